Source: an optimization exercise on an open RTL-to-GDS flow (aim: small area, a short achievable clock period and few clock cycles per item). Production flows keep margins and buffers that such runs may drop. RTL that was checked went through simulation tests only; none was proved equivalent to the original. The runs stand in the order in which they began. Some may have run side by side, so a run need not build on the results above it, and the first need not be the original design. Some runs may be left out. An edit can pass the tests and still lose a function that they never use. No functional check of the RTL was part of runs 6 to 14, 18 and 20. Power figures rest on the tool's default switching activity, not on a simulated workload.

[flow/design.v]
`timescale 1ns / 1ps
package ose_pkg;
    typedef logic [3:0] t_cmd;
    typedef logic [1:0] t_status;
    typedef logic [2:0] t_wr_op;
    typedef logic [2:0] t_sel_op;
    localparam t_cmd CMD_INSERT      = 4'd0;
    localparam t_cmd CMD_REMOVE      = 4'd1;
    localparam t_cmd CMD_EXISTS      = 4'd2;
    localparam t_cmd CMD_MIN         = 4'd3;
    localparam t_cmd CMD_MAX         = 4'd4;
    localparam t_cmd CMD_EXTRACT_MIN = 4'd5;
    localparam t_cmd CMD_EXTRACT_MAX = 4'd6;
    localparam t_cmd CMD_PRED        = 4'd7;
    localparam t_cmd CMD_PRED_REMOVE = 4'd8;
    localparam t_cmd CMD_SUCC        = 4'd9;
    localparam t_cmd CMD_SUCC_REMOVE = 4'd10;
    localparam t_cmd CMD_CLEAR       = 4'd11;
    localparam t_status ST_OK        = 2'd0;
    localparam t_status ST_EMPTY     = 2'd1;
    localparam t_status ST_NOT_FOUND = 2'd2;
    localparam t_status ST_FULL      = 2'd3;
    localparam t_wr_op WR_HOLD    = 3'd0;   
    localparam t_wr_op WR_INSERT  = 3'd1;   
    localparam t_wr_op WR_RM_LT   = 3'd2;   
    localparam t_wr_op WR_RM_LE   = 3'd3;   
    localparam t_wr_op WR_RM_PRED = 3'd4;   
    localparam t_wr_op WR_RM_ALL  = 3'd5;   
    localparam t_sel_op SEL_NONE = 3'd0;
    localparam t_sel_op SEL_MIN  = 3'd1;
    localparam t_sel_op SEL_MAX  = 3'd2;
    localparam t_sel_op SEL_PRED = 3'd3;
    localparam t_sel_op SEL_SUCC = 3'd4;
    typedef struct packed {
        logic    search;   
        t_wr_op  wr_op;
        t_sel_op sel_op;
    } t_cell_ctl;
endpackage
`timescale 1ns / 1ps
module ose_cell #(
    parameter int KEY_WIDTH = 32,
    parameter int CNT_W     = 7,
    parameter int IDX       = 0
) (
    input  logic                 i_clk,
    input  ose_pkg::t_cell_ctl   i_ctl,
    input  logic [KEY_WIDTH-1:0] i_key,
    input  logic [CNT_W-1:0]     i_count,
    input  logic [KEY_WIDTH-1:0] i_prv_key,
    input  logic                 i_prv_lt,
    input  logic                 i_prv_le,
    input  logic [KEY_WIDTH-1:0] i_nxt_key,
    input  logic                 i_nxt_lt,
    input  logic                 i_nxt_occ,
    output logic [KEY_WIDTH-1:0] o_key,
    output logic                 o_lt,
    output logic                 o_le,
    output logic                 o_occ,
    output logic [KEY_WIDTH-1:0] o_pick
);
    logic [KEY_WIDTH-1:0] r_key, n_key;
    logic                 r_lt, r_le;
    logic                 w_occ, w_sel;
    assign w_occ = CNT_W'(IDX) < i_count;
    always_comb begin
        n_key = r_key;
        unique case (i_ctl.wr_op)
            ose_pkg::WR_HOLD:    n_key = r_key;
            ose_pkg::WR_INSERT: begin
                if (!r_lt) begin
                    n_key = i_prv_lt ? i_key : i_prv_key;
                end
            end
            ose_pkg::WR_RM_LT:   if (!r_lt) n_key = i_nxt_key;
            ose_pkg::WR_RM_LE:   if (!r_le) n_key = i_nxt_key;
            ose_pkg::WR_RM_PRED: if (!i_nxt_lt) n_key = i_nxt_key;
            ose_pkg::WR_RM_ALL:  n_key = i_nxt_key;
            default:    n_key = r_key;
        endcase
    end
    always_comb begin
        unique case (i_ctl.sel_op)
            ose_pkg::SEL_NONE: w_sel = 1'b0;
            ose_pkg::SEL_MIN:  w_sel = (IDX == 0);
            ose_pkg::SEL_MAX:  w_sel = w_occ && !i_nxt_occ;
            ose_pkg::SEL_PRED: w_sel = r_lt && !i_nxt_lt;
            ose_pkg::SEL_SUCC: w_sel = w_occ && !r_le && i_prv_le;
            default:  w_sel = 1'b0;
        endcase
    end
    always_ff @(posedge i_clk) begin
        r_key <= n_key;
        if (i_ctl.search) begin
            r_lt <= w_occ && (r_key < i_key);
            r_le <= w_occ && (r_key <= i_key);
        end
    end
    assign o_key  = r_key;
    assign o_lt   = r_lt;
    assign o_le   = r_le;
    assign o_occ  = w_occ;
    assign o_pick = w_sel ? r_key : '0;
endmodule
`timescale 1ns / 1ps
module ordered_set_engine #(
    parameter int CAPACITY  = 32,
    parameter int KEY_WIDTH = 16
) (
    input  logic                             i_clk,
    input  logic                             i_rst_n,
    input  logic                             i_in_valid,
    output logic                             o_in_stall,
    input  ose_pkg::t_cmd                    i_command,
    input  logic [31:0]                      i_key,
    output logic                             o_out_valid,
    input  logic                             i_out_stall,
    output ose_pkg::t_status                 o_status,
    output logic [31:0]                      o_value,
    output logic                             o_hit,
    output logic [$clog2(CAPACITY+1)-1:0]    o_count
);
    localparam int CNT_W = $clog2(CAPACITY + 1);
    logic [KEY_WIDTH-1:0] w_key  [CAPACITY];
    logic [KEY_WIDTH-1:0] w_pick [CAPACITY];
    logic [CAPACITY-1:0]  w_lt, w_le, w_occ;
    logic                 r_busy;
    ose_pkg::t_cmd                 r_cmd;
    logic [KEY_WIDTH-1:0] r_key;
    logic [CNT_W-1:0]     r_count, n_count;
    logic                 r_out_valid;
    ose_pkg::t_status              r_status, n_status;
    logic [31:0]          r_value;
    logic                 r_hit, n_hit;
    logic                 w_accept;
    logic [63:0]          w_key64;
    logic [KEY_WIDTH-1:0] w_key_in, w_cell_key, w_pick_or;
    logic [63:0]          w_pick64;
    ose_pkg::t_cell_ctl            w_ctl;
    logic                 w_empty, w_full, w_found, w_pred_ok, w_succ_ok;
    assign o_in_stall = r_busy || (r_out_valid && i_out_stall);
    assign w_accept   = i_in_valid && !o_in_stall;
    assign w_key64    = 64'(i_key);
    assign w_key_in   = w_key64[KEY_WIDTH-1:0];
    assign w_cell_key = r_busy ? r_key : w_key_in;
    assign w_empty   = (r_count == '0);
    assign w_full    = (r_count == CNT_W'(CAPACITY));
    assign w_found   = |(w_le & ~w_lt);
    assign w_pred_ok = w_lt[0];
    assign w_succ_ok = |(w_occ & ~w_le);
    always_comb begin
        w_ctl.search = w_accept;
        w_ctl.wr_op  = ose_pkg::WR_HOLD;
        w_ctl.sel_op = ose_pkg::SEL_NONE;
        n_status     = ose_pkg::ST_OK;
        n_hit        = 1'b0;
        n_count      = r_count;
        unique case (r_cmd)
            ose_pkg::CMD_INSERT: begin
                if (w_found) begin
                    n_status = ose_pkg::ST_NOT_FOUND;
                end else if (w_full) begin
                    n_status = ose_pkg::ST_FULL;
                end else begin
                    n_hit       = 1'b1;
                    w_ctl.wr_op = ose_pkg::WR_INSERT;
                    n_count     = r_count + CNT_W'(1);
                end
            end
            ose_pkg::CMD_REMOVE, ose_pkg::CMD_EXISTS: begin
                if (w_empty) begin
                    n_status = ose_pkg::ST_EMPTY;
                end else if (w_found) begin
                    n_hit = 1'b1;
                    if (r_cmd == ose_pkg::CMD_REMOVE) begin
                        w_ctl.wr_op = ose_pkg::WR_RM_LT;
                        n_count     = r_count - CNT_W'(1);
                    end
                end else begin
                    n_status = ose_pkg::ST_NOT_FOUND;
                end
            end
            ose_pkg::CMD_MIN, ose_pkg::CMD_EXTRACT_MIN: begin
                if (w_empty) begin
                    n_status = ose_pkg::ST_EMPTY;
                end else begin
                    w_ctl.sel_op = ose_pkg::SEL_MIN;
                    if (r_cmd == ose_pkg::CMD_EXTRACT_MIN) begin
                        w_ctl.wr_op = ose_pkg::WR_RM_ALL;
                        n_count     = r_count - CNT_W'(1);
                    end
                end
            end
            ose_pkg::CMD_MAX, ose_pkg::CMD_EXTRACT_MAX: begin
                if (w_empty) begin
                    n_status = ose_pkg::ST_EMPTY;
                end else begin
                    w_ctl.sel_op = ose_pkg::SEL_MAX;
                    if (r_cmd == ose_pkg::CMD_EXTRACT_MAX) begin
                        n_count = r_count - CNT_W'(1);
                    end
                end
            end
            ose_pkg::CMD_PRED, ose_pkg::CMD_PRED_REMOVE: begin
                if (w_empty) begin
                    n_status = ose_pkg::ST_EMPTY;
                end else if (!w_pred_ok) begin
                    n_status = ose_pkg::ST_NOT_FOUND;
                end else begin
                    w_ctl.sel_op = ose_pkg::SEL_PRED;
                    if (r_cmd == ose_pkg::CMD_PRED_REMOVE) begin
                        w_ctl.wr_op = ose_pkg::WR_RM_PRED;
                        n_count     = r_count - CNT_W'(1);
                    end
                end
            end
            ose_pkg::CMD_SUCC, ose_pkg::CMD_SUCC_REMOVE: begin
                if (w_empty) begin
                    n_status = ose_pkg::ST_EMPTY;
                end else if (!w_succ_ok) begin
                    n_status = ose_pkg::ST_NOT_FOUND;
                end else begin
                    w_ctl.sel_op = ose_pkg::SEL_SUCC;
                    if (r_cmd == ose_pkg::CMD_SUCC_REMOVE) begin
                        w_ctl.wr_op = ose_pkg::WR_RM_LE;
                        n_count     = r_count - CNT_W'(1);
                    end
                end
            end
            ose_pkg::CMD_CLEAR: n_count = '0;
            default: ;   
        endcase
        if (!r_busy) begin
            w_ctl.wr_op  = ose_pkg::WR_HOLD;
            w_ctl.sel_op = ose_pkg::SEL_NONE;
        end
    end
    for (genvar g = 0; g < CAPACITY; g++) begin : g_cell
        logic [KEY_WIDTH-1:0] prv_key, nxt_key;
        logic                 prv_lt, prv_le, nxt_lt, nxt_occ;
        if (g == 0) begin : g_first
            assign prv_key = '0;
            assign prv_lt  = 1'b1;
            assign prv_le  = 1'b1;
        end else begin : g_inner_prv
            assign prv_key = w_key[g-1];
            assign prv_lt  = w_lt[g-1];
            assign prv_le  = w_le[g-1];
        end
        if (g == CAPACITY - 1) begin : g_last
            assign nxt_key = '0;
            assign nxt_lt  = 1'b0;
            assign nxt_occ = 1'b0;
        end else begin : g_inner_nxt
            assign nxt_key = w_key[g+1];
            assign nxt_lt  = w_lt[g+1];
            assign nxt_occ = w_occ[g+1];
        end
        ose_cell #(
            .KEY_WIDTH (KEY_WIDTH),
            .CNT_W     (CNT_W),
            .IDX       (g)
        ) u_cell (
            .i_clk     (i_clk),
            .i_ctl     (w_ctl),
            .i_key     (w_cell_key),
            .i_count   (r_count),
            .i_prv_key (prv_key),
            .i_prv_lt  (prv_lt),
            .i_prv_le  (prv_le),
            .i_nxt_key (nxt_key),
            .i_nxt_lt  (nxt_lt),
            .i_nxt_occ (nxt_occ),
            .o_key     (w_key[g]),
            .o_lt      (w_lt[g]),
            .o_le      (w_le[g]),
            .o_occ     (w_occ[g]),
            .o_pick    (w_pick[g])
        );
    end
    always_comb begin
        w_pick_or = '0;
        for (int i = 0; i < CAPACITY; i++) begin
            w_pick_or = w_pick_or | w_pick[i];
        end
    end
    assign w_pick64 = 64'(w_pick_or);
    always_ff @(posedge i_clk) begin
        if (!i_rst_n) begin
            r_busy      <= 1'b0;
            r_count     <= '0;
            r_out_valid <= 1'b0;
        end else begin
            r_busy <= w_accept;
            if (r_busy) begin
                r_count     <= n_count;
                r_out_valid <= 1'b1;
            end else if (!i_out_stall) begin
                r_out_valid <= 1'b0;
            end
        end
    end
    always_ff @(posedge i_clk) begin
        if (w_accept) begin
            r_cmd <= i_command;
            r_key <= w_key_in;
        end
        if (r_busy) begin
            r_status <= n_status;
            r_value  <= w_pick64[31:0];
            r_hit    <= n_hit;
        end
    end
    assign o_out_valid = r_out_valid;
    assign o_status    = r_status;
    assign o_value     = r_value;
    assign o_hit       = r_hit;
    assign o_count     = r_count;
endmodule
[flow/run.sh]
#!/bin/bash
# synth_recipe.tcl (not shown) runs the flow's synth.tcl, then flattens the netlist and writes it again
# the make line also repeats each setting of config.mk as NAME=value (left out here)
make -C /OpenROAD-flow-scripts/flow DESIGN_CONFIG=/design/flow/config.mk WORK_HOME=/design/flow/orfs CLKGATE_MAP_FILE= SYNTH_SCRIPT=/design/flow/synth_recipe.tcl finish
[flow/config.mk]
export PLATFORM = sky130hd
export DESIGN_NAME = ordered_set_engine
export DESIGN_NICKNAME = ordered_set_engine
export VERILOG_FILES = /design/flow/design.v
export SDC_FILE = /design/flow/constraint.sdc
export NUM_CORES = 4
export LEC_CHECK = 0
export CAP_MARGIN = 20
export CORE_MARGIN = 2
export CORE_UTILIZATION = 25
export GPL_ROUTABILITY_DRIVEN = 1
export PLACE_DENSITY = 0.35
export SLEW_MARGIN = 20
[flow/constraint.sdc]
create_clock -name core_clock -period 12.0 [get_ports {i_clk}]
set_input_delay 2.4000 -clock core_clock [delete_from_list [all_inputs] [get_ports {i_clk}]]
set_output_delay 2.4000 -clock core_clock [all_outputs]
set_load 0.01 [all_outputs]
==> reports/qor.csv, run 1 <==
stage,metric,value,unit
sta,holdWs,0.5733,ns
sta,post-route-period-util,57.70,%
critical_path,arrival,7.34,ns
clocking,path_clk_slew,0.06,ns
critical_path,required,12.41,ns
sta,relSlewSlack,14.34,%
cells_and_area,syn_to_final_growth,17.75,%
critical_path,endpoint_kind,flop,
placement,numPortBuffers,50,
sta,slew_violations,0,
global_routing,grt_pass1_vias,49260,
cells_and_area,fin_nets,6101,
detailed_routing,drtPass1Iterations,7,
critical_path,crit_chain,"buf_4, buf_4, or4_4, o211ai_2, buf_4, o2bb2ai_1, or2_1, a221oi_1, nand4_1, a2111oi_1, buf_4, nand4_1",
placement,routabilityCongestion,1.076,
floorplanning,io-pin-count,83,
clocking,numCtsBuffers,88,
status,status,finished clean,
sta,fin_ws,5.075,ns
power_and_ir_drop,switching_share,32.22,%
detailed_routing,drc,0,
global_routing,grt_overflow,0,
clocking,htreeDepth,3,
global_routing,grtUsageTotal,42.48,%
floorplanning,fp.dieW,460.4,um
sta,finalClockSkew,0.03477,ns
power_and_ir_drop,power_frac_seq,39.2,%
power_and_ir_drop,p_sw,2.049,mW
clocking,clockRootBuffer,clkbuf_16,
synth,synth_top_area_share,35.47,%
synth,post-synth-top-area-cell,edfxtp_1,
synth,synth_edf_count,615,
power_and_ir_drop,combPwrFrac,18.7,%
global_routing,antenna_found_initial,131,
sta,worstMarginPinSlew,1.285,ns
power_and_ir_drop,leakage,22.24,nW
synth,syn_avg_cell_area,9.760,um2
run,drv_cap,0,
floorplanning,core-area,0.2071,mm2
clocking,clock_latency,0.79,ns
detailed_routing,vias,54910,
detailed_routing,routedWlPerCell,54.68,um
synth,synth-seq-cells,623,
synth,synth_cell_types,83,
clocking,clockBufferDepth,3,
critical_path,critical-path-slowest-cell,a221oi_1,
clocking,cts_tree,done,
placement,dp_hpwl,347800,um
floorplanning,rows,167,
sta,max_clock_freq,0.1444,GHz
floorplanning,start_util,25.15,%
synth,yosysWarningCount,35,
floorplanning,die_area,0.2119,mm2
detailed_routing,routed_via_density,6.490,
synth,ys_top_cells_by_area,"edfxtp_1, ha_1, mux2_1",
global_routing,grt_max_degree,133,
sta,finalHoldViolCount,0,
synth,ys.flop_type,edfxtp_1,
synth,synth_most_common_cell,a21oi_1,
floorplanning,fp.dieH,460.4,um
synth,syn_area,0.05207,mm2
power_and_ir_drop,intPower,4.310,mW
detailed_routing,ant_nets,0,
critical_path,max_stage_delay,1.09,ns
placement,dp_worst_setup_slack,5.542,ns
synth,synth_seq_area_share,35.77,%
synth,async_flop_share,0,%
critical_path,cp_max_fo,26,
detailed_routing,drt_iter0_drc,9022,
sta,setup_viol,0,
power_and_ir_drop,power.density,103.7,mW/mm2
detailed_routing,routed_wirelength,462700,um
cells_and_area,layout-drive-gt1-share,13.54,%
global_routing,grt_pass1_wl,576300,um
power_and_ir_drop,ir_drop,0.0001141,V
clocking,ctsResizeCount,0,
synth,synth_commonest_cells,"a21oi_1, edfxtp_1, nor2_1, ha_1, mux2_1",
clocking,cts_sinks,623,
worst_hold_path,hp-class,flop to flop,
critical_path,setup.worst_path.class,flop to flop,
clocking,hold_buffers,0,
synth,netlist_instances,5335,
power_and_ir_drop,clkPwrFrac,42.1,%
critical_path,crit_path_start_kind,flop,
critical_path,crit_path_frequent_cell,buf_4,
sta,rsz0062_at_grt,no,
clocking,cts_setup_buffers,0,
sta,finalSetupTns,0,ns
sta,finalCriticalPeriod,6.925,ns
==> power by group through the flow <==
| stage | Combinational [mW] | Sequential, mW | Clock, mW |
|---|---|---|---|
| after floorplan | 0.645 | 2.50 | 0 |
| after global placement | 1.13 | 2.53 | 0 |
| after detailed placement | 1.15 | 2.53 | 0 |
| after CTS | 1.15 | 2.49 | 2.73 |
| after global routing | 1.25 | 2.49 | 2.79 |
| final | 1.19 | 2.49 | 2.68 |
==> path summary, 6_finish.rpt <==
kind | startpoint | slack, ns | to | cells past startpoint
worst max-delay path | r_count[5] | 5.08 | r_value[11] | 12
worst min-delay path | g_cell[26].u_cell.r_key[13] | 0.57 | g_cell[25].u_cell.r_key[13] | 1
worst max register to register | r_count[5] | 5.08 | r_value[11] | 12
worst min register to register | g_cell[26].u_cell.r_key[13] | 0.57 | g_cell[25].u_cell.r_key[13] | 1
==> per-layer routing <==
metal | vias to the layer above | GRT usage (%) | wire (um)
met5 | - | 0 | 195
met4 | 30 | 31.04 | 37980
met3 | 980 | 10.75 | 44400
met2 | 3869 | 60.51 | 190500
met1 | 28520 | 55.22 | 189600
li1 | 21520 | - | -
==> state kept, by name (all words and copies together) (netlist names) <==
signal,flops
g_cell.u_cell.r_lt,32
g_cell.u_cell.r_key,512
r_count,6
r_cmd,4
r_hit,1
r_value,16
r_out_valid,1
r_busy,1
g_cell.u_cell.r_le,32
r_key,16
r_status,2
==> area by class of cell <==
cell class | instances | area, um2
well taps | 2788 | 3488
multi-input cells | 4223 | 31860
clock inverters | 46 | 422.9
fillers | 21740 | 145800
inverters | 93 | 349.1
diodes | 60 | 150.1
flip-flops and latches | 623 | 18640
clock buffers | 112 | 2335
repair buffers | 516 | 4066
==> metrics by stage <==
| stage | cell area, um2 | instances | util (%) | total power, mW |
|---|---|---|---|---|
| global route | 61180 | 8410 | 29.55 | 6.523 |
| finish | 61310 | 8461 | 29.61 | 6.359 |
| detailed placement | 58380 | 8241 | 28.19 | 3.680 |
| floorplan | 52130 | 5350 | - | 3.142 |
| CTS | 61130 | 8399 | 29.52 | 6.368 |
| global placement | 58320 | 8238 | 28.16 | 3.667 |
==> cell families (layout without fill, tap and decap cells) <==
family | count (synthesis) | in the layout | synth area share, %
DFF | 623 | 623 | 35.77
xor gates and xnor gates | 4 | 4 | 0.06729
muxes | 513 | 513 | 10.93
AOI/OAI and AO/OA | 1742 | 1742 | 22.65
other | 1 | 76 | 0.007202
adders and majority gates | 516 | 516 | 12.40
and+or+nand+nor | 1432 | 1432 | 13.67
buffers and inverters | 504 | 767 | 4.498
==> worst max-delay path, delay by kind of cell, from the launching register on <==
| family | cells | cell delay, ns |
|---|---|---|
| AND/OR/NAND/NOR | 4 | 2.32 |
| flip-flops | 1 | 0.32 |
| AO/OA/AOI/OAI | 4 | 2.69 |
| buffers and inverters | 4 | 1.23 |
==> placed cells by master (no fill, tap or decap), drive strengths merged, types with 24 or more instances in the layout <==
cell type / n
mux2i: 68
o21a: 109
and4: 24
and2: 27
a221oi: 92
a22oi: 166
nor2b: 111
edfxtp: 615
a211oi: 42
ha: 516
clkdlybuf4s50: 50
a21oi: 630
a2111oi: 34
nor3: 68
clkinv: 36
o22ai: 48
o2bb2ai: 26
nor2: 546
o211ai: 40
clkbuf: 112
nand4: 161
nand2: 196
o21ai: 150
buf: 466
a22o: 102
inv: 95
a21o: 83
and3: 48
nand3: 103
nand2b: 39
a32oi: 26
mux2: 445
diode: 60
a222oi: 58
Testbench counts, summed over its fixed seeds: cycles 24,006, ops 12,000.
==> run 2, diff against run 1 <==
==> flow/design.v (replaced) <==
`timescale 1ns / 1ps
package ose_pkg;
    typedef logic [3:0] t_cmd;
    typedef logic [1:0] t_status;
    localparam t_cmd CMD_INSERT      = 4'd0;
    localparam t_cmd CMD_REMOVE      = 4'd1;
    localparam t_cmd CMD_EXISTS      = 4'd2;
    localparam t_cmd CMD_MIN         = 4'd3;
    localparam t_cmd CMD_MAX         = 4'd4;
    localparam t_cmd CMD_EXTRACT_MIN = 4'd5;
    localparam t_cmd CMD_EXTRACT_MAX = 4'd6;
    localparam t_cmd CMD_PRED        = 4'd7;
    localparam t_cmd CMD_PRED_REMOVE = 4'd8;
    localparam t_cmd CMD_SUCC        = 4'd9;
    localparam t_cmd CMD_SUCC_REMOVE = 4'd10;
    localparam t_cmd CMD_CLEAR       = 4'd11;
    localparam t_status ST_OK        = 2'd0;
    localparam t_status ST_EMPTY     = 2'd1;
    localparam t_status ST_NOT_FOUND = 2'd2;
    localparam t_status ST_FULL      = 2'd3;
endpackage
`timescale 1ns / 1ps
module ose_cell #(
    parameter int KEY_WIDTH = 16
) (
    input  logic                 i_clk,
    input  logic [KEY_WIDTH-1:0] i_key,       
    input  logic                 i_occ,       
    input  logic                 i_ld_prv,    
    input  logic                 i_ld_key,    
    input  logic                 i_ld_nxt,    
    input  logic [KEY_WIDTH-1:0] i_prv_key,
    input  logic [KEY_WIDTH-1:0] i_nxt_key,
    output logic [KEY_WIDTH-1:0] o_key,
    output logic                 o_lt,        
    output logic                 o_eq         
);
    logic [KEY_WIDTH-1:0] r_key;
    always_ff @(posedge i_clk) begin
        if (i_ld_nxt)      r_key <= i_nxt_key;
        else if (i_ld_key) r_key <= i_key;
        else if (i_ld_prv) r_key <= i_prv_key;
    end
    assign o_key = r_key;
    assign o_lt  = i_occ && (r_key < i_key);
    assign o_eq  = i_occ && (r_key == i_key);
endmodule
`timescale 1ns / 1ps
module ordered_set_engine #(
    parameter int CAPACITY  = 32,
    parameter int KEY_WIDTH = 16
) (
    input  logic                             i_clk,
    input  logic                             i_rst_n,
    input  logic                             i_in_valid,
    output logic                             o_in_stall,
    input  ose_pkg::t_cmd                    i_command,
    input  logic [31:0]                      i_key,
    output logic                             o_out_valid,
    input  logic                             i_out_stall,
    output ose_pkg::t_status                 o_status,
    output logic [31:0]                      o_value,
    output logic                             o_hit,
    output logic [$clog2(CAPACITY+1)-1:0]    o_count
);
    localparam int CNT_W = $clog2(CAPACITY + 1);
    logic                 r_q_valid;
    ose_pkg::t_cmd        r_q_cmd;
    logic [KEY_WIDTH-1:0] r_q_key;
    logic [CNT_W-1:0]     r_count, n_count;
    logic                 r_o_valid, r_s_valid;
    ose_pkg::t_status     r_o_status, r_s_status, n_status;
    logic [KEY_WIDTH-1:0] r_o_value, r_s_value, n_value;
    logic                 r_o_hit, r_s_hit, n_hit;
    logic [CNT_W-1:0]     r_o_count, r_s_count;
    logic [KEY_WIDTH-1:0] w_key [CAPACITY];
    logic [CAPACITY-1:0]  w_lt, w_eq, w_le, w_gt, w_occ;
    logic [CAPACITY-1:0]  w_ld_prv, w_ld_key, w_ld_nxt, w_pick;
    logic w_accept, w_go, w_take;
    logic w_empty, w_full, w_found, w_pred_ok, w_succ_ok;
    logic c_ins, c_rm_lt, c_rm_all, c_rm_pred, c_rm_le;
    logic c_min, c_max, c_pred, c_succ;
    assign o_in_stall = r_s_valid;
    assign w_accept   = i_in_valid && !r_s_valid;
    assign w_go       = r_q_valid && !r_s_valid;
    assign w_take     = r_o_valid && !i_out_stall;
    for (genvar g = 0; g < CAPACITY; g++) begin : g_occ
        assign w_occ[g] = CNT_W'(g) < r_count;
    end
    assign w_le      = w_lt | w_eq;
    assign w_gt      = w_occ & ~w_le;
    assign w_empty   = !w_occ[0];
    assign w_full    = w_occ[CAPACITY-1];
    assign w_found   = |w_eq;
    assign w_pred_ok = w_lt[0];
    assign w_succ_ok = |w_gt;
    always_comb begin
        c_ins     = 1'b0;
        c_rm_lt   = 1'b0;
        c_rm_all  = 1'b0;
        c_rm_pred = 1'b0;
        c_rm_le   = 1'b0;
        c_min     = 1'b0;
        c_max     = 1'b0;
        c_pred    = 1'b0;
        c_succ    = 1'b0;
        n_status  = ose_pkg::ST_OK;
        n_hit     = 1'b0;
        n_count   = r_count;
        unique case (r_q_cmd)
            ose_pkg::CMD_INSERT: begin
                if (w_found) begin
                    n_status = ose_pkg::ST_NOT_FOUND;
                end else if (w_full) begin
                    n_status = ose_pkg::ST_FULL;
                end else begin
                    n_hit   = 1'b1;
                    c_ins   = 1'b1;
                    n_count = r_count + CNT_W'(1);
                end
            end
            ose_pkg::CMD_REMOVE, ose_pkg::CMD_EXISTS: begin
                if (w_found) begin
                    n_hit = 1'b1;
                    if (r_q_cmd == ose_pkg::CMD_REMOVE) begin
                        c_rm_lt = 1'b1;
                        n_count = r_count - CNT_W'(1);
                    end
                end else if (w_empty) begin
                    n_status = ose_pkg::ST_EMPTY;
                end else begin
                    n_status = ose_pkg::ST_NOT_FOUND;
                end
            end
            ose_pkg::CMD_MIN, ose_pkg::CMD_EXTRACT_MIN: begin
                if (w_empty) begin
                    n_status = ose_pkg::ST_EMPTY;
                end else begin
                    c_min = 1'b1;
                    if (r_q_cmd == ose_pkg::CMD_EXTRACT_MIN) begin
                        c_rm_all = 1'b1;
                        n_count  = r_count - CNT_W'(1);
                    end
                end
            end
            ose_pkg::CMD_MAX, ose_pkg::CMD_EXTRACT_MAX: begin
                if (w_empty) begin
                    n_status = ose_pkg::ST_EMPTY;
                end else begin
                    c_max = 1'b1;
                    if (r_q_cmd == ose_pkg::CMD_EXTRACT_MAX) begin
                        n_count = r_count - CNT_W'(1);
                    end
                end
            end
            ose_pkg::CMD_PRED, ose_pkg::CMD_PRED_REMOVE: begin
                if (w_empty) begin
                    n_status = ose_pkg::ST_EMPTY;
                end else if (!w_pred_ok) begin
                    n_status = ose_pkg::ST_NOT_FOUND;
                end else begin
                    c_pred = 1'b1;
                    if (r_q_cmd == ose_pkg::CMD_PRED_REMOVE) begin
                        c_rm_pred = 1'b1;
                        n_count   = r_count - CNT_W'(1);
                    end
                end
            end
            ose_pkg::CMD_SUCC, ose_pkg::CMD_SUCC_REMOVE: begin
                if (w_empty) begin
                    n_status = ose_pkg::ST_EMPTY;
                end else if (!w_succ_ok) begin
                    n_status = ose_pkg::ST_NOT_FOUND;
                end else begin
                    c_succ = 1'b1;
                    if (r_q_cmd == ose_pkg::CMD_SUCC_REMOVE) begin
                        c_rm_le = 1'b1;
                        n_count = r_count - CNT_W'(1);
                    end
                end
            end
            ose_pkg::CMD_CLEAR: n_count = '0;
            default: ;   
        endcase
    end
    for (genvar g = 0; g < CAPACITY; g++) begin : g_ctl
        logic prv_lt, nxt_lt, prv_gt, nxt_occ;
        if (g == 0) begin : g_first
            assign prv_lt = 1'b1;
            assign prv_gt = 1'b0;
        end else begin : g_inner_prv
            assign prv_lt = w_lt[g-1];
            assign prv_gt = w_gt[g-1];
        end
        if (g == CAPACITY - 1) begin : g_last
            assign nxt_lt  = 1'b0;
            assign nxt_occ = 1'b0;
        end else begin : g_inner_nxt
            assign nxt_lt  = w_lt[g+1];
            assign nxt_occ = w_occ[g+1];
        end
        assign w_ld_key[g] = w_go && c_ins && !w_lt[g] && prv_lt;
        assign w_ld_prv[g] = w_go && c_ins && !w_lt[g] && !prv_lt;
        assign w_ld_nxt[g] = w_go && ((c_rm_lt && !w_lt[g]) || c_rm_all ||
                                      (c_rm_pred && !nxt_lt) || (c_rm_le && !w_le[g]));
        assign w_pick[g]   = (c_min && (g == 0)) ||
                             (c_max && w_occ[g] && !nxt_occ) ||
                             (c_pred && w_lt[g] && !nxt_lt) ||
                             (c_succ && w_gt[g] && !prv_gt);
    end
    for (genvar g = 0; g < CAPACITY; g++) begin : g_cell
        logic [KEY_WIDTH-1:0] prv_key, nxt_key;
        if (g == 0) begin : g_first
            assign prv_key = '0;
        end else begin : g_inner_prv
            assign prv_key = w_key[g-1];
        end
        if (g == CAPACITY - 1) begin : g_last
            assign nxt_key = '0;
        end else begin : g_inner_nxt
            assign nxt_key = w_key[g+1];
        end
        ose_cell #(
            .KEY_WIDTH (KEY_WIDTH)
        ) u_cell (
            .i_clk     (i_clk),
            .i_key     (r_q_key),
            .i_occ     (w_occ[g]),
            .i_ld_prv  (w_ld_prv[g]),
            .i_ld_key  (w_ld_key[g]),
            .i_ld_nxt  (w_ld_nxt[g]),
            .i_prv_key (prv_key),
            .i_nxt_key (nxt_key),
            .o_key     (w_key[g]),
            .o_lt      (w_lt[g]),
            .o_eq      (w_eq[g])
        );
    end
    always_comb begin
        n_value = '0;
        for (int i = 0; i < CAPACITY; i++) begin
            n_value = n_value | (w_key[i] & {KEY_WIDTH{w_pick[i]}});
        end
    end
    always_ff @(posedge i_clk) begin
        if (!i_rst_n) begin
            r_q_valid <= 1'b0;
            r_count   <= '0;
            r_o_valid <= 1'b0;
            r_s_valid <= 1'b0;
        end else begin
            if (!r_s_valid) begin
                r_q_valid <= i_in_valid;
            end
            if (w_go) begin
                r_count <= n_count;
            end
            if (!r_o_valid || w_take) begin
                r_o_valid <= r_s_valid || w_go;
                r_s_valid <= 1'b0;
            end else if (w_go) begin
                r_s_valid <= 1'b1;
            end
        end
    end
    always_ff @(posedge i_clk) begin
        if (!r_s_valid) begin
            r_q_cmd <= i_command;
            r_q_key <= i_key[KEY_WIDTH-1:0];
        end
        if (!r_o_valid || w_take) begin
            if (r_s_valid) begin
                r_o_status <= r_s_status;
                r_o_value  <= r_s_value;
                r_o_hit    <= r_s_hit;
                r_o_count  <= r_s_count;
            end else begin
                r_o_status <= n_status;
                r_o_value  <= n_value;
                r_o_hit    <= n_hit;
                r_o_count  <= n_count;
            end
        end
        if (!r_s_valid) begin
            r_s_status <= n_status;
            r_s_value  <= n_value;
            r_s_hit    <= n_hit;
            r_s_count  <= n_count;
        end
    end
    assign o_out_valid = r_o_valid;
    assign o_status    = r_o_status;
    assign o_value     = 32'(r_o_value);
    assign o_hit       = r_o_hit;
    assign o_count     = r_o_count;
endmodule
==> reports/qor.csv, run 2 <==
stage,metric,value,unit,change
status,status,finished clean,,
cells_and_area,num-fill-cells,21460,,-1.3%
detailed_routing,drtPass1Iterations,8,,+1
power_and_ir_drop,leakage,21.98,nW,-1.2%
cells_and_area,multi_input_area,0.03292,mm2,+3.3%
clocking,cts_setup_buffers,0,,unchanged
floorplanning,die_area,0.2100,mm2,-0.93%
cells_and_area,layout-drive-gt1-share,26.36,%,+13 points
placement,routabilityCongestion,1.089,,+1.2%
power_and_ir_drop,ir_drop,0.0001168,V,+2.3%
global_routing,antenna_found_initial,116,,-11%
sta,slew_violations,0,,unchanged
floorplanning,rows,166,,-0.60%
sta,finalHoldViolCount,0,,unchanged
synth,ys.flop_type,edfxtp_1,,
clocking,path_clk_slew,0.06,ns,about the same
detailed_routing,drc,0,,unchanged
clocking,clock_latency,0.81,ns,+0.02 ns
placement,dp_hpwl,354800,um,+2.0%
sta,finalCriticalPeriod,8.204,ns,+1.280 ns
synth,synth_commonest_cells,"mux2_2, edfxtp_1, ha_1, nand2_1, a21oi_1",,
global_routing,grt_pass1_vias,48710,,-1.1%
synth,syn_avg_cell_area,10.13,um2,+3.8%
cells_and_area,register_area,0.01725,mm2,-7.4%
synth,synth_top_area_share,31.49,%,-4.0 points
detailed_routing,drt_iter0_drc,8557,,-5.2%
critical_path,crit_path_start_kind,flop,,
cells_and_area,mostFrequentLayoutCell,mux2_2,,
clocking,numCtsBuffers,84,,-4.5%
critical_path,endpoint_kind,flop,,
synth,netlist_instances,5093,,-4.5%
sta,finalSetupTns,0,ns,unchanged
critical_path,crit_path_frequent_cell,buf_4,,
synth,async_flop_share,0,%,unchanged
critical_path,crit_chain,"buf_4, inv_2, buf_4, ha_1, nand4_1, or3_1, nor4_1, buf_4, nor4_2, nand4_1, and2_1, buf_4, nor2_4, buf_4, a31oi_2",,
sta,holdWs,0.4663,ns,-0.1070 ns
detailed_routing,ant_nets,0,,unchanged
detailed_routing,vias,53240,,-3.0%
synth,synth_edf_count,541,,-12%
sta,post-route-period-util,68.37,%,+11 points
synth,syn_area,0.05158,mm2,-0.93%
sta,worstMarginPinSlew,1.306,ns,+0.02135 ns
global_routing,grtUsageTotal,41.42,%,-1.1 points
cells_and_area,top_register,g_cell.u_cell.r_key,,
detailed_routing,routed_via_density,6.550,,+0.92%
floorplanning,io-pin-count,83,,unchanged
synth,post-synth-top-area-cell,edfxtp_1,,
global_routing,grt_max_degree,50,,-62%
floorplanning,fp.dieW,458.2,um,-0.46%
clocking,ctsResizeCount,0,,unchanged
run,drv_cap,0,,unchanged
sta,setup_viol,0,,unchanged
power_and_ir_drop,power,6.069,mW,-4.6%
critical_path,arrival,8.53,ns,+1.19 ns
critical_path,critical-path-slowest-cell,nand4_1,,
cells_and_area,syn_to_final_growth,17.23,%,
critical_path,required,12.32,ns,-0.09 ns
sta,rsz0062_at_grt,no,,
sta,relSlewSlack,12.92,%,-1.4 points
sta,max_clock_freq,0.1219,GHz,-16%
clocking,clockRootBuffer,clkbuf_16,,
floorplanning,start_util,25.19,%,+0.042 points
cells_and_area,mostFrequentLayoutCells,"mux2_2, edfxtp_1, ha_1, buf_4, nand2_1",,
clocking,clockBufferDepth,3,,unchanged
floorplanning,core-area,0.2048,mm2,-1.1%
critical_path,setup.worst_path.class,flop to flop,,
synth,synth_seq_area_share,33.43,%,-2.3 points
detailed_routing,routedWlPerCell,55.17,um,+0.90%
synth,synth-seq-cells,591,,-5.1%
synth,synth_most_common_cell,mux2_2,,
detailed_routing,routed_wirelength,448500,um,-3.1%
clocking,htreeDepth,3,,unchanged
clocking,cts_tree,done,,
critical_path,max_stage_delay,1.08,ns,about the same
cells_and_area,largest_register_ffs,512,,unchanged
sta,finalClockSkew,0.08524,ns,+0.05047 ns
power_and_ir_drop,power.density,100.4,mW/mm2,-3.2%
global_routing,grt_pass1_wl,559800,um,-2.9%
synth,yosysWarningCount,3,,-91%
cells_and_area,fin_nets,5882,,-3.6%
worst_hold_path,hp-class,flop to flop,,
synth,synth_cell_types,105,,+27%
floorplanning,fp.dieH,458.2,um,-0.46%
clocking,hold_buffers,0,,unchanged
critical_path,cp_max_fo,30,,+15%
synth,ys_top_cells_by_area,"edfxtp_1, mux2_2, ha_1",,
global_routing,grt_overflow,0,,unchanged
placement,numPortBuffers,50,,unchanged
clocking,cts_sinks,591,,-5.1%
-- run 2: cell types whose count changed after synthesis, moves of 63 or more --
cell,change
nor2_1,-310
inv_1,+64
mux2_2,+631
mux2i_1,+63
nand2_1,+167
a21oi_1,-321
edfxtp_1,-74
o21a_1,-90
mux2_1,-386
clkbuf_1,-117
-- run 2: final timing paths --
path,slack (ns),startpoint,cells after the start,end
setup / recovery,3.80,r_q_key[15],15,g_cell[1].u_cell.r_key[2]
hold / removal,0.47,r_s_count[0],2,r_s_count[0]
setup reg to reg,3.80,r_q_key[15],15,g_cell[1].u_cell.r_key[2]
hold reg to reg,0.47,r_s_count[0],2,r_s_count[0]
-- run 2: kinds of logic (layout without fill, tap and decap cells) --
logic type / Yosys count / in the layout / share of synthesized area [%]
other: 1 / 62 / 0.007270
multiplexers: 821 / 821 / 17.60
XOR/XNOR: 8 / 8 / 0.1358
flip-flops: 591 / 591 / 33.43
AO/OA/AOI/OAI: 1316 / 1316 / 18.38
adder cells (fa/ha/maj): 515 / 515 / 12.49
AND/OR/NAND/NOR: 1363 / 1363 / 13.88
buffers and inverters: 478 / 765 / 4.068
-- run 2: critical path, delay by kind of cell (launching register included) --
| kind | cells | cell delay, ns |
|---|---|---|
| flops | 1 | 0.32 |
| buf+inv | 6 | 2.49 |
| compound gates | 1 | 0.49 |
| simple gates | 7 | 3.98 |
| fa+ha+maj | 1 | 0.33 |
-- run 2: stage by stage --
step	cell area [um2]	setup slack, ns	instances	util (%)
after floorplan	51640	6.130	5108	-
after global placement	57560	4.040	7923	28.11
after detailed placement	57590	4.041	7924	28.12
after CTS	60240	3.964	8078	29.42
after global routing	60370	3.971	8090	29.48
final	60470	3.796	8129	29.53
-- run 2: final cells by class --
type / instances / share of cell area [%]
clock buffers: 103 / 3.594
diodes: 46 / 0.1904
clock inverters: 51 / 0.7842
multi-input cells: 4039 / 54.44
repair buffers: 454 / 5.928
flip-flops and latches: 591 / 28.53
inverters: 157 / 0.9766
well taps: 2688 / 5.562
-- run 2: layer usage --
layer / GRT usage (%) / vias to the layer above / share of wire [%]
met5: 0 / - / 0.073
met4: 25.06 / 46 / 7.1
met3: 9.862 / 868 / 9.3
met2: 60.97 / 3388 / 42
met1: 54.63 / 28090 / 42
li1: - / 20850 / -
-- run 2: power breakdown --
part           leakage [nW]  total, mW  internal [mW]  switching [mW]
combinational          15.3       1.05          0.301           0.751
clock                  1.30       2.58           1.42            1.15
sequential             5.39       2.44           2.30           0.140
Testbench counts for the RTL of run 2, summed over its fixed seeds: cycles 12,012, ops 12,000.
==> run 3, diff against run 2 <==
--- a/flow/design.v
+++ b/flow/design.v
@@ -25,6 +25,7 @@
 ) (
     input  logic                 i_clk,
+    input  logic                 i_flag_en,   
+    input  logic [KEY_WIDTH-1:0] i_cmp_key,   
     input  logic [KEY_WIDTH-1:0] i_key,       
-    input  logic                 i_occ,       
     input  logic                 i_ld_prv,    
     input  logic                 i_ld_key,    
@@ -32,17 +33,46 @@
     input  logic [KEY_WIDTH-1:0] i_prv_key,
     input  logic [KEY_WIDTH-1:0] i_nxt_key,
+    input  logic                 i_prv_clt,   
+    input  logic                 i_prv_ceq,
+    input  logic                 i_nxt_clt,   
+    input  logic                 i_nxt_ceq,
+    input  logic                 i_key_clt,   
+    input  logic                 i_key_ceq,
     output logic [KEY_WIDTH-1:0] o_key,
+    output logic                 o_clt,       
+    output logic                 o_ceq,       
     output logic                 o_lt,        
-    output logic                 o_eq         
+    output logic                 o_eq
 );
     logic [KEY_WIDTH-1:0] r_key;
+    logic                 r_lt, r_eq;
+    logic                 w_clt, w_ceq;
+    assign w_clt = r_key < i_cmp_key;
+    assign w_ceq = r_key == i_cmp_key;
     always_ff @(posedge i_clk) begin
         if (i_ld_nxt)      r_key <= i_nxt_key;
         else if (i_ld_key) r_key <= i_key;
         else if (i_ld_prv) r_key <= i_prv_key;
+        if (i_flag_en) begin
+            if (i_ld_nxt) begin
+                r_lt <= i_nxt_clt;
+                r_eq <= i_nxt_ceq;
+            end else if (i_ld_key) begin
+                r_lt <= i_key_clt;
+                r_eq <= i_key_ceq;
+            end else if (i_ld_prv) begin
+                r_lt <= i_prv_clt;
+                r_eq <= i_prv_ceq;
+            end else begin
+                r_lt <= w_clt;
+                r_eq <= w_ceq;
+            end
+        end
     end
     assign o_key = r_key;
-    assign o_lt  = i_occ && (r_key < i_key);
-    assign o_eq  = i_occ && (r_key == i_key);
+    assign o_clt = w_clt;
+    assign o_ceq = w_ceq;
+    assign o_lt  = r_lt;
+    assign o_eq  = r_eq;
 endmodule
 `timescale 1ns / 1ps
@@ -65,7 +95,7 @@
 );
     localparam int CNT_W = $clog2(CAPACITY + 1);
-    logic                 r_q_valid;
-    ose_pkg::t_cmd        r_q_cmd;
-    logic [KEY_WIDTH-1:0] r_q_key;
+    logic                 r_q_valid, r_b_valid;
+    ose_pkg::t_cmd        r_q_cmd, r_b_cmd;
+    logic [KEY_WIDTH-1:0] r_q_key, r_b_key;
     logic [CNT_W-1:0]     r_count, n_count;
     logic                 r_o_valid, r_s_valid;
@@ -76,4 +106,6 @@
     logic [KEY_WIDTH-1:0] w_key [CAPACITY];
     logic [CAPACITY-1:0]  w_lt, w_eq, w_le, w_gt, w_occ;
+    logic [CAPACITY-1:0]  w_flt, w_feq, w_clt, w_ceq;
+    logic                 w_key_clt, w_key_ceq;
     logic [CAPACITY-1:0]  w_ld_prv, w_ld_key, w_ld_nxt, w_pick;
     logic w_accept, w_go, w_take;
@@ -83,9 +115,11 @@
     assign o_in_stall = r_s_valid;
     assign w_accept   = i_in_valid && !r_s_valid;
-    assign w_go       = r_q_valid && !r_s_valid;
+    assign w_go       = r_b_valid && !r_s_valid;
     assign w_take     = r_o_valid && !i_out_stall;
     for (genvar g = 0; g < CAPACITY; g++) begin : g_occ
         assign w_occ[g] = CNT_W'(g) < r_count;
     end
+    assign w_lt      = w_occ & w_flt;
+    assign w_eq      = w_occ & w_feq;
     assign w_le      = w_lt | w_eq;
     assign w_gt      = w_occ & ~w_le;
@@ -108,5 +142,5 @@
         n_hit     = 1'b0;
         n_count   = r_count;
-        unique case (r_q_cmd)
+        unique case (r_b_cmd)
             ose_pkg::CMD_INSERT: begin
                 if (w_found) begin
@@ -123,5 +157,5 @@
                 if (w_found) begin
                     n_hit = 1'b1;
-                    if (r_q_cmd == ose_pkg::CMD_REMOVE) begin
+                    if (r_b_cmd == ose_pkg::CMD_REMOVE) begin
                         c_rm_lt = 1'b1;
                         n_count = r_count - CNT_W'(1);
@@ -138,5 +172,5 @@
                 end else begin
                     c_min = 1'b1;
-                    if (r_q_cmd == ose_pkg::CMD_EXTRACT_MIN) begin
+                    if (r_b_cmd == ose_pkg::CMD_EXTRACT_MIN) begin
                         c_rm_all = 1'b1;
                         n_count  = r_count - CNT_W'(1);
@@ -149,5 +183,5 @@
                 end else begin
                     c_max = 1'b1;
-                    if (r_q_cmd == ose_pkg::CMD_EXTRACT_MAX) begin
+                    if (r_b_cmd == ose_pkg::CMD_EXTRACT_MAX) begin
                         n_count = r_count - CNT_W'(1);
                     end
@@ -161,5 +195,5 @@
                 end else begin
                     c_pred = 1'b1;
-                    if (r_q_cmd == ose_pkg::CMD_PRED_REMOVE) begin
+                    if (r_b_cmd == ose_pkg::CMD_PRED_REMOVE) begin
                         c_rm_pred = 1'b1;
                         n_count   = r_count - CNT_W'(1);
@@ -174,5 +208,5 @@
                 end else begin
                     c_succ = 1'b1;
-                    if (r_q_cmd == ose_pkg::CMD_SUCC_REMOVE) begin
+                    if (r_b_cmd == ose_pkg::CMD_SUCC_REMOVE) begin
                         c_rm_le = 1'b1;
                         n_count = r_count - CNT_W'(1);
@@ -209,15 +243,26 @@
                              (c_succ && w_gt[g] && !prv_gt);
     end
+    assign w_key_clt = r_b_key < r_q_key;
+    assign w_key_ceq = r_b_key == r_q_key;
     for (genvar g = 0; g < CAPACITY; g++) begin : g_cell
         logic [KEY_WIDTH-1:0] prv_key, nxt_key;
+        logic                 prv_clt, prv_ceq, nxt_clt, nxt_ceq;
         if (g == 0) begin : g_first
             assign prv_key = '0;
+            assign prv_clt = 1'b0;
+            assign prv_ceq = 1'b0;
         end else begin : g_inner_prv
             assign prv_key = w_key[g-1];
+            assign prv_clt = w_clt[g-1];
+            assign prv_ceq = w_ceq[g-1];
         end
         if (g == CAPACITY - 1) begin : g_last
             assign nxt_key = '0;
+            assign nxt_clt = 1'b0;
+            assign nxt_ceq = 1'b0;
         end else begin : g_inner_nxt
             assign nxt_key = w_key[g+1];
+            assign nxt_clt = w_clt[g+1];
+            assign nxt_ceq = w_ceq[g+1];
         end
         ose_cell #(
@@ -225,6 +270,7 @@
         ) u_cell (
             .i_clk     (i_clk),
-            .i_key     (r_q_key),
-            .i_occ     (w_occ[g]),
+            .i_flag_en (!r_s_valid),
+            .i_cmp_key (r_q_key),
+            .i_key     (r_b_key),
             .i_ld_prv  (w_ld_prv[g]),
             .i_ld_key  (w_ld_key[g]),
@@ -232,7 +278,15 @@
             .i_prv_key (prv_key),
             .i_nxt_key (nxt_key),
+            .i_prv_clt (prv_clt),
+            .i_prv_ceq (prv_ceq),
+            .i_nxt_clt (nxt_clt),
+            .i_nxt_ceq (nxt_ceq),
+            .i_key_clt (w_key_clt),
+            .i_key_ceq (w_key_ceq),
             .o_key     (w_key[g]),
-            .o_lt      (w_lt[g]),
-            .o_eq      (w_eq[g])
+            .o_clt     (w_clt[g]),
+            .o_ceq     (w_ceq[g]),
+            .o_lt      (w_flt[g]),
+            .o_eq      (w_feq[g])
         );
     end
@@ -246,4 +300,5 @@
         if (!i_rst_n) begin
             r_q_valid <= 1'b0;
+            r_b_valid <= 1'b0;
             r_count   <= '0;
             r_o_valid <= 1'b0;
@@ -252,4 +307,5 @@
             if (!r_s_valid) begin
                 r_q_valid <= i_in_valid;
+                r_b_valid <= r_q_valid;
             end
             if (w_go) begin
@@ -268,4 +324,6 @@
             r_q_cmd <= i_command;
             r_q_key <= i_key[KEY_WIDTH-1:0];
+            r_b_cmd <= r_q_cmd;
+            r_b_key <= r_q_key;
         end
         if (!r_o_valid || w_take) begin
==> reports/qor.csv, run 3 <==
stage,metric,value,unit,change
status,status,finished clean,,
global_routing,use_met1,40.69,%,-14 points
clocking,ctsResizeCount,0,,unchanged
power_and_ir_drop,power,6.756,mW,+11%
detailed_routing,routedWlPerCell,42.52,um,-23%
synth,syn_avg_cell_area,9.803,um2,-3.2%
critical_path,setup.worst_path.class,flop to flop,,
global_routing,antenna_found_initial,32,,-72%
critical_path,reg2reg_depth,15,,unchanged
power_and_ir_drop,ir_drop,0.0001164,V,-0.30%
critical_path,crit_buf_inv,5,,-1
critical_path,critical-path-top-delay-family,compound AO/OA/AOI/OAI gates,,
synth,ys_top_cells_by_area,"edfxtp_1, ha_1, mux2i_1",,
placement,dpl-instance-area,0.05953,mm2,+3.4%
clocking,cts_sinks,676,,+14%
sta,setup_viol,0,,unchanged
cells_and_area,mostFrequentLayoutCells,"edfxtp_1, nand2_1, ha_1, mux2i_1, o21ai_0",,
synth,syn_area,0.05465,mm2,+6.0%
sta,finalCriticalPeriod,6.557,ns,-1.647 ns
worst_hold_path,hold_depth,0,,-2
sta,finalSetupTns,0,ns,unchanged
clocking,path_clk_slew,0.06,ns,about the same
cells_and_area,largest_register_ffs,512,,unchanged
synth,synth_most_common_cell,edfxtp_1,,
synth,netlist_instances,5575,,+9.5%
global_routing,grt_max_degree,64,,+28%
floorplanning,core-area,0.2172,mm2,+6.0%
detailed_routing,drc,0,,unchanged
detailed_routing,drt_iter0_drc,7796,,-8.9%
detailed_routing,routed_via_density,6.208,,-5.2%
synth,synth_cell_types,105,,unchanged
clocking,clockBufferDepth,3,,unchanged
critical_path,arrival,6.79,ns,-1.74 ns
detailed_routing,routed_wirelength,364100,um,-19%
placement,dpl.cell_count,8373,,+5.7%
synth,ys.flop_type,edfxtp_1,,
cells_and_area,register_area,0.01980,mm2,+15%
cells_and_area,final_area,0.06279,mm2,+3.8%
sta,finalClockSkew,0.05867,ns,-0.02657 ns
critical_path,max_stage_delay,0.96,ns,-0.12 ns
cells_and_area,multi_input_area,0.03336,mm2,+1.3%
clocking,clockRootBuffer,clkbuf_16,,
clocking,htreeDepth,3,,unchanged
clocking,cts_tree,done,,
critical_path,required,12.23,ns,-0.09 ns
cells_and_area,top_regs,"g_cell.u_cell.r_key (512), g_cell.u_cell.r_eq (32), g_cell.u_cell.r_lt (32)",,
global_routing,grt_overflow,0,,unchanged
critical_path,crit_path_start_kind,flop,,
clocking,cts_setup_buffers,0,,unchanged
synth,synth_commonest_cells,"edfxtp_1, nand2_1, ha_1, mux2i_1, o21ai_0",,
detailed_routing,drtPass1Iterations,7,,-1
cells_and_area,syn_to_final_growth,14.88,%,
global_routing,grt_use_met3,7.226,%,-2.6 points
floorplanning,die_area,0.2224,mm2,+5.9%
global_routing,grt_pass1_wl,479800,um,-14%
placement,numPortBuffers,50,,unchanged
critical_path,endpoint_kind,flop,,
synth,yosysWarningCount,3,,unchanged
worst_hold_path,hp-class,flop to flop,,
critical_path,crit_cells,15,,unchanged
critical_path,critical-path-slowest-cell,nand2_1,,
synth,async_flop_share,0,%,unchanged
floorplanning,start_util,25.17,%,about the same
placement,routabilityCongestion,1.011,,-7.2%
global_routing,grt.met2_usage,48.47,%,-12 points
synth,synth-seq-cells,676,,+14%
cells_and_area,final_cells,8562,,+5.3%
cells_and_area,final_core_util,28.91,%,-0.62 points
synth,synth_seq_area_share,36.21,%,+2.8 points
clocking,hold_buffers,0,,unchanged
sta,relSlewSlack,23.60,%,+11 points
floorplanning,rows,171,,+3.0%
sta,slew_violations,0,,unchanged
detailed_routing,ant_nets,0,,unchanged
sta,max_clock_freq,0.1525,GHz,+25%
global_routing,grtUsageTotal,31.71,%,-9.7 points
sta,worstMarginPinSlew,1.143,ns,-0.1630 ns
cells_and_area,fin_nets,6191,,+5.3%
critical_path,crit_chain,"buf_4, inv_1, ha_1, buf_4, nor2b_1, buf_4, o311ai_0, o2111ai_1, or3_1, o21ai_4, buf_4, a21oi_2, o21ai_2, a21o_1, nand2_1",,
global_routing,busiest_layer,met2,,
power_and_ir_drop,power.density,107.6,mW/mm2,+7.2%
floorplanning,fp.dieW,471.6,um,+2.9%
cells_and_area,num-fill-cells,22670,,+5.6%
clocking,clock_latency,0.80,ns,about the same
critical_path,cp_max_fo,24,,-20%
floorplanning,fp.dieH,471.6,um,+2.9%
detailed_routing,vias,53150,,-0.17%
floorplanning,io-pin-count,83,,unchanged
cells_and_area,mostFrequentLayoutCell,edfxtp_1,,
sta,post-route-period-util,54.64,%,-14 points
cells_and_area,top_register,g_cell.u_cell.r_key,,
run,drv_cap,0,,unchanged
synth,synth_edf_count,625,,+16%
global_routing,grt_pass1_vias,50240,,+3.1%
sta,finalHoldViolCount,0,,unchanged
critical_path,crit_path_frequent_cell,buf_4,,
power_and_ir_drop,leakage,23.59,nW,+7.3%
cells_and_area,layout-drive-gt1-share,14.33,%,-12 points
clocking,numCtsBuffers,95,,+13%
placement,dp_hpwl,274500,um,-23%
synth,synth_top_area_share,34.34,%,+2.8 points
synth,post-synth-top-area-cell,edfxtp_1,,
sta,rsz0062_at_grt,no,,
run 3: power breakdown:
group,switching (mW),internal [mW]
clock,1.30,1.71
combinational,0.688,0.312
sequential,0.113,2.63
run 3: metal layers:
| layer | share of wire, % | vias up |
|---|---|---|
| met2 | 43 | 3036 |
| met5 | 0.015 | - |
| met3 | 8.5 | 946 |
| met4 | 7.2 | 8 |
| met1 | 41 | 27030 |
| li1 | - | 22130 |
run 3: final cells by class:
type / instances / area share [%]
inverter: 80 / 0.4862
antenna: 8 / 0.03188
clock inverter: 41 / 0.7074
clock buffer: 137 / 4.344
multi-input combinational: 4445 / 53.13
sequential: 676 / 31.53
tap: 2854 / 5.687
timing repair buffer: 321 / 4.087
run 3: logic make-up after synthesis:
| logic type | count (synthesis) | synth area share (%) |
|---|---|---|
| AO/OA/AOI/OAI | 1810 | 22.74 |
| AND/OR/NAND/NOR | 1453 | 12.86 |
| buffers and inverters | 469 | 3.800 |
| other | 1 | 0.006861 |
| adder cells (fa/ha/maj) | 532 | 12.18 |
| multiplexers | 631 | 12.16 |
| flip-flops | 676 | 36.21 |
| XOR/XNOR | 3 | 0.04808 |
run 3: worst paths after layout:
kind / to / slack [ns] / from
max: g_cell[3].u_cell.r_key[11] / 5.44 / r_count[1]
min: r_b_cmd[0] / 0.43 / r_q_cmd[0]
max reg2reg: g_cell[3].u_cell.r_key[11] / 5.44 / r_count[1]
min reg2reg: r_b_cmd[0] / 0.43 / r_q_cmd[0]
run 3: metrics by stage:
stage                     hold slack, ns  setup slack (ns)
after floorplan                   0.4003             7.485
after global placement            0.4083             5.658
after detailed placement          0.4130             5.563
after CTS                         0.4302             5.538
after global routing              0.4389             5.277
final                             0.4295             5.443
Testbench counts for the RTL of run 3, summed over its fixed seeds: cycles 12,018, ops 12,000.
==> run 4, diff against run 3 <==
==> flow/flow/run.sh (new file) <==
#!/bin/bash
# Standard layout, with timing repair aimed well below the clock period.
bash standard.sh SETUP_SLACK_MARGIN=8.5 TNS_END_PERCENT=100 finish > standard.log 2>&1
==> flow/standard.sh (new file) <==
#!/bin/bash
# synth_recipe.tcl (not shown) runs the flow's synth.tcl, then flattens the netlist and writes it again
# the make line also repeats each setting of config.mk as NAME=value (left out here)
make -C /OpenROAD-flow-scripts/flow DESIGN_CONFIG=/design/flow/config.mk WORK_HOME=/design/flow/orfs CLKGATE_MAP_FILE= SYNTH_SCRIPT=/design/flow/synth_recipe.tcl "${@:-finish}"
removed: flow/run.sh
==> reports/qor.csv, run 4 <==
stage,metric,value,unit,change
synth,synth_edf_count,625,,unchanged
cells_and_area,mostFrequentLayoutCells,"edfxtp_1, ha_1, mux2i_1, nand2_1, buf_4",,
synth,netlist_instances,5575,,unchanged
synth,syn_area,0.05465,mm2,unchanged
worst_hold_path,hp-class,flop to flop,,
global_routing,grt_pass1_wl,506000,um,+5.5%
clocking,path_clk_slew,0.06,ns,about the same
critical_path,endpoint_kind,flop,,
synth,synth-seq-cells,676,,unchanged
synth,yosysWarningCount,3,,unchanged
detailed_routing,routed_wirelength,405900,um,+11%
detailed_routing,routedWlPerCell,44.66,um,+5.0%
critical_path,crit_path_start_kind,flop,,
critical_path,r2r_end,g_cell[2].u_cell.r_key[10],,
floorplanning,rows,171,,unchanged
detailed_routing,drtPass1Iterations,10,,+3
clocking,numCtsBuffers,96,,+1.1%
placement,routabilityCongestion,0.9743,,-3.6%
cells_and_area,mostFrequentLayoutCell,edfxtp_1,,
sta,finalClockSkew,0.05936,ns,+0.0006903 ns
critical_path,crit_path_start,r_count[1],,
status,so_faults,"capacitance limit, slew limit",,
synth,ys.flop_type,edfxtp_1,,
sta,max_clock_freq,0.2474,GHz,+62%
status,status,finished with violations,,
synth,synth_seq_area_share,36.21,%,unchanged
sta,finalHoldViolCount,0,,unchanged
detailed_routing,drt_iter0_drc,9182,,+18%
placement,dpl.cell_count,8307,,-0.79%
critical_path,required,12.44,ns,+0.21 ns
clocking,hold_buffers,0,,unchanged
worst_hold_path,hold_end,r_b_cmd[1],,
placement,dp_hpwl,260400,um,-5.1%
global_routing,grt_max_degree,60,,-6.3%
floorplanning,io-pin-count,83,,unchanged
global_routing,antenna_found_initial,13,,-59%
placement,numPortBuffers,50,,unchanged
critical_path,reg2reg_depth,15,,unchanged
global_routing,grtUsageTotal,33.39,%,+1.7 points
detailed_routing,routed_via_density,6.419,,+3.4%
sta,fin_ws,7.958,ns,+2.515 ns
sta,finalCriticalPeriod,4.042,ns,-2.515 ns
floorplanning,die_area,0.2224,mm2,unchanged
critical_path,setup.worst_path.class,flop to flop,,
clocking,htreeDepth,3,,unchanged
clocking,clock_latency,0.79,ns,about the same
run,drv_cap,1,,+1
cells_and_area,top_register,g_cell.u_cell.r_key,,
synth,syn_avg_cell_area,9.803,um2,unchanged
critical_path,r2r-start,r_count[1],,
floorplanning,core-area,0.2172,mm2,unchanged
synth,ys_top_cells_by_area,"edfxtp_1, ha_1, mux2i_1",,
global_routing,grt_pass1_vias,52540,,+4.6%
cells_and_area,final_cells,9087,,+6.1%
cells_and_area,layout-drive-gt1-share,32.04,%,+18 points
sta,rsz0062_at_grt,yes,,
power_and_ir_drop,ir_drop,0.0001118,V,-4.0%
sta,post-route-period-util,33.69,%,-21 points
cells_and_area,top_regs,"g_cell.u_cell.r_key (512), g_cell.u_cell.r_eq (32), g_cell.u_cell.r_lt (32)",,
placement,dp_worst_setup_slack,5.683,ns,+0.1201 ns
floorplanning,start_util,25.17,%,unchanged
worst_hold_path,hold_depth,0,,unchanged
critical_path,regToRegSetupSlack,7.96,ns,+2.51 ns
synth,synth_most_common_cell,edfxtp_1,,
sta,finalSetupTns,0,ns,unchanged
detailed_routing,vias,58330,,+9.7%
sta,worstMarginPinSlew,1.696,ns,+0.5526 ns
floorplanning,fp.dieW,471.6,um,unchanged
worst_hold_path,min_from,r_q_cmd[1],,
power_and_ir_drop,power.density,92.69,mW/mm2,-14%
sta,slew_violations,4,,+4
synth,synth_top_area_share,34.34,%,unchanged
clocking,clockBufferDepth,3,,unchanged
cells_and_area,final_core_util,35.34,%,+6.4 points
synth,synth_commonest_cells,"edfxtp_1, nand2_1, ha_1, mux2i_1, o21ai_0",,
global_routing,grt_overflow,0,,unchanged
detailed_routing,ant_nets,0,,unchanged
synth,post-synth-top-area-cell,edfxtp_1,,
floorplanning,fp.dieH,471.6,um,unchanged
synth,async_flop_share,0,%,unchanged
clocking,cts_tree,done,,
clocking,cts_sinks,676,,unchanged
clocking,clockRootBuffer,clkbuf_16,,
detailed_routing,drc,0,,unchanged
cells_and_area,largest_register_ffs,512,,unchanged
cells_and_area,syn_to_final_growth,40.41,%,
cells_and_area,fin_nets,6723,,+8.6%
sta,holdWs,0.4205,ns,-0.009002 ns
power_and_ir_drop,leakage,29.74,nW,+26%
sta,relSlewSlack,-13.06,%,-37 points
sta,setup_viol,0,,unchanged
critical_path,arrival,4.48,ns,-2.31 ns
synth,synth_cell_types,105,,unchanged
critical_path,cp_max_fo,8,,-67%
[run 4: cell families after synthesis]
kind of cell / count (synthesis) / synth area share (%)
muxes: 631 / 12.16
buffers and inverters: 469 / 3.800
DFF: 676 / 36.21
other: 1 / 0.006861
and+or+nand+nor: 1453 / 12.86
xor gates and xnor gates: 3 / 0.04808
adders and majority gates: 532 / 12.18
AOI/OAI and AO/OA: 1810 / 22.74
[run 4: metal layers]
metal,vias to the layer above,global-route usage (%),routed length [um]
met3,983,8.218,48000
met4,4,15.69,24020
li1,23320,-,-
met1,29710,46.74,173300
met5,-,0,192
met2,4316,47.68,160400
[run 4: area by class of cell]
cell class	instances	area, um2
well taps	2854	3571
clock buffers	115	2515
flip-flops and latches	676	19810
fillers	21550	140400
inverters	80	404.1
repair buffers	810	11150
diodes	6	15.01
clock inverters	59	643.1
multi-input cells	4487	38630
[run 4: worst max-delay path by stage]
stage,to,slack (ns),cells after the start
floorplan,g_cell[20].u_cell.r_key[10],8.36,14
global placement,g_cell[27].u_cell.r_key[12],5.69,14
detailed placement,g_cell[27].u_cell.r_key[13],5.68,14
CTS,g_cell[7].u_cell.r_key[9],8.03,16
global route,g_cell[20].u_cell.r_key[9],7.97,17
finish,g_cell[2].u_cell.r_key[10],7.96,15
[run 4: worst max-delay path, cell delays in order (launching register included)]
cell and delay (ns):
dfxtp_4 0.35, buf_12 0.14, inv_8 0.07, ha_4 0.21, buf_4 0.15, nor4b_4 0.25
nor4_2 0.11, a2111o_1 0.43, or4_4 0.57, buf_6 0.15, buf_12 0.13, o211ai_1 0.33
a22o_4 0.20, buf_6 0.10, a21oi_4 0.15, nand2b_4 0.38
[run 4: where the power goes]
part / switching, mW / internal (mW) / leakage, nW
clock: 1.31 / 1.73 / 1.55
sequential: 0.123 / 2.63 / 6.32
combinational: 0.818 / 0.504 / 21.9
[run 4: metrics by stage]
step | power [mW] | area (um2)
after floorplan | 3.246 | 55140
after global placement | 3.700 | 59300
after detailed placement | 3.705 | 59330
after CTS | 6.971 | 71300
after global routing | 7.256 | 76730
final | 7.113 | 76740
[run 4: repair_timing]
item,in CTS,in global routing
pin swaps,189,265
setup buffers,306,147
cloned,91,55
gates resized for setup,1082,764
endpoints found under the setup margin,1155,1147
==> run 5, diff against run 4 <==
--- a/flow/design.v
+++ b/flow/design.v
@@ -26,4 +26,5 @@
     input  logic                 i_clk,
     input  logic                 i_flag_en,   
+    input  logic                 i_occ_nxt,   
     input  logic [KEY_WIDTH-1:0] i_cmp_key,   
     input  logic [KEY_WIDTH-1:0] i_key,       
@@ -45,27 +46,24 @@
     output logic                 o_eq
 );
-    logic [KEY_WIDTH-1:0] r_key;
-    logic                 r_lt, r_eq;
-    logic                 w_clt, w_ceq;
-    assign w_clt = r_key < i_cmp_key;
-    assign w_ceq = r_key == i_cmp_key;
+    localparam int W = KEY_WIDTH;
+    logic [W-1:0] r_key, n_key;
+    logic         r_lt, r_eq, n_lt, n_eq;
+    logic         w_hold, w_clt, w_ceq;
+    assign w_clt  = r_key < i_cmp_key;
+    assign w_ceq  = r_key == i_cmp_key;
+    assign w_hold = !(i_ld_prv || i_ld_key || i_ld_nxt);
+    assign n_key  = ({W{w_hold}}   & r_key)     |
+                    ({W{i_ld_nxt}} & i_nxt_key) |
+                    ({W{i_ld_key}} & i_key)     |
+                    ({W{i_ld_prv}} & i_prv_key);
+    assign n_lt   = i_occ_nxt && ((w_hold && w_clt) || (i_ld_nxt && i_nxt_clt) ||
+                                  (i_ld_key && i_key_clt) || (i_ld_prv && i_prv_clt));
+    assign n_eq   = i_occ_nxt && ((w_hold && w_ceq) || (i_ld_nxt && i_nxt_ceq) ||
+                                  (i_ld_key && i_key_ceq) || (i_ld_prv && i_prv_ceq));
     always_ff @(posedge i_clk) begin
-        if (i_ld_nxt)      r_key <= i_nxt_key;
-        else if (i_ld_key) r_key <= i_key;
-        else if (i_ld_prv) r_key <= i_prv_key;
+        r_key <= n_key;
         if (i_flag_en) begin
-            if (i_ld_nxt) begin
-                r_lt <= i_nxt_clt;
-                r_eq <= i_nxt_ceq;
-            end else if (i_ld_key) begin
-                r_lt <= i_key_clt;
-                r_eq <= i_key_ceq;
-            end else if (i_ld_prv) begin
-                r_lt <= i_prv_clt;
-                r_eq <= i_prv_ceq;
-            end else begin
-                r_lt <= w_clt;
-                r_eq <= w_ceq;
-            end
+            r_lt <= n_lt;
+            r_eq <= n_eq;
         end
     end
@@ -99,4 +97,5 @@
     logic [KEY_WIDTH-1:0] r_q_key, r_b_key;
     logic [CNT_W-1:0]     r_count, n_count;
+    logic [CAPACITY-1:0]  r_occ, n_occ;
     logic                 r_o_valid, r_s_valid;
     ose_pkg::t_status     r_o_status, r_s_status, n_status;
@@ -105,25 +104,20 @@
     logic [CNT_W-1:0]     r_o_count, r_s_count;
     logic [KEY_WIDTH-1:0] w_key [CAPACITY];
-    logic [CAPACITY-1:0]  w_lt, w_eq, w_le, w_gt, w_occ;
-    logic [CAPACITY-1:0]  w_flt, w_feq, w_clt, w_ceq;
-    logic                 w_key_clt, w_key_ceq;
+    logic [CAPACITY-1:0]  w_lt, w_eq, w_le, w_gt;
+    logic [CAPACITY-1:0]  w_clt, w_ceq;
     logic [CAPACITY-1:0]  w_ld_prv, w_ld_key, w_ld_nxt, w_pick;
-    logic w_accept, w_go, w_take;
+    logic                 w_key_clt, w_key_ceq;
+    logic w_move, w_go, w_take;
     logic w_empty, w_full, w_found, w_pred_ok, w_succ_ok;
-    logic c_ins, c_rm_lt, c_rm_all, c_rm_pred, c_rm_le;
+    logic c_ins, c_rm, c_clr, c_rm_lt, c_rm_all, c_rm_pred, c_rm_le;
     logic c_min, c_max, c_pred, c_succ;
     assign o_in_stall = r_s_valid;
-    assign w_accept   = i_in_valid && !r_s_valid;
+    assign w_move     = !r_s_valid;
     assign w_go       = r_b_valid && !r_s_valid;
     assign w_take     = r_o_valid && !i_out_stall;
-    for (genvar g = 0; g < CAPACITY; g++) begin : g_occ
-        assign w_occ[g] = CNT_W'(g) < r_count;
-    end
-    assign w_lt      = w_occ & w_flt;
-    assign w_eq      = w_occ & w_feq;
     assign w_le      = w_lt | w_eq;
-    assign w_gt      = w_occ & ~w_le;
-    assign w_empty   = !w_occ[0];
-    assign w_full    = w_occ[CAPACITY-1];
+    assign w_gt      = r_occ & ~w_le;
+    assign w_empty   = !r_occ[0];
+    assign w_full    = r_occ[CAPACITY-1];
     assign w_found   = |w_eq;
     assign w_pred_ok = w_lt[0];
@@ -131,4 +125,6 @@
     always_comb begin
         c_ins     = 1'b0;
+        c_rm      = 1'b0;
+        c_clr     = 1'b0;
         c_rm_lt   = 1'b0;
         c_rm_all  = 1'b0;
@@ -141,5 +137,4 @@
         n_status  = ose_pkg::ST_OK;
         n_hit     = 1'b0;
-        n_count   = r_count;
         unique case (r_b_cmd)
             ose_pkg::CMD_INSERT: begin
@@ -149,7 +144,6 @@
                     n_status = ose_pkg::ST_FULL;
                 end else begin
-                    n_hit   = 1'b1;
-                    c_ins   = 1'b1;
-                    n_count = r_count + CNT_W'(1);
+                    n_hit = 1'b1;
+                    c_ins = 1'b1;
                 end
             end
@@ -158,6 +152,6 @@
                     n_hit = 1'b1;
                     if (r_b_cmd == ose_pkg::CMD_REMOVE) begin
+                        c_rm    = 1'b1;
                         c_rm_lt = 1'b1;
-                        n_count = r_count - CNT_W'(1);
                     end
                 end else if (w_empty) begin
@@ -173,6 +167,6 @@
                     c_min = 1'b1;
                     if (r_b_cmd == ose_pkg::CMD_EXTRACT_MIN) begin
+                        c_rm     = 1'b1;
                         c_rm_all = 1'b1;
-                        n_count  = r_count - CNT_W'(1);
                     end
                 end
@@ -184,5 +178,5 @@
                     c_max = 1'b1;
                     if (r_b_cmd == ose_pkg::CMD_EXTRACT_MAX) begin
-                        n_count = r_count - CNT_W'(1);
+                        c_rm = 1'b1;
                     end
                 end
@@ -196,6 +190,6 @@
                     c_pred = 1'b1;
                     if (r_b_cmd == ose_pkg::CMD_PRED_REMOVE) begin
+                        c_rm      = 1'b1;
                         c_rm_pred = 1'b1;
-                        n_count   = r_count - CNT_W'(1);
                     end
                 end
@@ -209,13 +203,29 @@
                     c_succ = 1'b1;
                     if (r_b_cmd == ose_pkg::CMD_SUCC_REMOVE) begin
+                        c_rm    = 1'b1;
                         c_rm_le = 1'b1;
-                        n_count = r_count - CNT_W'(1);
                     end
                 end
             end
-            ose_pkg::CMD_CLEAR: n_count = '0;
+            ose_pkg::CMD_CLEAR: c_clr = 1'b1;
             default: ;   
         endcase
     end
+    always_comb begin
+        n_count = r_count;
+        n_occ   = r_occ;
+        if (w_go) begin
+            if (c_clr) begin
+                n_count = '0;
+                n_occ   = '0;
+            end else if (c_ins) begin
+                n_count = r_count + CNT_W'(1);
+                n_occ   = {r_occ[CAPACITY-2:0], 1'b1};
+            end else if (c_rm) begin
+                n_count = r_count - CNT_W'(1);
+                n_occ   = {1'b0, r_occ[CAPACITY-1:1]};
+            end
+        end
+    end
     for (genvar g = 0; g < CAPACITY; g++) begin : g_ctl
         logic prv_lt, nxt_lt, prv_gt, nxt_occ;
@@ -232,5 +242,5 @@
         end else begin : g_inner_nxt
             assign nxt_lt  = w_lt[g+1];
-            assign nxt_occ = w_occ[g+1];
+            assign nxt_occ = r_occ[g+1];
         end
         assign w_ld_key[g] = w_go && c_ins && !w_lt[g] && prv_lt;
@@ -239,5 +249,5 @@
                                       (c_rm_pred && !nxt_lt) || (c_rm_le && !w_le[g]));
         assign w_pick[g]   = (c_min && (g == 0)) ||
-                             (c_max && w_occ[g] && !nxt_occ) ||
+                             (c_max && r_occ[g] && !nxt_occ) ||
                              (c_pred && w_lt[g] && !nxt_lt) ||
                              (c_succ && w_gt[g] && !prv_gt);
@@ -270,5 +280,6 @@
         ) u_cell (
             .i_clk     (i_clk),
-            .i_flag_en (!r_s_valid),
+            .i_flag_en (w_move),
+            .i_occ_nxt (n_occ[g]),
             .i_cmp_key (r_q_key),
             .i_key     (r_b_key),
@@ -287,6 +298,6 @@
             .o_clt     (w_clt[g]),
             .o_ceq     (w_ceq[g]),
-            .o_lt      (w_flt[g]),
-            .o_eq      (w_feq[g])
+            .o_lt      (w_lt[g]),
+            .o_eq      (w_eq[g])
         );
     end
@@ -302,14 +313,14 @@
             r_b_valid <= 1'b0;
             r_count   <= '0;
+            r_occ     <= '0;
             r_o_valid <= 1'b0;
             r_s_valid <= 1'b0;
         end else begin
-            if (!r_s_valid) begin
+            if (w_move) begin
                 r_q_valid <= i_in_valid;
                 r_b_valid <= r_q_valid;
             end
-            if (w_go) begin
-                r_count <= n_count;
-            end
+            r_count <= n_count;
+            r_occ   <= n_occ;
             if (!r_o_valid || w_take) begin
                 r_o_valid <= r_s_valid || w_go;
@@ -321,5 +332,5 @@
     end
     always_ff @(posedge i_clk) begin
-        if (!r_s_valid) begin
+        if (w_move) begin
             r_q_cmd <= i_command;
             r_q_key <= i_key[KEY_WIDTH-1:0];
==> flow/flow/run.sh (replaced) <==
#!/bin/bash
# Standard layout (standard.sh) with two changes:
#  - synthesis maps the logic with an area-oriented ABC script (flow/abc_area.script);
#    flow/synth_area.tcl is synth_recipe.tcl with only the ABC script swapped;
#  - timing repair aims well below the clock period (SETUP_SLACK_MARGIN), on all endpoints.
set -e
FL=$PWD/flow
export MY_ABC_SCRIPT=$FL/abc_area.script
bash standard.sh SYNTH_SCRIPT=$FL/synth_area.tcl \
    SETUP_SLACK_MARGIN=8.1 TNS_END_PERCENT=100 SKIP_GATE_CLONING=1 \
    CORE_UTILIZATION=45 PLACE_DENSITY=0.6 finish > standard.log 2>&1
==> flow/flow/abc_area.script (new file) <==
strash
&get -n
&st
&dch
&nf -a
&put
topo
stime -c
==> flow/flow/synth_area.tcl (new file) <==
proc synth {args} { yosys synth -nofsm -noshare {*}$args }
proc abc {args} {
  set i [lsearch -exact $args -script]
  if { $i >= 0 && [info exists ::env(MY_ABC_SCRIPT)] } { lset args [expr {$i+1}] $::env(MY_ABC_SCRIPT) }
  yosys abc {*}$args
}
source $::env(SCRIPTS_DIR)/synth.tcl
# left out here: clear keep_hierarchy, flatten, clean up, hide names made inside functions, write 1_2_yosys.v
--- a/flow/config.mk
+++ b/flow/config.mk
@@ -8,6 +8,6 @@
 export CAP_MARGIN = 20
 export CORE_MARGIN = 2
-export CORE_UTILIZATION = 25
+export CORE_UTILIZATION = 45
 export GPL_ROUTABILITY_DRIVEN = 1
-export PLACE_DENSITY = 0.35
+export PLACE_DENSITY = 0.6
 export SLEW_MARGIN = 20
==> reports/qor.csv, run 5 <==
stage,metric,value,unit,change
floorplanning,core-area,0.09642,mm2,-56%
critical_path,endpoint_kind,flop,,
synth,syn_area,0.04365,mm2,-20%
sta,rsz0062_at_grt,yes,,
synth,synth_seq_area_share,35.43,%,-0.78 points
floorplanning,fp.dieW,315.5,um,-33%
global_routing,grt_pass1_vias,44560,,-15%
synth,synth_top_area_share,26.55,%,-7.8 points
clocking,hold_buffers,0,,unchanged
clocking,cts_tree,done,,
cells_and_area,mostFrequentLayoutCells,"nand2_1, dfxtp_1, ha_1, a222oi_1, a21oi_1",,
placement,dp_hpwl,153900,um,-41%
synth,synth_cell_types,54,,-49%
synth,synth_most_common_cell,nand2_1,,
synth,synth_fa_ha_area_share,15.19,%,+3.0 points
synth,syn_avg_cell_area,8.741,um2,-11%
sta,slew_violations,0,,-4
detailed_routing,ant_nets,0,,unchanged
critical_path,required,12.42,ns,-0.02 ns
sta,setup_viol,0,,unchanged
clocking,htreeDepth,3,,unchanged
worst_hold_path,hold_end,r_b_cmd[0],,
synth,netlist_instances,4994,,-10%
global_routing,grtUsageTotal,43.23,%,+9.8 points
power_and_ir_drop,ir_drop,0.0001080,V,-3.4%
clocking,numCtsBuffers,85,,-11%
critical_path,arrival,4.68,ns,+0.20 ns
run,drv_cap,0,,-1
clocking,cts_sinks,708,,+4.7%
synth,synthMuxAreaShare,0.02293,%,-12 points
worst_hold_path,min_from,r_q_cmd[0],,
floorplanning,die_area,0.09951,mm2,-55%
floorplanning,io-pin-count,83,,unchanged
detailed_routing,routedWlPerCell,32.92,um,-26%
worst_hold_path,hp-class,flop to flop,,
synth,ys.flop_type,dfxtp_1,,
detailed_routing,routed_via_density,7.268,,+13%
critical_path,reg2reg_depth,15,,unchanged
sta,finalClockSkew,0.03770,ns,-0.02166 ns
synth,synth_compound_area_share,28.08,%,+5.3 points
floorplanning,fp.dieH,315.5,um,-33%
sta,finalHoldViolCount,0,,unchanged
sta,worstMarginPinSlew,1.105,ns,-0.5912 ns
sta,max_clock_freq,0.2350,GHz,-5.0%
sta,post-route-period-util,35.45,%,+1.8 points
floorplanning,start_util,45.27,%,+20 points
sta,holdWs,0.4223,ns,+0.001785 ns
floorplanning,rows,114,,-33%
detailed_routing,drc,0,,unchanged
cells_and_area,top_register,g_cell.u_cell.r_key,,
critical_path,crit_chain,"nor3b_1, buf_4, nor4_4, nand4_1, o211ai_1, clkbuf_16, buf_16, buf_16, buf_12, o21ai_4, buf_6, a22o_4, a221oi_4, nand4_1, o31a_1",,
detailed_routing,drt_iter0_drc,10610,,+16%
detailed_routing,drtPass1Iterations,14,,+4
synth,synth_commonest_cells,"nand2_1, dfxtp_1, ha_1, a222oi_1, a21oi_1",,
global_routing,antenna_found_initial,18,,+5
critical_path,critical-path-slowest-cell,a221oi_4,,
critical_path,r2r_end,r_o_value[15],,
synth,synth-seq-cells,708,,+4.7%
synth,yosysWarningCount,3,,unchanged
cells_and_area,fin_nets,6012,,-11%
clocking,clockRootBuffer,clkbuf_16,,
synth,post-synth-top-area-cell,dfxtp_1,,
placement,numPortBuffers,50,,unchanged
synth,synth_comb_area_leader,compound AO/OA/AOI/OAI gates,,
power_and_ir_drop,leakage,22.94,nW,-23%
critical_path,cp_max_fo,7,,-1
cells_and_area,mostFrequentLayoutCell,nand2_1,,
synth,ys_top_cells_by_area,"dfxtp_1, ha_1, a222oi_1",,
cells_and_area,layout-drive-gt1-share,13.41,%,-19 points
clocking,clockBufferDepth,3,,unchanged
status,status,finished clean,,
critical_path,setup.worst_path.class,flop to flop,,
power_and_ir_drop,power.density,105.2,mW/mm2,+13%
critical_path,max_stage_delay,0.47,ns,-0.10 ns
global_routing,grt_max_degree,115,,+92%
critical_path,crit_path_start_kind,flop,,
detailed_routing,vias,49350,,-15%
cells_and_area,largest_register_ffs,512,,unchanged
synth,synth_edf_count,129,,-79%
global_routing,grt_overflow,0,,unchanged
clocking,path_clk_slew,0.06,ns,about the same
sta,finalCriticalPeriod,4.255,ns,+0.2123 ns
cells_and_area,syn_to_final_growth,23.14,%,
clocking,clock_latency,0.70,ns,-0.09 ns
detailed_routing,routed_wirelength,223600,um,-45%
placement,routabilityCongestion,1.047,,+7.4%
worst_hold_path,hold_depth,0,,unchanged
global_routing,grt_pass1_wl,316300,um,-37%
critical_path,regToRegSetupSlack,7.75,ns,-0.21 ns
sta,finalSetupTns,0,ns,unchanged
synth,yosys.area_share.simple,20.24,%,+7.4 points
power_and_ir_drop,power,5.653,mW,-21%
synth,synthXorXnorAreaFrac,0.1003,%,+0.052 points
sta,relSlewSlack,25.68,%,+39 points
critical_path,r2r-start,r_occ[28],,
synth,async_flop_share,0,%,unchanged
run 5: changes by cell type after synthesis, moves of 99 or more:
cell,previous run,this run
dfxtp_1,51,579
nand2_1,564,1370
a222oi_1,72,527
mux2_2,209,0
mux2i_1,393,1
a21o_1,119,20
clkbuf_1,251,0
o21a_1,107,6
edfxtp_1,625,129
o21ai_0,370,116
run 5: cell type report:
| type | count | area (um2) |
|---|---|---|
| Timing Repair Buffer | 362 | 3301 |
| Fill cell | 8920 | 42670 |
| Multi-Input combinational cell | 4209 | 30230 |
| Sequential cell | 708 | 15490 |
| Tap cell | 1276 | 1597 |
| Clock inverter | 29 | 369.1 |
| Antenna cell | 3 | 7.507 |
| Clock buffer | 128 | 2464 |
| Inverter | 76 | 297.8 |
run 5: metrics by stage:
stage          area [um2]  setup slack (ns)  instances  util, %
2_1_floorplan       43870             7.682       5009        -
3_3_place_gp        47400             6.483       6486    49.16
3_5_place_dp        47470             6.423       6488    49.23
4_1_cts             52710             7.954       6731    54.67
5_1_grt             53750             7.835       6789    55.74
6_report            53750             7.745       6791    55.75
run 5: repair_timing:
action	CTS	global route
hold endpoints to repair	0	0
setup endpoints to repair	683	234
pin swaps	37	41
resized for setup	309	99
setup buffers	86	57
run 5: how the worst max path moves through the flow:
stage	from	end	slack, ns	cells past startpoint
final	r_occ[28]	r_o_value[15]	7.75	15
after global routing	r_occ[14]	r_o_value[15]	7.84	15
after CTS	r_occ[13]	r_o_value[6]	7.95	17
after detailed placement	g_cell[12].u_cell.r_lt	r_o_value[13]	6.42	11
after global placement	g_cell[4].u_cell.r_lt	r_o_value[13]	6.48	10
after floorplan	g_cell[27].u_cell.r_lt	r_o_value[3]	7.68	9
run 5: worst max-delay path: cells and delay by family, from the launching register on:
kind,cells,cell delay (ns)
flip-flops,1,0.36
buffers and inverters,6,0.89
AO/OA/AOI/OAI,5,1.50
AND/OR/NAND/NOR,4,1.21
run 5: power by group:
group	leakage, nW	total (mW)	switching [mW]	internal [mW]
Clock	1.38	2.71	1.13	1.59
Combinational	15.4	0.425	0.301	0.124
Sequential	6.19	2.51	0.0616	2.45
run 5: routing by layer:
metal	vias to the layer above	share of wire, %	global-route usage, %
met2	3758	41	62.40
met4	24	8.0	28.65
li1	21150	-	-
met3	801	14	10.91
met5	-	0.068	0
met1	23620	37	56.98
run 5: cell families (layout without fill, tap and decap cells):
logic type / Yosys count / in the layout
buf+inv: 92 / 595
mux: 1 / 1
flops: 708 / 708
simple gates: 2081 / 2081
xor+xnor: 5 / 5
other cells: 1 / 19
fa+ha+maj: 530 / 530
compound gates: 1576 / 1576
Testbench counts for the RTL of run 5, summed over its fixed seeds: cycles 12,018, ops 12,000.
==> run 6, diff against run 5 <==
--- a/flow/design.v
+++ b/flow/design.v
@@ -111,5 +111,5 @@
     logic w_empty, w_full, w_found, w_pred_ok, w_succ_ok;
     logic c_ins, c_rm, c_clr, c_rm_lt, c_rm_all, c_rm_pred, c_rm_le;
-    logic c_min, c_max, c_pred, c_succ;
+    logic k_min, k_max, k_pred, k_succ;
     assign o_in_stall = r_s_valid;
     assign w_move     = !r_s_valid;
@@ -131,8 +131,4 @@
         c_rm_pred = 1'b0;
         c_rm_le   = 1'b0;
-        c_min     = 1'b0;
-        c_max     = 1'b0;
-        c_pred    = 1'b0;
-        c_succ    = 1'b0;
         n_status  = ose_pkg::ST_OK;
         n_hit     = 1'b0;
@@ -165,5 +161,4 @@
                     n_status = ose_pkg::ST_EMPTY;
                 end else begin
-                    c_min = 1'b1;
                     if (r_b_cmd == ose_pkg::CMD_EXTRACT_MIN) begin
                         c_rm     = 1'b1;
@@ -176,5 +171,4 @@
                     n_status = ose_pkg::ST_EMPTY;
                 end else begin
-                    c_max = 1'b1;
                     if (r_b_cmd == ose_pkg::CMD_EXTRACT_MAX) begin
                         c_rm = 1'b1;
@@ -188,5 +182,4 @@
                     n_status = ose_pkg::ST_NOT_FOUND;
                 end else begin
-                    c_pred = 1'b1;
                     if (r_b_cmd == ose_pkg::CMD_PRED_REMOVE) begin
                         c_rm      = 1'b1;
@@ -201,5 +194,4 @@
                     n_status = ose_pkg::ST_NOT_FOUND;
                 end else begin
-                    c_succ = 1'b1;
                     if (r_b_cmd == ose_pkg::CMD_SUCC_REMOVE) begin
                         c_rm    = 1'b1;
@@ -212,4 +204,8 @@
         endcase
     end
+    assign k_min  = (r_b_cmd == ose_pkg::CMD_MIN)  || (r_b_cmd == ose_pkg::CMD_EXTRACT_MIN);
+    assign k_max  = (r_b_cmd == ose_pkg::CMD_MAX)  || (r_b_cmd == ose_pkg::CMD_EXTRACT_MAX);
+    assign k_pred = (r_b_cmd == ose_pkg::CMD_PRED) || (r_b_cmd == ose_pkg::CMD_PRED_REMOVE);
+    assign k_succ = (r_b_cmd == ose_pkg::CMD_SUCC) || (r_b_cmd == ose_pkg::CMD_SUCC_REMOVE);
     always_comb begin
         n_count = r_count;
@@ -248,8 +244,8 @@
         assign w_ld_nxt[g] = w_go && ((c_rm_lt && !w_lt[g]) || c_rm_all ||
                                       (c_rm_pred && !nxt_lt) || (c_rm_le && !w_le[g]));
-        assign w_pick[g]   = (c_min && (g == 0)) ||
-                             (c_max && r_occ[g] && !nxt_occ) ||
-                             (c_pred && w_lt[g] && !nxt_lt) ||
-                             (c_succ && w_gt[g] && !prv_gt);
+        assign w_pick[g]   = (k_min && (g == 0) && r_occ[0]) ||
+                             (k_max && r_occ[g] && !nxt_occ) ||
+                             (k_pred && w_lt[g] && !nxt_lt) ||
+                             (k_succ && w_gt[g] && !prv_gt);
     end
     assign w_key_clt = r_b_key < r_q_key;
==> flow/flow/run.sh (replaced) <==
#!/bin/bash
# Standard layout (standard.sh) with these changes:
#  - synthesis maps the logic with an area-oriented ABC script (flow/abc_area.script);
#    flow/synth_area.tcl is synth_recipe.tcl with only the ABC script swapped;
#  - timing repair aims below the clock period (SETUP_SLACK_MARGIN), on all endpoints;
#  - placement density and clock tree settings as given below.
set -e
FL=$PWD/flow
export MY_ABC_SCRIPT=$FL/abc_area.script
bash standard.sh SYNTH_SCRIPT=$FL/synth_area.tcl SETUP_SLACK_MARGIN=8.1 TNS_END_PERCENT=100 SKIP_GATE_CLONING=1 CORE_UTILIZATION=35 PLACE_DENSITY=0.5 CTS_CLUSTER_SIZE=30 CTS_CLUSTER_DIAMETER=100 finish > standard.log 2>&1
==> flow/flow/abc_area.script (replaced) <==
strash
&get -n
&st
&dch -f
&nf -a -R 1000
&put
topo
stime -c
--- a/flow/config.mk
+++ b/flow/config.mk
@@ -8,6 +8,6 @@
 export CAP_MARGIN = 20
 export CORE_MARGIN = 2
-export CORE_UTILIZATION = 45
+export CORE_UTILIZATION = 35
 export GPL_ROUTABILITY_DRIVEN = 1
-export PLACE_DENSITY = 0.6
+export PLACE_DENSITY = 0.5
 export SLEW_MARGIN = 20
==> reports/qor.csv, run 6 <==
stage,metric,value,unit,change
status,status,finished clean,,
critical_path,r2r-start,r_b_cmd[2],,
critical_path,critical-path-slowest-cell,a222oi_1,,
synth,ys_top_cells_by_area,"dfxtp_1, ha_1, a222oi_1",,
critical_path,cp_max_fo,17,,+10
clocking,clockRootBuffer,clkbuf_16,,
detailed_routing,drt_iter0_drc,8480,,-20%
critical_path,crit_path_start_kind,flop,,
synth,synth_top_area_share,26.82,%,+0.27 points
clocking,clockBufferDepth,3,,unchanged
worst_hold_path,hp-class,flop to flop,,
cells_and_area,syn_to_final_growth,14.56,%,
sta,slew_violations,0,,unchanged
critical_path,crit_path_frequent_cell,buf_4,,
synth,synth_seq_area_share,35.79,%,+0.36 points
power_and_ir_drop,ir_drop,0.0001280,V,+19%
power_and_ir_drop,power.density,92.73,mW/mm2,-12%
cells_and_area,top_register,g_cell.u_cell.r_key,,
power_and_ir_drop,p_sw,1.359,mW,-8.7%
synth,syn_area,0.04322,mm2,-1.0%
floorplanning,rows,128,,+12%
sta,holdWs,0.4379,ns,+0.01562 ns
worst_hold_path,min_from,r_q_cmd[0],,
sta,post-route-period-util,33.25,%,-2.2 points
critical_path,endpoint_kind,flop,,
global_routing,grt_pass1_wl,288600,um,-8.8%
placement,dp_hpwl,142000,um,-7.8%
sta,finalClockSkew,0.04842,ns,+0.01072 ns
floorplanning,die_area,0.1263,mm2,+27%
global_routing,grt_overflow,0,,unchanged
detailed_routing,vias,45700,,-7.4%
power_and_ir_drop,clkPwrFrac,35.6,%,-12 points
placement,dpl.cell_count,6787,,+4.6%
sta,finalHoldViolCount,0,,unchanged
power_and_ir_drop,switching_share,29.61,%,+3.3 points
synth,synth_edf_count,129,,unchanged
placement,routabilityCongestion,0.9043,,-14%
cells_and_area,layout-drive-gt1-share,8.250,%,-5.2 points
sta,relSlewSlack,14.44,%,-11 points
clocking,cts_sinks,708,,unchanged
synth,synth_cell_types,51,,-5.6%
synth,synth_commonest_cells,"nand2_1, a222oi_1, dfxtp_1, ha_1, a21oi_1",,
synth,post-synth-top-area-cell,dfxtp_1,,
cells_and_area,largest_register_ffs,512,,unchanged
floorplanning,io-pin-count,83,,unchanged
global_routing,grt_max_degree,90,,-22%
synth,async_flop_share,0,%,unchanged
floorplanning,start_util,35.37,%,-9.9 points
power_and_ir_drop,combPwrFrac,9.5,%,+2.0 points
placement,dpl-instance-area,0.04724,mm2,-0.48%
placement,numPortBuffers,50,,unchanged
cells_and_area,final_cells,6923,,+1.9%
sta,worstMarginPinSlew,1.272,ns,+0.1671 ns
cells_and_area,final_area,0.04951,mm2,-7.9%
critical_path,setup.worst_path.class,flop to flop,,
sta,finalCriticalPeriod,3.990,ns,-0.2645 ns
critical_path,regToRegSetupSlack,8.01,ns,+0.26 ns
critical_path,arrival,4.37,ns,-0.31 ns
worst_hold_path,hold_depth,0,,unchanged
run,drv_cap,0,,unchanged
cells_and_area,mostFrequentLayoutCell,nand2_1,,
clocking,cts_tree,done,,
floorplanning,fp.dieH,355.4,um,+13%
synth,synth-seq-cells,708,,unchanged
detailed_routing,drtPass1Iterations,15,,+1
worst_hold_path,hold_end,r_b_cmd[0],,
synth,netlist_instances,4942,,-1.0%
sta,finalSetupTns,0,ns,unchanged
detailed_routing,ant_nets,0,,unchanged
detailed_routing,routed_via_density,6.602,,-9.2%
clocking,htreeDepth,2,,-1
cells_and_area,fin_nets,5838,,-2.9%
sta,max_clock_freq,0.2506,GHz,+6.6%
sta,rsz0062_at_grt,yes,,
sta,setup_viol,0,,unchanged
clocking,hold_buffers,0,,unchanged
detailed_routing,routedWlPerCell,28.58,um,-13%
cells_and_area,num-fill-cells,12290,,+38%
synth,yosysWarningCount,3,,unchanged
cells_and_area,final_core_util,40.51,%,-15 points
synth,synth_most_common_cell,nand2_1,,
power_and_ir_drop,leakage,21.59,nW,-5.9%
cells_and_area,mostFrequentLayoutCells,"nand2_1, a222oi_1, dfxtp_1, ha_1, a21oi_1",,
power_and_ir_drop,intPower,3.231,mW,-22%
critical_path,required,12.38,ns,-0.04 ns
critical_path,reg2reg_depth,14,,-1
critical_path,crit_chain,"nand2b_4, nor3_1, o21bai_2, buf_12, buf_6, buf_16, nand2_1, o21ai_1, buf_4, a222oi_1, buf_4, nand4_1, nor2_1, a2bb2oi_1",,
clocking,clock_latency,0.68,ns,-0.02 ns
clocking,numCtsBuffers,38,,-55%
floorplanning,core-area,0.1222,mm2,+27%
synth,syn_avg_cell_area,8.744,um2,about the same
critical_path,max_stage_delay,0.74,ns,+0.27 ns
global_routing,antenna_found_initial,12,,-6
critical_path,r2r_end,r_o_value[3],,
floorplanning,fp.dieW,355.4,um,+13%
detailed_routing,routed_wirelength,197900,um,-12%
clocking,path_clk_slew,0.12,ns,+0.06 ns
global_routing,grtUsageTotal,29.97,%,-13 points
global_routing,grt_pass1_vias,42090,,-5.5%
synth,ys.flop_type,dfxtp_1,,
power_and_ir_drop,power_frac_seq,55.0,%,+11 points
detailed_routing,drc,0,,unchanged
[run 6: how the worst max path moves through the flow]
stage / startpoint / to / slack (ns) / cells past startpoint
floorplan: g_cell[23].u_cell.r_eq / g_cell[31].u_cell.r_eq / 7.98 / 8
global placement: g_cell[3].u_cell.r_lt / g_cell[30].u_cell.r_lt / 6.99 / 13
detailed placement: g_cell[15].u_cell.r_lt / r_o_count[5] / 7.01 / 13
CTS: r_b_cmd[0] / r_o_value[11] / 8.10 / 12
global route: g_cell[22].u_cell.r_eq / g_cell[27].u_cell.r_lt / 8.03 / 17
finish: r_b_cmd[2] / r_o_value[3] / 8.01 / 14
[run 6: worst max-delay path, delay by kind of cell (launching register included)]
family	cells	cell delay, ns
AO/OA/AOI/OAI	4	1.28
buffers and inverters	5	0.97
flip-flops	1	0.44
AND/OR/NAND/NOR	5	0.97
[run 6: logic make-up (layout without fill, tap and decap cells)]
family	Yosys count	count (layout)	share of synthesized area, %
XOR/XNOR	3	3	0.06081
flip-flops	708	708	35.79
other	1	17	0.008678
buffers and inverters	113	453	1.120
AO/OA/AOI/OAI	1545	1545	27.35
AND/OR/NAND/NOR	2012	2012	19.64
adder cells (fa/ha/maj)	530	530	15.34
multiplexers	30	30	0.6949
[run 6: area by class of cell]
cell class / count / area, um2 / area share (%)
Tap cell: 1625 / 2033 / 4.107
Clock buffer: 40 / 979.7 / 1.979
Multi-Input combinational cell: 4136 / 28000 / 56.56
Antenna cell: 1 / 2.502 / 0.005055
Inverter: 97 / 379.1 / 0.7658
Clock inverter: 29 / 280.3 / 0.5661
Timing Repair Buffer: 287 / 2361 / 4.769
Sequential cell: 708 / 15470 / 31.25
[run 6: power groups by stage]
stage | logic [mW] | registers (mW) | clock network, mW
after floorplan | 0.221 | 2.57 | 0
after global placement | 0.397 | 2.58 | 0
after detailed placement | 0.406 | 2.58 | 0
after CTS | 0.413 | 2.52 | 1.66
after global routing | 0.474 | 2.53 | 1.73
final | 0.435 | 2.52 | 1.63
[run 6: per-stage QoR]
step,power [mW],worst slack (ns)
finish,4.590,8.010
global route,4.733,8.032
CTS,4.596,8.103
detailed placement,2.983,7.007
global placement,2.974,6.991
floorplan,2.786,7.983
[run 6: metal layers]
layer | up-vias | part of all wire [%] | global-route usage, %
li1 | 20620 | - | -
met1 | 22150 | 42 | 41.02
met2 | 2467 | 44 | 47.40
met3 | 452 | 9.1 | 4.185
met4 | 12 | 4.6 | 12.10
met5 | - | 0.040 | 0
[run 6: repair_timing]
| item | CTS | global route |
|---|---|---|
| endpoints found under the setup margin | 681 | 366 |
| setup buffers | 17 | 49 |
| pin swaps | 10 | 10 |
| resized for setup | 128 | 63 |
==> run 7, diff against run 6 <==
--- a/flow/design.v
+++ b/flow/design.v
@@ -98,5 +98,5 @@
     logic [CNT_W-1:0]     r_count, n_count;
     logic [CAPACITY-1:0]  r_occ, n_occ;
-    logic                 r_o_valid, r_s_valid;
+    logic                 r_o_valid, r_s_valid, r_in_ready;
     ose_pkg::t_status     r_o_status, r_s_status, n_status;
     logic [KEY_WIDTH-1:0] r_o_value, r_s_value, n_value;
@@ -112,5 +112,5 @@
     logic c_ins, c_rm, c_clr, c_rm_lt, c_rm_all, c_rm_pred, c_rm_le;
     logic k_min, k_max, k_pred, k_succ;
-    assign o_in_stall = r_s_valid;
+    assign o_in_stall = !r_in_ready;
     assign w_move     = !r_s_valid;
     assign w_go       = r_b_valid && !r_s_valid;
@@ -310,6 +310,7 @@
             r_count   <= '0;
             r_occ     <= '0;
-            r_o_valid <= 1'b0;
-            r_s_valid <= 1'b0;
+            r_o_valid  <= 1'b0;
+            r_s_valid  <= 1'b0;
+            r_in_ready <= 1'b1;
         end else begin
             if (w_move) begin
@@ -320,8 +321,10 @@
             r_occ   <= n_occ;
             if (!r_o_valid || w_take) begin
-                r_o_valid <= r_s_valid || w_go;
-                r_s_valid <= 1'b0;
+                r_o_valid  <= r_s_valid || w_go;
+                r_s_valid  <= 1'b0;
+                r_in_ready <= 1'b1;
             end else if (w_go) begin
-                r_s_valid <= 1'b1;
+                r_s_valid  <= 1'b1;
+                r_in_ready <= 1'b0;
             end
         end
--- a/flow/flow/run.sh
+++ b/flow/flow/run.sh
@@ -8,3 +8,3 @@
 FL=$PWD/flow
 export MY_ABC_SCRIPT=$FL/abc_area.script
-bash standard.sh SYNTH_SCRIPT=$FL/synth_area.tcl SETUP_SLACK_MARGIN=8.1 TNS_END_PERCENT=100 SKIP_GATE_CLONING=1 CORE_UTILIZATION=35 PLACE_DENSITY=0.5 CTS_CLUSTER_SIZE=30 CTS_CLUSTER_DIAMETER=100 finish > standard.log 2>&1
+bash standard.sh SYNTH_SCRIPT=$FL/synth_area.tcl SETUP_SLACK_MARGIN=8.1 TNS_END_PERCENT=100 SKIP_GATE_CLONING=1 CORE_UTILIZATION=35 PLACE_DENSITY=0.5 CTS_CLUSTER_SIZE=24 CTS_CLUSTER_DIAMETER=80 finish > standard.log 2>&1
==> reports/qor.csv, run 7 <==
stage,metric,value,unit,change
sta,holdWs,0.4270,ns,-0.01095 ns
power_and_ir_drop,ir_drop,0.0001216,V,-5.0%
floorplanning,fp.dieH,355.6,um,about the same
synth,async_flop_share,0,%,unchanged
clocking,hold_buffers,0,,unchanged
power_and_ir_drop,intPower,3.609,mW,+12%
clocking,clockBufferDepth,3,,unchanged
floorplanning,rows,129,,+0.78%
sta,finalHoldViolCount,0,,unchanged
power_and_ir_drop,clkPwrFrac,42.0,%,+6.4 points
cells_and_area,mostFrequentLayoutCells,"nand2_1, a222oi_1, dfxtp_1, ha_1, a21oi_1",,
detailed_routing,ant_nets,0,,unchanged
placement,dpl.cell_count,6829,,+0.62%
floorplanning,io-pin-count,83,,unchanged
clocking,path_clk_slew,0.09,ns,-0.03 ns
clocking,clockRootBuffer,clkbuf_16,,
synth,yosysWarningCount,3,,unchanged
cells_and_area,layout-drive-gt1-share,9.030,%,+0.78 points
sta,post-route-period-util,34.31,%,+1.1 points
power_and_ir_drop,leakage,22.04,nW,+2.1%
sta,setup_viol,0,,unchanged
sta,max_clock_freq,0.2429,GHz,-3.1%
synth,ys.flop_type,dfxtp_1,,
placement,dp_hpwl,143900,um,+1.4%
clocking,htreeDepth,2,,unchanged
run,drv_cap,0,,unchanged
placement,numPortBuffers,50,,unchanged
power_and_ir_drop,switching_share,29.51,%,-0.095 points
power_and_ir_drop,power_frac_seq,49.3,%,-5.7 points
critical_path,arrival,4.58,ns,+0.21 ns
critical_path,required,12.46,ns,+0.08 ns
cells_and_area,top_register,g_cell.u_cell.r_key,,
synth,syn_avg_cell_area,8.703,um2,-0.48%
sta,worstMarginPinSlew,1.261,ns,-0.01118 ns
clocking,cts_sinks,709,,+0.14%
synth,synth_top_area_share,26.83,%,about the same
cells_and_area,mostFrequentLayoutCell,nand2_1,,
cells_and_area,syn_to_final_growth,16.85,%,
power_and_ir_drop,p_sw,1.511,mW,+11%
floorplanning,die_area,0.1265,mm2,+0.15%
synth,syn_area,0.04328,mm2,+0.15%
synth,synth-seq-cells,709,,+0.14%
sta,rsz0062_at_grt,yes,,
critical_path,setup.worst_path.class,flop to flop,,
synth,synth_edf_count,129,,unchanged
floorplanning,core-area,0.1232,mm2,+0.78%
global_routing,antenna_found_initial,3,,-9
detailed_routing,vias,45900,,+0.44%
synth,synth_seq_area_share,35.78,%,about the same
critical_path,cp_max_fo,6,,-11
detailed_routing,drtPass1Iterations,14,,-1
sta,finalSetupTns,0,ns,unchanged
synth,post-synth-top-area-cell,dfxtp_1,,
global_routing,grt_pass1_wl,293600,um,+1.7%
detailed_routing,routed_wirelength,201200,um,+1.7%
sta,finalCriticalPeriod,4.118,ns,+0.1275 ns
detailed_routing,routedWlPerCell,28.71,um,+0.45%
sta,finalClockSkew,0.04138,ns,-0.007042 ns
status,status,finished clean,,
clocking,cts_tree,done,,
cells_and_area,final_core_util,41.06,%,+0.55 points
cells_and_area,final_cells,7010,,+1.3%
floorplanning,start_util,35.14,%,-0.22 points
power_and_ir_drop,power.density,101.2,mW/mm2,+9.2%
floorplanning,fp.dieW,355.6,um,about the same
critical_path,endpoint_kind,flop,,
synth,ys_top_cells_by_area,"dfxtp_1, ha_1, a222oi_1",,
global_routing,grt_pass1_vias,42550,,+1.1%
global_routing,grt_overflow,0,,unchanged
detailed_routing,routed_via_density,6.548,,-0.81%
clocking,clock_latency,0.73,ns,+0.05 ns
synth,synth_commonest_cells,"nand2_1, a222oi_1, dfxtp_1, ha_1, a21oi_1",,
synth,synth_most_common_cell,nand2_1,,
global_routing,grtUsageTotal,30.67,%,+0.70 points
sta,slew_violations,0,,unchanged
power_and_ir_drop,power,5.120,mW,+12%
synth,netlist_instances,4973,,+0.63%
global_routing,grt_max_degree,76,,-16%
detailed_routing,drt_iter0_drc,7879,,-7.1%
sta,relSlewSlack,15.19,%,+0.75 points
synth,synth_cell_types,52,,+2.0%
cells_and_area,largest_register_ffs,512,,unchanged
critical_path,crit_path_start_kind,flop,,
detailed_routing,drc,0,,unchanged
placement,routabilityCongestion,0.9052,,about the same
clocking,numCtsBuffers,53,,+39%
power_and_ir_drop,combPwrFrac,8.7,%,-0.8 points
cells_and_area,fin_nets,5896,,+0.99%
worst_hold_path,hp-class,flop to flop,,
run 7: cell types whose count changed after synthesis, moves of 7 or more:
cell / change
a21o_1: -8
nor2_1: +10
nand2_1: +12
a222oi_1: -12
a22oi_1: +12
a21oi_1: +7
nand4_1: +13
run 7: cell families after synthesis:
kind of cell	Yosys count	share of synthesized area [%]
AOI/OAI and AO/OA	1536	27.01
xor gates and xnor gates	3	0.06072
adders and majority gates	530	15.32
buffers and inverters	114	1.127
DFF	709	35.78
muxes	30	0.6938
other	1	0.008665
and+or+nand+nor	2050	20.00
run 7: stage by stage:
step | setup slack, ns | instance area, um2
detailed placement | 7.161 | 47360
CTS | 8.036 | 50090
global placement | 7.017 | 47290
global route | 8.002 | 50560
floorplan | 8.040 | 43400
finish | 7.883 | 50570
run 7: area by class of cell:
class	count	area (um2)
diodes	2	5.005
clock buffers	61	1440
clock inverters	39	548.0
fillers	12370	72580
inverters	98	387.9
multi-input cells	4165	28100
flip-flops and latches	709	15490
well taps	1637	2048
repair buffers	299	2555
run 7: routing by layer:
layer  routed length, um  vias up  track usage [%]  part of all wire (%)
li1                    -    20790                -                     -
met1               82280    22270            41.04                    41
met2               90350     2409            48.55                    45
met3               16690      432            3.380                   8.3
met4               11910        2            16.24                   5.9
met5                  16        -                0                0.0080
run 7: worst max-delay path, cell delays in order, from the launching register on:
cell and delay, ns:
edfxtp_1 0.47, buf_4 0.20, nand2b_4 0.08, o21bai_4 0.08, buf_12 0.14, nand2_4 0.06, nor2_2 0.03, a21oi_1 0.10
o21ai_1 0.11, buf_6 0.16, a222oi_1 0.75, nand4_1 0.62, nor2_4 0.36, nand4_1 0.30, o22a_2 0.35
run 7: power groups by stage:
| stage | sequential (mW) | clock, mW | combinational, mW |
|---|---|---|---|
| global route | 2.53 | 2.26 | 0.485 |
| floorplan | 2.57 | 0 | 0.220 |
| global placement | 2.58 | 0 | 0.399 |
| finish | 2.52 | 2.15 | 0.447 |
| detailed placement | 2.58 | 0 | 0.408 |
| CTS | 2.52 | 2.18 | 0.429 |
run 7: final timing paths:
path | end | start | slack, ns | cells past startpoint
worst max-delay path | r_o_value[5] | r_b_cmd[2] | 7.88 | 14
worst min register to register | r_b_cmd[2] | r_q_cmd[2] | 0.43 | 0
worst max register to register | r_o_value[5] | r_b_cmd[2] | 7.88 | 14
worst min-delay path | r_b_cmd[2] | r_q_cmd[2] | 0.43 | 0
run 7: repair_timing:
action,CTS,global route
setup buffers,50,28
pin swaps,18,27
gates resized for setup,136,57
gates cloned,0,0
endpoints found under the setup margin,678,109
==> run 8, diff against run 7 <==
--- a/flow/design.v
+++ b/flow/design.v
@@ -108,4 +108,5 @@
     logic [CAPACITY-1:0]  w_ld_prv, w_ld_key, w_ld_nxt, w_pick;
     logic                 w_key_clt, w_key_ceq;
+    logic                 r_found, n_found, w_rm_ceq;
     logic w_move, w_go, w_take;
     logic w_empty, w_full, w_found, w_pred_ok, w_succ_ok;
@@ -120,5 +121,5 @@
     assign w_empty   = !r_occ[0];
     assign w_full    = r_occ[CAPACITY-1];
-    assign w_found   = |w_eq;
+    assign w_found   = r_found;
     assign w_pred_ok = w_lt[0];
     assign w_succ_ok = |w_gt;
@@ -298,4 +299,13 @@
         );
     end
+    assign w_rm_ceq = c_rm_lt ? w_key_ceq : |(w_pick & w_ceq);
+    assign n_found  = !(w_go && c_clr) &&
+                      ((|(r_occ & w_ceq) && !(w_go && c_rm && w_rm_ceq)) ||
+                       (w_go && c_ins && w_key_ceq));
+    always_ff @(posedge i_clk) begin
+        if (w_move) begin
+            r_found <= n_found;
+        end
+    end
     always_comb begin
         n_value = '0;
--- a/flow/flow/run.sh
+++ b/flow/flow/run.sh
@@ -8,3 +8,3 @@
 FL=$PWD/flow
 export MY_ABC_SCRIPT=$FL/abc_area.script
-bash standard.sh SYNTH_SCRIPT=$FL/synth_area.tcl SETUP_SLACK_MARGIN=8.1 TNS_END_PERCENT=100 SKIP_GATE_CLONING=1 CORE_UTILIZATION=35 PLACE_DENSITY=0.5 CTS_CLUSTER_SIZE=24 CTS_CLUSTER_DIAMETER=80 finish > standard.log 2>&1
+bash standard.sh SYNTH_SCRIPT=$FL/synth_area.tcl SETUP_SLACK_MARGIN=8.1 TNS_END_PERCENT=100 SKIP_GATE_CLONING=1 CORE_UTILIZATION=35 PLACE_DENSITY=0.5 CTS_CLUSTER_SIZE=30 CTS_CLUSTER_DIAMETER=80 finish > standard.log 2>&1
==> reports/qor.csv, run 8 <==
stage,metric,value,unit,change
clocking,cts_tree,done,,
global_routing,grt_pass1_wl,295600,um,+0.69%
sta,rsz0062_at_grt,yes,,
floorplanning,io-pin-count,83,,unchanged
power_and_ir_drop,combPwrFrac,8.5,%,-0.2 points
placement,dpl.cell_count,6926,,+1.4%
global_routing,grt_overflow,0,,unchanged
critical_path,r2r-start,r_b_cmd[0],,
global_routing,grt_use_met3,4.561,%,+1.2 points
detailed_routing,routedWlPerCell,28.67,um,-0.13%
clocking,clockRootBuffer,clkbuf_16,,
sta,worstMarginPinSlew,1.155,ns,-0.1051 ns
synth,synth-seq-cells,710,,+0.14%
clocking,path_clk_slew,0.11,ns,+0.02 ns
sta,holdWs,0.4132,ns,-0.01379 ns
critical_path,setup.worst_path.class,flop to flop,,
cells_and_area,final_cells,7090,,+1.1%
cells_and_area,register_area,0.01551,mm2,+0.19%
sta,finalSetupTns,0,ns,unchanged
cells_and_area,num-fill-cells,12580,,+1.7%
sta,relSlewSlack,22.97,%,+7.8 points
critical_path,max_stage_delay,0.63,ns,-0.12 ns
synth,syn_area,0.04359,mm2,+0.71%
status,status,finished clean,,
cells_and_area,largest_register_ffs,512,,unchanged
run,drv_cap,0,,unchanged
synth,ys.flop_type,dfxtp_1,,
sta,post-route-period-util,34.08,%,-0.23 points
worst_hold_path,min_from,r_o_valid,,
critical_path,crit_path_start,r_b_cmd[0],,
detailed_routing,vias,46370,,+1.0%
clocking,hold_buffers,0,,unchanged
clocking,clock_latency,0.73,ns,about the same
floorplanning,die_area,0.1274,mm2,+0.71%
clocking,htreeDepth,2,,unchanged
critical_path,arrival,4.56,ns,-0.02 ns
power_and_ir_drop,p_sw,1.519,mW,+0.52%
synth,synth_edf_count,130,,+0.78%
sta,setup_viol,0,,unchanged
power_and_ir_drop,leakage,22.14,nW,+0.46%
cells_and_area,layout-drive-gt1-share,9.321,%,+0.29 points
sta,finalHoldViolCount,0,,unchanged
synth,async_flop_share,0,%,unchanged
critical_path,crit_buf_inv,6,,+3
critical_path,critical-path-top-delay-family,compound AO/OA/AOI/OAI gates,,
detailed_routing,drt_iter0_drc,8554,,+8.6%
synth,synth_cell_types,50,,-3.8%
global_routing,grt_max_degree,86,,+13%
cells_and_area,final_core_util,41.21,%,+0.15 points
floorplanning,rows,129,,unchanged
synth,yosysWarningCount,3,,unchanged
global_routing,antenna_found_initial,7,,+4
floorplanning,start_util,35.26,%,+0.11 points
sta,finalClockSkew,0.05231,ns,+0.01093 ns
detailed_routing,drtPass1Iterations,11,,-3
placement,dpl-instance-area,0.04812,mm2,+1.6%
synth,post-synth-top-area-cell,dfxtp_1,,
sta,finalCriticalPeriod,4.089,ns,-0.02801 ns
critical_path,cp_max_fo,11,,+5
cells_and_area,syn_to_final_growth,16.89,%,about the same
power_and_ir_drop,power_frac_seq,49.9,%,+0.6 points
detailed_routing,routed_wirelength,203300,um,+1.0%
cells_and_area,multi_input_area,0.02827,mm2,+0.61%
critical_path,required,12.47,ns,about the same
detailed_routing,routed_via_density,6.540,,-0.12%
floorplanning,fp.dieH,356.9,um,+0.35%
critical_path,crit_chain,"buf_6, buf_6, nand2_4, o21bai_4, buf_12, buf_8, a22oi_2, o21ai_2, buf_6, a222oi_1, buf_4, nand4_1, or3_4, o22a_1",,
synth,synth_most_common_cell,nand2_1,,
placement,numPortBuffers,50,,unchanged
power_and_ir_drop,ir_drop,0.0001633,V,+34%
synth,syn_avg_cell_area,8.690,um2,-0.15%
floorplanning,core-area,0.1236,mm2,+0.39%
power_and_ir_drop,power,5.051,mW,-1.3%
power_and_ir_drop,clkPwrFrac,41.6,%,-0.4 points
detailed_routing,drc,0,,unchanged
detailed_routing,ant_nets,0,,unchanged
cells_and_area,mostFrequentLayoutCells,"nand2_1, a222oi_1, dfxtp_1, ha_1, a21oi_1",,
floorplanning,fp.dieW,356.9,um,+0.35%
clocking,cts_sinks,710,,+0.14%
worst_hold_path,hp-class,flop to flop,,
global_routing,grt_pass1_vias,42930,,+0.90%
power_and_ir_drop,intPower,3.532,mW,-2.1%
global_routing,busiest_layer,met2,,
cells_and_area,final_area,0.05095,mm2,+0.75%
cells_and_area,top_register,g_cell.u_cell.r_key,,
placement,routabilityCongestion,0.9298,,+2.7%
clocking,clockBufferDepth,3,,unchanged
cells_and_area,mostFrequentLayoutCell,nand2_1,,
clocking,numCtsBuffers,53,,unchanged
global_routing,use_met1,40.14,%,-0.91 points
placement,dp_hpwl,148100,um,+2.9%
power_and_ir_drop,power.density,99.14,mW/mm2,-2.1%
sta,slew_violations,0,,unchanged
critical_path,critical-path-slowest-cell,a222oi_1,,
synth,netlist_instances,5016,,+0.86%
global_routing,grtUsageTotal,30.59,%,-0.083 points
sta,max_clock_freq,0.2445,GHz,+0.68%
sta,fin_ws,7.911,ns,+0.02801 ns
power_and_ir_drop,switching_share,30.07,%,+0.56 points
placement,dp_worst_setup_slack,7.255,ns,+0.09380 ns
synth,synth_seq_area_share,35.59,%,-0.18 points
critical_path,crit_path_start_kind,flop,,
synth,ys_top_cells_by_area,"dfxtp_1, ha_1, a222oi_1",,
synth,synth_top_area_share,26.64,%,-0.19 points
synth,synth_commonest_cells,"nand2_1, a222oi_1, dfxtp_1, ha_1, a21oi_1",,
critical_path,crit_path_frequent_cell,buf_6,,
global_routing,grt.met2_usage,48.79,%,+0.25 points
critical_path,endpoint_kind,flop,,
cells_and_area,fin_nets,5975,,+1.3%
run 8: timing repair:
action / CTS / global route
setup endpoints to repair: 385 / 123
pin swaps: 19 / 19
resized for setup: 76 / 50
setup buffers: 25 / 36
hold endpoints to repair: 0 / 0
run 8: final timing paths:
| path | end | slack [ns] | cells after the start |
|---|---|---|---|
| setup / recovery | r_o_value[2] | 7.91 | 14 |
| hold / removal | r_in_ready | 0.41 | 1 |
| setup reg to reg | r_o_value[2] | 7.91 | 14 |
| hold reg to reg | r_in_ready | 0.41 | 1 |
run 8: worst reg2reg max path, stage by stage, from the launching register on:
cell,delay (ns)
edfxtp_1,0.50
buf_6,0.17
buf_6,0.12
nand2_4,0.07
o21bai_4,0.06
buf_12,0.15
buf_8,0.15
a22oi_2,0.21
o21ai_2,0.09
buf_6,0.15
a222oi_1,0.64
buf_4,0.29
nand4_1,0.43
or3_4,0.59
o22a_1,0.21
run 8: power groups by stage:
stage          clock network, mW  logic [mW]  registers [mW]
2_1_floorplan                  0       0.209            2.57
3_3_place_gp                   0       0.393            2.57
3_5_place_dp                   0       0.400            2.57
4_1_cts                     2.14       0.410            2.52
5_1_grt                     2.22       0.469            2.52
6_report                    2.10       0.430            2.52
run 8: area by class of cell:
cell class | count | area share (%)
multi-input cells | 4195 | 55.49
well taps | 1637 | 4.020
diodes | 3 | 0.01473
clock buffers | 60 | 2.817
clock inverters | 40 | 0.9700
flip-flops and latches | 710 | 30.45
repair buffers | 335 | 5.400
inverters | 110 | 0.8350
run 8: kinds of logic after synthesis:
family	share of synthesized area [%]
other	0.008603
AO/OA/AOI/OAI	28.28
adder cells (fa/ha/maj)	15.21
AND/OR/NAND/NOR	19.60
flip-flops	35.59
XOR/XNOR	0.08039
buffers and inverters	1.223
run 8: metal layers:
layer,vias to the layer above,wire (um)
li1,21020,-
met2,2285,91150
met4,6,11480
met1,22600,83900
met5,-,33
met3,453,16710
==> run 9, diff against run 8 <==
--- a/flow/design.v
+++ b/flow/design.v
@@ -109,5 +109,5 @@
     logic                 w_key_clt, w_key_ceq;
     logic                 r_found, n_found, w_rm_ceq;
-    logic w_move, w_go, w_take;
+    logic w_move, w_go, w_take, w_o_hold, w_o_from_s, w_o_from_n;
     logic w_empty, w_full, w_found, w_pred_ok, w_succ_ok;
     logic c_ins, c_rm, c_clr, c_rm_lt, c_rm_all, c_rm_pred, c_rm_le;
@@ -117,4 +117,7 @@
     assign w_go       = r_b_valid && !r_s_valid;
     assign w_take     = r_o_valid && !i_out_stall;
+    assign w_o_hold   = r_o_valid && i_out_stall;
+    assign w_o_from_s = !w_o_hold && r_s_valid;
+    assign w_o_from_n = !w_o_hold && !r_s_valid;
     assign w_le      = w_lt | w_eq;
     assign w_gt      = r_occ & ~w_le;
@@ -347,17 +350,15 @@
             r_b_key <= r_q_key;
         end
-        if (!r_o_valid || w_take) begin
-            if (r_s_valid) begin
-                r_o_status <= r_s_status;
-                r_o_value  <= r_s_value;
-                r_o_hit    <= r_s_hit;
-                r_o_count  <= r_s_count;
-            end else begin
-                r_o_status <= n_status;
-                r_o_value  <= n_value;
-                r_o_hit    <= n_hit;
-                r_o_count  <= n_count;
-            end
-        end
+        r_o_status <= ({2{w_o_hold}}         & r_o_status) |
+                      ({2{w_o_from_s}}       & r_s_status) |
+                      ({2{w_o_from_n}}       & n_status);
+        r_o_value  <= ({KEY_WIDTH{w_o_hold}}   & r_o_value)  |
+                      ({KEY_WIDTH{w_o_from_s}} & r_s_value)  |
+                      ({KEY_WIDTH{w_o_from_n}} & n_value);
+        r_o_hit    <= (w_o_hold && r_o_hit) || (w_o_from_s && r_s_hit) ||
+                      (w_o_from_n && n_hit);
+        r_o_count  <= ({CNT_W{w_o_hold}}     & r_o_count)  |
+                      ({CNT_W{w_o_from_s}}   & r_s_count)  |
+                      ({CNT_W{w_o_from_n}}   & n_count);
         if (!r_s_valid) begin
             r_s_status <= n_status;
--- a/flow/flow/run.sh
+++ b/flow/flow/run.sh
@@ -8,3 +8,3 @@
 FL=$PWD/flow
 export MY_ABC_SCRIPT=$FL/abc_area.script
-bash standard.sh SYNTH_SCRIPT=$FL/synth_area.tcl SETUP_SLACK_MARGIN=8.1 TNS_END_PERCENT=100 SKIP_GATE_CLONING=1 CORE_UTILIZATION=35 PLACE_DENSITY=0.5 CTS_CLUSTER_SIZE=30 CTS_CLUSTER_DIAMETER=80 finish > standard.log 2>&1
+bash standard.sh SYNTH_SCRIPT=$FL/synth_area.tcl SETUP_SLACK_MARGIN=8.4 TNS_END_PERCENT=100 SKIP_GATE_CLONING=1 CORE_UTILIZATION=35 PLACE_DENSITY=0.5 CTS_CLUSTER_SIZE=30 CTS_CLUSTER_DIAMETER=80 "BUFFER_PORTS_ARGS=-buffer_cell sky130_fd_sc_hd__buf_2" finish > standard.log 2>&1
==> reports/qor.csv, run 9 <==
stage,metric,value,unit,change
cells_and_area,largest_register_ffs,512,,unchanged
detailed_routing,ant_nets,0,,unchanged
critical_path,cp_max_fo,7,,-4
critical_path,endpoint_kind,flop,,
cells_and_area,layout-drive-gt1-share,17.34,%,+8.0 points
synth,synth_comb_area_leader,compound AO/OA/AOI/OAI gates,,
detailed_routing,drtPass1Iterations,14,,+3
run,drv_cap,0,,unchanged
cells_and_area,num-fill-cells,12220,,-2.9%
floorplanning,die_area,0.1281,mm2,+0.59%
power_and_ir_drop,power.density,93.96,mW/mm2,-5.2%
synth,synth_compound_area_share,28.39,%,+0.11 points
floorplanning,io-pin-count,83,,unchanged
synth,synth_cell_types,45,,-10%
detailed_routing,routed_via_density,6.643,,+1.6%
cells_and_area,register_area,0.01555,mm2,+0.23%
sta,setup_viol,0,,unchanged
synth,post-synth-top-area-cell,dfxtp_1,,
sta,holdWs,0.4271,ns,+0.01391 ns
global_routing,antenna_found_initial,9,,+2
critical_path,required,12.61,ns,+0.14 ns
synth,yosysWarningCount,3,,unchanged
detailed_routing,routed_wirelength,218400,um,+7.5%
synth,synth_fa_ha_area_share,15.12,%,-0.090 points
critical_path,crit_path_start_kind,flop,,
status,status,finished clean,,
synth,syn_avg_cell_area,8.676,um2,-0.16%
critical_path,setup.worst_path.class,flop to flop,,
clocking,clockRootBuffer,clkbuf_16,,
placement,dp_hpwl,151000,um,+2.0%
cells_and_area,mostFrequentLayoutCells,"nand2_1, a222oi_1, dfxtp_1, ha_1, a21oi_1",,
worst_hold_path,hp-class,flop to flop,,
cells_and_area,mostFrequentLayoutCell,nand2_1,,
sta,relSlewSlack,11.48,%,-11 points
power_and_ir_drop,ir_drop,0.0001293,V,-21%
synth,synth_edf_count,130,,unchanged
synth,synth_seq_area_share,35.38,%,-0.21 points
sta,finalClockSkew,0.05813,ns,+0.005821 ns
global_routing,grtUsageTotal,32.50,%,+1.9 points
synth,async_flop_share,0,%,unchanged
cells_and_area,fin_nets,6149,,+2.9%
clocking,cts_tree,done,,
cells_and_area,syn_to_final_growth,24.79,%,
global_routing,grt_overflow,0,,unchanged
clocking,cts_sinks,710,,unchanged
clocking,htreeDepth,2,,unchanged
synth,synth-seq-cells,710,,unchanged
synth,netlist_instances,5054,,+0.76%
critical_path,arrival,4.77,ns,+0.21 ns
floorplanning,fp.dieH,358.0,um,+0.29%
detailed_routing,drc,0,,unchanged
floorplanning,fp.dieW,358.0,um,+0.29%
detailed_routing,routedWlPerCell,30.06,um,+4.8%
clocking,path_clk_slew,0.09,ns,-0.02 ns
floorplanning,start_util,35.37,%,+0.12 points
clocking,clockBufferDepth,3,,unchanged
synth,syn_area,0.04385,mm2,+0.60%
detailed_routing,drt_iter0_drc,8682,,+1.5%
cells_and_area,top_register,g_cell.u_cell.r_key,,
synth,synthMuxAreaShare,0,%,unchanged
sta,max_clock_freq,0.2405,GHz,-1.6%
sta,finalSetupTns,0,ns,unchanged
sta,worstMarginPinSlew,1.328,ns,+0.1724 ns
global_routing,grt_max_degree,88,,+2.3%
global_routing,grt_pass1_wl,311700,um,+5.4%
floorplanning,rows,129,,unchanged
placement,numPortBuffers,50,,unchanged
sta,slew_violations,0,,unchanged
synth,synth_commonest_cells,"nand2_1, a222oi_1, dfxtp_1, ha_1, a21oi_1",,
synth,synth_top_area_share,26.48,%,-0.16 points
clocking,clock_latency,0.74,ns,about the same
synth,ys_top_cells_by_area,"dfxtp_1, ha_1, a222oi_1",,
synth,ys.flop_type,dfxtp_1,,
cells_and_area,multi_input_area,0.03002,mm2,+6.2%
floorplanning,core-area,0.1240,mm2,+0.26%
clocking,numCtsBuffers,56,,+5.7%
sta,finalCriticalPeriod,4.158,ns,+0.06820 ns
detailed_routing,vias,48280,,+4.1%
sta,post-route-period-util,34.65,%,+0.57 points
sta,rsz0062_at_grt,yes,,
clocking,hold_buffers,0,,unchanged
placement,routabilityCongestion,0.9611,,+3.4%
synth,synth_most_common_cell,nand2_1,,
synth,synthXorXnorAreaFrac,0.01997,%,-0.060 points
power_and_ir_drop,leakage,23.49,nW,+6.1%
sta,finalHoldViolCount,0,,unchanged
global_routing,grt_pass1_vias,43990,,+2.5%
synth,yosys.area_share.simple,19.78,%,+0.19 points
## run 9: logic make-up after synthesis
logic type | count (synthesis)
adder cells (fa/ha/maj) | 530
AO/OA/AOI/OAI | 1651
XOR/XNOR | 1
AND/OR/NAND/NOR | 2026
buffers and inverters | 135
other | 1
flip-flops | 710
## run 9: per-stage QoR
stage / utilization [%] / area, um2 / setup slack (ns) / instances / total power [mW]
detailed placement: 38.51 / 47740 / 6.929 / 6903 / 2.973
floorplan: - / 44080 / 8.251 / 5069 / 2.781
global route: 44.14 / 54720 / 7.869 / 7267 / 5.287
CTS: 42.12 / 52210 / 8.077 / 7144 / 5.123
finish: 44.14 / 54720 / 7.842 / 7267 / 5.141
global placement: 38.46 / 47680 / 6.920 / 6898 / 2.965
## run 9: layout make-up
| cell class | count | area share [%] |
|---|---|---|
| clock inverter | 40 | 0.8438 |
| tap | 1637 | 3.743 |
| clock buffer | 66 | 2.799 |
| inverter | 119 | 1.107 |
| timing repair buffer | 468 | 8.207 |
| multi-input combinational | 4224 | 54.87 |
| sequential | 710 | 28.42 |
| antenna | 3 | 0.01372 |
## run 9: worst max-delay path: stages (launching register included)
cell	delay (ns)
edfxtp_1	0.56
nor3_2	0.10
o21bai_4	0.19
buf_12	0.16
buf_12	0.14
a22o_1	0.20
a31o_1	0.21
buf_8	0.15
buf_4	0.13
buf_4	0.13
a222oi_1	1.04
nand4_1	0.18
or3_4	0.39
a22oi_2	0.34
nand2_1	0.08
## run 9: metal layers
metal / vias to the layer above / part of all wire, % / global-route usage [%]
met3: 556 / 11 / 6.850
li1: 21430 / - / -
met5: - / 0.053 / 0
met4: 14 / 5.4 / 14.58
met1: 23480 / 41 / 43.68
met2: 2795 / 43 / 49.97
## run 9: repair_timing
| action | CTS | global route |
|---|---|---|
| endpoints found under the hold margin | 0 | 0 |
| gates cloned | 0 | 0 |
| pin swaps | 116 | 164 |
| setup buffers | 135 | 120 |
| gates resized for setup | 337 | 339 |
| endpoints found under the setup margin | 681 | 489 |
## run 9: worst paths after layout
| check | from | endpoint | slack (ns) | cells past startpoint |
|---|---|---|---|---|
| max | r_b_cmd[1] | r_o_value[4] | 7.84 | 14 |
| min reg2reg | r_q_cmd[0] | r_b_cmd[0] | 0.43 | 0 |
| max reg2reg | r_b_cmd[1] | r_o_value[4] | 7.84 | 14 |
| min | r_q_cmd[0] | r_b_cmd[0] | 0.43 | 0 |
## run 9: where the power goes
group          internal [mW]  switching (mW)  leakage (nW)
clock network          0.977            1.16         0.969
logic                  0.156           0.324          16.3
registers               2.46          0.0638          6.22
==> run 10, diff against run 9 <==
--- a/flow/design.v
+++ b/flow/design.v
@@ -113,4 +113,5 @@
     logic c_ins, c_rm, c_clr, c_rm_lt, c_rm_all, c_rm_pred, c_rm_le;
     logic k_min, k_max, k_pred, k_succ;
+    logic [3:0] r_b_class, w_q_class;
     assign o_in_stall = !r_in_ready;
     assign w_move     = !r_s_valid;
@@ -208,8 +209,12 @@
         endcase
     end
-    assign k_min  = (r_b_cmd == ose_pkg::CMD_MIN)  || (r_b_cmd == ose_pkg::CMD_EXTRACT_MIN);
-    assign k_max  = (r_b_cmd == ose_pkg::CMD_MAX)  || (r_b_cmd == ose_pkg::CMD_EXTRACT_MAX);
-    assign k_pred = (r_b_cmd == ose_pkg::CMD_PRED) || (r_b_cmd == ose_pkg::CMD_PRED_REMOVE);
-    assign k_succ = (r_b_cmd == ose_pkg::CMD_SUCC) || (r_b_cmd == ose_pkg::CMD_SUCC_REMOVE);
+    assign k_min  = r_b_class[0];
+    assign k_max  = r_b_class[1];
+    assign k_pred = r_b_class[2];
+    assign k_succ = r_b_class[3];
+    assign w_q_class = {(r_q_cmd == ose_pkg::CMD_SUCC) || (r_q_cmd == ose_pkg::CMD_SUCC_REMOVE),
+                        (r_q_cmd == ose_pkg::CMD_PRED) || (r_q_cmd == ose_pkg::CMD_PRED_REMOVE),
+                        (r_q_cmd == ose_pkg::CMD_MAX)  || (r_q_cmd == ose_pkg::CMD_EXTRACT_MAX),
+                        (r_q_cmd == ose_pkg::CMD_MIN)  || (r_q_cmd == ose_pkg::CMD_EXTRACT_MIN)};
     always_comb begin
         n_count = r_count;
@@ -348,4 +353,5 @@
             r_q_key <= i_key[KEY_WIDTH-1:0];
             r_b_cmd <= r_q_cmd;
+            r_b_class <= w_q_class;
             r_b_key <= r_q_key;
         end
==> reports/qor.csv, run 10 <==
stage,metric,value,unit,change
status,status,finished clean,,
critical_path,crit_path_frequent_cell,nand2_1,,
clocking,cts_tree,done,,
sta,slew_violations,0,,unchanged
power_and_ir_drop,intPower,3.549,mW,-1.2%
placement,dp_hpwl,147300,um,-2.5%
placement,numPortBuffers,50,,unchanged
sta,setup_viol,0,,unchanged
detailed_routing,routed_wirelength,209300,um,-4.2%
sta,max_clock_freq,0.2609,GHz,+8.5%
detailed_routing,drtPass1Iterations,15,,+1
critical_path,arrival,4.42,ns,-0.35 ns
synth,post-synth-top-area-cell,dfxtp_1,,
synth,ys_top_cells_by_area,"dfxtp_1, ha_1, a222oi_1",,
clocking,cts_sinks,714,,+0.56%
power_and_ir_drop,power.density,98.68,mW/mm2,+5.0%
power_and_ir_drop,combPwrFrac,8.4,%,-0.9 points
cells_and_area,fin_nets,5962,,-3.0%
power_and_ir_drop,leakage,22.02,nW,-6.2%
worst_hold_path,hp-class,flop to flop,,
global_routing,grt_max_degree,73,,-17%
sta,finalClockSkew,0.05821,ns,+0.00008490 ns
synth,synth_top_area_share,26.47,%,about the same
sta,finalCriticalPeriod,3.833,ns,-0.3246 ns
placement,routabilityCongestion,0.9521,,-0.94%
synth,syn_area,0.04387,mm2,about the same
clocking,path_clk_slew,0.11,ns,+0.02 ns
critical_path,critical-path-slowest-cell,a222oi_1,,
clocking,htreeDepth,2,,unchanged
power_and_ir_drop,clkPwrFrac,41.4,%,-0.2 points
cells_and_area,final_cells,7076,,-2.6%
critical_path,crit_path_start_kind,flop,,
floorplanning,rows,129,,unchanged
floorplanning,fp.dieH,358.0,um,about the same
detailed_routing,vias,46920,,-2.8%
detailed_routing,drc,0,,unchanged
critical_path,regToRegSetupSlack,8.17,ns,+0.32 ns
cells_and_area,largest_register_ffs,512,,unchanged
synth,ys.flop_type,dfxtp_1,,
sta,rsz0062_at_grt,yes,,
synth,synth_edf_count,134,,+3.1%
synth,async_flop_share,0,%,unchanged
global_routing,grt_overflow,0,,unchanged
placement,dpl.cell_count,6872,,-0.45%
critical_path,setup.worst_path.class,flop to flop,,
floorplanning,start_util,35.39,%,about the same
critical_path,reg2reg_depth,10,,-4
clocking,hold_buffers,0,,unchanged
sta,fin_ws,8.167,ns,+0.3246 ns
placement,dpl-instance-area,0.04756,mm2,-0.37%
cells_and_area,final_area,0.05112,mm2,-6.6%
critical_path,crit_chain,"buf_12, nand2_1, o22ai_1, a41o_4, buf_4, a222oi_1, nand4_1, or3_4, a22oi_1, nand2_1",,
critical_path,endpoint_kind,flop,,
synth,syn_avg_cell_area,8.718,um2,+0.49%
worst_hold_path,min_from,r_o_status[1],,
clocking,clockRootBuffer,clkbuf_16,,
clocking,clockBufferDepth,3,,unchanged
cells_and_area,layout-drive-gt1-share,10.54,%,-6.8 points
sta,finalHoldViolCount,0,,unchanged
synth,synth_seq_area_share,35.64,%,+0.26 points
worst_hold_path,hold_end,r_o_status[1],,
run,drv_cap,0,,unchanged
global_routing,grtUsageTotal,31.63,%,-0.87 points
sta,worstMarginPinSlew,1.310,ns,-0.01737 ns
clocking,clock_latency,0.74,ns,about the same
global_routing,antenna_found_initial,6,,-3
power_and_ir_drop,p_sw,1.496,mW,-3.5%
global_routing,grt_pass1_wl,303400,um,-2.7%
detailed_routing,routedWlPerCell,29.58,um,-1.6%
detailed_routing,routed_via_density,6.630,,-0.19%
global_routing,grt_pass1_vias,42730,,-2.9%
sta,relSlewSlack,12.64,%,+1.2 points
floorplanning,io-pin-count,83,,unchanged
cells_and_area,mostFrequentLayoutCells,"nand2_1, a222oi_1, dfxtp_1, ha_1, a21oi_1",,
floorplanning,core-area,0.1240,mm2,unchanged
placement,dp_worst_setup_slack,7.590,ns,+0.6611 ns
synth,netlist_instances,5032,,-0.44%
critical_path,r2r_end,r_o_value[7],,
floorplanning,die_area,0.1282,mm2,about the same
power_and_ir_drop,power,5.045,mW,-1.9%
synth,yosysWarningCount,3,,unchanged
synth,synth-seq-cells,714,,+0.56%
synth,synth_commonest_cells,"nand2_1, a222oi_1, dfxtp_1, ha_1, a21oi_1",,
critical_path,r2r-start,r_b_class[1],,
cells_and_area,syn_to_final_growth,16.53,%,
detailed_routing,drt_iter0_drc,9085,,+4.6%
critical_path,required,12.59,ns,-0.02 ns
cells_and_area,final_core_util,41.24,%,-2.9 points
detailed_routing,ant_nets,0,,unchanged
cells_and_area,mostFrequentLayoutCell,nand2_1,,
worst_hold_path,hold_depth,2,,+2
power_and_ir_drop,power_frac_seq,50.2,%,+1.1 points
sta,post-route-period-util,31.94,%,-2.7 points
synth,synth_most_common_cell,nand2_1,,
clocking,numCtsBuffers,53,,-5.4%
sta,finalSetupTns,0,ns,unchanged
critical_path,max_stage_delay,1.08,ns,+0.04 ns
critical_path,cp_max_fo,14,,+7
synth,synth_cell_types,47,,+4.4%
power_and_ir_drop,ir_drop,0.0001307,V,+1.1%
power_and_ir_drop,switching_share,29.65,%,-0.50 points
floorplanning,fp.dieW,358.0,um,about the same
sta,holdWs,0.4350,ns,+0.007915 ns
cells_and_area,top_register,g_cell.u_cell.r_key,,
-- run 10: changes by cell type after synthesis, sizes merged, moves of 19 or more --
cell and delta:
nor2b -19, a41o +26, nor2 -34, nand2 +53, a22oi -24, o22ai +23
-- run 10: layout make-up --
cell class                      count  area, um2
Inverter                          108      455.4
Timing Repair Buffer              306       2380
Antenna cell                        2      5.005
Fill cell                       12410      72840
Sequential cell                   714      15670
Clock buffer                       61       1461
Clock inverter                     39      446.7
Multi-Input combinational cell   4209      28650
Tap cell                         1637       2048
-- run 10: kinds of logic (layout without fill, tap and decap cells) --
family	count (synthesis)	after routing	synth area share, %
AO/OA/AOI/OAI	1641	1641	28.37
other	1	18	0.008548
XOR/XNOR	3	3	0.05990
AND/OR/NAND/NOR	2019	2019	19.61
flip-flops	714	714	35.64
buffers and inverters	124	514	1.198
adder cells (fa/ha/maj)	530	530	15.12
-- run 10: repair_timing --
action	4_1_cts	5_1_grt
setup buffers	45	52
gates resized for setup	126	94
pin swaps	39	35
setup endpoints to repair	331	277
-- run 10: power by group through the flow --
| stage | combinational (mW) | sequential [mW] | clock [mW] |
|---|---|---|---|
| floorplan | 0.205 | 2.58 | 0 |
| global placement | 0.373 | 2.59 | 0 |
| detailed placement | 0.386 | 2.59 | 0 |
| CTS | 0.404 | 2.53 | 2.11 |
| global route | 0.461 | 2.54 | 2.19 |
| finish | 0.426 | 2.53 | 2.09 |
-- run 10: how the worst max path moves through the flow --
| stage | start | end | slack [ns] | cells past startpoint |
|---|---|---|---|---|
| global placement | i_out_stall | r_o_value[13] | 7.61 | 7 |
| floorplan | g_cell[1].u_cell.r_lt | g_cell[30].u_cell.r_lt | 8.32 | 11 |
| detailed placement | i_out_stall | r_o_value[8] | 7.59 | 7 |
| CTS | r_o_value[3] | o_value[3] | 8.34 | 1 |
| finish | r_b_class[1] | r_o_value[7] | 8.17 | 10 |
| global route | r_b_class[1] | r_o_value[10] | 8.29 | 11 |
-- run 10: per-layer routing --
layer  global-route usage [%]  routed length (um)  vias to the layer above
met5                        0                 226                        -
met4                    12.30                8585                       10
met3                    6.463               22240                      411
met2                    48.61               91700                     2681
met1                    43.36               86580                    22730
li1                         -                   -                    21090
-- run 10: worst max-delay path: cells and delay by family (launching register included) --
kind	cells	cell delay [ns]
AO/OA/AOI/OAI	4	1.64
buffers and inverters	2	0.36
flip-flops	1	0.48
AND/OR/NAND/NOR	4	1.21
==> run 11, diff against run 10 <==
--- a/flow/flow/run.sh
+++ b/flow/flow/run.sh
@@ -8,3 +8,3 @@
 FL=$PWD/flow
 export MY_ABC_SCRIPT=$FL/abc_area.script
-bash standard.sh SYNTH_SCRIPT=$FL/synth_area.tcl SETUP_SLACK_MARGIN=8.4 TNS_END_PERCENT=100 SKIP_GATE_CLONING=1 CORE_UTILIZATION=35 PLACE_DENSITY=0.5 CTS_CLUSTER_SIZE=30 CTS_CLUSTER_DIAMETER=80 "BUFFER_PORTS_ARGS=-buffer_cell sky130_fd_sc_hd__buf_2" finish > standard.log 2>&1
+bash standard.sh SYNTH_SCRIPT=$FL/synth_area.tcl SETUP_SLACK_MARGIN=8.2 TNS_END_PERCENT=100 SKIP_GATE_CLONING=1 CORE_UTILIZATION=35 PLACE_DENSITY=0.5 CTS_CLUSTER_SIZE=30 CTS_CLUSTER_DIAMETER=80 "BUFFER_PORTS_ARGS=-buffer_cell sky130_fd_sc_hd__buf_2" finish > standard.log 2>&1
==> reports/qor.csv, run 11 <==
stage,metric,value,unit,change
synth,synth_cell_types,47,,unchanged
detailed_routing,vias,47600,,+1.4%
sta,relSlewSlack,19.51,%,+6.9 points
cells_and_area,mostFrequentLayoutCells,"nand2_1, a222oi_1, dfxtp_1, ha_1, a21oi_1",,
critical_path,reg2reg_depth,11,,+1
floorplanning,die_area,0.1282,mm2,unchanged
global_routing,grt_pass1_vias,43040,,+0.73%
synth,ys.flop_type,dfxtp_1,,
worst_hold_path,hp-class,flop to flop,,
placement,dp_hpwl,152300,um,+3.4%
global_routing,antenna_found_initial,11,,+5
cells_and_area,layout-drive-gt1-share,9.392,%,-1.1 points
sta,finalCriticalPeriod,3.945,ns,+0.1123 ns
synth,synth_edf_count,134,,unchanged
critical_path,r2r_end,r_o_value[10],,
clocking,path_clk_slew,0.09,ns,-0.02 ns
detailed_routing,routed_via_density,6.719,,+1.3%
cells_and_area,largest_register_ffs,512,,unchanged
clocking,clockBufferDepth,3,,unchanged
power_and_ir_drop,leakage,21.99,nW,-0.15%
placement,dpl-instance-area,0.04767,mm2,+0.23%
cells_and_area,final_area,0.05061,mm2,-1.0%
cells_and_area,syn_to_final_growth,15.37,%,
global_routing,grt_max_degree,83,,+14%
cells_and_area,register_area,0.01564,mm2,-0.22%
critical_path,endpoint_kind,flop,,
power_and_ir_drop,power.density,100.2,mW/mm2,+1.5%
power_and_ir_drop,power,5.071,mW,+0.52%
detailed_routing,routed_wirelength,211800,um,+1.2%
sta,rsz0062_at_grt,yes,,
floorplanning,fp.dieW,358.0,um,unchanged
power_and_ir_drop,clkPwrFrac,41.8,%,+0.4 points
worst_hold_path,min_from,r_o_value[3],,
sta,finalHoldViolCount,0,,unchanged
sta,finalSetupTns,0,ns,unchanged
critical_path,setup.worst_path.class,flop to flop,,
detailed_routing,drc,0,,unchanged
power_and_ir_drop,power_frac_seq,50.0,%,-0.2 points
sta,post-route-period-util,32.88,%,+0.94 points
clocking,cts_sinks,714,,unchanged
sta,holdWs,0.4367,ns,+0.001656 ns
detailed_routing,drtPass1Iterations,13,,-2
cells_and_area,mostFrequentLayoutCell,nand2_1,,
synth,ys_top_cells_by_area,"dfxtp_1, ha_1, a222oi_1",,
worst_hold_path,hold_depth,2,,unchanged
sta,slew_violations,0,,unchanged
global_routing,grtUsageTotal,31.92,%,+0.29 points
synth,synth_seq_area_share,35.64,%,unchanged
synth,synth_commonest_cells,"nand2_1, a222oi_1, dfxtp_1, ha_1, a21oi_1",,
floorplanning,rows,129,,unchanged
floorplanning,fp.dieH,358.0,um,unchanged
synth,synth-seq-cells,714,,unchanged
sta,setup_viol,0,,unchanged
cells_and_area,multi_input_area,0.02826,mm2,-1.4%
critical_path,crit_buf_inv,2,,unchanged
global_routing,grt_pass1_wl,305900,um,+0.82%
placement,routabilityCongestion,0.9415,,-1.1%
detailed_routing,ant_nets,0,,unchanged
detailed_routing,routedWlPerCell,29.90,um,+1.1%
floorplanning,io-pin-count,83,,unchanged
clocking,cts_tree,done,,
worst_hold_path,hold_end,r_o_value[3],,
power_and_ir_drop,p_sw,1.516,mW,+1.3%
synth,syn_avg_cell_area,8.718,um2,unchanged
cells_and_area,fin_nets,5966,,+0.067%
critical_path,crit_path_start_kind,flop,,
sta,worstMarginPinSlew,1.207,ns,-0.1031 ns
critical_path,critical-path-top-delay-family,simple AND/OR/NAND/NOR gates,,
global_routing,grt_overflow,0,,unchanged
power_and_ir_drop,combPwrFrac,8.3,%,about the same
synth,netlist_instances,5032,,unchanged
critical_path,crit_path_frequent_cell,nand2_1,,
clocking,clock_latency,0.71,ns,-0.03 ns
critical_path,cp_max_fo,17,,+3
synth,async_flop_share,0,%,unchanged
critical_path,critical-path-slowest-cell,a222oi_1,,
floorplanning,start_util,35.39,%,unchanged
detailed_routing,drt_iter0_drc,9008,,-0.85%
synth,yosysWarningCount,3,,unchanged
power_and_ir_drop,switching_share,29.89,%,+0.24 points
synth,post-synth-top-area-cell,dfxtp_1,,
critical_path,arrival,4.53,ns,+0.11 ns
critical_path,regToRegSetupSlack,8.05,ns,-0.11 ns
synth,syn_area,0.04387,mm2,unchanged
cells_and_area,top_register,g_cell.u_cell.r_key,,
critical_path,crit_chain,"buf_6, nand2_1, o22ai_1, a41o_1, buf_4, a222oi_1, and3_2, nand4_1, or3_1, a22oi_1, nand2_1",,
run,drv_cap,0,,unchanged
sta,finalClockSkew,0.02631,ns,-0.03190 ns
power_and_ir_drop,intPower,3.555,mW,+0.18%
power_and_ir_drop,ir_drop,0.0001055,V,-19%
sta,max_clock_freq,0.2535,GHz,-2.8%
synth,synth_most_common_cell,nand2_1,,
critical_path,required,12.59,ns,about the same
status,status,finished clean,,
clocking,hold_buffers,0,,unchanged
synth,synth_top_area_share,26.47,%,unchanged
critical_path,max_stage_delay,0.71,ns,-0.37 ns
floorplanning,core-area,0.1240,mm2,unchanged
clocking,numCtsBuffers,53,,unchanged
clocking,clockRootBuffer,clkbuf_16,,
cells_and_area,final_core_util,40.83,%,-0.41 points
cells_and_area,num-fill-cells,12640,,+1.9%
clocking,htreeDepth,2,,unchanged
placement,numPortBuffers,50,,unchanged
critical_path,r2r-start,r_b_class[2],,
## run 11: worst max path at each step
stage / startpoint / endpoint / slack [ns] / cells after the start
finish: r_b_class[2] / r_o_value[10] / 8.05 / 11
detailed placement: i_out_stall / r_o_value[13] / 7.33 / 6
global placement: i_out_stall / r_o_value[13] / 7.36 / 6
global route: r_b_class[2] / r_o_value[5] / 8.19 / 11
floorplan: r_s_valid / g_cell[25].u_cell.r_lt / 8.03 / 7
CTS: g_cell[2].u_cell.r_lt / r_o_value[4] / 8.20 / 10
## run 11: layout make-up
| class | instances | share of cell area (%) |
|---|---|---|
| Timing Repair Buffer | 310 | 4.457 |
| Tap cell | 1637 | 4.047 |
| Inverter | 108 | 0.8801 |
| Clock buffer | 56 | 2.769 |
| Multi-Input combinational cell | 4209 | 55.83 |
| Antenna cell | 6 | 0.02967 |
| Clock inverter | 44 | 1.090 |
| Sequential cell | 714 | 30.90 |
## run 11: logic make-up (layout without fill, tap and decap cells)
logic type	after synthesis	in the layout	share of synthesized area (%)
simple gates	2019	2019	19.61
compound gates	1641	1641	28.37
flops	714	714	35.64
fa+ha+maj	530	530	15.12
buf+inv	124	518	1.198
xor+xnor	3	3	0.05990
other cells	1	22	0.008548
## run 11: what timing repair did
action | CTS | global route
pin swaps | 14 | 16
resized for setup | 47 | 40
endpoints found under the hold margin | 0 | 0
endpoints found under the setup margin | 299 | 221
setup buffers | 10 | 75
## run 11: power groups by stage
stage	Combinational (mW)	Sequential [mW]	Clock [mW]
6_report	0.419	2.53	2.12
5_1_grt	0.453	2.54	2.23
4_1_cts	0.395	2.53	2.15
3_5_place_dp	0.389	2.59	0
3_3_place_gp	0.381	2.59	0
2_1_floorplan	0.204	2.58	0
## run 11: per-layer routing
metal / wire length (um) / vias to the layer above / track usage (%) / part of all wire (%)
met4: 9348 / 6 / 12.03 / 4.4
met2: 90800 / 2918 / 48.57 / 43
met1: 89020 / 23120 / 45.15 / 42
met3: 22620 / 451 / 5.165 / 11
met5: 40 / - / 0 / 0.019
li1: - / 21100 / - / -
## run 11: metrics by stage
stage                     instances  setup slack, ns
after floorplan                5047            8.034
after global placement         6888            7.358
after detailed placement       6891            7.325
after CTS                      7001            8.200
after global routing           7078            8.190
final                          7084            8.055
## run 11: worst min-delay path: stages, from the launching register on
cell and delay, ns:
dfxtp_1 0.31, nand2_1 0.05, nand2_1 0.04
==> run 12, diff against run 11 <==
--- a/flow/design.v
+++ b/flow/design.v
@@ -113,5 +113,5 @@
     logic c_ins, c_rm, c_clr, c_rm_lt, c_rm_all, c_rm_pred, c_rm_le;
     logic k_min, k_max, k_pred, k_succ;
-    logic [3:0] r_b_class, w_q_class;
+    logic [11:0] r_b_op, w_q_op;
     assign o_in_stall = !r_in_ready;
     assign w_move     = !r_s_valid;
@@ -129,13 +129,6 @@
     assign w_succ_ok = |w_gt;
     always_comb begin
-        c_ins     = 1'b0;
-        c_rm      = 1'b0;
-        c_clr     = 1'b0;
-        c_rm_lt   = 1'b0;
-        c_rm_all  = 1'b0;
-        c_rm_pred = 1'b0;
-        c_rm_le   = 1'b0;
-        n_status  = ose_pkg::ST_OK;
-        n_hit     = 1'b0;
+        n_status = ose_pkg::ST_OK;
+        n_hit    = 1'b0;
         unique case (r_b_cmd)
             ose_pkg::CMD_INSERT: begin
@@ -146,5 +139,4 @@
                 end else begin
                     n_hit = 1'b1;
-                    c_ins = 1'b1;
                 end
             end
@@ -152,8 +144,4 @@
                 if (w_found) begin
                     n_hit = 1'b1;
-                    if (r_b_cmd == ose_pkg::CMD_REMOVE) begin
-                        c_rm    = 1'b1;
-                        c_rm_lt = 1'b1;
-                    end
                 end else if (w_empty) begin
                     n_status = ose_pkg::ST_EMPTY;
@@ -162,21 +150,8 @@
                 end
             end
-            ose_pkg::CMD_MIN, ose_pkg::CMD_EXTRACT_MIN: begin
-                if (w_empty) begin
-                    n_status = ose_pkg::ST_EMPTY;
-                end else begin
-                    if (r_b_cmd == ose_pkg::CMD_EXTRACT_MIN) begin
-                        c_rm     = 1'b1;
-                        c_rm_all = 1'b1;
-                    end
-                end
-            end
+            ose_pkg::CMD_MIN, ose_pkg::CMD_EXTRACT_MIN,
             ose_pkg::CMD_MAX, ose_pkg::CMD_EXTRACT_MAX: begin
                 if (w_empty) begin
                     n_status = ose_pkg::ST_EMPTY;
-                end else begin
-                    if (r_b_cmd == ose_pkg::CMD_EXTRACT_MAX) begin
-                        c_rm = 1'b1;
-                    end
                 end
             end
@@ -186,9 +161,4 @@
                 end else if (!w_pred_ok) begin
                     n_status = ose_pkg::ST_NOT_FOUND;
-                end else begin
-                    if (r_b_cmd == ose_pkg::CMD_PRED_REMOVE) begin
-                        c_rm      = 1'b1;
-                        c_rm_pred = 1'b1;
-                    end
                 end
             end
@@ -198,23 +168,24 @@
                 end else if (!w_succ_ok) begin
                     n_status = ose_pkg::ST_NOT_FOUND;
-                end else begin
-                    if (r_b_cmd == ose_pkg::CMD_SUCC_REMOVE) begin
-                        c_rm    = 1'b1;
-                        c_rm_le = 1'b1;
-                    end
                 end
             end
-            ose_pkg::CMD_CLEAR: c_clr = 1'b1;
             default: ;   
         endcase
     end
-    assign k_min  = r_b_class[0];
-    assign k_max  = r_b_class[1];
-    assign k_pred = r_b_class[2];
-    assign k_succ = r_b_class[3];
-    assign w_q_class = {(r_q_cmd == ose_pkg::CMD_SUCC) || (r_q_cmd == ose_pkg::CMD_SUCC_REMOVE),
-                        (r_q_cmd == ose_pkg::CMD_PRED) || (r_q_cmd == ose_pkg::CMD_PRED_REMOVE),
-                        (r_q_cmd == ose_pkg::CMD_MAX)  || (r_q_cmd == ose_pkg::CMD_EXTRACT_MAX),
-                        (r_q_cmd == ose_pkg::CMD_MIN)  || (r_q_cmd == ose_pkg::CMD_EXTRACT_MIN)};
+    for (genvar c = 0; c < 12; c++) begin : g_op
+        assign w_q_op[c] = (r_q_cmd == ose_pkg::t_cmd'(c));
+    end
+    assign c_ins     = r_b_op[ose_pkg::CMD_INSERT] && !w_found && !w_full;
+    assign c_rm_lt   = r_b_op[ose_pkg::CMD_REMOVE] && w_found;
+    assign c_rm_all  = r_b_op[ose_pkg::CMD_EXTRACT_MIN] && !w_empty;
+    assign c_rm_pred = r_b_op[ose_pkg::CMD_PRED_REMOVE] && w_pred_ok;
+    assign c_rm_le   = r_b_op[ose_pkg::CMD_SUCC_REMOVE] && w_succ_ok;
+    assign c_rm      = c_rm_lt || c_rm_all || c_rm_pred || c_rm_le ||
+                       (r_b_op[ose_pkg::CMD_EXTRACT_MAX] && !w_empty);
+    assign c_clr     = r_b_op[ose_pkg::CMD_CLEAR];
+    assign k_min  = r_b_op[ose_pkg::CMD_MIN]  || r_b_op[ose_pkg::CMD_EXTRACT_MIN];
+    assign k_max  = r_b_op[ose_pkg::CMD_MAX]  || r_b_op[ose_pkg::CMD_EXTRACT_MAX];
+    assign k_pred = r_b_op[ose_pkg::CMD_PRED] || r_b_op[ose_pkg::CMD_PRED_REMOVE];
+    assign k_succ = r_b_op[ose_pkg::CMD_SUCC] || r_b_op[ose_pkg::CMD_SUCC_REMOVE];
     always_comb begin
         n_count = r_count;
@@ -353,5 +324,5 @@
             r_q_key <= i_key[KEY_WIDTH-1:0];
             r_b_cmd <= r_q_cmd;
-            r_b_class <= w_q_class;
+            r_b_op  <= w_q_op;
             r_b_key <= r_q_key;
         end
--- a/flow/flow/run.sh
+++ b/flow/flow/run.sh
@@ -8,3 +8,3 @@
 FL=$PWD/flow
 export MY_ABC_SCRIPT=$FL/abc_area.script
-bash standard.sh SYNTH_SCRIPT=$FL/synth_area.tcl SETUP_SLACK_MARGIN=8.2 TNS_END_PERCENT=100 SKIP_GATE_CLONING=1 CORE_UTILIZATION=35 PLACE_DENSITY=0.5 CTS_CLUSTER_SIZE=30 CTS_CLUSTER_DIAMETER=80 "BUFFER_PORTS_ARGS=-buffer_cell sky130_fd_sc_hd__buf_2" finish > standard.log 2>&1
+bash standard.sh SYNTH_SCRIPT=$FL/synth_area.tcl SETUP_SLACK_MARGIN=8.4 TNS_END_PERCENT=100 SKIP_GATE_CLONING=1 CORE_UTILIZATION=35 PLACE_DENSITY=0.5 CTS_CLUSTER_SIZE=24 CTS_CLUSTER_DIAMETER=80 "BUFFER_PORTS_ARGS=-buffer_cell sky130_fd_sc_hd__buf_2" finish > standard.log 2>&1
==> reports/qor.csv, run 12 <==
stage,metric,value,unit,change
detailed_routing,routed_wirelength,214400,um,+1.2%
cells_and_area,top_register,g_cell.u_cell.r_key,,
status,status,finished clean,,
floorplanning,core-area,0.1252,mm2,+1.0%
synth,synth_most_common_cell,nand2_1,,
synth,ys.flop_type,dfxtp_1,,
worst_hold_path,min_from,r_o_hit,,
cells_and_area,largest_register_ffs,512,,unchanged
sta,finalSetupTns,0,ns,unchanged
clocking,cts_tree,done,,
global_routing,grt_max_degree,86,,+3.6%
worst_hold_path,hold_end,r_o_hit,,
synth,synth_top_area_share,26.36,%,-0.10 points
cells_and_area,multi_input_area,0.02857,mm2,+1.1%
critical_path,crit_path_start_kind,flop,,
sta,fin_ws,8.099,ns,+0.04415 ns
synth,ys_top_cells_by_area,"dfxtp_1, ha_1, a222oi_1",,
cells_and_area,layout-drive-gt1-share,10.98,%,+1.6 points
cells_and_area,final_core_util,41.16,%,+0.33 points
worst_hold_path,hold_depth,2,,unchanged
cells_and_area,syn_to_final_growth,17.04,%,
power_and_ir_drop,leakage,22.36,nW,+1.7%
critical_path,setup.worst_path.class,flop to flop,,
synth,post-synth-top-area-cell,dfxtp_1,,
sta,worstMarginPinSlew,1.261,ns,+0.05349 ns
sta,slew_violations,0,,unchanged
sta,post-route-period-util,32.51,%,-0.37 points
cells_and_area,num-fill-cells,12640,,-0.0079%
sta,max_clock_freq,0.2563,GHz,+1.1%
detailed_routing,drt_iter0_drc,8695,,-3.5%
critical_path,reg2reg_depth,13,,+2
floorplanning,fp.dieH,358.7,um,+0.20%
synth,synth_cell_types,44,,-6.4%
detailed_routing,routed_via_density,6.685,,-0.51%
clocking,clock_latency,0.71,ns,about the same
synth,syn_area,0.04404,mm2,+0.40%
cells_and_area,mostFrequentLayoutCells,"nand2_1, a222oi_1, dfxtp_1, ha_1, a21oi_1",,
sta,setup_viol,0,,unchanged
floorplanning,die_area,0.1287,mm2,+0.39%
clocking,hold_buffers,0,,unchanged
detailed_routing,drtPass1Iterations,15,,+2
synth,synth-seq-cells,721,,+0.98%
critical_path,arrival,4.49,ns,-0.04 ns
critical_path,regToRegSetupSlack,8.10,ns,+0.04 ns
clocking,clockBufferDepth,3,,unchanged
power_and_ir_drop,intPower,3.575,mW,+0.55%
placement,dpl-instance-area,0.04803,mm2,+0.76%
critical_path,cp_max_fo,16,,-1
power_and_ir_drop,p_sw,1.546,mW,+2.0%
global_routing,grt_pass1_vias,44010,,+2.3%
critical_path,endpoint_kind,flop,,
detailed_routing,routedWlPerCell,30.10,um,+0.66%
clocking,cts_sinks,721,,+0.98%
synth,async_flop_share,0,%,unchanged
critical_path,required,12.59,ns,about the same
detailed_routing,ant_nets,0,,unchanged
global_routing,antenna_found_initial,12,,+1
synth,syn_avg_cell_area,8.730,um2,+0.14%
synth,synth_seq_area_share,35.98,%,+0.34 points
critical_path,r2r_end,r_o_value[4],,
detailed_routing,drc,0,,unchanged
cells_and_area,register_area,0.01588,mm2,+1.5%
sta,finalHoldViolCount,0,,unchanged
power_and_ir_drop,switching_share,30.19,%,+0.30 points
global_routing,grt_pass1_wl,308300,um,+0.78%
power_and_ir_drop,power_frac_seq,50.6,%,+0.6 points
power_and_ir_drop,combPwrFrac,9.2,%,+0.9 points
placement,dp_worst_setup_slack,7.278,ns,-0.04676 ns
floorplanning,start_util,35.17,%,-0.22 points
worst_hold_path,hp-class,flop to flop,,
floorplanning,rows,130,,+0.78%
synth,synth_edf_count,141,,+5.2%
sta,rsz0062_at_grt,yes,,
placement,numPortBuffers,50,,unchanged
global_routing,grt_overflow,0,,unchanged
placement,dp_hpwl,148900,um,-2.2%
cells_and_area,fin_nets,6000,,+0.57%
detailed_routing,vias,47620,,+0.042%
sta,finalClockSkew,0.03588,ns,+0.009569 ns
clocking,path_clk_slew,0.09,ns,about the same
power_and_ir_drop,clkPwrFrac,40.2,%,-1.6 points
clocking,htreeDepth,2,,unchanged
run,drv_cap,0,,unchanged
synth,yosysWarningCount,3,,unchanged
synth,synth_commonest_cells,"nand2_1, a222oi_1, dfxtp_1, ha_1, a21oi_1",,
power_and_ir_drop,ir_drop,0.0001104,V,+4.6%
sta,finalCriticalPeriod,3.901,ns,-0.04415 ns
clocking,numCtsBuffers,50,,-5.7%
synth,netlist_instances,5045,,+0.26%
cells_and_area,mostFrequentLayoutCell,nand2_1,,
floorplanning,fp.dieW,358.7,um,+0.20%
clocking,clockRootBuffer,clkbuf_16,,
placement,routabilityCongestion,0.9194,,-2.3%
cells_and_area,final_area,0.05155,mm2,+1.9%
critical_path,r2r-start,r_b_op[6],,
global_routing,grtUsageTotal,32.08,%,+0.15 points
power_and_ir_drop,power.density,99.35,mW/mm2,-0.84%
floorplanning,io-pin-count,83,,unchanged
sta,relSlewSlack,15.95,%,-3.6 points
==> run 12: changes by cell type after synthesis, sizes merged, moves of 11 or more <==
cell    before   now
nor4        26    37
o221ai       1    49
a222oi     632   615
nand2b       5    30
nand2     1405  1386
a21oi      473   438
o22ai       58    19
nand4      144   156
a22oi      143   159
and2        49    20
nor2       168   251
nor2b       57    17
==> run 12: area by class of cell <==
type                       count  area share (%)
multi-input combinational   4217           55.42
sequential                   721           30.80
timing repair buffer         334           5.260
tap                         1650           4.005
clock buffer                  61           2.794
inverter                     106          0.9296
clock inverter                33          0.7864
antenna                        1        0.004854
==> run 12: how the worst max path moves through the flow <==
stage | from | to | slack (ns) | depth (start not counted)
after global routing | r_b_op[6] | r_o_value[9] | 8.19 | 11
after CTS | r_b_op[8] | r_o_value[4] | 8.33 | 11
after floorplan | r_s_valid | g_cell[14].u_cell.r_lt | 8.35 | 8
after global placement | g_cell[29].u_cell.r_lt | g_cell[7].u_cell.r_lt | 7.33 | 14
final | r_b_op[6] | r_o_value[4] | 8.10 | 13
after detailed placement | g_cell[29].u_cell.r_lt | g_cell[7].u_cell.r_lt | 7.28 | 14
==> run 12: power by group through the flow <==
stage / sequential (mW) / clock [mW] / combinational (mW)
final: 2.59 / 2.06 / 0.473
after global routing: 2.60 / 2.16 / 0.512
after CTS: 2.59 / 2.08 / 0.446
after detailed placement: 2.65 / 0 / 0.430
after global placement: 2.65 / 0 / 0.420
after floorplan: 2.63 / 0 / 0.239
==> run 12: worst max-delay path: stages, from the launching register on <==
cell and delay, ns:
edfxtp_1 0.39, or2_1 0.27, buf_12 0.16, clkbuf_8 0.18
buf_12 0.17, nand2_1 0.08, o221ai_1 0.14, buf_6 0.19
buf_12 0.14, a222oi_1 0.96, nand4_1 0.38, or3_4 0.47
a22oi_1 0.17, nand2_1 0.07
==> run 12: logic make-up (layout without fill, tap and decap cells) <==
| group | count (synthesis) | after routing | share of synthesized area [%] |
|---|---|---|---|
| other cells | 1 | 17 | 0.008514 |
| simple gates | 2069 | 2069 | 19.83 |
| flops | 721 | 721 | 35.98 |
| buf+inv | 122 | 534 | 1.176 |
| compound gates | 1598 | 1598 | 27.87 |
| fa+ha+maj | 530 | 530 | 15.06 |
| xor+xnor | 4 | 4 | 0.07954 |
==> run 12: through the flow <==
stage                     instances  total power, mW  hold WS, ns
after CTS                      7061            5.119       0.4406
after global placement         6929            3.065       0.4237
after global routing           7122            5.268       0.4551
final                          7123            5.121       0.4362
after detailed placement       6933            3.075       0.4245
after floorplan                5060            2.864       0.4282
==> run 12: what timing repair did <==
item                       CTS  global route
resized for setup          151            79
pin swaps                   37            50
setup buffers               34            60
setup endpoints to repair  597           384
==> run 12: metal layers <==
layer / track usage [%] / vias to the layer above / wire [um]
met3: 6.010 / 499 / 21730
li1: - / 21180 / -
met1: 42.88 / 23110 / 87430
met5: 0 / - / 33
met2: 50.12 / 2819 / 94390
met4: 14.43 / 4 / 10830
==> run 13, diff against run 12 <==
--- a/flow/flow/run.sh
+++ b/flow/flow/run.sh
@@ -8,3 +8,3 @@
 FL=$PWD/flow
 export MY_ABC_SCRIPT=$FL/abc_area.script
-bash standard.sh SYNTH_SCRIPT=$FL/synth_area.tcl SETUP_SLACK_MARGIN=8.4 TNS_END_PERCENT=100 SKIP_GATE_CLONING=1 CORE_UTILIZATION=35 PLACE_DENSITY=0.5 CTS_CLUSTER_SIZE=24 CTS_CLUSTER_DIAMETER=80 "BUFFER_PORTS_ARGS=-buffer_cell sky130_fd_sc_hd__buf_2" finish > standard.log 2>&1
+bash standard.sh SYNTH_SCRIPT=$FL/synth_area.tcl SETUP_SLACK_MARGIN=8.4 TNS_END_PERCENT=100 SKIP_GATE_CLONING=1 CORE_UTILIZATION=30 PLACE_DENSITY=0.45 CTS_CLUSTER_SIZE=24 CTS_CLUSTER_DIAMETER=80 "BUFFER_PORTS_ARGS=-buffer_cell sky130_fd_sc_hd__buf_2" finish > standard.log 2>&1
--- a/flow/config.mk
+++ b/flow/config.mk
@@ -8,6 +8,6 @@
 export CAP_MARGIN = 20
 export CORE_MARGIN = 2
-export CORE_UTILIZATION = 35
+export CORE_UTILIZATION = 30
 export GPL_ROUTABILITY_DRIVEN = 1
-export PLACE_DENSITY = 0.5
+export PLACE_DENSITY = 0.45
 export SLEW_MARGIN = 20
==> reports/qor.csv, run 13 <==
stage,metric,value,unit,change
placement,dp_hpwl,155200,um,+4.2%
power_and_ir_drop,intPower,3.631,mW,+1.6%
power_and_ir_drop,leakage,22.58,nW,+0.99%
power_and_ir_drop,combPwrFrac,9.3,%,about the same
synth,synthMuxAreaShare,0,%,unchanged
cells_and_area,mostFrequentLayoutCells,"nand2_1, a222oi_1, dfxtp_1, ha_1, a21oi_1",,
sta,finalClockSkew,0.03027,ns,-0.005613 ns
status,status,finished clean,,
detailed_routing,routed_wirelength,224200,um,+4.6%
floorplanning,io-pin-count,83,,unchanged
floorplanning,die_area,0.1499,mm2,+16%
global_routing,antenna_found_initial,12,,unchanged
power_and_ir_drop,switching_share,30.08,%,-0.11 points
critical_path,arrival,4.45,ns,-0.04 ns
cells_and_area,largest_register_ffs,512,,unchanged
synth,synth_most_common_cell,nand2_1,,
power_and_ir_drop,power_frac_seq,49.8,%,-0.8 points
synth,netlist_instances,5045,,unchanged
sta,worstMarginPinSlew,1.209,ns,-0.05226 ns
clocking,numCtsBuffers,53,,+6.0%
critical_path,setup.worst_path.class,flop to flop,,
global_routing,grt_use_met3,4.578,%,-1.4 points
cells_and_area,fin_nets,6021,,+0.35%
synth,async_flop_share,0,%,unchanged
sta,relSlewSlack,19.43,%,+3.5 points
synth,synth_top_area_share,26.36,%,unchanged
clocking,clockRootBuffer,clkbuf_16,,
worst_hold_path,hp-class,flop to flop,,
critical_path,crit_path_start_kind,flop,,
sta,post-route-period-util,32.08,%,-0.43 points
cells_and_area,diodes,0,,-1
power_and_ir_drop,clkPwrFrac,41.0,%,+0.8 points
detailed_routing,ant_nets,0,,unchanged
placement,routabilityCongestion,0.9059,,-1.5%
synth,synthXorXnorAreaFrac,0.07954,%,unchanged
detailed_routing,routed_via_density,6.421,,-3.9%
cells_and_area,num-fill-cells,15170,,+20%
critical_path,required,12.60,ns,about the same
sta,finalSetupTns,0,ns,unchanged
clocking,cts_sinks,721,,unchanged
floorplanning,fp.dieH,387.2,um,+7.9%
power_and_ir_drop,ir_drop,0.0001097,V,-0.67%
synth,yosys.area_share.simple,19.83,%,unchanged
power_and_ir_drop,power.density,99.23,mW/mm2,-0.12%
detailed_routing,routedWlPerCell,30.24,um,+0.46%
synth,yosysWarningCount,3,,unchanged
sta,finalCriticalPeriod,3.849,ns,-0.05196 ns
synth,synth-seq-cells,721,,unchanged
global_routing,grt_pass1_vias,44470,,+1.1%
global_routing,grt_max_degree,56,,-35%
sta,rsz0062_at_grt,yes,,
clocking,path_clk_slew,0.09,ns,about the same
cells_and_area,final_core_util,35.91,%,-5.2 points
synth,ys.flop_type,dfxtp_1,,
synth,synth_fa_ha_area_share,15.06,%,unchanged
floorplanning,start_util,30.22,%,-4.9 points
clocking,clock_latency,0.71,ns,about the same
cells_and_area,layout-drive-gt1-share,11.55,%,+0.57 points
global_routing,grt_pass1_wl,320800,um,+4.1%
cells_and_area,register_area,0.01588,mm2,about the same
cells_and_area,syn_to_final_growth,18.83,%,
synth,synth_comb_area_leader,compound AO/OA/AOI/OAI gates,,
sta,max_clock_freq,0.2598,GHz,+1.3%
synth,synth_cell_types,44,,unchanged
synth,syn_area,0.04404,mm2,unchanged
cells_and_area,mostFrequentLayoutCell,nand2_1,,
synth,synth_commonest_cells,"nand2_1, a222oi_1, dfxtp_1, ha_1, a21oi_1",,
global_routing,use_met1,38.85,%,-4.0 points
synth,syn_avg_cell_area,8.730,um2,unchanged
clocking,htreeDepth,2,,unchanged
detailed_routing,vias,47600,,-0.034%
global_routing,grt_overflow,0,,unchanged
global_routing,grtUsageTotal,28.44,%,-3.6 points
sta,setup_viol,0,,unchanged
run,drv_cap,0,,unchanged
detailed_routing,drtPass1Iterations,12,,-3
cells_and_area,top_register,g_cell.u_cell.r_key,,
synth,synth_edf_count,141,,unchanged
cells_and_area,multi_input_area,0.02861,mm2,+0.15%
critical_path,cp_max_fo,9,,-7
power_and_ir_drop,p_sw,1.562,mW,+1.0%
critical_path,endpoint_kind,flop,,
placement,numPortBuffers,50,,unchanged
clocking,cts_tree,done,,
synth,synth_compound_area_share,27.87,%,unchanged
clocking,clockBufferDepth,3,,unchanged
detailed_routing,drc,0,,unchanged
synth,synth_seq_area_share,35.98,%,unchanged
global_routing,busiest_layer,met2,,
synth,ys_top_cells_by_area,"dfxtp_1, ha_1, a222oi_1",,
sta,finalHoldViolCount,0,,unchanged
sta,slew_violations,0,,unchanged
floorplanning,core-area,0.1457,mm2,+16%
global_routing,grt.met2_usage,45.05,%,-5.1 points
floorplanning,rows,140,,+7.7%
detailed_routing,drt_iter0_drc,8470,,-2.6%
synth,post-synth-top-area-cell,dfxtp_1,,
floorplanning,fp.dieW,387.2,um,+7.9%
## run 13: metrics by stage
stage / total power, mW / area, um2 / worst slack (ns) / instances / hold slack [ns]
after global placement: 3.071 / 48440 / 7.051 / 7212 / 0.4232
final: 5.193 / 52340 / 8.151 / 7413 / 0.4363
after detailed placement: 3.080 / 48510 / 7.014 / 7215 / 0.4258
after CTS: 5.203 / 51490 / 8.209 / 7364 / 0.4388
after global routing: 5.352 / 52340 / 8.206 / 7413 / 0.4494
after floorplan: 2.864 / 44170 / 8.354 / 5060 / 0.4282
## run 13: path summary, 6_finish.rpt
| check | startpoint | endpoint | slack, ns | cells after the start |
|---|---|---|---|---|
| worst max-delay path | r_b_op[6] | r_o_value[14] | 8.15 | 10 |
| worst min-delay path | r_o_value[6] | r_o_value[6] | 0.44 | 2 |
| worst max register to register | r_b_op[6] | r_o_value[14] | 8.15 | 10 |
| worst min register to register | r_o_value[6] | r_o_value[6] | 0.44 | 2 |
## run 13: final cells by class
class / instances / share of cell area (%)
inverters: 106 / 0.8750
repair buffers: 352 / 5.864
clock buffers: 57 / 2.704
clock inverters: 43 / 0.9563
flip-flops and latches: 721 / 30.35
well taps: 1917 / 4.583
multi-input cells: 4217 / 54.67
## run 13: repair_timing
| item | 4_1_cts | 5_1_grt |
|---|---|---|
| hold buffers | 0 | 0 |
| setup buffers | 49 | 48 |
| endpoints found under the setup margin | 598 | 268 |
| pin swaps | 43 | 44 |
| resized for setup | 179 | 89 |
## run 13: kinds of logic after synthesis
family / Yosys count
other cells: 1
buf+inv: 122
flops: 721
simple gates: 2069
compound gates: 1598
fa+ha+maj: 530
xor+xnor: 4
## run 13: critical path, cell delays in order (launching register included)
cell and delay, ns:
edfxtp_1 0.40, or2_4 0.28, buf_12 0.16, nand2_1 0.06
o22ai_1 0.08, a41o_4 0.29, a222oi_1 0.88, nand4_1 0.73
or3_4 0.63, a22oi_2 0.13, nand2_1 0.06
## run 13: metal layers
metal,share of wire (%),vias up
li1,-,21240
met1,42,23520
met2,45,2399
met3,8.9,430
met4,4.0,6
met5,0.014,-
## run 13: power by group through the flow
stage          Sequential, mW  Clock [mW]  Combinational [mW]
6_report                 2.59        2.13               0.481
2_1_floorplan            2.63           0               0.239
4_1_cts                  2.58        2.16               0.457
5_1_grt                  2.59        2.24               0.520
3_5_place_dp             2.64           0               0.438
3_3_place_gp             2.64           0               0.429
==> run 14, diff against run 13 <==
--- a/flow/design.v
+++ b/flow/design.v
@@ -35,21 +35,23 @@
     input  logic [KEY_WIDTH-1:0] i_nxt_key,
     input  logic                 i_prv_clt,   
-    input  logic                 i_prv_ceq,
+    input  logic                 i_prv_cle,
     input  logic                 i_nxt_clt,   
-    input  logic                 i_nxt_ceq,
+    input  logic                 i_nxt_cle,
     input  logic                 i_key_clt,   
-    input  logic                 i_key_ceq,
+    input  logic                 i_key_cle,
     output logic [KEY_WIDTH-1:0] o_key,
     output logic                 o_clt,       
     output logic                 o_ceq,       
+    output logic                 o_cle,       
     output logic                 o_lt,        
-    output logic                 o_eq
+    output logic                 o_le
 );
     localparam int W = KEY_WIDTH;
     logic [W-1:0] r_key, n_key;
-    logic         r_lt, r_eq, n_lt, n_eq;
-    logic         w_hold, w_clt, w_ceq;
+    logic         r_lt, r_le, n_lt, n_le;
+    logic         w_hold, w_clt, w_ceq, w_cle;
     assign w_clt  = r_key < i_cmp_key;
     assign w_ceq  = r_key == i_cmp_key;
+    assign w_cle  = w_clt || w_ceq;
     assign w_hold = !(i_ld_prv || i_ld_key || i_ld_nxt);
     assign n_key  = ({W{w_hold}}   & r_key)     |
@@ -59,11 +61,11 @@
     assign n_lt   = i_occ_nxt && ((w_hold && w_clt) || (i_ld_nxt && i_nxt_clt) ||
                                   (i_ld_key && i_key_clt) || (i_ld_prv && i_prv_clt));
-    assign n_eq   = i_occ_nxt && ((w_hold && w_ceq) || (i_ld_nxt && i_nxt_ceq) ||
-                                  (i_ld_key && i_key_ceq) || (i_ld_prv && i_prv_ceq));
+    assign n_le   = i_occ_nxt && ((w_hold && w_cle) || (i_ld_nxt && i_nxt_cle) ||
+                                  (i_ld_key && i_key_cle) || (i_ld_prv && i_prv_cle));
     always_ff @(posedge i_clk) begin
         r_key <= n_key;
         if (i_flag_en) begin
             r_lt <= n_lt;
-            r_eq <= n_eq;
+            r_le <= n_le;
         end
     end
@@ -72,5 +74,6 @@
     assign o_ceq = w_ceq;
     assign o_lt  = r_lt;
-    assign o_eq  = r_eq;
+    assign o_cle = w_cle;
+    assign o_le  = r_le;
 endmodule
 `timescale 1ns / 1ps
@@ -98,16 +101,19 @@
     logic [CNT_W-1:0]     r_count, n_count;
     logic [CAPACITY-1:0]  r_occ, n_occ;
-    logic                 r_o_valid, r_s_valid, r_in_ready;
-    ose_pkg::t_status     r_o_status, r_s_status, n_status;
-    logic [KEY_WIDTH-1:0] r_o_value, r_s_value, n_value;
-    logic                 r_o_hit, r_s_hit, n_hit;
-    logic [CNT_W-1:0]     r_o_count, r_s_count;
+    ose_pkg::t_status     n_status;
+    logic [KEY_WIDTH-1:0] n_value;
+    logic                 n_hit;
+    localparam int RES_W = 2 + KEY_WIDTH + 1 + CNT_W;
+    logic [RES_W-1:0]     w_res, r_l_res, r_e0, r_e1, r_e2;
+    logic                 r_l_valid, r_v0, r_v1, r_v2;
+    logic                 w_pop, w_a0, w_a1, w_a2, n_v0, n_v1, n_v2;
+    logic                 r_halt, r_in_ready, n_halt;
     logic [KEY_WIDTH-1:0] w_key [CAPACITY];
-    logic [CAPACITY-1:0]  w_lt, w_eq, w_le, w_gt;
-    logic [CAPACITY-1:0]  w_clt, w_ceq;
+    logic [CAPACITY-1:0]  w_lt, w_le, w_gt;
+    logic [CAPACITY-1:0]  w_clt, w_ceq, w_cle;
     logic [CAPACITY-1:0]  w_ld_prv, w_ld_key, w_ld_nxt, w_pick;
-    logic                 w_key_clt, w_key_ceq;
+    logic                 w_key_clt, w_key_ceq, w_key_cle;
     logic                 r_found, n_found, w_rm_ceq;
-    logic w_move, w_go, w_take, w_o_hold, w_o_from_s, w_o_from_n;
+    logic w_move, w_go;
     logic w_empty, w_full, w_found, w_pred_ok, w_succ_ok;
     logic c_ins, c_rm, c_clr, c_rm_lt, c_rm_all, c_rm_pred, c_rm_le;
@@ -115,11 +121,6 @@
     logic [11:0] r_b_op, w_q_op;
     assign o_in_stall = !r_in_ready;
-    assign w_move     = !r_s_valid;
-    assign w_go       = r_b_valid && !r_s_valid;
-    assign w_take     = r_o_valid && !i_out_stall;
-    assign w_o_hold   = r_o_valid && i_out_stall;
-    assign w_o_from_s = !w_o_hold && r_s_valid;
-    assign w_o_from_n = !w_o_hold && !r_s_valid;
-    assign w_le      = w_lt | w_eq;
+    assign w_move     = !r_halt;
+    assign w_go       = r_b_valid && !r_halt;
     assign w_gt      = r_occ & ~w_le;
     assign w_empty   = !r_occ[0];
@@ -205,11 +206,11 @@
     end
     for (genvar g = 0; g < CAPACITY; g++) begin : g_ctl
-        logic prv_lt, nxt_lt, prv_gt, nxt_occ;
+        logic prv_lt, nxt_lt, prv_le, nxt_occ;
         if (g == 0) begin : g_first
             assign prv_lt = 1'b1;
-            assign prv_gt = 1'b0;
+            assign prv_le = 1'b1;
         end else begin : g_inner_prv
             assign prv_lt = w_lt[g-1];
-            assign prv_gt = w_gt[g-1];
+            assign prv_le = w_le[g-1];
         end
         if (g == CAPACITY - 1) begin : g_last
@@ -227,28 +228,29 @@
                              (k_max && r_occ[g] && !nxt_occ) ||
                              (k_pred && w_lt[g] && !nxt_lt) ||
-                             (k_succ && w_gt[g] && !prv_gt);
+                             (k_succ && w_gt[g] && prv_le);
     end
     assign w_key_clt = r_b_key < r_q_key;
     assign w_key_ceq = r_b_key == r_q_key;
+    assign w_key_cle = w_key_clt || w_key_ceq;
     for (genvar g = 0; g < CAPACITY; g++) begin : g_cell
         logic [KEY_WIDTH-1:0] prv_key, nxt_key;
-        logic                 prv_clt, prv_ceq, nxt_clt, nxt_ceq;
+        logic                 prv_clt, prv_cle, nxt_clt, nxt_cle;
         if (g == 0) begin : g_first
             assign prv_key = '0;
             assign prv_clt = 1'b0;
-            assign prv_ceq = 1'b0;
+            assign prv_cle = 1'b0;
         end else begin : g_inner_prv
             assign prv_key = w_key[g-1];
             assign prv_clt = w_clt[g-1];
-            assign prv_ceq = w_ceq[g-1];
+            assign prv_cle = w_cle[g-1];
         end
         if (g == CAPACITY - 1) begin : g_last
             assign nxt_key = '0;
             assign nxt_clt = 1'b0;
-            assign nxt_ceq = 1'b0;
+            assign nxt_cle = 1'b0;
         end else begin : g_inner_nxt
             assign nxt_key = w_key[g+1];
             assign nxt_clt = w_clt[g+1];
-            assign nxt_ceq = w_ceq[g+1];
+            assign nxt_cle = w_cle[g+1];
         end
         ose_cell #(
@@ -266,14 +268,15 @@
             .i_nxt_key (nxt_key),
             .i_prv_clt (prv_clt),
-            .i_prv_ceq (prv_ceq),
+            .i_prv_cle (prv_cle),
             .i_nxt_clt (nxt_clt),
-            .i_nxt_ceq (nxt_ceq),
+            .i_nxt_cle (nxt_cle),
             .i_key_clt (w_key_clt),
-            .i_key_ceq (w_key_ceq),
+            .i_key_cle (w_key_cle),
             .o_key     (w_key[g]),
             .o_clt     (w_clt[g]),
             .o_ceq     (w_ceq[g]),
+            .o_cle     (w_cle[g]),
             .o_lt      (w_lt[g]),
-            .o_eq      (w_eq[g])
+            .o_le      (w_le[g])
         );
     end
@@ -299,6 +302,9 @@
             r_count   <= '0;
             r_occ     <= '0;
-            r_o_valid  <= 1'b0;
-            r_s_valid  <= 1'b0;
+            r_l_valid  <= 1'b0;
+            r_v0       <= 1'b0;
+            r_v1       <= 1'b0;
+            r_v2       <= 1'b0;
+            r_halt     <= 1'b0;
             r_in_ready <= 1'b1;
         end else begin
@@ -309,12 +315,10 @@
             r_count <= n_count;
             r_occ   <= n_occ;
-            if (!r_o_valid || w_take) begin
-                r_o_valid  <= r_s_valid || w_go;
-                r_s_valid  <= 1'b0;
-                r_in_ready <= 1'b1;
-            end else if (w_go) begin
-                r_s_valid  <= 1'b1;
-                r_in_ready <= 1'b0;
-            end
+            r_l_valid  <= w_go;
+            r_v0       <= n_v0;
+            r_v1       <= n_v1;
+            r_v2       <= n_v2;
+            r_halt     <= n_halt;
+            r_in_ready <= !n_halt;
         end
     end
@@ -327,26 +331,28 @@
             r_b_key <= r_q_key;
         end
-        r_o_status <= ({2{w_o_hold}}         & r_o_status) |
-                      ({2{w_o_from_s}}       & r_s_status) |
-                      ({2{w_o_from_n}}       & n_status);
-        r_o_value  <= ({KEY_WIDTH{w_o_hold}}   & r_o_value)  |
-                      ({KEY_WIDTH{w_o_from_s}} & r_s_value)  |
-                      ({KEY_WIDTH{w_o_from_n}} & n_value);
-        r_o_hit    <= (w_o_hold && r_o_hit) || (w_o_from_s && r_s_hit) ||
-                      (w_o_from_n && n_hit);
-        r_o_count  <= ({CNT_W{w_o_hold}}     & r_o_count)  |
-                      ({CNT_W{w_o_from_s}}   & r_s_count)  |
-                      ({CNT_W{w_o_from_n}}   & n_count);
-        if (!r_s_valid) begin
-            r_s_status <= n_status;
-            r_s_value  <= n_value;
-            r_s_hit    <= n_hit;
-            r_s_count  <= n_count;
+        r_l_res <= w_res;
+        r_e0 <= ({RES_W{!w_a0}}           & r_l_res) |
+                ({RES_W{w_a0 && w_pop}}   & r_e1)    |
+                ({RES_W{w_a0 && !w_pop}}  & r_e0);
+        if (!w_a1) begin
+            r_e1 <= r_l_res;
+        end else if (w_pop) begin
+            r_e1 <= r_e2;
+        end
+        if (!w_a2) begin
+            r_e2 <= r_l_res;
         end
     end
-    assign o_out_valid = r_o_valid;
-    assign o_status    = r_o_status;
-    assign o_value     = 32'(r_o_value);
-    assign o_hit       = r_o_hit;
-    assign o_count     = r_o_count;
+    assign w_res  = {n_status, n_value, n_hit, n_count};
+    assign w_pop  = r_v0 && !i_out_stall;
+    assign w_a0   = w_pop ? r_v1 : r_v0;
+    assign w_a1   = w_pop ? r_v2 : r_v1;
+    assign w_a2   = !w_pop && r_v2;
+    assign n_v0   = w_a0 || r_l_valid;
+    assign n_v1   = w_a1 || (w_a0 && r_l_valid);
+    assign n_v2   = w_a2 || (w_a1 && r_l_valid);
+    assign n_halt = n_v2 || (n_v1 && w_go);
+    assign o_out_valid = r_v0;
+    assign {o_status, o_value[KEY_WIDTH-1:0], o_hit, o_count} = r_e0;
+    assign o_value[31:KEY_WIDTH] = '0;
 endmodule
--- a/flow/flow/run.sh
+++ b/flow/flow/run.sh
@@ -8,3 +8,3 @@
 FL=$PWD/flow
 export MY_ABC_SCRIPT=$FL/abc_area.script
-bash standard.sh SYNTH_SCRIPT=$FL/synth_area.tcl SETUP_SLACK_MARGIN=8.4 TNS_END_PERCENT=100 SKIP_GATE_CLONING=1 CORE_UTILIZATION=30 PLACE_DENSITY=0.45 CTS_CLUSTER_SIZE=24 CTS_CLUSTER_DIAMETER=80 "BUFFER_PORTS_ARGS=-buffer_cell sky130_fd_sc_hd__buf_2" finish > standard.log 2>&1
+bash standard.sh SYNTH_SCRIPT=$FL/synth_area.tcl SETUP_SLACK_MARGIN=8.4 TNS_END_PERCENT=100 SKIP_GATE_CLONING=1 CORE_UTILIZATION=35 PLACE_DENSITY=0.5 CTS_CLUSTER_SIZE=24 CTS_CLUSTER_DIAMETER=80 "BUFFER_PORTS_ARGS=-buffer_cell sky130_fd_sc_hd__buf_2" finish > standard.log 2>&1
--- a/flow/config.mk
+++ b/flow/config.mk
@@ -8,6 +8,6 @@
 export CAP_MARGIN = 20
 export CORE_MARGIN = 2
-export CORE_UTILIZATION = 30
+export CORE_UTILIZATION = 35
 export GPL_ROUTABILITY_DRIVEN = 1
-export PLACE_DENSITY = 0.45
+export PLACE_DENSITY = 0.5
 export SLEW_MARGIN = 20
==> reports/qor.csv, run 14 <==
stage,metric,value,unit,change
placement,routabilityCongestion,0.9401,,+3.8%
synth,synth_fa_ha_area_share,14.39,%,-0.67 points
cells_and_area,multi_input_area,0.02919,mm2,+2.0%
synth,synth_seq_area_share,37.22,%,+1.2 points
cells_and_area,final_area,0.05307,mm2,+1.4%
synth,syn_area,0.04610,mm2,+4.7%
synth,ys_top_cells_by_area,"dfxtp_1, ha_1, a222oi_1",,
critical_path,required,12.57,ns,-0.03 ns
detailed_routing,routed_wirelength,205600,um,-8.3%
critical_path,crit_path_start_kind,flop,,
synth,netlist_instances,5173,,+2.5%
worst_hold_path,hp-class,flop to flop,,
detailed_routing,routed_via_density,6.488,,+1.0%
global_routing,grtUsageTotal,29.31,%,+0.87 points
critical_path,cp_max_fo,17,,+8
critical_path,setup.worst_path.class,flop to flop,,
synth,synthXorXnorAreaFrac,0.07600,%,-0.0035 points
critical_path,critical-path-slowest-cell,nand4_1,,
status,status,finished clean,,
cells_and_area,top_register,g_cell.u_cell.r_key,,
critical_path,endpoint_kind,flop,,
sta,setup_viol,0,,unchanged
sta,relSlewSlack,33.48,%,+14 points
synth,synthMuxAreaShare,0.6324,%,+0.63 points
synth,ys.flop_type,dfxtp_1,,
detailed_routing,drt_iter0_drc,8063,,-4.8%
cells_and_area,mostFrequentLayoutCells,"nand2_1, dfxtp_1, a222oi_1, ha_1, a21oi_1",,
synth,synth_cell_types,49,,+11%
sta,finalCriticalPeriod,3.643,ns,-0.2063 ns
synth,yosys.area_share.simple,19.98,%,+0.14 points
placement,dpl.cell_count,7133,,-1.1%
sta,post-route-period-util,30.36,%,-1.7 points
clocking,cts_sinks,774,,+7.4%
clocking,numCtsBuffers,58,,+9.4%
detailed_routing,drtPass1Iterations,13,,+1
synth,synth_top_area_share,26.40,%,+0.041 points
cells_and_area,num-fill-cells,13360,,-12%
detailed_routing,ant_nets,0,,unchanged
sta,holdWs,0.4477,ns,+0.01141 ns
floorplanning,io-pin-count,83,,unchanged
sta,finalSetupTns,0,ns,unchanged
detailed_routing,routedWlPerCell,28.29,um,-6.5%
synth,synth_compound_area_share,26.59,%,-1.3 points
clocking,cts_tree,done,,
detailed_routing,drc,0,,unchanged
critical_path,crit_chain,"or2_4, buf_12, nand2_1, o22ai_1, a31o_1, a222oi_1, nand4_1, nor2_2, nand2_1",,
global_routing,grt_pass1_vias,43330,,-2.6%
clocking,clockBufferDepth,3,,unchanged
power_and_ir_drop,power,5.474,mW,+5.4%
cells_and_area,syn_to_final_growth,15.13,%,
global_routing,antenna_found_initial,8,,-4
synth,synth-seq-cells,774,,+7.4%
cells_and_area,layout-drive-gt1-share,8.997,%,-2.6 points
cells_and_area,fin_nets,6033,,+0.20%
synth,yosysWarningCount,3,,unchanged
critical_path,max_stage_delay,0.68,ns,-0.20 ns
clocking,clockRootBuffer,clkbuf_16,,
sta,finalHoldViolCount,0,,unchanged
floorplanning,die_area,0.1346,mm2,-10%
sta,fin_ws,8.357,ns,+0.2063 ns
detailed_routing,vias,47170,,-0.90%
cells_and_area,mostFrequentLayoutCell,nand2_1,,
sta,finalClockSkew,0.05194,ns,+0.02167 ns
placement,dp_hpwl,144100,um,-7.1%
floorplanning,start_util,35.15,%,+4.9 points
synth,synth_most_common_cell,nand2_1,,
floorplanning,core-area,0.1311,mm2,-10%
placement,dpl-instance-area,0.04990,mm2,+2.9%
synth,synth_commonest_cells,"nand2_1, dfxtp_1, a222oi_1, ha_1, a21oi_1",,
power_and_ir_drop,ir_drop,0.0001251,V,+14%
sta,rsz0062_at_grt,yes,,
synth,synth_edf_count,166,,+18%
run,drv_cap,0,,unchanged
placement,numPortBuffers,50,,unchanged
clocking,path_clk_slew,0.10,ns,about the same
floorplanning,rows,133,,-5.0%
sta,max_clock_freq,0.2745,GHz,+5.7%
cells_and_area,largest_register_ffs,512,,unchanged
synth,post-synth-top-area-cell,dfxtp_1,,
critical_path,arrival,4.21,ns,-0.24 ns
global_routing,grt_pass1_wl,301100,um,-6.1%
synth,async_flop_share,0,%,unchanged
critical_path,crit_path_frequent_cell,nand2_1,,
clocking,clock_latency,0.73,ns,+0.02 ns
floorplanning,fp.dieH,366.9,um,-5.2%
cells_and_area,final_core_util,40.47,%,+4.6 points
sta,worstMarginPinSlew,0.9978,ns,-0.2107 ns
placement,dp_worst_setup_slack,7.472,ns,+0.4581 ns
power_and_ir_drop,power.density,103.1,mW/mm2,+3.9%
synth,synth_comb_area_leader,compound AO/OA/AOI/OAI gates,,
cells_and_area,register_area,0.01720,mm2,+8.3%
sta,slew_violations,0,,unchanged
cells_and_area,final_cells,7270,,-1.9%
clocking,htreeDepth,2,,unchanged
global_routing,grt_overflow,0,,unchanged
power_and_ir_drop,leakage,22.72,nW,+0.58%
floorplanning,fp.dieW,366.9,um,-5.2%
global_routing,grt_max_degree,68,,+21%
synth,syn_avg_cell_area,8.911,um2,+2.1%
## run 14: changes by cell type after synthesis, moves of 16 or more
cell / delta
nor2b_1: +81
a21oi_1: -63
a222oi_1: -34
a31o_1: +34
a2111oi_0: +31
a21o_1: -31
nor2_1: +31
or3_1: -29
dfxtp_1: +28
edfxtp_1: +25
mux2_1: +25
o21ai_0: -25
a41o_1: -16
nand3_1: -16
## run 14: layer usage
metal	track usage, %	part of all wire, %	vias up
met1	40.59	43	22990
li1	-	-	21490
met2	45.27	44	2270
met4	12.73	4.8	4
met5	0	0.015	-
met3	4.219	8.3	415
## run 14: final timing paths
kind | start | to | slack (ns) | depth (start not counted)
worst min-delay path | r_l_res[4] | r_e0[4] | 0.45 | 2
worst max register to register | r_b_op[6] | r_l_res[14] | 8.36 | 9
worst max-delay path | r_b_op[6] | r_l_res[14] | 8.36 | 9
worst min register to register | r_l_res[4] | r_e0[4] | 0.45 | 2
## run 14: timing repair
action,in CTS,in global routing
hold buffers,0,0
pin swaps,7,16
endpoints found under the setup margin,552,234
gates resized for setup,153,72
setup buffers,6,18
## run 14: final cells by class
class	count	area share, %
Antenna cell	2	0.009430
Clock buffer	63	2.808
Clock inverter	47	1.160
Sequential cell	774	32.40
Timing Repair Buffer	231	3.718
Multi-Input combinational cell	4293	54.99
Tap cell	1755	4.137
Inverter	105	0.7732
## run 14: cells by family (layout without fill, tap and decap cells)
| kind of cell | after synthesis | count (layout) |
|---|---|---|
| and+or+nand+nor | 2150 | 2150 |
| AOI/OAI and AO/OA | 1567 | 1567 |
| DFF | 774 | 774 |
| adders and majority gates | 530 | 530 |
| buffers and inverters | 121 | 446 |
| muxes | 26 | 26 |
| xor gates and xnor gates | 4 | 4 |
| other | 1 | 18 |
## run 14: report_power, final
group	internal [mW]	switching [mW]	total (mW)	leakage (nW)
clock network	1.04	1.23	2.27	1.02
registers	2.69	0.0741	2.76	6.89
logic	0.133	0.305	0.438	14.8
total	3.86	1.61	5.47	22.7
## run 14: critical path, delay by kind of cell (launching register included)
| family | cells | cell delay (ns) |
|---|---|---|
| AO/OA/AOI/OAI | 3 | 1.17 |
| buffers and inverters | 1 | 0.16 |
| flip-flops | 1 | 0.50 |
| AND/OR/NAND/NOR | 5 | 1.62 |
==> run 15, diff against run 14 <==
--- a/flow/design.v
+++ b/flow/design.v
@@ -101,12 +101,9 @@
     logic [CNT_W-1:0]     r_count, n_count;
     logic [CAPACITY-1:0]  r_occ, n_occ;
-    ose_pkg::t_status     n_status;
-    logic [KEY_WIDTH-1:0] n_value;
-    logic                 n_hit;
-    localparam int RES_W = 2 + KEY_WIDTH + 1 + CNT_W;
-    logic [RES_W-1:0]     w_res, r_l_res, r_e0, r_e1, r_e2;
-    logic                 r_l_valid, r_v0, r_v1, r_v2;
-    logic                 w_pop, w_a0, w_a1, w_a2, n_v0, n_v1, n_v2;
-    logic                 r_halt, r_in_ready, n_halt;
+    logic                 r_o_valid, r_s_valid, r_in_ready;
+    ose_pkg::t_status     r_o_status, r_s_status, n_status;
+    logic [KEY_WIDTH-1:0] r_o_value, r_s_value, n_value;
+    logic                 r_o_hit, r_s_hit, n_hit;
+    logic [CNT_W-1:0]     r_o_count, r_s_count;
     logic [KEY_WIDTH-1:0] w_key [CAPACITY];
     logic [CAPACITY-1:0]  w_lt, w_le, w_gt;
@@ -115,5 +112,5 @@
     logic                 w_key_clt, w_key_ceq, w_key_cle;
     logic                 r_found, n_found, w_rm_ceq;
-    logic w_move, w_go;
+    logic w_move, w_go, w_take, w_o_hold, w_o_from_s, w_o_from_n;
     logic w_empty, w_full, w_found, w_pred_ok, w_succ_ok;
     logic c_ins, c_rm, c_clr, c_rm_lt, c_rm_all, c_rm_pred, c_rm_le;
@@ -121,6 +118,10 @@
     logic [11:0] r_b_op, w_q_op;
     assign o_in_stall = !r_in_ready;
-    assign w_move     = !r_halt;
-    assign w_go       = r_b_valid && !r_halt;
+    assign w_move     = !r_s_valid;
+    assign w_go       = r_b_valid && !r_s_valid;
+    assign w_take     = r_o_valid && !i_out_stall;
+    assign w_o_hold   = r_o_valid && i_out_stall;
+    assign w_o_from_s = !w_o_hold && r_s_valid;
+    assign w_o_from_n = !w_o_hold && !r_s_valid;
     assign w_gt      = r_occ & ~w_le;
     assign w_empty   = !r_occ[0];
@@ -302,9 +303,6 @@
             r_count   <= '0;
             r_occ     <= '0;
-            r_l_valid  <= 1'b0;
-            r_v0       <= 1'b0;
-            r_v1       <= 1'b0;
-            r_v2       <= 1'b0;
-            r_halt     <= 1'b0;
+            r_o_valid  <= 1'b0;
+            r_s_valid  <= 1'b0;
             r_in_ready <= 1'b1;
         end else begin
@@ -315,10 +313,12 @@
             r_count <= n_count;
             r_occ   <= n_occ;
-            r_l_valid  <= w_go;
-            r_v0       <= n_v0;
-            r_v1       <= n_v1;
-            r_v2       <= n_v2;
-            r_halt     <= n_halt;
-            r_in_ready <= !n_halt;
+            if (!r_o_valid || w_take) begin
+                r_o_valid  <= r_s_valid || w_go;
+                r_s_valid  <= 1'b0;
+                r_in_ready <= 1'b1;
+            end else if (w_go) begin
+                r_s_valid  <= 1'b1;
+                r_in_ready <= 1'b0;
+            end
         end
     end
@@ -331,28 +331,26 @@
             r_b_key <= r_q_key;
         end
-        r_l_res <= w_res;
-        r_e0 <= ({RES_W{!w_a0}}           & r_l_res) |
-                ({RES_W{w_a0 && w_pop}}   & r_e1)    |
-                ({RES_W{w_a0 && !w_pop}}  & r_e0);
-        if (!w_a1) begin
-            r_e1 <= r_l_res;
-        end else if (w_pop) begin
-            r_e1 <= r_e2;
-        end
-        if (!w_a2) begin
-            r_e2 <= r_l_res;
+        r_o_status <= ({2{w_o_hold}}         & r_o_status) |
+                      ({2{w_o_from_s}}       & r_s_status) |
+                      ({2{w_o_from_n}}       & n_status);
+        r_o_value  <= ({KEY_WIDTH{w_o_hold}}   & r_o_value)  |
+                      ({KEY_WIDTH{w_o_from_s}} & r_s_value)  |
+                      ({KEY_WIDTH{w_o_from_n}} & n_value);
+        r_o_hit    <= (w_o_hold && r_o_hit) || (w_o_from_s && r_s_hit) ||
+                      (w_o_from_n && n_hit);
+        r_o_count  <= ({CNT_W{w_o_hold}}     & r_o_count)  |
+                      ({CNT_W{w_o_from_s}}   & r_s_count)  |
+                      ({CNT_W{w_o_from_n}}   & n_count);
+        if (!r_s_valid) begin
+            r_s_status <= n_status;
+            r_s_value  <= n_value;
+            r_s_hit    <= n_hit;
+            r_s_count  <= n_count;
         end
     end
-    assign w_res  = {n_status, n_value, n_hit, n_count};
-    assign w_pop  = r_v0 && !i_out_stall;
-    assign w_a0   = w_pop ? r_v1 : r_v0;
-    assign w_a1   = w_pop ? r_v2 : r_v1;
-    assign w_a2   = !w_pop && r_v2;
-    assign n_v0   = w_a0 || r_l_valid;
-    assign n_v1   = w_a1 || (w_a0 && r_l_valid);
-    assign n_v2   = w_a2 || (w_a1 && r_l_valid);
-    assign n_halt = n_v2 || (n_v1 && w_go);
-    assign o_out_valid = r_v0;
-    assign {o_status, o_value[KEY_WIDTH-1:0], o_hit, o_count} = r_e0;
-    assign o_value[31:KEY_WIDTH] = '0;
+    assign o_out_valid = r_o_valid;
+    assign o_status    = r_o_status;
+    assign o_value     = 32'(r_o_value);
+    assign o_hit       = r_o_hit;
+    assign o_count     = r_o_count;
 endmodule
==> reports/qor.csv, run 15 <==
stage,metric,value,unit,change
power_and_ir_drop,switching_share,29.20,%,-0.22 points
cells_and_area,mostFrequentLayoutCell,nand2_1,,
synth,synth_compound_area_share,27.56,%,+0.97 points
global_routing,grt_max_degree,75,,+10%
floorplanning,start_util,35.29,%,+0.14 points
cells_and_area,top_register,g_cell.u_cell.r_key,,
clocking,clockRootBuffer,clkbuf_16,,
synth,ys_top_cells_by_area,"dfxtp_1, ha_1, a222oi_1",,
critical_path,crit_path_start_kind,flop,,
critical_path,arrival,4.33,ns,+0.12 ns
floorplanning,io-pin-count,83,,unchanged
sta,max_clock_freq,0.2692,GHz,-1.9%
floorplanning,fp.dieW,359.8,um,-1.9%
cells_and_area,layout-drive-gt1-share,10.12,%,+1.1 points
synth,synth_commonest_cells,"nand2_1, a222oi_1, dfxtp_1, ha_1, a21oi_1",,
critical_path,required,12.61,ns,+0.04 ns
detailed_routing,routed_via_density,6.624,,+2.1%
worst_hold_path,hp-class,flop to flop,,
power_and_ir_drop,power.density,100.9,mW/mm2,-2.2%
detailed_routing,routedWlPerCell,29.28,um,+3.5%
cells_and_area,num-fill-cells,12710,,-4.9%
worst_hold_path,min_from,r_o_status[0],,
sta,finalClockSkew,0.07016,ns,+0.01822 ns
global_routing,antenna_found_initial,11,,+3
synth,yosysWarningCount,3,,unchanged
synth,synth_cell_types,47,,-4.1%
synth,synth_seq_area_share,35.76,%,-1.5 points
detailed_routing,drt_iter0_drc,8057,,-0.074%
critical_path,regToRegSetupSlack,8.29,ns,-0.07 ns
sta,post-route-period-util,30.95,%,+0.59 points
synth,synthXorXnorAreaFrac,0.07906,%,+0.0031 points
power_and_ir_drop,p_sw,1.514,mW,-6.0%
floorplanning,core-area,0.1256,mm2,-4.2%
cells_and_area,fin_nets,5972,,-1.0%
floorplanning,die_area,0.1295,mm2,-3.8%
worst_hold_path,hold_depth,2,,unchanged
sta,worstMarginPinSlew,1.157,ns,+0.1591 ns
detailed_routing,drc,0,,unchanged
clocking,clockBufferDepth,3,,unchanged
sta,slew_violations,0,,unchanged
synth,syn_area,0.04431,mm2,-3.9%
clocking,hold_buffers,0,,unchanged
detailed_routing,routed_wirelength,207900,um,+1.1%
floorplanning,fp.dieH,359.8,um,-1.9%
synth,async_flop_share,0,%,unchanged
critical_path,cp_max_fo,16,,-1
placement,dpl.cell_count,6969,,-2.3%
synth,yosys.area_share.simple,20.60,%,+0.62 points
cells_and_area,multi_input_area,0.02885,mm2,-1.2%
synth,synth_edf_count,141,,-15%
critical_path,endpoint_kind,flop,,
power_and_ir_drop,ir_drop,0.0001222,V,-2.3%
power_and_ir_drop,clkPwrFrac,41.3,%,-0.2 points
placement,numPortBuffers,50,,unchanged
synth,netlist_instances,5084,,-1.7%
clocking,cts_sinks,721,,-6.8%
cells_and_area,syn_to_final_growth,15.92,%,
power_and_ir_drop,leakage,22.15,nW,-2.5%
cells_and_area,largest_register_ffs,512,,unchanged
synth,synth_fa_ha_area_share,14.96,%,+0.58 points
clocking,numCtsBuffers,53,,-8.6%
detailed_routing,ant_nets,0,,unchanged
sta,finalSetupTns,0,ns,unchanged
synth,synth_comb_area_leader,compound AO/OA/AOI/OAI gates,,
global_routing,grt_overflow,0,,unchanged
clocking,clock_latency,0.73,ns,about the same
detailed_routing,drtPass1Iterations,14,,+1
synth,synth_most_common_cell,nand2_1,,
floorplanning,rows,130,,-2.3%
cells_and_area,register_area,0.01589,mm2,-7.6%
sta,relSlewSlack,22.83,%,-11 points
synth,synth-seq-cells,721,,-6.8%
run,drv_cap,0,,unchanged
sta,finalCriticalPeriod,3.714,ns,+0.07134 ns
cells_and_area,final_cells,7100,,-2.3%
placement,dp_hpwl,151600,um,+5.2%
sta,finalHoldViolCount,0,,unchanged
critical_path,reg2reg_depth,11,,+2
synth,post-synth-top-area-cell,dfxtp_1,,
global_routing,grt_pass1_vias,43320,,-0.035%
status,status,finished clean,,
power_and_ir_drop,power_frac_seq,49.7,%,-0.8 points
worst_hold_path,hold_end,r_o_status[0],,
synth,ys.flop_type,dfxtp_1,,
placement,routabilityCongestion,0.9709,,+3.3%
detailed_routing,vias,47030,,-0.31%
synth,synth_top_area_share,26.20,%,-0.20 points
global_routing,grtUsageTotal,30.73,%,+1.4 points
power_and_ir_drop,combPwrFrac,9.0,%,+1.0 points
critical_path,r2r-start,r_b_op[6],,
sta,rsz0062_at_grt,yes,,
critical_path,setup.worst_path.class,flop to flop,,
clocking,htreeDepth,2,,unchanged
global_routing,grt_pass1_wl,302300,um,+0.37%
critical_path,r2r_end,r_o_value[2],,
clocking,path_clk_slew,0.10,ns,about the same
synth,syn_avg_cell_area,8.716,um2,-2.2%
clocking,cts_tree,done,,
synth,synthMuxAreaShare,0,%,-0.63 points
sta,setup_viol,0,,unchanged
power_and_ir_drop,intPower,3.670,mW,-5.0%
cells_and_area,mostFrequentLayoutCells,"nand2_1, a222oi_1, dfxtp_1, ha_1, a21oi_1",,
-- run 15: critical path, stage by stage (launching register included) --
cell      delay (ns)
edfxtp_1        0.41
or2_4           0.27
buf_8           0.16
nand2_1         0.07
o22ai_1         0.10
a31o_4          0.25
buf_6           0.15
a222oi_1        0.67
nand4_1         0.61
or3_1           0.63
a22oi_1         0.18
nand2_1         0.07
-- run 15: final cells by class --
type,count,share of cell area [%]
tap,1650,4.019
antenna,4,0.01949
inverter,90,0.7258
clock buffer,62,2.745
timing repair buffer,264,4.352
clock inverter,37,1.038
sequential,721,30.94
multi-input combinational,4272,56.16
-- run 15: kinds of logic (layout without fill, tap and decap cells) --
| group | Yosys count | after routing |
|---|---|---|
| fa+ha+maj | 530 | 530 |
| xor+xnor | 4 | 4 |
| flops | 721 | 721 |
| buf+inv | 106 | 453 |
| other cells | 1 | 20 |
| simple gates | 2155 | 2155 |
| compound gates | 1567 | 1567 |
-- run 15: worst max path at each step --
stage,endpoint,startpoint,slack [ns]
after global routing,o_in_stall,r_in_ready,8.35
after floorplan,r_o_count[5],r_occ[7],8.36
after CTS,o_in_stall,r_in_ready,8.33
after global placement,r_o_count[5],r_occ[16],7.41
final,r_o_value[2],r_b_op[6],8.29
after detailed placement,r_o_count[5],r_occ[16],7.38
-- run 15: timing repair --
action	4_1_cts	5_1_grt
pin swaps	17	21
setup endpoints to repair	288	190
gates resized for setup	145	84
setup buffers	12	14
endpoints found under the hold margin	0	0
-- run 15: through the flow --
step	utilization, %	hold WS [ns]	worst slack (ns)	cell area [um2]	power [mW]
floorplan	-	0.4282	8.361	44560	2.849
global placement	38.41	0.4213	7.408	48230	3.051
detailed placement	38.44	0.4274	7.378	48270	3.060
CTS	40.47	0.4391	8.330	50820	5.193
global route	40.90	0.4667	8.355	51360	5.342
finish	40.91	0.4373	8.286	51370	5.184
-- run 15: per-layer routing --
layer	vias to the layer above	part of all wire, %	global-route usage (%)
met1	23050	41	40.91
met3	370	9.0	5.044
met5	-	0.10	0
li1	21210	-	-
met4	4	4.2	12.13
met2	2391	45	49.52
-- run 15: power groups by stage --
stage / registers, mW / logic, mW / clock network, mW
after floorplan: 2.62 / 0.234 / 0
after global placement: 2.63 / 0.422 / 0
after detailed placement: 2.63 / 0.432 / 0
after CTS: 2.57 / 0.447 / 2.17
after global routing: 2.58 / 0.503 / 2.26
final: 2.58 / 0.467 / 2.14
Testbench counts for the RTL of run 15, summed over its fixed seeds: cycles 12,018, ops 12,000.
==> run 16, diff against run 15 <==
--- a/flow/flow/run.sh
+++ b/flow/flow/run.sh
@@ -8,3 +8,3 @@
 FL=$PWD/flow
 export MY_ABC_SCRIPT=$FL/abc_area.script
-bash standard.sh SYNTH_SCRIPT=$FL/synth_area.tcl SETUP_SLACK_MARGIN=8.4 TNS_END_PERCENT=100 SKIP_GATE_CLONING=1 CORE_UTILIZATION=35 PLACE_DENSITY=0.5 CTS_CLUSTER_SIZE=24 CTS_CLUSTER_DIAMETER=80 "BUFFER_PORTS_ARGS=-buffer_cell sky130_fd_sc_hd__buf_2" finish > standard.log 2>&1
+bash standard.sh SYNTH_SCRIPT=$FL/synth_area.tcl SETUP_SLACK_MARGIN=8.4 TNS_END_PERCENT=20 SKIP_GATE_CLONING=1 CORE_UTILIZATION=35 PLACE_DENSITY=0.5 CTS_CLUSTER_SIZE=24 CTS_CLUSTER_DIAMETER=80 "BUFFER_PORTS_ARGS=-buffer_cell sky130_fd_sc_hd__buf_2" finish > standard.log 2>&1
==> reports/qor.csv, run 16 <==
stage,metric,value,unit,change
status,status,finished clean,,
cells_and_area,syn_to_final_growth,14.99,%,
sta,setup_viol,0,,unchanged
global_routing,grt_pass1_wl,304600,um,+0.77%
clocking,htreeDepth,2,,unchanged
power_and_ir_drop,combPwrFrac,9.2,%,+0.2 points
critical_path,crit_path_start,r_b_op[10],,
cells_and_area,layout-drive-gt1-share,8.917,%,-1.2 points
global_routing,grt_overflow,0,,unchanged
synth,netlist_instances,5084,,unchanged
synth,synth_seq_area_share,35.76,%,unchanged
critical_path,endpoint_kind,flop,,
clocking,cts_sinks,721,,unchanged
floorplanning,die_area,0.1295,mm2,unchanged
cells_and_area,final_cells,7104,,+0.056%
floorplanning,start_util,35.29,%,unchanged
critical_path,crit_path_start_kind,flop,,
detailed_routing,routedWlPerCell,29.64,um,+1.2%
clocking,clock_latency,0.71,ns,-0.02 ns
synth,syn_avg_cell_area,8.716,um2,unchanged
clocking,cts_tree,done,,
global_routing,grtUsageTotal,31.10,%,+0.37 points
synth,async_flop_share,0,%,unchanged
detailed_routing,vias,47110,,+0.18%
floorplanning,fp.dieW,359.8,um,unchanged
critical_path,setup.worst_path.class,flop to flop,,
synth,syn_area,0.04431,mm2,unchanged
synth,synthMuxAreaShare,0,%,unchanged
clocking,clockRootBuffer,clkbuf_16,,
cells_and_area,mostFrequentLayoutCell,nand2_1,,
cells_and_area,num-fill-cells,12760,,+0.43%
synth,post-synth-top-area-cell,dfxtp_1,,
synth,synth_commonest_cells,"nand2_1, a222oi_1, dfxtp_1, ha_1, a21oi_1",,
critical_path,required,12.60,ns,about the same
sta,rsz0062_at_grt,yes,,
sta,finalCriticalPeriod,3.841,ns,+0.1264 ns
global_routing,grt_max_degree,64,,-15%
placement,dp_hpwl,151800,um,+0.18%
power_and_ir_drop,power,5.079,mW,-2.0%
detailed_routing,drtPass1Iterations,13,,-1
floorplanning,io-pin-count,83,,unchanged
critical_path,cp_max_fo,16,,unchanged
detailed_routing,routed_wirelength,210600,um,+1.3%
sta,post-route-period-util,32.01,%,+1.1 points
synth,ys.flop_type,dfxtp_1,,
sta,finalClockSkew,0.03479,ns,-0.03537 ns
floorplanning,rows,130,,unchanged
synth,synth_cell_types,47,,unchanged
floorplanning,fp.dieH,359.8,um,unchanged
synth,synth_top_area_share,26.20,%,unchanged
synth,yosysWarningCount,3,,unchanged
worst_hold_path,hp-class,flop to flop,,
placement,dpl.cell_count,6980,,+0.16%
sta,slew_violations,0,,unchanged
placement,numPortBuffers,50,,unchanged
power_and_ir_drop,leakage,22.03,nW,-0.53%
detailed_routing,ant_nets,0,,unchanged
cells_and_area,largest_register_ffs,512,,unchanged
power_and_ir_drop,power_frac_seq,50.7,%,+1.0 points
placement,routabilityCongestion,0.9751,,+0.43%
cells_and_area,mostFrequentLayoutCells,"nand2_1, a222oi_1, dfxtp_1, ha_1, a21oi_1",,
synth,synthXorXnorAreaFrac,0.07906,%,unchanged
power_and_ir_drop,switching_share,30.05,%,+0.84 points
worst_hold_path,min_from,r_o_value[0],,
power_and_ir_drop,intPower,3.553,mW,-3.2%
global_routing,grt_pass1_vias,43340,,+0.042%
synth,synth-seq-cells,721,,unchanged
power_and_ir_drop,p_sw,1.526,mW,+0.81%
detailed_routing,drt_iter0_drc,8245,,+2.3%
synth,synth_most_common_cell,nand2_1,,
sta,worstMarginPinSlew,1.148,ns,-0.009368 ns
synth,synth_fa_ha_area_share,14.96,%,unchanged
power_and_ir_drop,clkPwrFrac,40.0,%,-1.3 points
sta,finalHoldViolCount,0,,unchanged
clocking,numCtsBuffers,51,,-3.8%
global_routing,antenna_found_initial,6,,-5
synth,synth_edf_count,141,,unchanged
clocking,clockBufferDepth,3,,unchanged
power_and_ir_drop,power.density,99.66,mW/mm2,-1.2%
power_and_ir_drop,ir_drop,0.0001305,V,+6.8%
run,drv_cap,0,,unchanged
cells_and_area,multi_input_area,0.02869,mm2,-0.55%
cells_and_area,fin_nets,5978,,+0.10%
cells_and_area,register_area,0.01585,mm2,-0.28%
floorplanning,core-area,0.1256,mm2,unchanged
clocking,path_clk_slew,0.09,ns,about the same
synth,yosys.area_share.simple,20.60,%,unchanged
critical_path,r2r-start,r_b_op[10],,
synth,ys_top_cells_by_area,"dfxtp_1, ha_1, a222oi_1",,
detailed_routing,drc,0,,unchanged
detailed_routing,routed_via_density,6.632,,+0.12%
synth,synth_compound_area_share,27.56,%,unchanged
cells_and_area,top_register,g_cell.u_cell.r_key,,
sta,max_clock_freq,0.2604,GHz,-3.3%
sta,finalSetupTns,0,ns,unchanged
synth,synth_comb_area_leader,compound AO/OA/AOI/OAI gates,,
sta,relSlewSlack,23.08,%,+0.25 points
critical_path,arrival,4.44,ns,+0.11 ns
run 16: area by class of cell:
cell class              instances  area share, %
diodes                          4        0.01964
clock buffers                  58          2.701
clock inverters                37         0.8446
inverters                      90         0.7243
multi-input cells            4272          56.31
flip-flops and latches        721          31.10
well taps                    1650          4.051
repair buffers                272          4.248
run 16: final timing paths:
kind | slack [ns] | depth (start not counted) | end
setup / recovery | 8.16 | 10 | r_o_value[4]
hold / removal | 0.44 | 2 | r_o_value[0]
setup reg to reg | 8.16 | 10 | r_o_value[4]
hold reg to reg | 0.44 | 2 | r_o_value[0]
run 16: timing repair:
| item | in CTS | in global routing |
|---|---|---|
| gates resized for setup | 77 | 57 |
| endpoints found under the setup margin | 573 | 321 |
| pin swaps | 18 | 8 |
| hold buffers | 0 | 0 |
| endpoints found under the hold margin | 0 | 0 |
| setup buffers | 8 | 16 |
run 16: stage by stage:
stage          setup slack, ns  instance area (um2)  utilization, %  hold WS, ns
5_1_grt                  8.257                50950           40.57       0.4636
3_3_place_gp             7.132                48240           38.42       0.4225
6_report                 8.159                50960           40.58       0.4361
2_1_floorplan            8.200                44500               -       0.4282
3_5_place_dp             7.108                48320           38.48       0.4244
4_1_cts                  8.333                50480           40.20       0.4391
run 16: layer usage:
layer / global-route usage (%) / share of wire [%] / vias to the layer above / routed length [um]
met3: 6.196 / 9.6 / 450 / 20310
met1: 41.25 / 41 / 23000 / 86740
met5: 0 / 0.032 / - / 68
li1: - / - / 21200 / -
met2: 48.54 / 44 / 2465 / 92490
met4: 14.35 / 5.2 / 4 / 10960
run 16: worst max-delay path, cell delays in order (launching register included):
cell	delay, ns
edfxtp_1	0.45
or2_4	0.34
buf_4	0.23
a31o_1	0.34
buf_4	0.26
a222oi_1	0.54
nand4_1	0.57
nor2_1	0.54
nand2_1	0.20
a22oi_1	0.18
nand2_1	0.07
run 16: cells by family after synthesis:
logic type                 after synthesis
AOI/OAI and AO/OA                     1567
xor gates and xnor gates                 4
adders and majority gates              530
buffers and inverters                  106
DFF                                    721
other                                    1
and+or+nand+nor                       2155
run 16: power groups by stage:
stage          Sequential, mW  Combinational (mW)  Clock [mW]
2_1_floorplan            2.61               0.233           0
3_3_place_gp             2.63               0.422           0
3_5_place_dp             2.63               0.432           0
4_1_cts                  2.57               0.448        2.06
5_1_grt                  2.58               0.504        2.14
6_report                 2.58               0.469        2.03
==> run 17, diff against run 16 <==
--- a/flow/flow/run.sh
+++ b/flow/flow/run.sh
@@ -8,3 +8,3 @@
 FL=$PWD/flow
 export MY_ABC_SCRIPT=$FL/abc_area.script
-bash standard.sh SYNTH_SCRIPT=$FL/synth_area.tcl SETUP_SLACK_MARGIN=8.4 TNS_END_PERCENT=20 SKIP_GATE_CLONING=1 CORE_UTILIZATION=35 PLACE_DENSITY=0.5 CTS_CLUSTER_SIZE=24 CTS_CLUSTER_DIAMETER=80 "BUFFER_PORTS_ARGS=-buffer_cell sky130_fd_sc_hd__buf_2" finish > standard.log 2>&1
+bash standard.sh SYNTH_SCRIPT=$FL/synth_area.tcl SETUP_SLACK_MARGIN=8.4 TNS_END_PERCENT=100 SKIP_GATE_CLONING=1 CORE_UTILIZATION=35 PLACE_DENSITY=0.5 CTS_CLUSTER_SIZE=24 CTS_CLUSTER_DIAMETER=80 SLEW_MARGIN=10 CAP_MARGIN=10 "BUFFER_PORTS_ARGS=-buffer_cell sky130_fd_sc_hd__buf_2" finish > standard.log 2>&1
--- a/flow/config.mk
+++ b/flow/config.mk
@@ -6,8 +6,8 @@
 export NUM_CORES = 4
 export LEC_CHECK = 0
-export CAP_MARGIN = 20
+export CAP_MARGIN = 10
 export CORE_MARGIN = 2
 export CORE_UTILIZATION = 35
 export GPL_ROUTABILITY_DRIVEN = 1
 export PLACE_DENSITY = 0.5
-export SLEW_MARGIN = 20
+export SLEW_MARGIN = 10
==> reports/qor.csv, run 17 <==
stage,metric,value,unit,change
cells_and_area,final_cells,7084,,-0.28%
detailed_routing,routed_via_density,6.646,,+0.22%
detailed_routing,drt_iter0_drc,7816,,-5.2%
cells_and_area,multi_input_area,0.02875,mm2,+0.21%
synth,synth_most_common_cell,nand2_1,,
floorplanning,rows,130,,unchanged
power_and_ir_drop,ir_drop,0.0001128,V,-14%
detailed_routing,ant_nets,0,,unchanged
cells_and_area,largest_register_ffs,512,,unchanged
sta,finalSetupTns,0,ns,unchanged
sta,finalHoldViolCount,0,,unchanged
cells_and_area,final_area,0.05099,mm2,about the same
global_routing,grtUsageTotal,30.81,%,-0.28 points
synth,post-synth-top-area-cell,dfxtp_1,,
synth,synth_seq_area_share,35.76,%,unchanged
power_and_ir_drop,clkPwrFrac,40.2,%,+0.2 points
clocking,htreeDepth,2,,unchanged
detailed_routing,routed_wirelength,208600,um,-0.95%
sta,slew_violations,0,,unchanged
synth,synth_cell_types,47,,unchanged
critical_path,regToRegSetupSlack,8.24,ns,+0.08 ns
run,drv_cap,0,,unchanged
clocking,clockRootBuffer,clkbuf_16,,
sta,worstMarginPinSlew,1.256,ns,+0.1084 ns
floorplanning,io-pin-count,83,,unchanged
floorplanning,fp.dieW,359.8,um,unchanged
synth,ys_top_cells_by_area,"dfxtp_1, ha_1, a222oi_1",,
power_and_ir_drop,leakage,22.11,nW,+0.34%
cells_and_area,fin_nets,5960,,-0.30%
cells_and_area,register_area,0.01589,mm2,+0.25%
floorplanning,core-area,0.1256,mm2,unchanged
synth,synth-seq-cells,721,,unchanged
cells_and_area,mostFrequentLayoutCell,nand2_1,,
placement,dpl-instance-area,0.04823,mm2,-0.18%
detailed_routing,drc,0,,unchanged
power_and_ir_drop,power,5.090,mW,+0.23%
sta,relSlewSlack,15.81,%,-7.3 points
global_routing,grt_max_degree,75,,+17%
synth,synth_edf_count,141,,unchanged
placement,dp_hpwl,152200,um,+0.24%
power_and_ir_drop,switching_share,30.22,%,+0.17 points
critical_path,endpoint_kind,flop,,
clocking,path_clk_slew,0.10,ns,about the same
cells_and_area,layout-drive-gt1-share,9.757,%,+0.84 points
critical_path,setup.worst_path.class,flop to flop,,
critical_path,arrival,4.35,ns,-0.09 ns
sta,fin_ws,8.236,ns,+0.07716 ns
power_and_ir_drop,intPower,3.552,mW,about the same
sta,holdWs,0.4370,ns,+0.0009130 ns
sta,rsz0062_at_grt,yes,,
status,status,finished clean,,
synth,netlist_instances,5084,,unchanged
sta,finalClockSkew,0.03953,ns,+0.004737 ns
clocking,cts_tree,done,,
floorplanning,start_util,35.29,%,unchanged
synth,async_flop_share,0,%,unchanged
placement,dp_worst_setup_slack,7.397,ns,+0.2889 ns
cells_and_area,mostFrequentLayoutCells,"nand2_1, a222oi_1, dfxtp_1, ha_1, a21oi_1",,
critical_path,crit_path_start_kind,flop,,
clocking,clock_latency,0.70,ns,about the same
detailed_routing,drtPass1Iterations,12,,-1
detailed_routing,routedWlPerCell,29.44,um,-0.67%
placement,routabilityCongestion,0.9709,,-0.43%
critical_path,cp_max_fo,16,,unchanged
power_and_ir_drop,power_frac_seq,50.6,%,about the same
sta,setup_viol,0,,unchanged
power_and_ir_drop,combPwrFrac,9.1,%,about the same
synth,yosysWarningCount,3,,unchanged
placement,numPortBuffers,50,,unchanged
synth,ys.flop_type,dfxtp_1,,
clocking,cts_sinks,721,,unchanged
global_routing,grt_pass1_wl,303200,um,-0.46%
synth,syn_area,0.04431,mm2,unchanged
global_routing,grt_overflow,0,,unchanged
global_routing,antenna_found_initial,8,,+2
cells_and_area,num-fill-cells,12890,,+1.0%
critical_path,required,12.59,ns,about the same
sta,post-route-period-util,31.36,%,-0.64 points
cells_and_area,final_core_util,40.61,%,about the same
power_and_ir_drop,p_sw,1.538,mW,+0.81%
cells_and_area,syn_to_final_growth,15.07,%,about the same
placement,dpl.cell_count,6966,,-0.20%
detailed_routing,vias,47080,,-0.059%
cells_and_area,top_register,g_cell.u_cell.r_key,,
floorplanning,die_area,0.1295,mm2,unchanged
clocking,clockBufferDepth,3,,unchanged
sta,max_clock_freq,0.2657,GHz,+2.1%
global_routing,grt_pass1_vias,43720,,+0.89%
sta,finalCriticalPeriod,3.764,ns,-0.07716 ns
power_and_ir_drop,power.density,99.83,mW/mm2,+0.17%
clocking,hold_buffers,0,,unchanged
synth,synth_top_area_share,26.20,%,unchanged
synth,synth_commonest_cells,"nand2_1, a222oi_1, dfxtp_1, ha_1, a21oi_1",,
synth,syn_avg_cell_area,8.716,um2,unchanged
worst_hold_path,hp-class,flop to flop,,
floorplanning,fp.dieH,359.8,um,unchanged
clocking,numCtsBuffers,52,,+2.0%
-- run 17: power groups by stage --
stage	Combinational [mW]	Clock, mW	Sequential, mW
after floorplan	0.234	0	2.62
after global placement	0.422	0	2.63
after detailed placement	0.432	0	2.63
after CTS	0.445	2.08	2.57
after global routing	0.501	2.17	2.58
final	0.466	2.05	2.58
-- run 17: final timing paths --
check                     from      endpoint  depth (start not counted)
hold / removal    r_o_value[6]  r_o_value[6]                          2
hold reg to reg   r_o_value[6]  r_o_value[6]                          2
setup reg to reg     r_b_op[6]  r_o_value[2]                         11
setup / recovery     r_b_op[6]  r_o_value[2]                         11
-- run 17: cells by family (layout without fill, tap and decap cells) --
group,count (synthesis),after routing,share of synthesized area [%]
flip-flops,721,721,35.76
AO/OA/AOI/OAI,1567,1567,27.56
AND/OR/NAND/NOR,2155,2155,20.60
XOR/XNOR,4,4,0.07905
adder cells (fa/ha/maj),530,530,14.96
other,1,18,0.008462
buffers and inverters,106,439,1.033
-- run 17: layer usage --
metal / vias up / track usage [%] / wire (um)
met5: - / 0 / 13
met4: 2 / 12.12 / 9642
met3: 377 / 6.002 / 18640
met2: 2231 / 49.57 / 94150
met1: 23300 / 40.53 / 86120
li1: 21180 / - / -
-- run 17: area by class of cell --
class | count | share of cell area [%]
clock inverter | 39 | 0.9349
clock buffer | 57 | 2.653
tap | 1650 | 4.049
timing repair buffer | 253 | 4.088
inverter | 90 | 0.7116
antenna | 2 | 0.009815
multi-input combinational | 4272 | 56.39
sequential | 721 | 31.16
-- run 17: repair_timing --
action                                  CTS  global route
setup buffers                             9            10
resized for setup                       115            93
gates cloned                              0             0
pin swaps                                20            18
endpoints found under the setup margin  312           261
hold endpoints to repair                  0             0
-- run 17: critical path: stages, from the launching register on --
cell      delay, ns
edfxtp_1       0.41
or2_4          0.27
buf_6          0.17
nand2_1        0.08
o22ai_1        0.07
a31o_2         0.28
buf_6          0.16
a222oi_1       0.69
nand4_1        0.62
or3_1          0.64
a22oi_1        0.19
nand2_1        0.07
==> run 18, diff against run 17 <==
--- a/flow/design.v
+++ b/flow/design.v
@@ -105,5 +105,5 @@
     logic [KEY_WIDTH-1:0] r_o_value, r_s_value, n_value;
     logic                 r_o_hit, r_s_hit, n_hit;
-    logic [CNT_W-1:0]     r_o_count, r_s_count;
+    logic [CNT_W-1:0]     r_o_count;
     logic [KEY_WIDTH-1:0] w_key [CAPACITY];
     logic [CAPACITY-1:0]  w_lt, w_le, w_gt;
@@ -340,5 +340,5 @@
                       (w_o_from_n && n_hit);
         r_o_count  <= ({CNT_W{w_o_hold}}     & r_o_count)  |
-                      ({CNT_W{w_o_from_s}}   & r_s_count)  |
+                      ({CNT_W{w_o_from_s}}   & r_count)    |
                       ({CNT_W{w_o_from_n}}   & n_count);
         if (!r_s_valid) begin
@@ -346,5 +346,4 @@
             r_s_value  <= n_value;
             r_s_hit    <= n_hit;
-            r_s_count  <= n_count;
         end
     end
--- a/flow/flow/run.sh
+++ b/flow/flow/run.sh
@@ -8,3 +8,3 @@
 FL=$PWD/flow
 export MY_ABC_SCRIPT=$FL/abc_area.script
-bash standard.sh SYNTH_SCRIPT=$FL/synth_area.tcl SETUP_SLACK_MARGIN=8.4 TNS_END_PERCENT=100 SKIP_GATE_CLONING=1 CORE_UTILIZATION=35 PLACE_DENSITY=0.5 CTS_CLUSTER_SIZE=24 CTS_CLUSTER_DIAMETER=80 SLEW_MARGIN=10 CAP_MARGIN=10 "BUFFER_PORTS_ARGS=-buffer_cell sky130_fd_sc_hd__buf_2" finish > standard.log 2>&1
+bash standard.sh SYNTH_SCRIPT=$FL/synth_area.tcl SETUP_SLACK_MARGIN=8.4 TNS_END_PERCENT=100 SKIP_GATE_CLONING=1 CORE_UTILIZATION=35 PLACE_DENSITY=0.5 CTS_CLUSTER_SIZE=24 CTS_CLUSTER_DIAMETER=80 "BUFFER_PORTS_ARGS=-buffer_cell sky130_fd_sc_hd__buf_2" finish > standard.log 2>&1
--- a/flow/config.mk
+++ b/flow/config.mk
@@ -6,8 +6,8 @@
 export NUM_CORES = 4
 export LEC_CHECK = 0
-export CAP_MARGIN = 10
+export CAP_MARGIN = 20
 export CORE_MARGIN = 2
 export CORE_UTILIZATION = 35
 export GPL_ROUTABILITY_DRIVEN = 1
 export PLACE_DENSITY = 0.5
-export SLEW_MARGIN = 10
+export SLEW_MARGIN = 20
==> reports/qor.csv, run 18 <==
stage,metric,value,unit,change
critical_path,critical-path-top-delay-family,compound AO/OA/AOI/OAI gates,,
worst_hold_path,hp-class,flop to flop,,
critical_path,crit_buf_inv,2,,unchanged
power_and_ir_drop,power.density,99.73,mW/mm2,-0.10%
global_routing,grtUsageTotal,30.79,%,about the same
worst_hold_path,min_from,r_o_count[2],,
cells_and_area,mostFrequentLayoutCell,nand2_1,,
detailed_routing,drc,0,,unchanged
clocking,clockBufferDepth,3,,unchanged
critical_path,regToRegSetupSlack,8.40,ns,+0.16 ns
sta,holdWs,0.4373,ns,+0.0003460 ns
global_routing,grt_pass1_vias,43480,,-0.54%
global_routing,grt_pass1_wl,302900,um,-0.11%
clocking,cts_tree,done,,
sta,rsz0062_at_grt,yes,,
detailed_routing,drtPass1Iterations,14,,+2
worst_hold_path,hold_depth,2,,unchanged
sta,finalHoldViolCount,0,,unchanged
critical_path,max_stage_delay,0.96,ns,+0.27 ns
synth,netlist_instances,5079,,-0.098%
synth,yosysWarningCount,3,,unchanged
cells_and_area,final_core_util,40.59,%,about the same
power_and_ir_drop,ir_drop,0.0001073,V,-4.9%
sta,relSlewSlack,22.83,%,+7.0 points
critical_path,crit_path_frequent_cell,buf_4,,
synth,synth_most_common_cell,nand2_1,,
cells_and_area,layout-drive-gt1-share,9.392,%,-0.36 points
synth,post-synth-top-area-cell,dfxtp_1,,
power_and_ir_drop,leakage,21.85,nW,-1.2%
critical_path,required,12.42,ns,-0.17 ns
floorplanning,fp.dieW,359.0,um,-0.23%
placement,routabilityCongestion,0.9558,,-1.6%
sta,slew_violations,0,,unchanged
clocking,path_clk_slew,0.10,ns,about the same
cells_and_area,largest_register_ffs,512,,unchanged
cells_and_area,fin_nets,5956,,-0.067%
synth,synth_top_area_share,26.33,%,+0.12 points
cells_and_area,register_area,0.01570,mm2,-1.2%
global_routing,antenna_found_initial,7,,-1
sta,worstMarginPinSlew,1.158,ns,-0.09834 ns
detailed_routing,ant_nets,0,,unchanged
detailed_routing,routed_via_density,6.658,,+0.17%
clocking,numCtsBuffers,52,,unchanged
clocking,cts_sinks,715,,-0.83%
run,drv_cap,0,,unchanged
clocking,clockRootBuffer,clkbuf_16,,
cells_and_area,top_register,g_cell.u_cell.r_key,,
sta,post-route-period-util,30.03,%,-1.3 points
placement,dp_worst_setup_slack,7.376,ns,-0.02077 ns
critical_path,endpoint_kind,flop,,
floorplanning,io-pin-count,83,,unchanged
critical_path,r2r_end,r_s_value[3],,
cells_and_area,multi_input_area,0.02879,mm2,+0.12%
synth,synth_edf_count,135,,-4.3%
clocking,htreeDepth,2,,unchanged
critical_path,crit_chain,"nor2_2, buf_4, o22ai_1, a31o_2, a222oi_1, nand3_2, a2111oi_2, buf_4, nand2_1",,
cells_and_area,mostFrequentLayoutCells,"nand2_1, a222oi_1, dfxtp_1, ha_1, a21oi_1",,
worst_hold_path,hold_end,r_o_count[2],,
critical_path,crit_path_start,r_b_op[7],,
global_routing,grt_max_degree,84,,+12%
placement,numPortBuffers,50,,unchanged
floorplanning,die_area,0.1289,mm2,-0.46%
detailed_routing,drt_iter0_drc,7821,,+0.064%
critical_path,cp_max_fo,32,,+16
sta,setup_viol,0,,unchanged
floorplanning,core-area,0.1254,mm2,-0.13%
clocking,clock_latency,0.71,ns,about the same
synth,ys_top_cells_by_area,"dfxtp_1, ha_1, a222oi_1",,
synth,syn_area,0.04411,mm2,-0.47%
sta,finalCriticalPeriod,3.604,ns,-0.1597 ns
sta,max_clock_freq,0.2775,GHz,+4.4%
synth,synth_cell_types,50,,+6.4%
critical_path,setup.worst_path.class,flop to flop,,
sta,fin_ws,8.396,ns,+0.1597 ns
synth,synth-seq-cells,715,,-0.83%
critical_path,arrival,4.02,ns,-0.33 ns
synth,async_flop_share,0,%,unchanged
detailed_routing,routedWlPerCell,29.30,um,-0.47%
synth,synth_seq_area_share,35.52,%,-0.24 points
placement,dp_hpwl,149200,um,-2.0%
detailed_routing,vias,47150,,+0.13%
cells_and_area,num-fill-cells,12690,,-1.5%
status,status,finished clean,,
detailed_routing,routed_wirelength,207500,um,-0.51%
synth,synth_commonest_cells,"nand2_1, a222oi_1, dfxtp_1, ha_1, a21oi_1",,
floorplanning,fp.dieH,359.0,um,-0.23%
floorplanning,rows,130,,unchanged
cells_and_area,syn_to_final_growth,15.40,%,
sta,finalSetupTns,0,ns,unchanged
synth,syn_avg_cell_area,8.684,um2,-0.37%
sta,finalClockSkew,0.03337,ns,-0.006159 ns
synth,ys.flop_type,dfxtp_1,,
critical_path,reg2reg_depth,9,,-2
critical_path,critical-path-slowest-cell,a222oi_1,,
critical_path,crit_path_start_kind,flop,,
global_routing,grt_overflow,0,,unchanged
floorplanning,start_util,35.17,%,-0.12 points
critical_path,r2r-start,r_b_op[7],,
run 18: cell count changes in the layout (fill, tap and decap cells not counted), moves of 12 or more:
cell | before | now
nor3_4 | 2 | 20
nor3_2 | 32 | 11
nand2_1 | 1394 | 1382
a22o_1 | 26 | 9
nor2b_1 | 59 | 72
run 18: worst register-to-register path: cells and delay by family (launching register included):
kind            cells  cell delay, ns
simple gates        3            0.54
compound gates      4            1.78
buf+inv             2            0.58
flops               1            0.40
run 18: stage by stage:
step | total power [mW] | std cells | instance area, um2
6_report | 5.076 | 7081 | 50900
5_1_grt | 5.216 | 7080 | 50900
4_1_cts | 5.078 | 7061 | 50450
3_5_place_dp | 3.040 | 6957 | 47960
3_3_place_gp | 3.031 | 6955 | 47890
2_1_floorplan | 2.837 | 5094 | 44190
run 18: repair_timing:
item,4_1_cts,5_1_grt
setup buffers,6,19
gates resized for setup,161,71
pin swaps,20,14
endpoints found under the hold margin,0,0
setup endpoints to repair,505,221
hold buffers,0,0
run 18: where the power goes:
part | internal (mW) | total, mW | switching [mW] | leakage, nW
sequential | 2.48 | 2.56 | 0.0740 | 6.28
combinational | 0.151 | 0.477 | 0.326 | 14.7
clock | 0.908 | 2.04 | 1.13 | 0.885
run 18: final cells by class:
type                       count  area share (%)
antenna                        1        0.004916
clock buffer                  57           2.697
clock inverter                41          0.9071
inverter                      89          0.8014
multi-input combinational   4274           56.56
sequential                   715           30.85
tap                         1650           4.056
timing repair buffer         254           4.125
run 18: per-layer routing:
layer | GRT usage, % | vias up | share of wire [%]
li1 | - | 21130 | -
met1 | 41.50 | 23010 | 41
met2 | 48.41 | 2575 | 45
met3 | 4.290 | 424 | 8.9
met4 | 14.85 | 10 | 5.1
met5 | 0 | - | 0.036
run 18: how the worst max path moves through the flow:
stage | depth (start not counted) | slack [ns] | end
global route | 2 | 8.38 | o_in_stall
floorplan | 7 | 8.30 | g_cell[0].u_cell.r_le
finish | 9 | 8.40 | r_s_value[3]
global placement | 14 | 7.34 | g_cell[10].u_cell.r_lt
CTS | 2 | 8.36 | o_in_stall
detailed placement | 14 | 7.38 | g_cell[10].u_cell.r_lt
run 18: cell families (layout without fill, tap and decap cells):
logic type,Yosys count,in the layout,share of synthesized area [%]
AOI/OAI and AO/OA,1548,1548,27.36
xor gates and xnor gates,4,4,0.07944
adders and majority gates,530,530,15.04
buffers and inverters,105,441,1.030
DFF,715,715,35.52
other,1,17,0.008502
and+or+nand+nor,2176,2176,20.97
==> run 19, diff against run 18 <==
--- a/flow/design.v
+++ b/flow/design.v
@@ -105,5 +105,5 @@
     logic [KEY_WIDTH-1:0] r_o_value, r_s_value, n_value;
     logic                 r_o_hit, r_s_hit, n_hit;
-    logic [CNT_W-1:0]     r_o_count;
+    logic [CNT_W-1:0]     r_o_count, r_s_count;
     logic [KEY_WIDTH-1:0] w_key [CAPACITY];
     logic [CAPACITY-1:0]  w_lt, w_le, w_gt;
@@ -340,5 +340,5 @@
                       (w_o_from_n && n_hit);
         r_o_count  <= ({CNT_W{w_o_hold}}     & r_o_count)  |
-                      ({CNT_W{w_o_from_s}}   & r_count)    |
+                      ({CNT_W{w_o_from_s}}   & r_s_count)  |
                       ({CNT_W{w_o_from_n}}   & n_count);
         if (!r_s_valid) begin
@@ -346,4 +346,5 @@
             r_s_value  <= n_value;
             r_s_hit    <= n_hit;
+            r_s_count  <= n_count;
         end
     end
--- a/flow/flow/run.sh
+++ b/flow/flow/run.sh
@@ -8,3 +8,3 @@
 FL=$PWD/flow
 export MY_ABC_SCRIPT=$FL/abc_area.script
-bash standard.sh SYNTH_SCRIPT=$FL/synth_area.tcl SETUP_SLACK_MARGIN=8.4 TNS_END_PERCENT=100 SKIP_GATE_CLONING=1 CORE_UTILIZATION=35 PLACE_DENSITY=0.5 CTS_CLUSTER_SIZE=24 CTS_CLUSTER_DIAMETER=80 "BUFFER_PORTS_ARGS=-buffer_cell sky130_fd_sc_hd__buf_2" finish > standard.log 2>&1
+bash standard.sh SYNTH_SCRIPT=$FL/synth_area.tcl SETUP_SLACK_MARGIN=8.4 TNS_END_PERCENT=100 SKIP_GATE_CLONING=1 CORE_UTILIZATION=45 PLACE_DENSITY=0.6 CTS_CLUSTER_SIZE=24 CTS_CLUSTER_DIAMETER=80 "BUFFER_PORTS_ARGS=-buffer_cell sky130_fd_sc_hd__buf_2" finish > standard.log 2>&1
--- a/flow/config.mk
+++ b/flow/config.mk
@@ -8,6 +8,6 @@
 export CAP_MARGIN = 20
 export CORE_MARGIN = 2
-export CORE_UTILIZATION = 35
+export CORE_UTILIZATION = 45
 export GPL_ROUTABILITY_DRIVEN = 1
-export PLACE_DENSITY = 0.5
+export PLACE_DENSITY = 0.6
 export SLEW_MARGIN = 20
==> reports/qor.csv, run 19 <==
stage,metric,value,unit,change
synth,synth_comb_area_leader,compound AO/OA/AOI/OAI gates,,
detailed_routing,drc,0,,unchanged
synth,synth_cell_types,47,,-6.0%
cells_and_area,mostFrequentLayoutCells,"nand2_1, a222oi_1, dfxtp_1, ha_1, a21oi_1",,
synth,async_flop_share,0,%,unchanged
sta,post-route-period-util,30.32,%,+0.29 points
synth,netlist_instances,5084,,+0.098%
global_routing,antenna_found_initial,9,,+2
placement,dp_worst_setup_slack,7.383,ns,+0.006890 ns
clocking,htreeDepth,2,,unchanged
sta,relSlewSlack,22.26,%,-0.57 points
synth,ys_top_cells_by_area,"dfxtp_1, ha_1, a222oi_1",,
detailed_routing,drtPass1Iterations,14,,unchanged
critical_path,setup.worst_path.class,flop to flop,,
detailed_routing,drt_iter0_drc,9459,,+21%
synth,yosys.area_share.simple,20.60,%,-0.37 points
global_routing,grtUsageTotal,36.10,%,+5.3 points
clocking,path_clk_slew,0.10,ns,about the same
critical_path,endpoint_kind,flop,,
global_routing,grt_pass1_wl,282000,um,-6.9%
clocking,cts_sinks,721,,+0.84%
worst_hold_path,min_from,r_o_value[2],,
cells_and_area,layout-drive-gt1-share,8.865,%,-0.53 points
cells_and_area,fin_nets,5937,,-0.32%
sta,finalCriticalPeriod,3.638,ns,+0.03449 ns
synth,yosysWarningCount,3,,unchanged
cells_and_area,multi_input_area,0.02881,mm2,about the same
clocking,numCtsBuffers,46,,-12%
cells_and_area,top_register,g_cell.u_cell.r_key,,
critical_path,crit_path_start_kind,flop,,
floorplanning,fp.dieH,317.8,um,-11%
synth,synth_commonest_cells,"nand2_1, a222oi_1, dfxtp_1, ha_1, a21oi_1",,
worst_hold_path,hold_end,r_o_value[2],,
floorplanning,start_util,45.22,%,+10 points
synth,synth_seq_area_share,35.76,%,+0.24 points
power_and_ir_drop,leakage,21.80,nW,-0.23%
cells_and_area,register_area,0.01588,mm2,+1.2%
power_and_ir_drop,ir_drop,0.0001493,V,+39%
global_routing,grt_pass1_vias,42940,,-1.3%
status,so_faults,antenna rules,,
worst_hold_path,hp-class,flop to flop,,
run,drv_cap,0,,unchanged
global_routing,grt_overflow,0,,unchanged
clocking,cts_tree,done,,
cells_and_area,mostFrequentLayoutCell,nand2_1,,
synth,syn_avg_cell_area,8.716,um2,+0.37%
sta,worstMarginPinSlew,1.166,ns,+0.008531 ns
synth,synth-seq-cells,721,,+0.84%
detailed_routing,routed_wirelength,192000,um,-7.5%
cells_and_area,largest_register_ffs,512,,unchanged
critical_path,reg2reg_depth,10,,+1
sta,finalSetupTns,0,ns,unchanged
synth,synth_edf_count,141,,+4.4%
sta,fin_ws,8.362,ns,-0.03449 ns
synth,synth_compound_area_share,27.56,%,+0.20 points
floorplanning,io-pin-count,83,,unchanged
critical_path,required,12.60,ns,+0.18 ns
critical_path,arrival,4.23,ns,+0.21 ns
floorplanning,fp.dieW,317.8,um,-11%
cells_and_area,final_area,0.05019,mm2,-1.4%
synth,synthXorXnorAreaFrac,0.07906,%,-0.00037 points
critical_path,r2r_end,r_o_value[2],,
placement,dpl-instance-area,0.04758,mm2,-0.78%
synth,synth_fa_ha_area_share,14.96,%,-0.070 points
floorplanning,die_area,0.1010,mm2,-22%
detailed_routing,vias,47240,,+0.20%
cells_and_area,syn_to_final_growth,13.25,%,
floorplanning,rows,115,,-12%
clocking,clockRootBuffer,clkbuf_16,,
synth,post-synth-top-area-cell,dfxtp_1,,
synth,synth_top_area_share,26.20,%,-0.12 points
clocking,clock_latency,0.71,ns,about the same
synth,synth_most_common_cell,nand2_1,,
global_routing,grt_max_degree,58,,-31%
synth,synthMuxAreaShare,0,%,unchanged
sta,max_clock_freq,0.2748,GHz,-0.95%
synth,syn_area,0.04431,mm2,+0.47%
critical_path,regToRegSetupSlack,8.36,ns,-0.03 ns
power_and_ir_drop,power.density,97.22,mW/mm2,-2.5%
sta,finalClockSkew,0.06012,ns,+0.02675 ns
floorplanning,core-area,0.09799,mm2,-22%
critical_path,cp_max_fo,32,,unchanged
placement,numPortBuffers,50,,unchanged
detailed_routing,ant_nets,1,,+1
power_and_ir_drop,power,4.879,mW,-3.9%
cells_and_area,num-fill-cells,9235,,-27%
critical_path,r2r-start,r_b_op[6],,
detailed_routing,routed_via_density,7.056,,+6.0%
sta,setup_viol,0,,unchanged
status,status,finished with violations,,
sta,rsz0062_at_grt,yes,,
clocking,clockBufferDepth,3,,unchanged
placement,routabilityCongestion,0.9773,,+2.2%
detailed_routing,routedWlPerCell,28.68,um,-2.1%
worst_hold_path,hold_depth,2,,unchanged
placement,dp_hpwl,136700,um,-8.4%
sta,slew_violations,0,,unchanged
synth,ys.flop_type,dfxtp_1,,
sta,finalHoldViolCount,0,,unchanged
[run 19: how the worst max path moves through the flow]
stage | end | slack (ns) | startpoint
finish | r_o_value[2] | 8.36 | r_b_op[6]
global route | o_in_stall | 8.37 | r_in_ready
CTS | o_in_stall | 8.39 | r_in_ready
detailed placement | g_cell[19].u_cell.r_le | 7.38 | r_q_key[1]
global placement | g_cell[11].u_cell.r_le | 7.48 | r_q_key[1]
floorplan | r_o_count[5] | 8.36 | r_occ[7]
[run 19: final cells by class]
type	instances	share of cell area [%]
antenna	5	0.02493
clock buffer	56	2.473
clock inverter	28	0.6731
inverter	90	0.8202
multi-input combinational	4272	57.40
sequential	721	31.65
tap	1287	3.209
timing repair buffer	236	3.755
[run 19: timing repair]
item	4_1_cts	5_1_grt
setup buffers	4	26
resized for setup	78	72
setup endpoints to repair	282	301
pin swaps	11	30
hold buffers	0	0
[run 19: logic make-up after synthesis]
| group | Yosys count |
|---|---|
| compound gates | 1567 |
| xor+xnor | 4 |
| fa+ha+maj | 530 |
| buf+inv | 106 |
| flops | 721 |
| other cells | 1 |
| simple gates | 2155 |
[run 19: worst max-delay path, stage by stage, from the launching register on]
cell and delay, ns:
edfxtp_1 0.40, or2_1 0.25, buf_6 0.20, nand2_1 0.10, o22ai_1 0.08, a31o_4 0.31, a222oi_1 0.65, nand4_1 0.62
or3_1 0.64, a22oi_1 0.18, nand2_1 0.07
[run 19: per-layer routing]
metal	track usage [%]	wire length [um]	up-vias
met1	47.58	75420	22680
met3	8.133	21770	516
li1	-	-	21080
met4	16.39	9855	2
met2	56.28	84840	2959
met5	0	99	-
[run 19: per-stage QoR]
stage	util, %	hold WS (ns)	cells
2_1_floorplan	-	0.4282	5099
3_3_place_gp	48.49	0.4210	6571
3_5_place_dp	48.56	0.4249	6574
4_1_cts	50.48	0.4388	6662
5_1_grt	51.20	0.4550	6690
6_report	51.22	0.4342	6695
[run 19: where the power goes]
group          total, mW  leakage, nW  internal, mW  switching [mW]
Sequential          2.57         6.35          2.50          0.0701
Combinational      0.444         14.7         0.134           0.310
Clock               1.86        0.775         0.826            1.03
Total               4.88         21.8          3.47            1.41
Testbench counts for the RTL of run 19, summed over its fixed seeds: cycles 12,018, ops 12,000.
==> run 20, diff against run 19 <==
--- a/flow/design.v
+++ b/flow/design.v
@@ -105,5 +105,5 @@
     logic [KEY_WIDTH-1:0] r_o_value, r_s_value, n_value;
     logic                 r_o_hit, r_s_hit, n_hit;
-    logic [CNT_W-1:0]     r_o_count, r_s_count;
+    logic [CNT_W-1:0]     r_o_count;
     logic [KEY_WIDTH-1:0] w_key [CAPACITY];
     logic [CAPACITY-1:0]  w_lt, w_le, w_gt;
@@ -340,5 +340,5 @@
                       (w_o_from_n && n_hit);
         r_o_count  <= ({CNT_W{w_o_hold}}     & r_o_count)  |
-                      ({CNT_W{w_o_from_s}}   & r_s_count)  |
+                      ({CNT_W{w_o_from_s}}   & r_count)    |
                       ({CNT_W{w_o_from_n}}   & n_count);
         if (!r_s_valid) begin
@@ -346,5 +346,4 @@
             r_s_value  <= n_value;
             r_s_hit    <= n_hit;
-            r_s_count  <= n_count;
         end
     end
--- a/flow/flow/run.sh
+++ b/flow/flow/run.sh
@@ -8,3 +8,3 @@
 FL=$PWD/flow
 export MY_ABC_SCRIPT=$FL/abc_area.script
-bash standard.sh SYNTH_SCRIPT=$FL/synth_area.tcl SETUP_SLACK_MARGIN=8.4 TNS_END_PERCENT=100 SKIP_GATE_CLONING=1 CORE_UTILIZATION=45 PLACE_DENSITY=0.6 CTS_CLUSTER_SIZE=24 CTS_CLUSTER_DIAMETER=80 "BUFFER_PORTS_ARGS=-buffer_cell sky130_fd_sc_hd__buf_2" finish > standard.log 2>&1
+bash standard.sh SYNTH_SCRIPT=$FL/synth_area.tcl SETUP_SLACK_MARGIN=8.4 TNS_END_PERCENT=100 SKIP_GATE_CLONING=1 CORE_UTILIZATION=40 PLACE_DENSITY=0.55 CTS_CLUSTER_SIZE=24 CTS_CLUSTER_DIAMETER=80 "BUFFER_PORTS_ARGS=-buffer_cell sky130_fd_sc_hd__buf_2" finish > standard.log 2>&1
--- a/flow/config.mk
+++ b/flow/config.mk
@@ -8,6 +8,6 @@
 export CAP_MARGIN = 20
 export CORE_MARGIN = 2
-export CORE_UTILIZATION = 45
+export CORE_UTILIZATION = 40
 export GPL_ROUTABILITY_DRIVEN = 1
-export PLACE_DENSITY = 0.6
+export PLACE_DENSITY = 0.55
 export SLEW_MARGIN = 20
==> reports/qor.csv, run 20 <==
stage,metric,value,unit,change
status,status,finished clean,,
cells_and_area,layout-drive-gt1-share,8.767,%,-0.098 points
sta,worstMarginPinSlew,1.109,ns,-0.05686 ns
critical_path,reg2reg_depth,10,,unchanged
global_routing,busiest_layer,met2,,
global_routing,grt_pass1_wl,295400,um,+4.7%
worst_hold_path,hp-class,flop to flop,,
cells_and_area,multi_input_area,0.02872,mm2,-0.30%
detailed_routing,routed_via_density,6.847,,-3.0%
power_and_ir_drop,power,4.892,mW,+0.26%
critical_path,arrival,4.29,ns,+0.06 ns
sta,finalClockSkew,0.04951,ns,-0.01061 ns
synth,synth_commonest_cells,"nand2_1, a222oi_1, dfxtp_1, ha_1, a21oi_1",,
synth,syn_avg_cell_area,8.684,um2,-0.37%
synth,ys_top_cells_by_area,"dfxtp_1, ha_1, a222oi_1",,
synth,yosysWarningCount,3,,unchanged
synth,synth_cell_types,50,,+6.4%
synth,synthXorXnorAreaFrac,0.07943,%,+0.00037 points
sta,setup_viol,0,,unchanged
sta,post-route-period-util,30.91,%,+0.59 points
clocking,clock_latency,0.70,ns,about the same
power_and_ir_drop,p_sw,1.448,mW,+2.4%
synth,synth_most_common_cell,nand2_1,,
worst_hold_path,hold_depth,2,,unchanged
synth,synth_fa_ha_area_share,15.04,%,+0.070 points
detailed_routing,drtPass1Iterations,12,,-2
cells_and_area,mostFrequentLayoutCells,"nand2_1, a222oi_1, dfxtp_1, ha_1, a21oi_1",,
global_routing,use_met1,46.00,%,-1.6 points
critical_path,cp_max_fo,17,,-47%
detailed_routing,routedWlPerCell,29.15,um,+1.7%
sta,finalCriticalPeriod,3.710,ns,+0.07128 ns
synth,post-synth-top-area-cell,dfxtp_1,,
global_routing,grt_use_met3,5.732,%,-2.4 points
synth,ys.flop_type,dfxtp_1,,
synth,syn_area,0.04411,mm2,-0.47%
clocking,hold_buffers,0,,unchanged
sta,rsz0062_at_grt,yes,,
floorplanning,fp.dieW,336.1,um,+5.7%
placement,dp_hpwl,142900,um,+4.6%
global_routing,grt_max_degree,82,,+41%
sta,finalSetupTns,0,ns,unchanged
clocking,cts_sinks,715,,-0.83%
power_and_ir_drop,ir_drop,0.00009925,V,-34%
synth,synth-seq-cells,715,,-0.83%
detailed_routing,ant_nets,0,,-1
detailed_routing,drc,0,,unchanged
critical_path,r2r_end,r_o_value[12],,
sta,relSlewSlack,26.05,%,+3.8 points
sta,finalHoldViolCount,0,,unchanged
cells_and_area,top_register,g_cell.u_cell.r_key,,
critical_path,endpoint_kind,flop,,
cells_and_area,num-fill-cells,10740,,+16%
detailed_routing,vias,47210,,-0.055%
sta,slew_violations,0,,unchanged
power_and_ir_drop,combPwrFrac,9.4,%,+0.3 points
global_routing,grt.met2_usage,53.17,%,-3.1 points
floorplanning,die_area,0.1129,mm2,+12%
placement,routabilityCongestion,0.9598,,-1.8%
global_routing,grt_pass1_vias,43440,,+1.2%
worst_hold_path,min_from,r_o_value[6],,
floorplanning,start_util,40.41,%,-4.8 points
synth,synth_seq_area_share,35.52,%,-0.24 points
placement,numPortBuffers,50,,unchanged
floorplanning,io-pin-count,83,,unchanged
clocking,numCtsBuffers,47,,+2.2%
detailed_routing,routed_wirelength,201000,um,+4.7%
detailed_routing,drt_iter0_drc,8203,,-13%
synth,synth_top_area_share,26.33,%,+0.12 points
synth,synth_edf_count,135,,-4.3%
floorplanning,fp.dieH,336.1,um,+5.7%
power_and_ir_drop,switching_share,29.60,%,+0.62 points
synth,netlist_instances,5079,,-0.098%
clocking,path_clk_slew,0.11,ns,about the same
worst_hold_path,hold_end,r_o_value[6],,
critical_path,r2r-start,r_b_op[4],,
global_routing,grt_overflow,0,,unchanged
synth,synth_compound_area_share,27.36,%,-0.20 points
synth,synth_comb_area_leader,compound AO/OA/AOI/OAI gates,,
power_and_ir_drop,power_frac_seq,52.3,%,-0.5 points
run,drv_cap,0,,unchanged
floorplanning,rows,121,,+5.2%
global_routing,antenna_found_initial,3,,-6
synth,synthMuxAreaShare,0,%,unchanged
clocking,clockRootBuffer,clkbuf_16,,
sta,max_clock_freq,0.2696,GHz,-1.9%
power_and_ir_drop,leakage,21.70,nW,-0.44%
cells_and_area,largest_register_ffs,512,,unchanged
critical_path,setup.worst_path.class,flop to flop,,
critical_path,required,12.58,ns,-0.02 ns
synth,yosys.area_share.simple,20.97,%,+0.37 points
clocking,cts_tree,done,,
power_and_ir_drop,clkPwrFrac,38.3,%,+0.2 points
critical_path,crit_path_start_kind,flop,,
clocking,htreeDepth,2,,unchanged
critical_path,regToRegSetupSlack,8.29,ns,-0.07 ns
clocking,clockBufferDepth,3,,unchanged
floorplanning,core-area,0.1092,mm2,+11%
cells_and_area,fin_nets,5949,,+0.20%
global_routing,grtUsageTotal,34.49,%,-1.6 points
synth,async_flop_share,0,%,unchanged
cells_and_area,mostFrequentLayoutCell,nand2_1,,
power_and_ir_drop,intPower,3.444,mW,-0.61%
cells_and_area,register_area,0.01569,mm2,-1.2%
cells_and_area,syn_to_final_growth,14.01,%,
power_and_ir_drop,power.density,97.29,mW/mm2,about the same
## run 20: repair_timing
item                       4_1_cts  5_1_grt
resized for setup              117       82
setup endpoints to repair      562      297
gates cloned                     0        0
setup buffers                   10        6
pin swaps                       11       26
## run 20: power by group through the flow
stage / clock [mW] / combinational [mW] / sequential, mW
floorplan: 0 / 0.242 / 2.60
global placement: 0 / 0.415 / 2.61
detailed placement: 0 / 0.425 / 2.61
CTS: 1.89 / 0.442 / 2.55
global route: 1.97 / 0.499 / 2.56
finish: 1.87 / 0.462 / 2.56
## run 20: critical path, stage by stage, from the launching register on
cell and delay (ns):
edfxtp_1 0.46, or2_4 0.28, buf_4 0.18, nand2_1 0.07, o22ai_1 0.07, a31o_1 0.47, a22oi_1 0.50, nand4_1 0.39
a211oi_1 0.70, a21oi_1 0.16, a221o_1 0.29
## run 20: cells by family (layout without fill, tap and decap cells)
| group | after synthesis | count (layout) |
|---|---|---|
| AOI/OAI and AO/OA | 1548 | 1548 |
| buffers and inverters | 105 | 429 |
| xor gates and xnor gates | 4 | 4 |
| other | 1 | 17 |
| adders and majority gates | 530 | 530 |
| and+or+nand+nor | 2176 | 2176 |
| DFF | 715 | 715 |
## run 20: area by class of cell
type | count | share of cell area [%]
well taps | 1476 | 3.673
repair buffers | 252 | 4.056
multi-input cells | 4274 | 57.11
inverters | 89 | 0.7316
flip-flops and latches | 715 | 31.20
diodes | 1 | 0.004977
clock buffers | 57 | 2.496
clock inverters | 31 | 0.7316
## run 20: how the worst max path moves through the flow
stage / startpoint / end / slack, ns / cells past startpoint
6_report: r_b_op[4] / r_o_value[12] / 8.29 / 10
3_3_place_gp: r_occ[0] / r_o_count[5] / 7.39 / 14
5_1_grt: r_b_op[6] / r_o_value[7] / 8.34 / 12
3_5_place_dp: r_occ[0] / r_o_count[5] / 7.32 / 14
4_1_cts: r_occ[0] / g_cell[25].u_cell.r_le / 8.29 / 13
2_1_floorplan: r_found / g_cell[0].u_cell.r_le / 8.30 / 7
## run 20: routing by layer
| layer | share of wire (%) | wire length (um) | up-vias |
|---|---|---|---|
| met5 | 0.013 | 27 | - |
| met4 | 6.0 | 12040 | 4 |
| met3 | 10 | 20010 | 505 |
| met2 | 43 | 87240 | 2755 |
| met1 | 41 | 81690 | 22860 |
| li1 | - | - | 21090 |
## run 20: stage by stage
stage	worst slack [ns]	cells	area [um2]	util [%]	hold WS, ns
after floorplan	8.305	5094	44190	-	0.4349
after global placement	7.386	6781	47670	43.67	0.4203
after detailed placement	7.319	6789	47780	43.77	0.4234
after CTS	8.291	6887	49910	45.72	0.4382
after global routing	8.336	6894	50280	46.06	0.4575
final	8.290	6895	50280	46.07	0.4353
==> run 21, diff against run 20 <==
--- a/flow/design.v
+++ b/flow/design.v
@@ -105,5 +105,5 @@
     logic [KEY_WIDTH-1:0] r_o_value, r_s_value, n_value;
     logic                 r_o_hit, r_s_hit, n_hit;
-    logic [CNT_W-1:0]     r_o_count;
+    logic [CNT_W-1:0]     r_o_count, r_s_count;
     logic [KEY_WIDTH-1:0] w_key [CAPACITY];
     logic [CAPACITY-1:0]  w_lt, w_le, w_gt;
@@ -340,5 +340,5 @@
                       (w_o_from_n && n_hit);
         r_o_count  <= ({CNT_W{w_o_hold}}     & r_o_count)  |
-                      ({CNT_W{w_o_from_s}}   & r_count)    |
+                      ({CNT_W{w_o_from_s}}   & r_s_count)  |
                       ({CNT_W{w_o_from_n}}   & n_count);
         if (!r_s_valid) begin
@@ -346,4 +346,5 @@
             r_s_value  <= n_value;
             r_s_hit    <= n_hit;
+            r_s_count  <= n_count;
         end
     end
==> reports/qor.csv, run 21 <==
stage,metric,value,unit,change
global_routing,antenna_found_initial,7,,+4
cells_and_area,register_area,0.01588,mm2,+1.2%
synth,synth_compound_area_share,27.56,%,+0.20 points
global_routing,grt_overflow,0,,unchanged
critical_path,crit_path_start_kind,flop,,
critical_path,crit_cells,8,,-2
critical_path,max_stage_delay,0.56,ns,-0.14 ns
synth,synth_seq_area_share,35.76,%,+0.24 points
clocking,path_clk_slew,0.09,ns,-0.02 ns
floorplanning,rows,122,,+0.83%
sta,rsz0062_at_grt,yes,,
synth,synth_top_area_share,26.20,%,-0.12 points
synth,synthXorXnorAreaFrac,0.07906,%,-0.00037 points
synth,ys_top_cells_by_area,"dfxtp_1, ha_1, a222oi_1",,
critical_path,r2r_end,r_o_value[5],,
sta,relSlewSlack,16.44,%,-9.6 points
sta,holdWs,0.4357,ns,+0.0003530 ns
floorplanning,start_util,40.21,%,-0.20 points
floorplanning,fp.dieH,336.8,um,+0.23%
synth,synth_comb_area_leader,compound AO/OA/AOI/OAI gates,,
detailed_routing,routedWlPerCell,29.00,um,-0.52%
detailed_routing,drt_iter0_drc,8886,,+8.3%
sta,finalClockSkew,0.05040,ns,+0.0008933 ns
synth,synth_edf_count,141,,+4.4%
synth,synth_fa_ha_area_share,14.96,%,-0.070 points
critical_path,endpoint_kind,flop,,
sta,setup_viol,0,,unchanged
detailed_routing,drc,0,,unchanged
synth,ys.flop_type,dfxtp_1,,
detailed_routing,routed_via_density,6.857,,+0.15%
critical_path,critical-path-slowest-cell,a222oi_1,,
synth,synthMuxAreaShare,0,%,unchanged
synth,yosysWarningCount,3,,unchanged
power_and_ir_drop,power,5.037,mW,+3.0%
sta,slew_violations,0,,unchanged
synth,async_flop_share,0,%,unchanged
global_routing,grt_pass1_vias,43010,,-1.0%
critical_path,critical-path-top-delay-family,compound AO/OA/AOI/OAI gates,,
worst_hold_path,hp-class,flop to flop,,
sta,post-route-period-util,30.26,%,-0.66 points
placement,numPortBuffers,50,,unchanged
critical_path,arrival,4.24,ns,-0.05 ns
cells_and_area,mostFrequentLayoutCells,"nand2_1, a222oi_1, dfxtp_1, ha_1, a21oi_1",,
detailed_routing,vias,47310,,+0.21%
critical_path,regToRegSetupSlack,8.37,ns,+0.08 ns
critical_path,cp_max_fo,17,,unchanged
clocking,cts_sinks,721,,+0.84%
floorplanning,die_area,0.1135,mm2,+0.46%
cells_and_area,layout-drive-gt1-share,9.131,%,+0.36 points
detailed_routing,routed_wirelength,200100,um,-0.46%
global_routing,grtUsageTotal,34.01,%,-0.48 points
status,status,finished clean,,
floorplanning,fp.dieW,336.8,um,+0.23%
synth,synth_commonest_cells,"nand2_1, a222oi_1, dfxtp_1, ha_1, a21oi_1",,
synth,syn_area,0.04431,mm2,+0.47%
critical_path,r2r-start,r_b_op[10],,
clocking,cts_tree,done,,
cells_and_area,num-fill-cells,10880,,+1.3%
cells_and_area,syn_to_final_growth,14.49,%,
placement,dpl.cell_count,6795,,+0.088%
sta,max_clock_freq,0.2754,GHz,+2.2%
critical_path,setup.worst_path.class,flop to flop,,
critical_path,crit_chain,"or2_4, buf_4, a31o_2, a222oi_1, nand4_1, nor2_1, a21oi_1, a221o_1",,
placement,dp_worst_setup_slack,7.530,ns,+0.2112 ns
sta,fin_ws,8.369,ns,+0.07867 ns
clocking,htreeDepth,2,,unchanged
synth,post-synth-top-area-cell,dfxtp_1,,
critical_path,crit_path_start,r_b_op[10],,
cells_and_area,mostFrequentLayoutCell,nand2_1,,
worst_hold_path,min_from,r_o_value[6],,
clocking,hold_buffers,0,,unchanged
run,drv_cap,0,,unchanged
sta,finalSetupTns,0,ns,unchanged
floorplanning,io-pin-count,83,,unchanged
cells_and_area,final_area,0.05073,mm2,+0.90%
clocking,numCtsBuffers,48,,+2.1%
critical_path,required,12.61,ns,+0.03 ns
clocking,clockRootBuffer,clkbuf_16,,
power_and_ir_drop,power.density,99.29,mW/mm2,+2.1%
clocking,clock_latency,0.72,ns,+0.02 ns
cells_and_area,multi_input_area,0.02886,mm2,+0.48%
critical_path,reg2reg_depth,8,,-2
cells_and_area,final_cells,6899,,+0.058%
cells_and_area,largest_register_ffs,512,,unchanged
placement,dpl-instance-area,0.04799,mm2,+0.45%
floorplanning,core-area,0.1102,mm2,+0.97%
sta,finalCriticalPeriod,3.631,ns,-0.07867 ns
detailed_routing,drtPass1Iterations,14,,+2
synth,yosys.area_share.simple,20.60,%,-0.37 points
synth,synth_cell_types,47,,-6.0%
critical_path,crit_end,r_o_value[5],,
power_and_ir_drop,ir_drop,0.0001231,V,+24%
sta,worstMarginPinSlew,1.253,ns,+0.1433 ns
cells_and_area,top_register,g_cell.u_cell.r_key,,
sta,finalHoldViolCount,0,,unchanged
global_routing,grt_pass1_wl,292300,um,-1.0%
detailed_routing,ant_nets,0,,unchanged
cells_and_area,final_core_util,46.03,%,about the same
cells_and_area,fin_nets,5940,,-0.15%
power_and_ir_drop,leakage,21.93,nW,+1.0%
synth,synth_most_common_cell,nand2_1,,
placement,routabilityCongestion,0.9822,,+2.3%
synth,syn_avg_cell_area,8.716,um2,+0.37%
synth,synth-seq-cells,721,,+0.84%
clocking,clockBufferDepth,3,,unchanged
global_routing,grt_max_degree,73,,-11%
critical_path,crit_buf_inv,1,,unchanged
synth,netlist_instances,5084,,+0.098%
placement,dp_hpwl,143800,um,+0.62%
[run 21: cell types whose count changed after synthesis, moves of 10 or more]
cell,before,now
nor2b_1,73,63
nor2_1,314,300
nand2_1,1385,1399
a22o_1,9,26
[run 21: worst min path at each step]
stage,endpoint,cells past startpoint
finish,r_o_value[6],2
global route,r_o_value[0],2
CTS,r_o_status[0],2
detailed placement,r_o_status[0],2
global placement,r_o_status[0],2
floorplan,r_o_count[5],2
[run 21: what timing repair did]
item / 4_1_cts / 5_1_grt
gates resized for setup: 109 / 82
pin swaps: 14 / 15
setup endpoints to repair: 218 / 222
setup buffers: 6 / 7
[run 21: cells by family (layout without fill, tap and decap cells)]
family	Yosys count	after routing
other cells	1	17
xor+xnor	4	4
simple gates	2155	2155
compound gates	1567	1567
buf+inv	106	417
flops	721	721
fa+ha+maj	530	530
[run 21: per-layer routing]
metal  GRT usage, %  vias up  wire length (um)
li1               -    21100                 -
met1          45.87    22960             80510
met2          53.52     2803             88830
met3          5.751      441             21200
met4          14.56        4              9533
met5              0        -                27
[run 21: cell type report]
cell class / count / share of cell area, %
Multi-Input combinational cell: 4272 / 56.88
Sequential cell: 721 / 31.30
Timing Repair Buffer: 237 / 3.862
Tap cell: 1488 / 3.670
Clock buffer: 51 / 2.409
Clock inverter: 39 / 1.112
Inverter: 90 / 0.7621
Antenna cell: 1 / 0.004932
[run 21: worst reg2reg max path: cells and delay by family, from the launching register on]
| kind | cells | cell delay [ns] |
|---|---|---|
| AO/OA/AOI/OAI | 4 | 1.41 |
| flip-flops | 1 | 0.53 |
| buffers and inverters | 1 | 0.23 |
| AND/OR/NAND/NOR | 3 | 1.36 |
[run 21: report_power, final]
part | internal [mW] | switching (mW)
Sequential | 2.50 | 0.0710
Combinational | 0.138 | 0.318
Clock | 0.912 | 1.09
Total | 3.55 | 1.48
Testbench counts for the RTL of run 21, summed over its fixed seeds: cycles 12,018, ops 12,000.

==> afterwards: timing with drivers on the ports <==
The flow's constraints put no driver on any port. The routed layouts listed below were extracted and timed again, unchanged, in two steps. Step 1: set_driving_cell puts a clkbuf_16 on i_clk and a buf_2 on each other input, an assumption about the parent block. Step 2 moves the port delays by t, midway between the first and last clock arrival at a register: inputs arrive t later, outputs are due t later. That takes back most of the time a late clock gives input paths. Slacks: no drivers / after step 1 / after step 2; pairs: no drivers / after step 1.
| run | t (ns) | setup WS [ns] | worst hold slack (ns) | worst setup path at the end | cell pins on the clock port's net |
|---|---|---|---|---|---|
| run 1 | 0.869 | 5.075 / 5.075 / 5.075 | 0.573 / 0.573 / 0.573 | register to register | 1 |
| run 2 | 0.857 | 3.796 / 3.796 / 3.796 | 0.466 / 0.466 / 0.466 | register to register | 1 |
| run 3 | 0.867 | 5.443 / 5.443 / 5.443 | 0.430 / 0.430 / 0.430 | register to register | 1 |
| run 4 | 0.857 | 7.958 / 7.958 / 7.958 | 0.421 / 0.421 / 0.421 | register to register | 1 |
| run 5 | 0.751 | 7.745 / 7.745 / 7.745 | 0.422 / 0.422 / 0.422 | register to register | 1 |
| run 6 | 0.733 | 8.010 / 8.010 / 7.710 | 0.438 / 0.438 / 0.438 | input to register | 1 |
| run 7 | 0.786 | 7.882 / 7.882 / 7.882 | 0.427 / 0.427 / 0.427 | register to register | 1 |
| run 8 | 0.778 | 7.911 / 7.911 / 7.911 | 0.413 / 0.413 / 0.413 | register to register | 1 |
| run 9 | 0.790 | 7.842 / 7.842 / 7.842 | 0.427 / 0.427 / 0.427 | register to register | 1 |
| run 10 | 0.779 | 8.167 / 8.167 / 7.828 | 0.435 / 0.435 / 0.435 | input to register | 1 |
| run 11 | 0.766 | 8.055 / 8.055 / 7.833 | 0.437 / 0.437 / 0.437 | input to register | 1 |
| run 12 | 0.771 | 8.099 / 8.099 / 7.880 | 0.436 / 0.436 / 0.436 | input to register | 1 |
| run 13 | 0.778 | 8.151 / 8.151 / 7.801 | 0.436 / 0.436 / 0.436 | input to register | 1 |
| run 14 | 0.790 | 8.357 / 8.277 / 8.036 | 0.448 / 0.448 / 0.448 | input to register | 1 |
| run 15 | 0.776 | 8.286 / 8.286 / 7.925 | 0.437 / 0.437 / 0.437 | input to register | 1 |
| run 16 | 0.770 | 8.159 / 8.159 / 8.159 | 0.436 / 0.436 / 0.436 | register to register | 1 |
| run 17 | 0.765 | 8.236 / 8.236 / 7.936 | 0.437 / 0.437 / 0.437 | input to register | 1 |
| run 18 | 0.786 | 8.396 / 8.329 / 7.796 | 0.437 / 0.437 / 0.437 | input to register | 1 |
| run 19 | 0.751 | 8.362 / 8.337 / 7.949 | 0.434 / 0.434 / 0.434 | input to register | 1 |
| run 20 | 0.756 | 8.290 / 8.290 / 8.020 | 0.435 / 0.435 / 0.435 | input to register | 1 |
| run 21 | 0.768 | 8.369 / 8.321 / 7.927 | 0.436 / 0.436 / 0.436 | input to register | 1 |
For run 18, which loses most, drivers alone change the setup slack by -0.067 ns; drivers and shift together by -0.600 ns.
